What follows belongs to an exercise in optimizing a design on an open flow for small area; a production flow would make more cautious choices. Function was checked by simulation only, so behaviour that the tests miss may differ from the original. The runs stand in the order in which they began. Some may have run side by side, so a run need not build on the results above it, and the first need not be the original design. Some runs may be left out. An edit can pass the tests and still lose a function that they never use. Power is estimated from default activity; no workload was simulated.

### run.sh
#!/bin/bash
# synth_recipe.tcl (not shown) runs the flow's synth.tcl, then flattens the netlist and writes it again
# the make line also repeats each setting of config.mk as NAME=value (left out here)
make -C /OpenROAD-flow-scripts/flow DESIGN_CONFIG=/design/flow/config.mk WORK_HOME=/design/flow/orfs CLKGATE_MAP_FILE= SYNTH_SCRIPT=/design/flow/synth_recipe.tcl finish
### config.mk
export PLATFORM = sky130hd
export DESIGN_NAME = nrf_spi_responder
export DESIGN_NICKNAME = nrf_spi_responder
export VERILOG_FILES = /design/flow/design.v
export SDC_FILE = /design/flow/constraint.sdc
export NUM_CORES = 4
export LEC_CHECK = 0
export CAP_MARGIN = 20
export CORE_MARGIN = 2
export CORE_UTILIZATION = 40
export SLEW_MARGIN = 20
### constraint.sdc
create_clock -name core_clock -period 10.0 [get_ports {CLOCK_50}]
set_input_delay 2.0000 -clock core_clock [delete_from_list [all_inputs] [get_ports {CLOCK_50}]]
set_output_delay 2.0000 -clock core_clock [all_outputs]
set_load 0.01 [all_outputs]
### design.v
module nrf_spi_responder #(
   parameter int unsigned PAYLOAD_BYTES = 32,
   parameter int unsigned SYNC_STAGES   = 2
) (
   input  logic       CLOCK_50,
   input  logic       RESET,
   input  logic       NRF_SCK,
   input  logic       NRF_CSN,
   input  logic       NRF_MOSI,
   output logic       NRF_MISO,
   output logic       NRF_IRQ,
   input  logic       rx_wr_en,
   input  logic [7:0] rx_wr_data,
   input  logic       rx_commit,
   output logic       rx_full,
   input  logic       tx_rd_en,
   output logic [7:0] tx_rd_data,
   output logic       tx_avail
);
   localparam int unsigned CW = $clog2(PAYLOAD_BYTES + 1);
   typedef enum logic [1:0] {StIdle, StCmd, StData, StIgnore} state_e;
   typedef enum logic [1:0] {CmdRReg, CmdWReg, CmdRRx, CmdWTx} cmd_e;
   logic [SYNC_STAGES-1:0] sck_sync_q, csn_sync_q, mosi_sync_q;
   logic                   sck_prev_q;
   logic                   sck_s, csn_s, mosi_s, sck_rise, sck_fall;
   state_e          state_q, state_d;
   logic [2:0]      bit_cnt_q, bit_cnt_d;
   logic [6:0]      shift_in_q, shift_in_d;
   logic [7:0]      shift_out_q, shift_out_d;
   logic            miso_q, miso_d;
   cmd_e            cmd_q, cmd_d;
   logic [4:0]      addr_q, addr_d;
   logic [31:0][7:0] reg_q, reg_d;
   logic            rx_dr_q, rx_dr_d, tx_ds_q, tx_ds_d;
   logic [PAYLOAD_BYTES-1:0][7:0] rx_buf_q, rx_buf_d;
   logic [CW-1:0]   rx_wr_ptr_q, rx_wr_ptr_d, rx_rd_ptr_q, rx_rd_ptr_d;
   logic            rx_full_q, rx_full_d, rx_read_q, rx_read_d;
   logic [PAYLOAD_BYTES-1:0][7:0] tx_buf_q, tx_buf_d;
   logic [CW-1:0]   tx_cnt_q, tx_cnt_d, tx_rd_ptr_q, tx_rd_ptr_d;
   logic [7:0]      tx_rd_data_q, tx_rd_data_d;
   logic            tx_avail_q, tx_avail_d, tx_wrote_q, tx_wrote_d;
   logic [7:0] rx_byte, status, rd_cmd_data, rd_next_data, rx_buf_next, tx_buf_next, out_byte;
   logic [4:0] addr_inc;
   logic       is_rreg, is_wreg, is_rrx, is_wtx, spi_start, spi_end, byte_done;
   function automatic logic [7:0] reg_rst(int a);
      case (a)
         0:       reg_rst = 8'h08;
         1:       reg_rst = 8'h3F;
         2, 3, 4: reg_rst = 8'h03;
         5:       reg_rst = 8'h02;
         6:       reg_rst = 8'h0E;
         default: reg_rst = 8'h00;
      endcase
   endfunction
   always_ff @(posedge CLOCK_50 or posedge RESET) begin
      if (RESET) begin
         sck_sync_q  <= '0;
         csn_sync_q  <= '1;
         mosi_sync_q <= '0;
         sck_prev_q  <= 1'b0;
      end else begin
         sck_sync_q  <= {sck_sync_q[SYNC_STAGES-2:0], NRF_SCK};
         csn_sync_q  <= {csn_sync_q[SYNC_STAGES-2:0], NRF_CSN};
         mosi_sync_q <= {mosi_sync_q[SYNC_STAGES-2:0], NRF_MOSI};
         sck_prev_q  <= sck_s;
      end
   end
   assign sck_s     = sck_sync_q[SYNC_STAGES-1];
   assign csn_s     = csn_sync_q[SYNC_STAGES-1];
   assign mosi_s    = mosi_sync_q[SYNC_STAGES-1];
   assign sck_rise  = sck_s & ~sck_prev_q;
   assign sck_fall  = ~sck_s & sck_prev_q;
   assign spi_start = ~csn_s & (state_q == StIdle);
   assign spi_end   = csn_s & (state_q != StIdle);
   assign byte_done = sck_rise & (bit_cnt_q == 3'd7) & ~csn_s & (state_q != StIdle);
   assign rx_byte  = {shift_in_q, mosi_s};
   assign status   = {1'b0, rx_dr_q, tx_ds_q, 1'b0, rx_full_q ? 3'b000 : 3'b111, tx_avail_q};
   assign is_rreg  = (rx_byte[7:5] == 3'b000);
   assign is_wreg  = (rx_byte[7:5] == 3'b001);
   assign is_rrx   = (rx_byte == 8'h61);
   assign is_wtx   = (rx_byte == 8'hA0) & ~tx_avail_q;
   assign addr_inc = addr_q + 5'd1;
   assign rd_cmd_data  = (rx_byte[4:0] == 5'd7) ? status : reg_q[rx_byte[4:0]];
   assign rd_next_data = (addr_inc == 5'd7) ? status : reg_q[addr_inc];
   always_comb begin
      rx_buf_next = '0;
      tx_buf_next = '0;
      for (int i = 0; i < int'(PAYLOAD_BYTES); i++) begin
         if (i == int'(rx_rd_ptr_q) + 1) rx_buf_next = rx_buf_q[i];
         if (i == int'(tx_rd_ptr_q) + 1) tx_buf_next = tx_buf_q[i];
      end
   end
   always_ff @(posedge CLOCK_50 or posedge RESET) begin
      if (RESET) state_q <= StIdle;
      else       state_q <= state_d;
   end
   always_comb begin
      state_d = state_q;
      if (spi_start) state_d = StCmd;
      else if (spi_end) state_d = StIdle;
      else if (byte_done && state_q == StCmd)
         state_d = (is_rreg | is_wreg | is_rrx | is_wtx) ? StData : StIgnore;
   end
   always_comb begin
      NRF_MISO = miso_q & (state_q != StIdle);
   end
   always_comb begin
      bit_cnt_d = bit_cnt_q;   shift_in_d = shift_in_q;   shift_out_d = shift_out_q;
      miso_d = miso_q;         cmd_d = cmd_q;             addr_d = addr_q;
      reg_d = reg_q;           rx_dr_d = rx_dr_q;         tx_ds_d = tx_ds_q;
      rx_buf_d = rx_buf_q;     rx_wr_ptr_d = rx_wr_ptr_q; rx_rd_ptr_d = rx_rd_ptr_q;
      rx_full_d = rx_full_q;   rx_read_d = rx_read_q;     tx_buf_d = tx_buf_q;
      tx_cnt_d = tx_cnt_q;     tx_rd_ptr_d = tx_rd_ptr_q; tx_rd_data_d = tx_rd_data_q;
      tx_avail_d = tx_avail_q; tx_wrote_d = tx_wrote_q;   out_byte = '0;
      if (tx_rd_en && tx_avail_q) begin
         if (int'(tx_rd_ptr_q) + 1 >= int'(tx_cnt_q)) begin
            tx_avail_d = 1'b0;
         end else begin
            tx_rd_ptr_d  = tx_rd_ptr_q + CW'(1);
            tx_rd_data_d = tx_buf_next;
         end
      end
      if (spi_start) begin
         bit_cnt_d   = '0;
         shift_out_d = {status[6:0], 1'b0};
         miso_d      = status[7];
         rx_read_d   = 1'b0;
         tx_wrote_d  = 1'b0;
      end else if (spi_end) begin
         bit_cnt_d = '0;
         miso_d    = 1'b0;
         if (rx_read_q) rx_full_d = 1'b0;
         if (tx_wrote_q) begin
            tx_avail_d   = 1'b1;
            tx_ds_d      = 1'b1;
            tx_rd_ptr_d  = '0;
            tx_rd_data_d = tx_buf_q[0];
         end
      end else if (state_q != StIdle) begin
         if (sck_rise) begin
            shift_in_d = {shift_in_q[5:0], mosi_s};
            bit_cnt_d  = bit_cnt_q + 3'd1;
            if (bit_cnt_q == 3'd7) begin
               case (state_q)
                  StCmd: begin
                     if (is_rreg) begin
                        cmd_d = CmdRReg; addr_d = rx_byte[4:0]; out_byte = rd_cmd_data;
                     end else if (is_wreg) begin
                        cmd_d = CmdWReg; addr_d = rx_byte[4:0];
                     end else if (is_rrx) begin
                        cmd_d = CmdRRx; rx_rd_ptr_d = '0; out_byte = rx_buf_q[0];
                     end else if (is_wtx) begin
                        cmd_d = CmdWTx; tx_cnt_d = '0; tx_rd_ptr_d = '0;
                     end else if (rx_byte == 8'hE1) begin
                        tx_avail_d = 1'b0; tx_cnt_d = '0; tx_rd_ptr_d = '0;
                     end else if (rx_byte == 8'hE2) begin
                        rx_full_d = 1'b0; rx_wr_ptr_d = '0; rx_rd_ptr_d = '0;
                     end
                  end
                  StData: begin
                     unique case (cmd_q)
                        CmdRReg: begin
                           addr_d = addr_inc; out_byte = rd_next_data;
                        end
                        CmdWReg: begin
                           addr_d = addr_inc;
                           if (addr_q == 5'd7) begin
                              rx_dr_d = rx_dr_q & ~rx_byte[6];
                              tx_ds_d = tx_ds_q & ~rx_byte[5];
                           end else begin
                              reg_d[addr_q] = rx_byte;
                           end
                        end
                        CmdRRx: begin
                           rx_read_d = 1'b1;
                           out_byte  = rx_buf_next;
                           if (int'(rx_rd_ptr_q) < int'(PAYLOAD_BYTES))
                              rx_rd_ptr_d = rx_rd_ptr_q + CW'(1);
                        end
                        CmdWTx: begin
                           if (int'(tx_cnt_q) < int'(PAYLOAD_BYTES)) begin
                              for (int i = 0; i < int'(PAYLOAD_BYTES); i++)
                                 if (i == int'(tx_cnt_q)) tx_buf_d[i] = rx_byte;
                              tx_cnt_d   = tx_cnt_q + CW'(1);
                              tx_wrote_d = 1'b1;
                           end
                        end
                     endcase
                  end
                  default: ;
               endcase
               shift_out_d = out_byte;
            end
         end else if (sck_fall) begin
            miso_d      = shift_out_q[7];
            shift_out_d = {shift_out_q[6:0], 1'b0};
         end
      end
      if (!rx_full_q) begin
         if (rx_wr_en && int'(rx_wr_ptr_q) < int'(PAYLOAD_BYTES)) begin
            for (int i = 0; i < int'(PAYLOAD_BYTES); i++)
               if (i == int'(rx_wr_ptr_q)) rx_buf_d[i] = rx_wr_data;
            rx_wr_ptr_d = rx_wr_ptr_q + CW'(1);
         end
         if (rx_commit && rx_wr_ptr_q != '0) begin
            rx_full_d   = 1'b1;
            rx_dr_d     = 1'b1;
            rx_wr_ptr_d = '0;
         end
      end
   end
   always_ff @(posedge CLOCK_50 or posedge RESET) begin
      if (RESET) begin
         bit_cnt_q <= '0;   shift_in_q <= '0;   shift_out_q <= '0;  miso_q <= 1'b0;
         cmd_q <= CmdRReg;  addr_q <= '0;       rx_dr_q <= 1'b0;    tx_ds_q <= 1'b0;
         rx_wr_ptr_q <= '0; rx_rd_ptr_q <= '0;  rx_full_q <= 1'b0;  rx_read_q <= 1'b0;
         tx_cnt_q <= '0;    tx_rd_ptr_q <= '0;  tx_rd_data_q <= '0; tx_avail_q <= 1'b0;
         tx_wrote_q <= 1'b0;
         for (int i = 0; i < 32; i++) reg_q[i] <= reg_rst(i);
         for (int i = 0; i < int'(PAYLOAD_BYTES); i++) begin
            rx_buf_q[i] <= '0;
            tx_buf_q[i] <= '0;
         end
      end else begin
         bit_cnt_q <= bit_cnt_d;     shift_in_q <= shift_in_d;   shift_out_q <= shift_out_d;
         miso_q <= miso_d;           cmd_q <= cmd_d;             addr_q <= addr_d;
         reg_q <= reg_d;             rx_dr_q <= rx_dr_d;         tx_ds_q <= tx_ds_d;
         rx_buf_q <= rx_buf_d;       rx_wr_ptr_q <= rx_wr_ptr_d; rx_rd_ptr_q <= rx_rd_ptr_d;
         rx_full_q <= rx_full_d;     rx_read_q <= rx_read_d;     tx_buf_q <= tx_buf_d;
         tx_cnt_q <= tx_cnt_d;       tx_rd_ptr_q <= tx_rd_ptr_d; tx_rd_data_q <= tx_rd_data_d;
         tx_avail_q <= tx_avail_d;   tx_wrote_q <= tx_wrote_d;
      end
   end
   assign rx_full    = rx_full_q;
   assign tx_avail   = tx_avail_q;
   assign tx_rd_data = tx_rd_data_q;
   logic irq_q;
   always_ff @(posedge CLOCK_50 or posedge RESET) begin
      if (RESET) irq_q <= 1'b1;
      else       irq_q <= ~|({rx_dr_q, tx_ds_q, 1'b0} & ~reg_q[0][6:4]);
   end
   assign NRF_IRQ = irq_q;
endmodule
==> qor.txt, run 1 <==
Status = finished clean
Vias = 32400
Clock slew at reported path FFs = 0.06 ns
Top cells by area, synth = dfrtp_1 46%, mux2_2 19%, mux4_2 7.7%, nand2_1 2.7%, o21ai_0 1.8%
Final Net Count = 3753
RSZ-0062 raised after global routing = no
Delay of the slowest cell on the worst path = 0.87 ns
Pre-Repair DR Iteration Count = 6
Post-synthesis simple-gate area fraction = 9.45%
Placed instance count = 5090
Dominant synthesized flop cell = dfrtp_1
MaxCap Viol Count = 0
Critical Path Most Common Cell = nor2b_1
Clock skew = 0.0274 ns
Vias in the first global route = 32200
Register area = 21100 um2
Port buffer count = 27
Slew headroom = 29.0%
Synth cell count leaders = 822 x dfrtp_1, 751 x mux2_2, 319 x nand2_1, 181 x clkbuf_1, 181 x nor2_1
Critical-path top delay cell = nor2b_1
Pwr/cell area = 178 nW/um2
Final hold vios = 0
Cts repair resizes = 0
Critical path arrival = 5.34 ns
Total track usage = 23.9%
Mapped Area = 44600 um2
First-pass GRT wire length = 209000 um
Fillers = 10200
Period utilization = 47.8%
Initial antenna violation count = 1
Ys async rst share = 100%
Pre-CTS setup slack = 5.10 ns
Worst Path Class, Setup = reg -> reg
DRC = 0
H-tree depth = 3
Die H = 338 um
Core region area = 111000 um2
Count leader, synth = dfrtp_1
Min Tclk post-route = 4.78 ns
CTS tree = built
I/O Pins = 28
1st-iter DRT viols = 3204
Grt ovf = 0
Placer Congestion = 0.903
Setup crit end kind = register
Number of synthesized flops with an enable pin = 0
Largest family of logic cells by synthesized area = multiplexers
Post-synthesis compound-gate area fraction = 11.8%
Gate Count Post-Synth = 3784
YS warnings = 1
Fin cells = 5266
FMAX = 209 MHz
Area of the multi-input gates = 22200 um2
Crit path required time = 10.56 ns
Post-cts hold buffer count = 0
Clk sink count = 842
Post-Route WL = 136000 um
Worst min-delay path category = reg -> reg
Lkg Pwr = 0.0224 uW
Die width = 338 um
Overall Power = 8820 uW
Crit path cell chain = inv_1, ha_1, inv_1, ha_1, nor2b_1, nor2b_1, nand2_1, nor4_1, and2_1, nor2b_1, mux2_2
Sequential share of the synthesized area = 47.3%
Post-synthesis adder-cell area fraction = 1.09%
Post-route ant nets = 0
Largest net degree at the start of global routing = 172
Post-synthesis mux area share = 27.0%
Crit start category = register
Synthesis-stage register bit count = 842
DR vias/cell = 6.16
Synth unique cells = 110
Root Buffer = clkbuf_16
Clock Tree Buf Depth = 3
Critical Path Fanout Max = 12
DIE AREA = 114000 um2
Area Overhead vs Synth = 11.0%
Number of pins with negative max-slew slack in the final report = 0
Initial core utilization = 40.3%
Setup violators final = 0
Area share of xor/xnor cells in the synthesized design = 0.309%
Post-synthesis average cell area = 11.8 um2
Total CTS buffers = 94
Row Count = 122
Worst IR Drop VDD = 0.141 mV
Synth area leader = dfrtp_1
Setup slack after layout = 5.22 ns
WL/cell = 25.8 um
Worst-Skew Late Latency = 0.69 ns
Detailed placement HPWL = 89900 um
Ant diodes = 0
Worst slew pin tran = 1.06 ns
Setup bufs post-CTS = 0
Share of layout cells above drive strength 1 = 32.5%
Top-area cell type share of the netlist area = 46.1%
[critical path, delay by kind of cell, from the launching register on]
kind / cells / cell delay, ns
multiplexers: 1 / 0.41
AND/OR/NAND/NOR: 6 / 2.82
buffers and inverters: 2 / 0.24
flip-flops: 1 / 0.43
adder cells (fa/ha/maj): 2 / 0.76
[layer usage]
metal / vias to the layer above / GRT usage, % / share of wire [%]
li1: 14000 / - / -
met1: 17000 / 33.9 / 44
met4: 0 / 7.15 / 3.1
met3: 249 / 3.76 / 6.2
met5: - / 0 / 0
met2: 1178 / 37.8 / 46
[sequential cells by signal, summed over array words and instances, names as in the netlist, 2 cells and up]
| register | count |
|---|---|
| shift_out_q | 8 |
| addr_q | 5 |
| shift_in_q | 7 |
| bit_cnt_q | 3 |
| cmd_q | 2 |
| state_q | 2 |
| tx_rd_data_q | 8 |
| reg_q | 256 |
| tx_buf_q | 256 |
| rx_buf_q | 256 |
| tx_cnt_q | 6 |
| tx_rd_ptr_q | 6 |
| rx_wr_ptr_q | 6 |
| rx_rd_ptr_q | 6 |
| sck_sync_q | 2 |
| csn_sync_q | 2 |
| mosi_sync_q | 2 |
[metrics by stage]
step / hold WS, ns / instance area, um2 / utilization, % / TNS [ns]
floorplan: 0.331 / 44600 / - / -2924.76
global placement: 0.340 / 46100 / 41.7 / 0
detailed placement: 0.368 / 46100 / 41.7 / 0
CTS: 0.380 / 49500 / 44.7 / 0
global route: 0.389 / 49500 / 44.7 / 0
finish: 0.367 / 49500 / 44.7 / 0
[where the power goes]
group,internal [uW],switching [uW],leakage (uW)
clock network,2310,1480,0.00166
registers,3570,243,0.0116
logic,382,830,0.00914
total,6270,2560,0.0224
[cell usage in the layout (no fill, tap or decap), types with 11 or more instances in the layout]
master	n
clkinv_2	19
or3_1	19
buf_4	59
nor3_1	66
o21ai_1	16
and2_1	15
nand4_1	31
clkbuf_8	18
a21boi_0	11
o211ai_1	30
nor2b_1	29
inv_1	50
and3_1	32
bufinv_16	15
dfstp_2	20
o221ai_1	19
dfrtp_1	814
nand3_1	100
nand2_1	319
ha_1	36
o21a_1	26
mux2_2	751
nor2_1	181
nor4_1	11
a22oi_1	35
clkbuf_1	16
o2111ai_1	16
a221oi_1	29
a31oi_1	17
a32oi_1	12
o22ai_1	62
clkdlybuf4s50_1	27
mux4_2	152
mux2i_1	11
a211oi_1	30
o21ai_0	158
nand2b_1	24
a21oi_1	150
clkbuf_16	98
[cells by family (layout without fill, tap and decap cells)]
family | count (synthesis) | in the layout
adders and majority gates | 39 | 39
and+or+nand+nor | 889 | 889
buffers and inverters | 324 | 318
muxes | 916 | 916
AOI/OAI and AO/OA | 760 | 760
DFF | 842 | 842
xor gates and xnor gates | 14 | 14
[path summary, 6_finish.rpt]
check / start / end / slack, ns / cells past startpoint
max: state_q[0] / reg_q[165] / 5.22 / 11
min: mosi_sync_q[0] / mosi_sync_q[1] / 0.37 / 0
max reg2reg: state_q[0] / reg_q[165] / 5.22 / 11
min reg2reg: mosi_sync_q[0] / mosi_sync_q[1] / 0.37 / 0
max in group asynchronous: RESET / rx_buf_q[99] / 5.88 / 4
min in group asynchronous: RESET / mosi_sync_q[0] / 1.88 / 2
[area by class of cell]
cell class	instances	area share [%]
inverter	54	0.417
timing repair buffer	88	1.52
sequential	842	42.7
tap	1488	3.76
clock inverter	44	1.28
clock buffer	132	5.58
multi-input combinational	2618	44.8
==> run 2: changes to the inputs <==
==> design.v (replaced) <==
module nrf_spi_responder (
   input  logic       CLOCK_50,
   input  logic       RESET,
   input  logic       NRF_SCK,
   input  logic       NRF_CSN,
   input  logic       NRF_MOSI,
   output logic       NRF_MISO,
   output logic       NRF_IRQ,
   input  logic       rx_wr_en,
   input  logic [7:0] rx_wr_data,
   input  logic       rx_commit,
   output logic       rx_full,
   input  logic       tx_rd_en,
   output logic [7:0] tx_rd_data,
   output logic       tx_avail
);
   localparam logic [1:0] StIdle = 2'd0, StCmd = 2'd1, StData = 2'd2, StIgnore = 2'd3;
   localparam logic [1:0] CmdRReg = 2'd0, CmdWReg = 2'd1, CmdRRx = 2'd2, CmdWTx = 2'd3;
   logic [1:0] sck_sync_q, mosi_sync_q, csn_sync_q;
   logic       sck_prev_q;
   always_ff @(posedge CLOCK_50) begin
      sck_sync_q  <= {sck_sync_q[0], NRF_SCK};
      mosi_sync_q <= {mosi_sync_q[0], NRF_MOSI};
      sck_prev_q  <= sck_sync_q[1];
   end
   always_ff @(posedge CLOCK_50 or posedge RESET) begin
      if (RESET) csn_sync_q <= 2'b11;
      else       csn_sync_q <= {csn_sync_q[0], NRF_CSN};
   end
   logic sck_s, csn_s, mosi_s, sck_rise, sck_fall;
   assign sck_s    = sck_sync_q[1];
   assign csn_s    = csn_sync_q[1];
   assign mosi_s   = mosi_sync_q[1];
   assign sck_rise = sck_s & ~sck_prev_q;
   assign sck_fall = ~sck_s & sck_prev_q;
   logic [1:0] state_q;
   logic [1:0] cmd_q;
   logic [2:0] bit_cnt_q;
   logic [6:0] shift_in_q;
   logic [7:0] shift_out_q;
   logic       miso_q;
   logic [4:0] addr_q;
   logic       addr_ovf_q;
   logic       rx_dr_q, tx_ds_q;
   logic       rx_full_q, rx_read_q;
   logic [5:0] rx_wr_ptr_q, rx_hwm_q;
   logic       tx_avail_q, tx_wrote_q;
   logic [5:0] tx_ptr_q;
   logic [7:0] tx_rd_data_q;
   logic [31:0][7:0] reg_q;
   logic [31:0][7:0] rx_buf_q;
   logic [31:0][7:0] tx_buf_q;
   logic idle, in_cmd, in_data, spi_start, spi_end, byte_done;
   assign idle      = (state_q == StIdle);
   assign in_cmd    = (state_q == StCmd);
   assign in_data   = (state_q == StData);
   assign spi_start = ~csn_s & idle;
   assign spi_end   = csn_s & ~idle;
   assign byte_done = sck_rise & (bit_cnt_q == 3'd7) & ~csn_s & ~idle;
   logic [7:0] rx_byte, status;
   logic       is_rreg, is_wreg, is_rrx, is_wtx, is_ftx, is_frx;
   assign rx_byte = {shift_in_q, mosi_s};
   assign status  = {1'b0, rx_dr_q, tx_ds_q, 1'b0, rx_full_q ? 3'b000 : 3'b111, tx_avail_q};
   assign is_rreg = (rx_byte[7:5] == 3'b000);
   assign is_wreg = (rx_byte[7:5] == 3'b001);
   assign is_rrx  = (rx_byte == 8'h61);
   assign is_wtx  = (rx_byte == 8'hA0) & ~tx_avail_q;
   assign is_ftx  = (rx_byte == 8'hE1);
   assign is_frx  = (rx_byte == 8'hE2);
   logic cmd_done, data_done, wreg_wr, wtx_wr, rrx_rd;
   assign cmd_done  = byte_done & in_cmd;
   assign data_done = byte_done & in_data;
   assign wreg_wr   = data_done & (cmd_q == CmdWReg);
   assign wtx_wr    = data_done & (cmd_q == CmdWTx) & (tx_ptr_q != 6'd0);
   assign rrx_rd    = data_done & (cmd_q == CmdRRx);
   logic [4:0] rd_addr, addr_next;
   logic       addr_carry;
   assign rd_addr = in_cmd ? {rx_byte[4:1], rx_byte[0] & ~rx_byte[6]} : addr_q;
   assign {addr_carry, addr_next} = rd_addr + {4'd0, ~(in_cmd & is_wreg)};
   logic [7:0] reg_rd, rx_rd, out_byte;
   logic [31:0] rd_sel;
   always_comb begin
      reg_rd = 8'h00;
      rx_rd  = 8'h00;
      for (int i = 0; i < 32; i++) begin
         rd_sel[i] = (rd_addr == 5'(i));
         reg_rd = reg_rd | ({8{rd_sel[i]}} & ((i == 7) ? status : reg_q[i]));
         rx_rd  = rx_rd  | ({8{rd_sel[i]}} & rx_buf_q[i]);
      end
   end
   logic sel_reg, sel_rx, rx_valid;
   assign sel_reg  = in_cmd ? is_rreg : in_data & (cmd_q == CmdRReg);
   assign sel_rx   = in_cmd ? is_rrx  : in_data & (cmd_q == CmdRRx);
   assign rx_valid = ~(in_data & addr_ovf_q) & ({1'b0, rd_addr} < rx_hwm_q);
   assign out_byte = (sel_reg ? reg_rd : 8'h00) | ((sel_rx & rx_valid) ? rx_rd : 8'h00);
   always_ff @(posedge CLOCK_50 or posedge RESET) begin
      if (RESET) state_q <= StIdle;
      else if (spi_start) state_q <= StCmd;
      else if (spi_end) state_q <= StIdle;
      else if (cmd_done) state_q <= (is_rreg | is_wreg | is_rrx | is_wtx) ? StData : StIgnore;
   end
   always_ff @(posedge CLOCK_50) begin
      if (spi_start) begin
         bit_cnt_q   <= 3'd0;
         shift_out_q <= {status[6:0], 1'b0};
         miso_q      <= status[7];
         rx_read_q   <= 1'b0;
         tx_wrote_q  <= 1'b0;
      end else if (spi_end) begin
         bit_cnt_q <= 3'd0;
         miso_q    <= 1'b0;
      end else if (!idle) begin
         if (sck_rise) begin
            shift_in_q <= rx_byte[6:0];
            bit_cnt_q  <= bit_cnt_q + 3'd1;
            if (bit_cnt_q == 3'd7) shift_out_q <= out_byte;
         end else if (sck_fall) begin
            miso_q      <= shift_out_q[7];
            shift_out_q <= {shift_out_q[6:0], 1'b0};
         end
      end
      if (cmd_done) begin
         cmd_q <= is_rreg ? CmdRReg : is_wreg ? CmdWReg : is_rrx ? CmdRRx : CmdWTx;
      end
      if (cmd_done | data_done) begin
         addr_q     <= addr_next;
         addr_ovf_q <= ~in_cmd & (addr_ovf_q | addr_carry);
      end
      if (rrx_rd) rx_read_q <= 1'b1;
      if (wtx_wr) tx_wrote_q <= 1'b1;
   end
   assign NRF_MISO = miso_q & ~idle;
   function automatic logic [7:0] reg_rst(int a);
      case (a)
         0:       reg_rst = 8'h08;
         1:       reg_rst = 8'h3F;
         2, 3, 4: reg_rst = 8'h03;
         5:       reg_rst = 8'h02;
         6:       reg_rst = 8'h0E;
         default: reg_rst = 8'h00;
      endcase
   endfunction
   for (genvar i = 0; i < 32; i++) begin : g_reg
      always_ff @(posedge CLOCK_50 or posedge RESET) begin
         if (RESET) reg_q[i] <= reg_rst(i);
         else if (i != 7 && wreg_wr && addr_q == 5'(i)) reg_q[i] <= rx_byte;
      end
   end
   logic rx_wr, rx_cm;
   assign rx_wr = ~rx_full_q & rx_wr_en & ~rx_wr_ptr_q[5];
   assign rx_cm = ~rx_full_q & rx_commit & (rx_wr_ptr_q != 6'd0);
   for (genvar i = 0; i < 32; i++) begin : g_rx
      always_ff @(posedge CLOCK_50) begin
         if (rx_wr && rx_wr_ptr_q[4:0] == 5'(i)) rx_buf_q[i] <= rx_wr_data;
      end
   end
   always_ff @(posedge CLOCK_50 or posedge RESET) begin
      if (RESET) begin
         rx_wr_ptr_q <= 6'd0;
         rx_hwm_q    <= 6'd0;
         rx_full_q   <= 1'b0;
         rx_dr_q     <= 1'b0;
      end else begin
         if (cmd_done && is_frx) begin
            rx_full_q   <= 1'b0;
            rx_wr_ptr_q <= 6'd0;
         end
         if (spi_end && rx_read_q) rx_full_q <= 1'b0;
         if (wreg_wr && addr_q == 5'd7 && rx_byte[6]) rx_dr_q <= 1'b0;
         if (rx_wr) begin
            rx_wr_ptr_q <= rx_wr_ptr_q + 6'd1;
            if (rx_wr_ptr_q == rx_hwm_q) rx_hwm_q <= rx_wr_ptr_q + 6'd1;
         end
         if (rx_cm) begin
            rx_full_q   <= 1'b1;
            rx_dr_q     <= 1'b1;
            rx_wr_ptr_q <= 6'd0;
         end
      end
   end
   always_ff @(posedge CLOCK_50) begin
      if (wtx_wr) tx_buf_q <= {rx_byte, tx_buf_q[31:1]};
   end
   logic [7:0] tx_rd;
   always_comb begin
      tx_rd = 8'h00;
      for (int i = 0; i < 32; i++)
         tx_rd = tx_rd | ({8{tx_ptr_q[4:0] == 5'(i)}} & tx_buf_q[i]);
   end
   logic tx_load, tx_pop;
   assign tx_load = spi_end & tx_wrote_q;
   assign tx_pop  = tx_rd_en & tx_avail_q;
   always_ff @(posedge CLOCK_50) begin
      if (cmd_done && is_wtx) tx_ptr_q <= 6'd32;
      else if (wtx_wr) tx_ptr_q <= tx_ptr_q - 6'd1;
      else if (tx_load || (tx_pop && !tx_ptr_q[5])) tx_ptr_q <= tx_ptr_q + 6'd1;
   end
   always_ff @(posedge CLOCK_50 or posedge RESET) begin
      if (RESET) begin
         tx_avail_q   <= 1'b0;
         tx_rd_data_q <= 8'h00;
         tx_ds_q      <= 1'b0;
      end else begin
         if (tx_pop) begin
            if (tx_ptr_q[5]) tx_avail_q <= 1'b0;
            else             tx_rd_data_q <= tx_rd;
         end
         if (cmd_done && is_ftx) tx_avail_q <= 1'b0;
         if (tx_load) begin
            tx_avail_q   <= 1'b1;
            tx_ds_q      <= 1'b1;
            tx_rd_data_q <= tx_rd;
         end
         if (wreg_wr && addr_q == 5'd7 && rx_byte[5]) tx_ds_q <= 1'b0;
      end
   end
   assign rx_full    = rx_full_q;
   assign tx_avail   = tx_avail_q;
   assign tx_rd_data = tx_rd_data_q;
   logic irq_q;
   always_ff @(posedge CLOCK_50 or posedge RESET) begin
      if (RESET) irq_q <= 1'b1;
      else       irq_q <= ~((rx_dr_q & ~reg_q[0][6]) | (tx_ds_q & ~reg_q[0][5]));
   end
   assign NRF_IRQ = irq_q;
endmodule
==> run 2 against run 1 <==
Net effect:
- still clean
- die area shrank 24%
- first-iteration DRC count up 5.5%
- via count shrank 30%
- area after synthesis fell by 24%
- sequential cell count down 13
- global-route usage is 2.8 points higher
- wire length is 14% lower
- clock-buffer cell count is 17 lower
- critical path type unchanged
==> qor.txt, run 2 <==
Critical-path top delay cell = nand2b_2
Dominant synthesized flop cell = edfxtp_1
Share of layout cells above drive strength 1 = 22.8%
Crit start category = register
Total CTS buffers = 87
Post-Route WL = 117000 um
Reg2Reg Setup Slack = 5.61 ns
Setup tns final = 0 ns
Post-route ant nets = 0
Area Overhead vs Synth = 14.0%
1st-iter DRT viols = 3380
Cell area after layout = 38500 um2
Clock skew = 0.0363 ns
Slew headroom = 16.6%
Reg2reg start = state_q[1]
Grt ovf = 0
Die width = 295 um
Worst IR Drop VDD = 0.162 mV
Synth cell count leaders = 533 x edfxtp_1, 257 x dfrtp_1, 251 x mux2_2, 199 x a22oi_1, 129 x nor2_1
Min Tclk post-route = 4.39 ns
Status = finished clean
Count leader, synth = edfxtp_1
Clk sink count = 829
Synth unique cells = 79
Most common cell after layout, fill and taps aside = edfxtp_1
Total track usage = 26.8%
Pwr/cell area = 209 nW/um2
I/O Pins = 28
Ys async rst share = 33.4%
Crit path required time = 10.41 ns
Top cells by area, synth = edfxtp_1 47%, dfrtp_1 19%, mux2_2 8.4%, a22oi_1 4.4%, a221oi_1 1.6%
Vias = 22600
Detailed placement HPWL = 76000 um
Largest registers = rx_buf_q x256, tx_buf_q x256, reg_q x248
Final hold vios = 0
CTS tree = built
Critical path launch point = state_q[1]
Clock slew at reported path FFs = 0.06 ns
Die H = 295 um
Placer Congestion = 0.991
Gate Count Post-Synth = 2248
Cts repair resizes = 0
Setup bufs post-CTS = 0
Worst slew pin tran = 1.24 ns
YS warnings = 1
Initial antenna violation count = 0
DRC = 0
Largest net degree at the start of global routing = 99
Port buffer count = 27
Critical Path Fanout Max = 46
RSZ-0062 raised after global routing = no
R2R Path End = shift_out_q[3]
Final Net Count = 2366
DIE AREA = 86800 um2
Initial core utilization = 40.4%
MaxCap Viol Count = 0
Number of pins with negative max-slew slack in the final report = 0
Root Buffer = clkbuf_16
FMAX = 228 MHz
Crit path cell chain = nand2b_2, a21oi_4, buf_4, nor3_4, a22oi_1, nand4_1, a2111oi_0, nor4b_2, o221ai_1
Lkg Pwr = 0.0142 uW
Worst-Skew Late Latency = 0.68 ns
Core region area = 83700 um2
Number of synthesized flops with an enable pin = 533
Period utilization = 43.9%
Row Count = 106
Clock Tree Buf Depth = 3
Most frequent cells in the layout = 533 x edfxtp_1, 257 x dfrtp_1, 251 x mux2_2
Synth area leader = edfxtp_1
Critical path arrival = 4.80 ns
Sequential share of the synthesized area = 69.1%
WL/cell = 33.0 um
Register area = 23300 um2
Post-synthesis average cell area = 15.0 um2
Delay of the slowest cell on the worst path = 0.68 ns
Pre-Repair DR Iteration Count = 7
Overall Power = 8060 uW
Vias in the first global route = 22300
Worst Path Class, Setup = reg -> reg
Mapped Area = 33800 um2
Setup violators final = 0
Worst min-delay path category = reg -> reg
DR vias/cell = 6.38
Post-cts hold buffer count = 0
Setup crit end kind = register
Worst setup path end = shift_out_q[3]
H-tree depth = 3
Area of the multi-input gates = 9880 um2
Fillers = 7258
Top-area cell type share of the netlist area = 47.4%
R2R depth = 9
Post-Place Cell Area = 35600 um2
First-pass GRT wire length = 166000 um
Final Util = 46.0%
Synthesis-stage register bit count = 829
run 2: critical path: cells and delay by family, from the launching register on:
kind / cells / cell delay [ns]
AND/OR/NAND/NOR: 4 / 1.58
buffers and inverters: 1 / 0.65
AO/OA/AOI/OAI: 4 / 1.40
flip-flops: 1 / 0.44
run 2: per-layer routing:
metal  vias up  share of wire (%)  GRT usage (%)
li1       9060                  -              -
met2      1566                 44           40.1
met1     11600                 38           35.3
met3       374                 11           7.19
met5         -                  0              0
met4         0                6.4           15.1
run 2: area by class of cell:
cell class,count,share of cell area [%]
clock buffer,115,6.19
clock inverter,49,1.40
antenna,1,0.00650
multi-input combinational,1274,25.7
sequential,829,60.6
timing repair buffer,98,2.01
tap,1134,3.69
inverter,37,0.400
run 2: kinds of logic after synthesis:
family,synth area share (%)
DFF,69.1
AOI/OAI and AO/OA,11.7
and+or+nand+nor,6.62
muxes,9.34
buffers and inverters,1.96
adders and majority gates,0.874
xor gates and xnor gates,0.441
run 2: where the power goes:
| part | switching, uW | internal, uW |
|---|---|---|
| Clock | 1420 | 1900 |
| Sequential | 43.9 | 3690 |
| Combinational | 763 | 241 |
| Total | 2220 | 5830 |
run 2: metrics by stage:
stage	hold slack (ns)	cells	worst slack (ns)
6_report	0.325	3537	5.61
5_1_grt	0.345	3536	5.44
4_1_cts	0.330	3536	5.63
3_5_place_dp	0.318	3372	5.35
3_3_place_gp	0.316	3369	5.42
2_1_floorplan	0.310	2248	0.396
run 2: worst min path at each step:
stage	startpoint	to	cells after the start
after floorplan	mosi_sync_q[0]	mosi_sync_q[1]	0
after global placement	mosi_sync_q[0]	mosi_sync_q[1]	0
after CTS	mosi_sync_q[0]	mosi_sync_q[1]	0
after global routing	mosi_sync_q[0]	mosi_sync_q[1]	0
after detailed placement	mosi_sync_q[0]	mosi_sync_q[1]	0
final	mosi_sync_q[0]	mosi_sync_q[1]	0
==> run 3: changes to the inputs <==
--- a/design.v
+++ b/design.v
@@ -142,6 +142,18 @@
    endfunction
+   logic rst_seen_q;
+   always_ff @(posedge CLOCK_50 or posedge RESET) begin
+      if (RESET) rst_seen_q <= 1'b1;
+      else       rst_seen_q <= 1'b0;
+   end
    for (genvar i = 0; i < 32; i++) begin : g_reg
-      always_ff @(posedge CLOCK_50 or posedge RESET) begin
-         if (RESET) reg_q[i] <= reg_rst(i);
-         else if (i != 7 && wreg_wr && addr_q == 5'(i)) reg_q[i] <= rx_byte;
+      if (i == 7) begin : g_status
+         always_ff @(posedge CLOCK_50) reg_q[i] <= 8'h00;
+      end else begin : g_store
+         logic       en;
+         logic [7:0] d;
+         assign en = rst_seen_q | (wreg_wr && addr_q == 5'(i));
+         assign d  = (rx_byte & ~{8{rst_seen_q}}) | (reg_rst(i) & {8{rst_seen_q}});
+         always_ff @(posedge CLOCK_50) begin
+            if (en) reg_q[i] <= d;
+         end
       end
==> run 3 against run 2 <==
Net effect:
- synthesized cell count is 12% lower
- area after synthesis is 5.6% lower
- non-clock buffer count is 19 higher
- final area is 5.2% lower
- sequential power is 8.6% higher
- first-iteration DRC count is 2.6% higher
- global-route usage is 1.9 points lower
- total power is 4.2% higher
- utilization is 0.18 points higher
- register-to-register slack better by 0.31 ns
- critical path depth is 6 lower
- die area is 5.5% lower
==> qor.txt, run 3 <==
Clock Tree Buf Depth = 3
Worst-Skew Late Latency = 0.66 ns
Final hold slack = 0.336 ns
Count leader, synth = edfxtp_1
Synth area leader = edfxtp_1
Crit path required time = 8.00 ns
Pre-CTS setup slack = 5.48 ns
Vias = 20300
Detailed placement HPWL = 67500 um
Synth cell count leaders = 781 x edfxtp_1, 230 x a22oi_1, 117 x nand2_1, 105 x nor2_1, 65 x clkbuf_1
Int Pwr = 6060 uW
H-tree depth = 3
Setup bufs post-CTS = 0
DIE AREA = 82000 um2
Ys async rst share = 3.61%
Total track usage = 24.9%
Post-synthesis average cell area = 16.1 um2
1st-iter DRT viols = 3468
Reg2reg start = state_q[1]
Port buffer count = 27
Most common cell after layout, fill and taps aside = edfxtp_1
DRC = 0
Period utilization = 42.5%
Post-route ant nets = 0
R2R Path End = shift_out_q[3]
Status = finished clean
Root Buffer = clkbuf_16
Comb pwr share = 15.1%
Clock skew = 0.0276 ns
Setup tns final = 0 ns
RSZ-0062 raised after global routing = no
Synth unique cells = 85
R2R depth = 9
Placer Congestion = 0.943
Die H = 286 um
WL/cell = 32.3 um
DR vias/cell = 6.35
Crit path cell chain = or2_2, and2_1, clkdlybuf4s50_1
Most frequent cells in the layout = 781 x edfxtp_1, 230 x a22oi_1, 117 x nand2_1
First-pass GRT wire length = 145000 um
Largest registers = rx_buf_q x256, tx_buf_q x256, reg_q x248
Bufs and invs on worst path = 1
Delay of the slowest cell on the worst path = 0.50 ns
Synthesis-stage register bit count = 830
Final hold vios = 0
Die width = 286 um
Worst slew pin tran = 1.21 ns
Clock slew at reported path FFs = 0.06 ns
MaxCap Viol Count = 0
Lkg Pwr = 0.0121 uW
Worst min-delay path category = reg -> reg
Ant diodes = 0
Critical path arrival = 2.25 ns
Critical Path Fanout Max = 13
Cts repair resizes = 0
CP top delay family = simple AND/OR/NAND/NOR gates
Cell area after layout = 36500 um2
Worst setup path end = NRF_MISO
Clk sink count = 830
Overall Power = 8400 uW
Post-Route WL = 104000 um
Pwr/cell area = 230 nW/um2
Critical-path top delay cell = dfrtp_1
Share of layout cells above drive strength 1 = 13.4%
WP depth = 3
Initial antenna violation count = 0
Worst IR Drop VDD = 0.120 mV
I/O Pins = 28
Setup crit end kind = output port
Total CTS buffers = 83
Area Overhead vs Synth = 14.4%
Setup slack after layout = 5.75 ns
Fillers = 6724
Sequential share of the synthesized area = 77.1%
CTS tree = built
Sequential power share = 48.2%
Critical path launch point = state_q[1]
FMAX = 235 MHz
Pre-Repair DR Iteration Count = 5
Mapped Area = 31900 um2
Grt ovf = 0
Worst Path Class, Setup = reg -> out
Number of pins with negative max-slew slack in the final report = 0
Vias in the first global route = 19200
Reg2Reg Setup Slack = 5.92 ns
Number of synthesized flops with an enable pin = 781
Post-cts hold buffer count = 0
Top-area cell type share of the netlist area = 73.6%
Slew headroom = 19.0%
Final Net Count = 2123
Largest net degree at the start of global routing = 115
Core region area = 79000 um2
Sw power = 2340 uW
Clk network pwr share = 36.7%
Dominant synthesized flop cell = edfxtp_1
Initial core utilization = 40.4%
YS warnings = 1
Post-Place Cell Area = 33800 um2
Min Tclk post-route = 4.25 ns
Gate Count Post-Synth = 1979
Crit start category = register
Setup violators final = 0
Top cells by area, synth = edfxtp_1 74%, a22oi_1 5.4%, dfrtp_1 2.0%, a22o_1 1.6%, nand2_1 1.4%
Row Count = 103
Sw frac = 27.9%
-- run 3: metrics by stage --
step | util, % | std cells
floorplan | - | 1979
global placement | 42.7 | 3044
detailed placement | 42.7 | 3047
CTS | 46.1 | 3198
global route | 46.2 | 3201
finish | 46.2 | 3201
-- run 3: layer usage --
layer | vias up | global-route usage, % | part of all wire [%]
met2 | 1508 | 37.4 | 45
met3 | 247 | 6.17 | 12
met4 | 0 | 10.2 | 4.1
li1 | 8239 | - | -
met5 | - | 0 | 0
met1 | 10300 | 34.8 | 39
-- run 3: power by group through the flow --
stage                     logic [uW]  registers, uW  clock network (uW)
after global placement          1210           4110                   0
final                           1270           4050                3080
after detailed placement        1230           4120                   0
after global routing            1320           4060                3240
after CTS                       1230           4050                3100
after floorplan                  722           4060                   0
-- run 3: how the worst min path moves through the flow --
stage / start / end / slack [ns] / cells after the start
6_report: mosi_sync_q[0] / mosi_sync_q[1] / 0.34 / 0
3_5_place_dp: mosi_sync_q[0] / mosi_sync_q[1] / 0.33 / 0
5_1_grt: mosi_sync_q[0] / mosi_sync_q[1] / 0.35 / 0
3_3_place_gp: mosi_sync_q[0] / mosi_sync_q[1] / 0.32 / 0
4_1_cts: mosi_sync_q[0] / mosi_sync_q[1] / 0.35 / 0
2_1_floorplan: mosi_sync_q[0] / mosi_sync_q[1] / 0.31 / 0
-- run 3: layout make-up --
cell class | instances | area (um2) | share of cell area, %
flip-flops and latches | 830 | 24600 | 67.4
multi-input cells | 1017 | 6840 | 18.7
clock buffers | 103 | 2240 | 6.15
well taps | 1050 | 1310 | 3.60
repair buffers | 117 | 917 | 2.51
clock inverters | 48 | 440 | 1.21
inverters | 36 | 143 | 0.391
-- run 3: logic make-up after synthesis --
kind of cell,Yosys count,share of synthesized area [%]
muxes,19,0.644
adders and majority gates,22,0.887
buffers and inverters,132,1.81
other,1,0.0118
DFF,830,77.1
AOI/OAI and AO/OA,494,11.8
xor gates and xnor gates,18,0.494
and+or+nand+nor,463,7.26
==> run 4: changes to the inputs <==
--- a/config.mk
+++ b/config.mk
@@ -10,2 +10,3 @@
 export CORE_UTILIZATION = 40
+export CTS_BUF_LIST = sky130_fd_sc_hd__clkbuf_4
 export SLEW_MARGIN = 20
==> run 4 against run 3 <==
Net effect:
- still clean on timing, DRC and antenna
- final area down 0.14%
- non-clock buffer count down 2
- setup slack worse by 0.43 ns
- clock skew up 0.058 ns
- synthesized cell count unchanged
- critical path depth unchanged
- critical endpoint unchanged
- highest routed layer unchanged
==> qor.txt, run 4 <==
Detailed placement HPWL = 67500 um
Setup tns final = 0 ns
DRC = 0
Core region area = 79000 um2
Number of pins with negative max-slew slack in the final report = 0
Comb pwr share = 15.5%
I/O Pins = 28
Clock skew = 0.0858 ns
Grt ovf = 0
Clock slew at reported path FFs = 0.07 ns
Largest registers = rx_buf_q x256, tx_buf_q x256, reg_q x248
Worst IR Drop VDD = 0.100 mV
Worst Path Class, Setup = reg -> out
Synth area leader = edfxtp_1
Sequential share of the synthesized area = 77.1%
Top-area cell type share of the netlist area = 73.6%
Setup crit end kind = output port
Worst slew pin tran = 1.24 ns
FMAX = 214 MHz
Area Overhead vs Synth = 14.3%
Critical path arrival = 2.68 ns
Die H = 286 um
Most frequent cells in the layout = 781 x edfxtp_1, 283 x clkbuf_4, 230 x a22oi_1
1st-iter DRT viols = 3420
Count leader, synth = edfxtp_1
Crit path required time = 8.00 ns
Most common cell after layout, fill and taps aside = edfxtp_1
Hold Path Stages = 0
Clk network pwr share = 34.8%
Total CTS buffers = 203
First-pass GRT wire length = 148000 um
R2R Path End = shift_out_q[4]
MaxCap Viol Count = 0
Min Tclk post-route = 4.68 ns
Period utilization = 46.8%
Worst-Skew Late Latency = 1.10 ns
Int Pwr = 5730 uW
Synth unique cells = 85
Status = finished clean
GRT met2 Usage = 37.6%
Port buffer count = 27
Post-synthesis average cell area = 16.1 um2
Sw power = 2420 uW
Post-Route WL = 105000 um
Total track usage = 25.4%
Top cells by area, synth = edfxtp_1 74%, a22oi_1 5.4%, dfrtp_1 2.0%, a22o_1 1.6%, nand2_1 1.4%
Initial core utilization = 40.4%
Initial antenna violation count = 2
Row Count = 103
Overall Power = 8150 uW
Clock Tree Buf Depth = 3
DIE AREA = 82000 um2
Final hold vios = 0
Hold EP = mosi_sync_q[1]
Setup violators final = 0
Die width = 286 um
Post-synthesis adder-cell area fraction = 0.887%
Lkg Pwr = 0.0123 uW
Dominant synthesized flop cell = edfxtp_1
Reg2reg start = state_q[1]
Mapped Area = 31900 um2
Largest family of logic cells by synthesized area = compound AO/OA/AOI/OAI gates
Sw frac = 29.7%
GR peak layer = met2
R2R depth = 8
H-tree depth = 4
Hold Path Origin = mosi_sync_q[0]
Worst min-delay path category = reg -> reg
Sequential power share = 49.7%
Root Buffer = clkbuf_4
Largest net degree at the start of global routing = 115
Synthesis-stage register bit count = 830
Ys async rst share = 3.61%
Post-synthesis compound-gate area fraction = 11.8%
Clk sink count = 830
Met1 GRT Util = 34.9%
Pwr/cell area = 224 nW/um2
Critical Path Fanout Max = 13
Post-synthesis mux area share = 0.644%
Final Net Count = 2241
CTS tree = built
Setup bufs post-CTS = 0
Placer Congestion = 0.943
Number of synthesized flops with an enable pin = 781
Slew headroom = 16.9%
YS warnings = 1
Routing usage on met3 = 6.88%
Post-route ant nets = 0
Gate Count Post-Synth = 1979
DR vias/cell = 6.15
Vias = 21000
Vias in the first global route = 20400
WL/cell = 30.6 um
Pre-Repair DR Iteration Count = 6
Reg2Reg Setup Slack = 5.79 ns
Post-synthesis simple-gate area fraction = 7.26%
Synth cell count leaders = 781 x edfxtp_1, 230 x a22oi_1, 117 x nand2_1, 105 x nor2_1, 65 x clkbuf_1
Cts repair resizes = 0
Area share of xor/xnor cells in the synthesized design = 0.494%
Crit start category = register
RSZ-0062 raised after global routing = no
Post-cts hold buffer count = 0
Share of layout cells above drive strength 1 = 20.1%
-- run 4: cell counts after synthesis --
No cell type changed its count.
-- run 4: cell families after synthesis --
logic type	after synthesis
adders and majority gates	22
xor gates and xnor gates	18
muxes	19
DFF	830
and+or+nand+nor	463
buffers and inverters	132
AOI/OAI and AO/OA	494
other	1
-- run 4: critical path, stage by stage, from the launching register on --
cell and delay (ns):
dfrtp_1 0.50, or2_2 0.42, and2_1 0.21, clkdlybuf4s50_1 0.49
-- run 4: layout make-up --
class	count	area, um2
Inverter	36	143
Sequential cell	830	24600
Tap cell	1050	1310
Clock buffer	283	2120
Fill cell	6874	42600
Multi-Input combinational cell	1017	6840
Antenna cell	7	17.5
Timing Repair Buffer	115	902
Clock inverter	78	507
-- run 4: how the worst max path moves through the flow --
stage	depth (start not counted)	from	endpoint
3_3_place_gp	5	rx_wr_en	rx_buf_q[81]
3_5_place_dp	5	rx_wr_en	rx_buf_q[50]
6_report	3	state_q[1]	NRF_MISO
5_1_grt	3	state_q[0]	NRF_MISO
2_1_floorplan	15	bit_cnt_q[0]	tx_ptr_q[5]
4_1_cts	3	state_q[0]	NRF_MISO
-- run 4: layer usage --
metal | routed length [um] | vias up
met5 | 0 | -
li1 | - | 8626
met1 | 40400 | 10500
met4 | 4370 | 0
met2 | 46800 | 1601
met3 | 13000 | 258
-- run 4: power by group through the flow --
stage	registers [uW]	clock network, uW	logic (uW)
final	4050	2840	1270
after global routing	4060	3070	1320
after CTS	4040	2890	1230
after detailed placement	4120	0	1230
after global placement	4110	0	1210
after floorplan	4060	0	722
-- run 4: per-stage QoR --
step,util [%],setup slack (ns),cell area [um2],hold WS (ns),instances
floorplan,-,1.60,31900,0.310,1979
global placement,42.7,5.57,33700,0.320,3044
detailed placement,42.7,5.48,33800,0.331,3047
CTS,46.1,5.22,36400,0.358,3408
global route,46.1,5.20,36400,0.367,3416
finish,46.1,5.32,36400,0.343,3416
==> run 5: changes to the inputs <==
==> flow/run.sh (new file) <==
#!/bin/bash
# Standard layout with two changes: the buffers abc put into the netlist are removed at
# floorplan (repair_design puts back what slew and capacitance need), and the clock tree uses
# small clock buffers without dummy loads.
set -e
export REMOVE_ABC_BUFFERS=1
export CTS_ARGS="-sink_clustering_enable -repair_clock_nets -buf_list sky130_fd_sc_hd__clkbuf_4 -dont_use_dummy_load"
bash standard.sh > standard.log 2>&1
==> standard.sh (new file) <==
#!/bin/bash
# synth_recipe.tcl (not shown) runs the flow's synth.tcl, then flattens the netlist and writes it again
# the make line also repeats each setting of config.mk as NAME=value (left out here)
make -C /OpenROAD-flow-scripts/flow DESIGN_CONFIG=/design/flow/config.mk WORK_HOME=/design/flow/orfs CLKGATE_MAP_FILE= SYNTH_SCRIPT=/design/flow/synth_recipe.tcl "${@:-finish}"
--- a/config.mk
+++ b/config.mk
@@ -10,3 +10,2 @@
 export CORE_UTILIZATION = 40
-export CTS_BUF_LIST = sky130_fd_sc_hd__clkbuf_4
 export SLEW_MARGIN = 20
removed: run.sh
==> run 5 against run 4 <==
Net effect:
- utilization decreased by 1.5 points
- maximum frequency increased by 0.63%
- critical endpoint unchanged
- non-clock buffer count decreased by 8
==> qor.txt, run 5 <==
Most common cell after layout, fill and taps aside = edfxtp_1
Routing usage on met3 = 6.06%
Worst IR Drop VDD = 0.107 mV
Lkg Pwr = 0.0117 uW
Vias in the first global route = 20200
Die width = 286 um
Pwr/cell area = 211 nW/um2
Initial antenna violation count = 3
Ys async rst share = 3.61%
Worst slew pin tran = 1.28 ns
Setup violators final = 0
Critical Path Fanout Max = 12
Setup bufs post-CTS = 0
Synthesis-stage register bit count = 830
Int Pwr = 5270 uW
I/O Pins = 28
Top cells by area, synth = edfxtp_1 74%, a22oi_1 5.4%, dfrtp_1 2.0%, a22o_1 1.6%, nand2_1 1.4%
Sequential share of the synthesized area = 77.1%
Final hold slack = 0.320 ns
Met1 GRT Util = 32.9%
H-tree depth = 4
Clock Tree Buf Depth = 3
Placer Congestion = 0.939
Pre-Repair DR Iteration Count = 8
WL/cell = 31.6 um
Detailed placement HPWL = 65900 um
YS warnings = 1
Critical path launch point = state_q[0]
Root Buffer = clkbuf_4
Count leader, synth = edfxtp_1
Total CTS buffers = 208
Gate Count Post-Synth = 1979
Number of synthesized flops with an enable pin = 781
Synth unique cells = 85
GR peak layer = met2
Synth cell count leaders = 781 x edfxtp_1, 230 x a22oi_1, 117 x nand2_1, 105 x nor2_1, 65 x clkbuf_1
Grt ovf = 0
Reg2reg start = state_q[1]
MaxCap Viol Count = 0
Area Overhead vs Synth = 10.6%
Top-area cell type share of the netlist area = 73.6%
Core region area = 79000 um2
Worst-Skew Late Latency = 1.08 ns
Clk network pwr share = 28.7%
Sw frac = 29.1%
GRT met2 Usage = 38.3%
FMAX = 215 MHz
DR vias/cell = 6.41
Post-Route WL = 103000 um
Cts repair resizes = 0
Row Count = 103
Post-cts hold buffer count = 0
Clock skew = 0.134 ns
DRC = 0
Fillers = 6956
Crit start category = register
Number of pins with negative max-slew slack in the final report = 0
Clk sink count = 830
Sw power = 2160 uW
Min Tclk post-route = 4.65 ns
Initial core utilization = 40.4%
1st-iter DRT viols = 3499
Largest registers = rx_buf_q x256, tx_buf_q x256, reg_q x248
Hold Path Origin = csn_sync_q[0]
Setup crit end kind = output port
CTS tree = built
Worst Path Class, Setup = reg -> out
Dominant synthesized flop cell = edfxtp_1
Total track usage = 24.8%
Mapped Area = 31900 um2
Pre-CTS setup slack = 5.52 ns
RSZ-0062 raised after global routing = no
Sequential power share = 54.4%
Area of the multi-input gates = 6830 um2
Port buffer count = 27
Final Net Count = 2238
Die H = 286 um
Post-synthesis average cell area = 16.1 um2
Setup slack after layout = 5.35 ns
DIE AREA = 82000 um2
Share of layout cells above drive strength 1 = 16.3%
Final hold vios = 0
Synth area leader = edfxtp_1
Slew headroom = 14.7%
Status = finished clean
Clock slew at reported path FFs = 0.06 ns
Worst min-delay path category = reg -> reg
Comb pwr share = 16.8%
Period utilization = 46.5%
Largest net degree at the start of global routing = 110
Critical path arrival = 2.65 ns
First-pass GRT wire length = 145000 um
Crit path required time = 8.00 ns
Vias = 20800
Most frequent cells in the layout = 781 x edfxtp_1, 230 x a22oi_1, 208 x clkbuf_4
Post-route ant nets = 0
Setup tns final = 0 ns
Register area = 24600 um2
## run 5: cell counts after synthesis
No cell type changed its count.
## run 5: cells by family after synthesis
| group | after synthesis | synth area share [%] |
|---|---|---|
| simple gates | 463 | 7.26 |
| buf+inv | 132 | 1.81 |
| compound gates | 494 | 11.8 |
| xor+xnor | 18 | 0.494 |
| flops | 830 | 77.1 |
| other cells | 1 | 0.0118 |
| mux | 19 | 0.644 |
| fa+ha+maj | 22 | 0.887 |
## run 5: per-layer routing
layer / up-vias / share of wire, %
li1: 8431 / -
met1: 10400 / 37
met2: 1675 / 46
met3: 295 / 12
met4: 2 / 4.9
met5: - / 0.013
## run 5: worst paths after layout
check                                  end  slack (ns)  depth (start not counted)
setup / recovery                  NRF_MISO        5.35                          3
hold / removal               csn_sync_q[1]        0.32                          0
setup reg to reg            shift_out_q[7]        5.89                          9
hold reg to reg              csn_sync_q[1]        0.32                          0
max in group asynchronous  tx_rd_data_q[0]        7.88                          2
min in group asynchronous          tx_ds_q        1.49                          2
## run 5: power groups by stage
stage               Combinational (uW)  Sequential (uW)  Clock [uW]
global placement                  1210             4110           0
finish                            1250             4050        2140
floorplan                          657             4080           0
CTS                               1220             4050        2180
global route                      1310             4060        2340
detailed placement                1220             4120           0
## run 5: final cells by class
class                           instances  share of cell area [%]
Clock buffer                          208                    4.43
Tap cell                             1050                    3.72
Inverter                               36                   0.404
Multi-Input combinational cell       1017                    19.4
Timing Repair Buffer                  107                    2.36
Antenna cell                            3                  0.0213
Sequential cell                       830                    69.7
## run 5: critical path, cell delays in order, from the launching register on
cell and delay, ns:
dfrtp_1 0.55, or2_2 0.26, and2_1 0.28, clkdlybuf4s50_1 0.58
## run 5: stage by stage
step,utilization [%],instance area (um2),power [uW],instances
2_1_floorplan,-,31400,4730,1883
3_3_place_gp,42.6,33700,5320,3037
3_5_place_dp,42.6,33700,5330,3038
4_1_cts,44.6,35200,7440,3246
5_1_grt,44.6,35300,7710,3251
6_report,44.6,35300,7440,3251
==> run 6: changes to the inputs <==
--- a/flow/run.sh
+++ b/flow/run.sh
@@ -6,3 +6,3 @@
 export REMOVE_ABC_BUFFERS=1
-export CTS_ARGS="-sink_clustering_enable -repair_clock_nets -buf_list sky130_fd_sc_hd__clkbuf_4 -dont_use_dummy_load"
+export CTS_ARGS="-sink_clustering_enable -repair_clock_nets -buf_list sky130_fd_sc_hd__clkbuf_8 -sink_clustering_size 15 -sink_clustering_max_diameter 50 -dont_use_dummy_load"
 bash standard.sh > standard.log 2>&1
==> run 6 against run 5 <==
Net effect:
- still clean on timing, DRC and antenna
- sequential share of layout area rose by 0.74 points
- synthesized cell count stayed put
- hold slack better by 0.0048 ns
- setup slack improved by 0.31 ns
- wire length is 1.5% lower
- largest cell class unchanged
- highest routed layer unchanged
==> qor.txt, run 6 <==
Status = finished clean
Lkg Pwr = 0.0114 uW
Reg2Reg Setup Slack = 5.87 ns
Ys async rst share = 3.61%
Detailed placement HPWL = 65900 um
Count leader, synth = edfxtp_1
Number of synthesized flops with an enable pin = 781
Most frequent cells in the layout = 781 x edfxtp_1, 230 x a22oi_1, 117 x nand2_1
YS warnings = 1
Pwr/cell area = 205 nW/um2
Post-cts hold buffer count = 0
Crit path required time = 8.00 ns
Row Count = 103
Total CTS buffers = 88
Hold Path Origin = csn_sync_q[0]
Mapped Area = 31900 um2
Worst IR Drop VDD = 0.0997 mV
WL/cell = 32.3 um
Clock slew at reported path FFs = 0.09 ns
Clock skew = 0.112 ns
Post-Route WL = 101000 um
Met3 routed WL = 11400 um
CTS tree = built
DRC = 0
Critical path arrival = 2.34 ns
Setup bufs post-CTS = 0
Post-Place Cell Area = 33700 um2
DIE AREA = 82000 um2
Post-synthesis average cell area = 16.1 um2
Crit start category = register
Dominant synthesized flop cell = edfxtp_1
R2R Path End = shift_out_q[7]
Grt ovf = 0
Area Overhead vs Synth = 9.47%
H-tree depth = 3
Pre-Repair DR Iteration Count = 6
Worst Path Class, Setup = reg -> out
Final hold vios = 0
Most common cell after layout, fill and taps aside = edfxtp_1
Share of layout cells above drive strength 1 = 11.4%
Cts repair resizes = 0
Die width = 286 um
RSZ-0062 raised after global routing = no
Routed wl met2 = 46000 um
DR vias/cell = 6.43
Cell area after layout = 34900 um2
Number of pins with negative max-slew slack in the final report = 0
Largest net degree at the start of global routing = 110
Setup tns final = 0 ns
Period utilization = 43.4%
Total track usage = 24.4%
Min Tclk post-route = 4.34 ns
Setup crit end kind = output port
Clock Tree Buf Depth = 3
Largest registers = rx_buf_q x256, tx_buf_q x256, reg_q x248
MaxCap Viol Count = 0
Core region area = 79000 um2
Final Net Count = 2116
Top cells by area, synth = edfxtp_1 74%, a22oi_1 5.4%, dfrtp_1 2.0%, a22o_1 1.6%, nand2_1 1.4%
Critical Path Fanout Max = 13
1st-iter DRT viols = 3363
Synth cell count leaders = 781 x edfxtp_1, 230 x a22oi_1, 117 x nand2_1, 105 x nor2_1, 65 x clkbuf_1
Reg2reg start = state_q[1]
Top-area cell type share of the netlist area = 73.6%
FMAX = 231 MHz
Die H = 286 um
Placer Congestion = 0.939
Post-Route M1 WL = 38000 um
R2R depth = 9
Synth unique cells = 85
Hold Path Stages = 0
First-pass GRT wire length = 142000 um
Post-route ant nets = 0
Port buffer count = 27
Gate Count Post-Synth = 1979
Sequential share of the synthesized area = 77.1%
Synthesis-stage register bit count = 830
Setup violators final = 0
Initial core utilization = 40.4%
Worst-Skew Late Latency = 0.71 ns
Hold EP = csn_sync_q[1]
Uppermost routed layer = met5
Vias = 20100
I/O Pins = 28
Vias in the first global route = 19200
Worst min-delay path category = reg -> reg
Root Buffer = clkbuf_8
Synth area leader = edfxtp_1
Final hold slack = 0.324 ns
Worst slew pin tran = 1.24 ns
Initial antenna violation count = 3
Slew headroom = 17.0%
Clk sink count = 830
-- run 6: changes by cell type in the layout (fill, tap and decap cells not counted) --
cell and delta:
buf_6 -1, buf_2 -1, diode_2 -2, clkbuf_4 -208, clkbuf_8 +88
-- run 6: through the flow --
step                      setup WS (ns)  utilization (%)  instances  power [uW]
after global placement             5.55             42.6       3037        5320
after CTS                          5.65             44.2       3126        7170
final                              5.66             44.2       3127        7170
after floorplan                    1.58                -       1883        4730
after detailed placement           5.52             42.6       3038        5330
after global routing               5.60             44.2       3127        7390
-- run 6: cell families after synthesis --
kind of cell / after synthesis / synth area share, %
simple gates: 463 / 7.26
other cells: 1 / 0.0118
xor+xnor: 18 / 0.494
compound gates: 494 / 11.8
mux: 19 / 0.644
buf+inv: 132 / 1.81
fa+ha+maj: 22 / 0.887
flops: 830 / 77.1
-- run 6: metal layers --
layer | track usage, % | vias up
li1 | - | 8116
met1 | 32.8 | 10100
met2 | 37.7 | 1535
met3 | 5.19 | 329
met4 | 12.0 | 4
met5 | 0 | -
-- run 6: cell type report --
type | instances | area (um2)
Timing Repair Buffer | 105 | 816
Sequential cell | 830 | 24600
Inverter | 36 | 143
Antenna cell | 1 | 2.50
Clock buffer | 88 | 1210
Fill cell | 6876 | 44100
Tap cell | 1050 | 1310
Multi-Input combinational cell | 1017 | 6830
-- run 6: worst max path at each step --
stage	start	to	slack (ns)
floorplan	sck_prev_q	tx_ptr_q[5]	1.58
CTS	state_q[1]	NRF_MISO	5.65
global placement	rx_wr_en	rx_buf_q[6]	5.55
detailed placement	rx_wr_en	rx_buf_q[2]	5.52
global route	state_q[0]	NRF_MISO	5.60
finish	state_q[1]	NRF_MISO	5.66
-- run 6: where the power goes --
part	switching [uW]	internal [uW]
sequential	112	3930
combinational	845	402
clock	1100	780
-- run 6: worst max-delay path, cell delays in order (launching register included) --
cell and delay, ns:
dfrtp_1 0.49, or2_2 0.42, and2_1 0.26, clkdlybuf4s50_1 0.51
==> run 7: changes to the inputs <==
--- a/flow/run.sh
+++ b/flow/run.sh
@@ -6,3 +6,3 @@
 export REMOVE_ABC_BUFFERS=1
-export CTS_ARGS="-sink_clustering_enable -repair_clock_nets -buf_list sky130_fd_sc_hd__clkbuf_8 -sink_clustering_size 15 -sink_clustering_max_diameter 50 -dont_use_dummy_load"
+export CTS_ARGS="-sink_clustering_enable -repair_clock_nets -buf_list sky130_fd_sc_hd__clkbuf_16 -sink_clustering_size 28 -sink_clustering_max_diameter 70 -dont_use_dummy_load"
 bash standard.sh > standard.log 2>&1
==> run 7 against run 6 <==
Net effect:
- area after synthesis unchanged
- sequential cell count unchanged
- critical path type unchanged
- setup slack improved by 0.077 ns
- register-to-register slack about the same
- global-route usage shrank 0.30 points
- non-clock buffer count up 1
==> qor.txt, run 7 <==
Status = finished clean
MaxCap Viol Count = 0
Count leader, synth = edfxtp_1
Worst-Skew Late Latency = 0.65 ns
Fillers = 6861
H-tree depth = 2
Synth cell count leaders = 781 x edfxtp_1, 230 x a22oi_1, 117 x nand2_1, 105 x nor2_1, 65 x clkbuf_1
Ys async rst share = 3.61%
I/O Pins = 28
Placer Congestion = 0.939
CP top delay family = simple AND/OR/NAND/NOR gates
Bufs and invs on worst path = 1
Worst slew pin tran = 1.22 ns
Row Count = 103
Detailed placement HPWL = 65900 um
Clk sink count = 830
Worst IR Drop VDD = 0.139 mV
Vias in the first global route = 18900
YS warnings = 1
Final Net Count = 2074
Register area = 24600 um2
Port buffer count = 27
Dominant synthesized flop cell = edfxtp_1
Setup bufs post-CTS = 0
Mapped Area = 31900 um2
Critical path arrival = 2.26 ns
Pwr/cell area = 205 nW/um2
Cts repair resizes = 0
Top cells by area, synth = edfxtp_1 74%, a22oi_1 5.4%, dfrtp_1 2.0%, a22o_1 1.6%, nand2_1 1.4%
Area of the multi-input gates = 6820 um2
Setup tns final = 0 ns
RSZ-0062 raised after global routing = no
Post-cts hold buffer count = 0
Number of pins with negative max-slew slack in the final report = 0
Final hold vios = 0
Synthesis-stage register bit count = 830
Die width = 286 um
Largest net degree at the start of global routing = 110
WL/cell = 32.7 um
DRC = 0
FMAX = 235 MHz
Critical Path Fanout Max = 13
Post-synthesis average cell area = 16.1 um2
Sequential share of the synthesized area = 77.1%
Synth unique cells = 85
Root Buffer = clkbuf_16
Delay of the slowest cell on the worst path = 0.51 ns
Initial antenna violation count = 2
Post-Route WL = 101000 um
Vias = 19900
Top-area cell type share of the netlist area = 73.6%
Largest registers = rx_buf_q x256, tx_buf_q x256, reg_q x248
Lkg Pwr = 0.0113 uW
Pre-Repair DR Iteration Count = 7
Worst min-delay path category = reg -> reg
Final hold slack = 0.313 ns
Synth area leader = edfxtp_1
Total CTS buffers = 45
Most common cell after layout, fill and taps aside = edfxtp_1
Worst Path Class, Setup = reg -> out
Number of synthesized flops with an enable pin = 781
Setup violators final = 0
1st-iter DRT viols = 3484
Area Overhead vs Synth = 9.22%
Post-route ant nets = 0
Setup crit end kind = output port
Slew headroom = 18.2%
First-pass GRT wire length = 141000 um
Total track usage = 24.1%
Die H = 286 um
Initial core utilization = 40.4%
Period utilization = 42.6%
Crit path required time = 8.00 ns
DIE AREA = 82000 um2
Grt ovf = 0
Min Tclk post-route = 4.26 ns
Pre-CTS setup slack = 5.52 ns
Gate Count Post-Synth = 1979
Crit start category = register
Setup slack after layout = 5.74 ns
Critical-path top delay cell = clkdlybuf4s50_1
Clock skew = 0.115 ns
Clock Tree Buf Depth = 3
Core region area = 79000 um2
DR vias/cell = 6.44
Clock slew at reported path FFs = 0.11 ns
Most frequent cells in the layout = 781 x edfxtp_1, 230 x a22oi_1, 117 x nand2_1
Crit path cell chain = or2_2, and2_1, clkdlybuf4s50_1
Share of layout cells above drive strength 1 = 9.59%
CTS tree = built
## run 7: cell count changes in the layout (fill, tap and decap cells not counted), sizes merged
cell	delta
clkbuf	-43
buf	+1
## run 7: power breakdown
group,internal [uW],switching [uW],total (uW)
combinational,402,847,1250
sequential,3930,112,4040
clock,801,1060,1860
## run 7: logic make-up after synthesis
group,count (synthesis),synth area share [%]
buffers and inverters,132,1.81
other,1,0.0118
multiplexers,19,0.644
adder cells (fa/ha/maj),22,0.887
AND/OR/NAND/NOR,463,7.26
XOR/XNOR,18,0.494
flip-flops,830,77.1
AO/OA/AOI/OAI,494,11.8
## run 7: worst paths after layout
| kind | to | slack, ns | from | depth (start not counted) |
|---|---|---|---|---|
| min in group asynchronous | tx_rd_data_q[4] | 1.90 | RESET | 2 |
| setup / recovery | NRF_MISO | 5.74 | state_q[1] | 3 |
| setup reg to reg | shift_out_q[7] | 5.87 | state_q[1] | 9 |
| hold reg to reg | csn_sync_q[1] | 0.31 | csn_sync_q[0] | 0 |
| max in group asynchronous | rx_full_q | 7.50 | RESET | 2 |
| hold / removal | csn_sync_q[1] | 0.31 | csn_sync_q[0] | 0 |
## run 7: final cells by class
cell class              count  share of cell area [%]
well taps                1050                    3.77
multi-input cells        1017                    19.6
inverters                  36                   0.410
diodes                      1                 0.00719
flip-flops and latches    830                    70.6
clock buffers              45                    3.23
repair buffers            106                    2.38
## run 7: layer usage
metal | track usage, % | routed length (um)
met3 | 4.17 | 10500
met4 | 10.6 | 4930
met2 | 38.1 | 46900
met5 | 0 | 28
met1 | 32.8 | 38400
## run 7: through the flow
stage	util [%]	power, uW	std cells	instance area (um2)
global placement	42.6	5320	3037	33700
CTS	44.0	7140	3083	34800
detailed placement	42.6	5330	3038	33700
floorplan	-	4730	1883	31400
global route	44.1	7340	3084	34800
finish	44.1	7150	3085	34800
==> run 8: changes to the inputs <==
==> flow/run.sh (replaced) <==
#!/bin/bash
# Standard synthesis, then abc re-maps the logic between the registers for area (registers
# untouched), then the standard layout with a clock tree of small buffers in large clusters,
# without dummy loads.
set -euo pipefail
R=orfs/results/sky130hd/nrf_spi_responder/base
bash standard.sh synth > synth_standard.log 2>&1
cp $R/1_2_yosys.v $R/1_2_yosys_standard.v
export LIB=$FLOW_HOME/platforms/sky130hd/lib/sky130_fd_sc_hd__tt_025C_1v80.lib
export SEQ_CELLS="$(grep -oE 'sky130_fd_sc_hd__(df|edf|sdf|sedf|dl)[a-z0-9_]*' $R/1_2_yosys_standard.v | sort -u | tr '\n' ' ')"
export DONT_USE="$(sed -n '/DONT_USE_CELLS += /,/^#/p' $FLOW_HOME/platforms/sky130hd/config.mk | grep -oE 'sky130_fd_sc_hd__[a-z0-9_]+' | tr '\n' ' ')"
export IN_V=$R/1_2_yosys_standard.v OUT_V=$R/1_2_yosys.v TOP=$FLOW_TOP STAT_OUT=reabc_stat.txt
export ABC_SCRIPT=$PWD/flow/area.abc ABC_D=$(awk "BEGIN{print $FLOW_PERIOD_NS*1000}")
yosys -c flow/reabc.tcl > reabc.log 2>&1
export REMOVE_ABC_BUFFERS=1
export CTS_ARGS="-sink_clustering_enable -repair_clock_nets -buf_list sky130_fd_sc_hd__clkbuf_16 -sink_clustering_size 28 -sink_clustering_max_diameter 70 -dont_use_dummy_load"
bash standard.sh > standard.log 2>&1
==> flow/area.abc (new file) <==
strash
dch
amap
topo
&get -n
&st
&dch
&nf -R 1000 -p
&put
topo
==> flow/reabc.tcl (new file) <==
# Re-maps the combinational logic of the standard synthesis netlist for area. Every register
# instance of the standard synthesis is kept as it is (same name, same cell); only the cells
# between them are re-mapped by abc.
yosys -import
set lib $::env(LIB)
set seq_cells $::env(SEQ_CELLS)
read_liberty -ignore_miss_func $lib
read_verilog -sv $::env(IN_V)
hierarchy -top $::env(TOP)
setattr -mod -set keep_hierarchy 1 {*}$seq_cells
flatten
opt_clean -purge
set dont_use {}
foreach c $::env(DONT_USE) { lappend dont_use -dont_use $c }
abc -script $::env(ABC_SCRIPT) -liberty $lib {*}$dont_use -D $::env(ABC_D)
opt_clean -purge
splitnets
opt_clean -purge
hilomap -singleton -hicell sky130_fd_sc_hd__conb_1 HI -locell sky130_fd_sc_hd__conb_1 LO
insbuf -buf sky130_fd_sc_hd__buf_4 A X
# left out here: clean up, hide names made inside functions
yosys rename -hide {w:_*_.*}
select -module $::env(TOP)
tee -o $::env(STAT_OUT) stat -liberty $lib
select -clear
blackbox {*}$seq_cells
check
write_verilog -noattr -nohex -nodec -selected $::env(OUT_V)
==> run 8 against run 7 <==
Net effect:
- global-route usage up 0.22 points
- final area down 2.5%
- final cell count down 3.7%
- non-clock buffer count down 7
- largest cell class unchanged
- hold slack better by 0.017 ns
- critical path type is now reg -> reg
- combinational power down 43%
- utilization up 0.60 points
- clock-buffer cell count down 1
- critical endpoint is now shift_out_q[6]
- still clean
- critical path depth up 13
==> qor.txt, run 8 <==
Routing usage on met3 = 4.96%
Die width = 281 um
GRT met2 Usage = 37.9%
Largest registers = rx_buf_q x256, tx_buf_q x256, reg_q x248
MaxCap Viol Count = 0
Worst Path Class, Setup = reg -> reg
Mapped Area = 30700 um2
Met1 GRT Util = 33.1%
DRC = 0
Pre-Repair DR Iteration Count = 9
Status = finished clean
Critical Path Fanout Max = 11
Clock slew at reported path FFs = 0.11 ns
Lkg Pwr = 0.0107 uW
Critical path arrival = 5.14 ns
Post-Route WL = 96000 um
Largest net degree at the start of global routing = 175
RSZ-0062 raised after global routing = no
Initial antenna violation count = 3
Register area = 24600 um2
Worst min-delay path category = reg -> reg
H-tree depth = 2
Worst IR Drop VDD = 0.109 mV
Int Pwr = 4850 uW
Fillers = 6568
Sw frac = 24.6%
Gate Count Post-Synth = 1803
GR peak layer = met2
Vias = 19000
Setup bufs post-CTS = 0
Clock Tree Buf Depth = 3
YS warnings = 1
Pwr/cell area = 190 nW/um2
Clock skew = 0.101 ns
Clk network pwr share = 28.3%
Number of pins with negative max-slew slack in the final report = 0
Sequential power share = 60.6%
Placer Congestion = 0.911
1st-iter DRT viols = 3707
Core region area = 75900 um2
DIE AREA = 78900 um2
Setup tns final = 0 ns
Post-synthesis average cell area = 17.0 um2
Total CTS buffers = 44
Slew headroom = 17.8%
Comb pwr share = 11.1%
Sw power = 1590 uW
Worst slew pin tran = 1.22 ns
Grt ovf = 0
Final hold vios = 0
Final hold slack = 0.330 ns
Setup violators final = 0
First-pass GRT wire length = 136000 um
I/O Pins = 28
Die H = 281 um
Crit path required time = 10.37 ns
Worst-Skew Late Latency = 0.64 ns
Crit start category = register
Setup crit end kind = register
Share of layout cells above drive strength 1 = 8.26%
Final Net Count = 1956
Vias in the first global route = 18100
Root Buffer = clkbuf_16
Period utilization = 47.7%
Area Overhead vs Synth = 10.7%
Post-route ant nets = 0
DR vias/cell = 6.39
Post-cts hold buffer count = 0
WL/cell = 32.3 um
Area of the multi-input gates = 6120 um2
Most common cell after layout, fill and taps aside = edfxtp_1
Initial core utilization = 40.4%
Most frequent cells in the layout = 781 x edfxtp_1, 147 x nand2_1, 134 x nor2_1
Port buffer count = 27
Row Count = 101
Cts repair resizes = 0
CTS tree = built
Clk sink count = 830
FMAX = 210 MHz
Min Tclk post-route = 4.77 ns
Total track usage = 24.3%
Detailed placement HPWL = 63300 um
-- run 8: cell types whose count changed in the layout (fill, tap and decap cells not counted), sizes merged, moves of 12 or more --
| cell | change |
|---|---|
| a22oi | -129 |
| a222oi | +89 |
| nor2 | +39 |
| inv | -36 |
| nand2 | +30 |
| a22o | -28 |
| and3 | -21 |
| ha | -21 |
| nand4 | +16 |
| o21bai | +15 |
| o21ai | -14 |
| mux2i | -12 |
-- run 8: per-stage QoR --
stage	setup slack [ns]	total power, uW	cells	cell area, um2	utilization, %
after global placement	5.02	4660	2923	32700	43.1
after floorplan	1.93	4330	1795	30600	-
final	5.23	6440	2971	33900	44.7
after global routing	5.00	6610	2968	33900	44.7
after CTS	5.42	6430	2967	33900	44.6
after detailed placement	5.27	4670	2923	32800	43.1
-- run 8: worst paths after layout --
check                      slack (ns)              end  cells past startpoint            from
max reg2reg                      5.23   shift_out_q[6]                     16      state_q[1]
min                              0.33   mosi_sync_q[1]                      0  mosi_sync_q[0]
min reg2reg                      0.33   mosi_sync_q[1]                      0  mosi_sync_q[0]
max in group asynchronous        7.71       rst_seen_q                      3           RESET
max                              5.23   shift_out_q[6]                     16      state_q[1]
min in group asynchronous        1.81  tx_rd_data_q[0]                      3           RESET
-- run 8: final cells by class --
cell class | count | share of cell area (%)
Inverter | 11 | 0.159
Multi-Input combinational cell | 954 | 18.0
Antenna cell | 3 | 0.0221
Timing Repair Buffer | 99 | 2.27
Tap cell | 1030 | 3.80
Sequential cell | 830 | 72.5
Clock buffer | 44 | 3.24
-- run 8: power by group through the flow --
stage               clock network (uW)  registers (uW)  logic, uW
floorplan                            0            3970        360
global placement                     0            3980        685
detailed placement                   0            3980        691
CTS                               1840            3900        692
global route                      1960            3910        743
finish                            1820            3900        714
-- run 8: critical path, stage by stage, from the launching register on --
cell and delay, ns:
dfrtp_1 0.47, nor2b_1 0.51, nand2_1 0.15, o21ai_0 0.55, nor2_1 0.20, nand2_1 0.41
nor3_2 0.26, buf_4 0.25, a222oi_1 0.35, nand3_1 0.10, a221o_1 0.32, a221oi_1 0.25
nand4_1 0.13, nor2_1 0.16, a21oi_1 0.10, o221ai_1 0.22, nand2_1 0.07
-- run 8: layer usage --
layer,vias up,wire length (um)
met2,1420,43600
met5,-,0
li1,7776,-
met3,232,11100
met1,9564,36600
met4,0,4650
==> run 9: changes to the inputs <==
==> flow/run.sh (replaced) <==
#!/bin/bash
# Standard layout with two changes: the buffers abc put into the netlist are removed at
# floorplan (repair_design puts back what slew and capacitance need), and the clock tree uses
# small clock buffers without dummy loads.
set -e
export REMOVE_ABC_BUFFERS=1
export CTS_ARGS="-sink_clustering_enable -repair_clock_nets -buf_list sky130_fd_sc_hd__clkbuf_8 -sink_clustering_size 18 -sink_clustering_max_diameter 60 -dont_use_dummy_load"
bash standard.sh > standard.log 2>&1
removed: flow/area.abc
removed: flow/reabc.tcl
==> run 9 against run 8 <==
Net effect:
- clock skew rose by 0.027 ns
- sequential share of layout area is 1.4 points lower
- first-iteration DRC count decreased by 2.2%
- register-to-register slack gained 0.59 ns
- utilization shrank 0.85 points
- setup slack better by 0.46 ns
- area after synthesis grew 4.0%
- total power grew 8.1%
- wire length is 5.5% higher
- via count increased by 5.9%
- clock power down 8%
- critical path type is now reg -> out
- largest power group unchanged
==> qor.txt, run 9 <==
Top cells by area, synth = edfxtp_1 74%, a22oi_1 5.4%, dfrtp_1 2.0%, a22o_1 1.6%, nand2_1 1.4%
Worst slew pin tran = 1.22 ns
Ant diodes = 0
Root Buffer = clkbuf_8
Dominant synthesized flop cell = edfxtp_1
Critical path launch point = state_q[0]
Count leader, synth = edfxtp_1
FMAX = 232 MHz
Die width = 286 um
Total track usage = 24.3%
Number of pins with negative max-slew slack in the final report = 0
Setup tns final = 0 ns
Total CTS buffers = 68
Initial core utilization = 40.4%
Setup violators final = 0
Worst Path Class, Setup = reg -> out
Worst min-delay path category = reg -> reg
Slew headroom = 18.9%
Overall Power = 6960 uW
I/O Pins = 28
Synth cell count leaders = 781 x edfxtp_1, 230 x a22oi_1, 117 x nand2_1, 105 x nor2_1, 65 x clkbuf_1
Lkg Pwr = 0.0112 uW
Share of layout cells above drive strength 1 = 10.6%
RSZ-0062 raised after global routing = no
Most common cell after layout, fill and taps aside = edfxtp_1
CTS tree = built
Final Net Count = 2096
First-pass GRT wire length = 142000 um
Synth area leader = edfxtp_1
Sequential share of the synthesized area = 77.1%
Grt ovf = 0
Status = finished clean
Fillers = 6901
Final hold vios = 0
Worst setup path end = NRF_MISO
Largest net degree at the start of global routing = 110
Core region area = 79000 um2
Crit path required time = 8.00 ns
Vias = 20100
Min Tclk post-route = 4.31 ns
Setup crit end kind = output port
Reg2Reg Setup Slack = 5.82 ns
Critical Path Fanout Max = 12
Clock skew = 0.128 ns
R2R depth = 9
Cts repair resizes = 0
Post-route ant nets = 0
Setup bufs post-CTS = 0
Placed instance count = 3038
Mapped Area = 31900 um2
Worst-Skew Late Latency = 0.72 ns
H-tree depth = 3
Ys async rst share = 3.61%
Detailed placement HPWL = 65900 um
DIE AREA = 82000 um2
Initial antenna violation count = 2
Synth unique cells = 85
R2R Path End = shift_out_q[7]
DRC = 0
Area Overhead vs Synth = 8.59%
Pre-Repair DR Iteration Count = 6
Clock Tree Buf Depth = 3
Vias in the first global route = 19000
Synthesis-stage register bit count = 830
Final hold slack = 0.325 ns
Port buffer count = 27
YS warnings = 1
Reg2reg start = state_q[0]
Crit start category = register
Fin cells = 3106
Most frequent cells in the layout = 781 x edfxtp_1, 230 x a22oi_1, 117 x nand2_1
MaxCap Viol Count = 0
Setup slack after layout = 5.69 ns
Placer Congestion = 0.939
WL/cell = 32.6 um
Pre-CTS setup slack = 5.52 ns
Die H = 286 um
Largest registers = rx_buf_q x256, tx_buf_q x256, reg_q x248
Clock slew at reported path FFs = 0.08 ns
Post-synthesis average cell area = 16.1 um2
DR vias/cell = 6.48
Number of synthesized flops with an enable pin = 781
Post-cts hold buffer count = 0
Worst IR Drop VDD = 0.0975 mV
Top-area cell type share of the netlist area = 73.6%
Clk sink count = 830
Row Count = 103
Period utilization = 43.1%
Gate Count Post-Synth = 1979
Critical path arrival = 2.31 ns
Post-Route WL = 101000 um
Pwr/cell area = 201 nW/um2
1st-iter DRT viols = 3624
## run 9: cells by family after synthesis
| kind of cell | count (synthesis) | synth area share [%] |
|---|---|---|
| mux | 19 | 0.644 |
| simple gates | 463 | 7.26 |
| flops | 830 | 77.1 |
| compound gates | 494 | 11.8 |
| xor+xnor | 18 | 0.494 |
| other cells | 1 | 0.0118 |
| buf+inv | 132 | 1.81 |
| fa+ha+maj | 22 | 0.887 |
## run 9: worst min path at each step
stage | start | end | slack, ns | depth (start not counted)
after global routing | mosi_sync_q[0] | mosi_sync_q[1] | 0.34 | 0
after detailed placement | mosi_sync_q[0] | mosi_sync_q[1] | 0.32 | 0
after floorplan | mosi_sync_q[0] | mosi_sync_q[1] | 0.31 | 0
after global placement | mosi_sync_q[0] | mosi_sync_q[1] | 0.32 | 0
final | mosi_sync_q[0] | mosi_sync_q[1] | 0.33 | 0
after CTS | mosi_sync_q[0] | mosi_sync_q[1] | 0.33 | 0
## run 9: per-stage QoR
stage,area [um2],util (%)
final,34600,43.8
after global routing,34600,43.8
after CTS,34600,43.8
after detailed placement,33700,42.6
after global placement,33700,42.6
after floorplan,31400,-
## run 9: layout make-up
cell class                      instances  area, um2  area share, %
Clock buffer                           68        936           2.70
Inverter                               36        143          0.412
Multi-Input combinational cell       1017       6830           19.7
Sequential cell                       830      24600           71.0
Tap cell                             1050       1310           3.79
Timing Repair Buffer                  105        816           2.36
## run 9: power breakdown
group          switching (uW)  leakage [uW]  internal, uW
Combinational             849       0.00291           402
Clock                    1060      0.000489           611
Sequential                114       0.00782          3930
## run 9: critical path, cell delays in order, from the launching register on
cell	delay [ns]
dfrtp_1	0.51
or2_2	0.40
and2_1	0.26
clkdlybuf4s50_1	0.50
## run 9: metal layers
| layer | track usage [%] | wire length, um | vias up | share of wire (%) |
|---|---|---|---|---|
| met5 | 0 | 13 | - | 0.013 |
| met4 | 11.0 | 5160 | 2 | 5.1 |
| met3 | 5.15 | 10800 | 273 | 11 |
| met2 | 37.9 | 46600 | 1448 | 46 |
| met1 | 32.7 | 38800 | 10300 | 38 |
| li1 | - | - | 8080 | - |
==> run 10: changes to the inputs <==
--- a/config.mk
+++ b/config.mk
@@ -7,5 +7,5 @@
 export LEC_CHECK = 0
-export CAP_MARGIN = 20
+export CAP_MARGIN = 0
 export CORE_MARGIN = 2
 export CORE_UTILIZATION = 40
-export SLEW_MARGIN = 20
+export SLEW_MARGIN = 0
==> run 10 against run 9 <==
Net effect:
- still clean on timing, DRC and antenna
- die area stayed put
- non-clock buffer count is 1 lower
- sequential cell count stayed put
- register-to-register slack better by 0.03 ns
- global-route usage hardly changed
- synthesized cell count stayed put
- sequential share of layout area is 0.085 points higher
- via count is 1.3% lower
- critical endpoint unchanged
- largest cell class unchanged
- largest power group unchanged
- highest routed layer is now met4
==> qor.txt, run 10 <==
Initial core utilization = 40.4%
Post-Place Cell Area = 33700 um2
Number of pins with negative max-slew slack in the final report = 0
Synthesis-stage register bit count = 830
Pre-Repair DR Iteration Count = 5
Synth unique cells = 85
Clock Tree Buf Depth = 3
Largest net degree at the start of global routing = 110
Setup slack after layout = 5.67 ns
Pwr/cell area = 201 nW/um2
YS warnings = 1
Synth cell count leaders = 781 x edfxtp_1, 230 x a22oi_1, 117 x nand2_1, 105 x nor2_1, 65 x clkbuf_1
Min Tclk post-route = 4.33 ns
Top-area cell type share of the netlist area = 73.6%
Worst IR Drop VDD = 0.102 mV
Grt ovf = 0
Post-synthesis simple-gate area fraction = 7.26%
Final hold slack = 0.325 ns
Die width = 286 um
Comb pwr share = 17.9%
Cell area after layout = 34600 um2
Gate Count Post-Synth = 1979
Lkg Pwr = 0.0112 uW
Setup violators final = 0
Port buffer count = 27
Int Pwr = 4930 uW
Cts repair resizes = 0
Vias in the first global route = 19100
Initial antenna violation count = 1
Core region area = 79000 um2
Register area = 24600 um2
Final hold vios = 0
Crit start category = register
Count leader, synth = edfxtp_1
Clock slew at reported path FFs = 0.09 ns
Ys async rst share = 3.61%
Clock skew = 0.136 ns
Sequential share of the synthesized area = 77.1%
Vias = 19900
Setup bufs post-CTS = 0
Number of synthesized flops with an enable pin = 781
Post-synthesis compound-gate area fraction = 11.8%
Post-route ant nets = 0
Largest family of logic cells by synthesized area = compound AO/OA/AOI/OAI gates
DR vias/cell = 6.39
Most common cell after layout, fill and taps aside = edfxtp_1
Worst Path Class, Setup = reg -> out
1st-iter DRT viols = 3363
Pre-CTS setup slack = 5.52 ns
H-tree depth = 3
Fillers = 6842
DIE AREA = 82000 um2
Clk network pwr share = 23.8%
Area of the multi-input gates = 6800 um2
Slew headroom = 5.25%
Post-synthesis mux area share = 0.644%
Overall Power = 6940 uW
Crit path required time = 8.00 ns
Period utilization = 43.3%
Hold Path Origin = mosi_sync_q[0]
Status = finished clean
Placer Congestion = 0.939
Post-cts hold buffer count = 0
Dominant synthesized flop cell = edfxtp_1
Area Overhead vs Synth = 8.46%
Mapped Area = 31900 um2
Sequential power share = 58.3%
Top cells by area, synth = edfxtp_1 74%, a22oi_1 5.4%, dfrtp_1 2.0%, a22o_1 1.6%, nand2_1 1.4%
Row Count = 103
WL/cell = 32.4 um
Reg2reg start = state_q[1]
Post-synthesis adder-cell area fraction = 0.887%
Most frequent cells in the layout = 781 x edfxtp_1, 230 x a22oi_1, 117 x nand2_1
Clk sink count = 830
Total CTS buffers = 67
I/O Pins = 28
Detailed placement HPWL = 65700 um
CTS tree = built
Setup tns final = 0 ns
Area share of xor/xnor cells in the synthesized design = 0.494%
DRC = 0
MaxCap Viol Count = 0
Post-synthesis average cell area = 16.1 um2
Largest registers = rx_buf_q x256, tx_buf_q x256, reg_q x248
Critical Path Fanout Max = 13
Critical path launch point = state_q[1]
First-pass GRT wire length = 142000 um
Total track usage = 24.3%
RSZ-0062 raised after global routing = no
Sw frac = 28.9%
Sw power = 2010 uW
Worst min-delay path category = reg -> reg
Final Net Count = 2094
Root Buffer = clkbuf_8
Synth area leader = edfxtp_1
FMAX = 231 MHz
Critical path arrival = 2.33 ns
Die H = 286 um
Worst slew pin tran = 1.41 ns
Share of layout cells above drive strength 1 = 10.4%
Post-Route WL = 101000 um
Setup crit end kind = output port
Worst-Skew Late Latency = 0.73 ns
[run 10: cell counts after synthesis]
Identical to the previous run, type by type.
[run 10: final cells by class]
cell class,count,area share [%]
Antenna cell,1,0.00724
Clock buffer,67,2.67
Inverter,36,0.412
Multi-Input combinational cell,1017,19.7
Sequential cell,830,71.1
Tap cell,1050,3.80
Timing Repair Buffer,104,2.34
[run 10: logic make-up (layout without fill, tap and decap cells)]
kind of cell             count (synthesis)  in the layout
other                                    1              2
AND/OR/NAND/NOR                        463            463
adder cells (fa/ha/maj)                 22             22
flip-flops                             830            830
XOR/XNOR                                18             18
AO/OA/AOI/OAI                          494            494
multiplexers                            19             19
buffers and inverters                  132            207
[run 10: per-stage QoR]
stage | std cells | utilization [%]
finish | 3105 | 43.8
floorplan | 1883 | -
detailed placement | 3037 | 42.6
CTS | 3104 | 43.8
global route | 3105 | 43.8
global placement | 3037 | 42.6
[run 10: routing by layer]
metal,vias up,part of all wire (%),GRT usage [%]
li1,8070,-,-
met1,10100,37,32.7
met2,1430,46,38.1
met3,269,11,4.71
met4,0,5.4,11.3
met5,-,0,0
[run 10: power groups by stage]
stage | sequential (uW) | combinational [uW] | clock, uW
after floorplan | 4080 | 657 | 0
after global placement | 4110 | 1210 | 0
after detailed placement | 4120 | 1210 | 0
after CTS | 4040 | 1220 | 1670
after global routing | 4060 | 1310 | 1790
final | 4040 | 1240 | 1650
[run 10: critical path, stage by stage (launching register included)]
cell	delay [ns]
dfrtp_1	0.51
or2_2	0.42
and2_1	0.26
clkdlybuf4s50_1	0.50
[run 10: worst paths after layout]
kind,end,slack (ns),cells after the start
worst max-delay path,NRF_MISO,5.67,3
worst min-delay path,mosi_sync_q[1],0.33,0
worst max register to register,shift_out_q[6],5.85,7
worst min register to register,mosi_sync_q[1],0.33,0
max in group asynchronous,rx_hwm_q[2],7.52,2
min in group asynchronous,tx_rd_data_q[4],1.83,2
==> run 11: changes to the inputs <==
==> flow/run.sh (replaced) <==
#!/bin/bash
# Standard synthesis, then abc re-maps the logic between the registers for area (registers
# untouched), then the standard layout with a clock tree of small buffers in large clusters,
# without dummy loads.
set -euo pipefail
R=orfs/results/sky130hd/nrf_spi_responder/base
bash standard.sh synth > synth_standard.log 2>&1
cp $R/1_2_yosys.v $R/1_2_yosys_standard.v
export LIB=$FLOW_HOME/platforms/sky130hd/lib/sky130_fd_sc_hd__tt_025C_1v80.lib
export SEQ_CELLS="$(grep -oE 'sky130_fd_sc_hd__(df|edf|sdf|sedf|dl)[a-z0-9_]*' $R/1_2_yosys_standard.v | sort -u | tr '\n' ' ')"
export DONT_USE="$(sed -n '/DONT_USE_CELLS += /,/^#/p' $FLOW_HOME/platforms/sky130hd/config.mk | grep -oE 'sky130_fd_sc_hd__[a-z0-9_]+' | tr '\n' ' ')"
export IN_V=$R/1_2_yosys_standard.v OUT_V=$R/1_2_yosys.v TOP=$FLOW_TOP STAT_OUT=reabc_stat.txt
export ABC_SCRIPT=$PWD/flow/area.abc ABC_D=$(awk "BEGIN{print $FLOW_PERIOD_NS*1000}")
yosys -c flow/reabc.tcl > reabc.log 2>&1
export REMOVE_ABC_BUFFERS=1
export CTS_ARGS="-sink_clustering_enable -repair_clock_nets -buf_list sky130_fd_sc_hd__clkbuf_8 -sink_clustering_size 18 -sink_clustering_max_diameter 60 -dont_use_dummy_load"
bash standard.sh > standard.log 2>&1
==> flow/area.abc (new file) <==
strash
dch
amap
topo
&get -n
&st
&dch
&nf -R 1000 -p
&put
topo
==> flow/reabc.tcl (new file) <==
# Re-maps the combinational logic of the standard synthesis netlist for area. Every register
# instance of the standard synthesis is kept as it is (same name, same cell); only the cells
# between them are re-mapped by abc.
yosys -import
set lib $::env(LIB)
set seq_cells $::env(SEQ_CELLS)
read_liberty -ignore_miss_func $lib
read_verilog -sv $::env(IN_V)
hierarchy -top $::env(TOP)
setattr -mod -set keep_hierarchy 1 {*}$seq_cells
flatten
opt_clean -purge
set dont_use {}
foreach c $::env(DONT_USE) { lappend dont_use -dont_use $c }
abc -script $::env(ABC_SCRIPT) -liberty $lib {*}$dont_use -D $::env(ABC_D)
opt_clean -purge
splitnets
opt_clean -purge
hilomap -singleton -hicell sky130_fd_sc_hd__conb_1 HI -locell sky130_fd_sc_hd__conb_1 LO
insbuf -buf sky130_fd_sc_hd__buf_4 A X
# left out here: clean up, hide names made inside functions
yosys rename -hide {w:_*_.*}
select -module $::env(TOP)
tee -o $::env(STAT_OUT) stat -liberty $lib
select -clear
blackbox {*}$seq_cells
check
write_verilog -noattr -nohex -nodec -selected $::env(OUT_V)
--- a/config.mk
+++ b/config.mk
@@ -7,5 +7,5 @@
 export LEC_CHECK = 0
-export CAP_MARGIN = 0
+export CAP_MARGIN = 20
 export CORE_MARGIN = 2
 export CORE_UTILIZATION = 40
-export SLEW_MARGIN = 0
+export SLEW_MARGIN = 20
==> run 11 against run 10 <==
Net effect:
- clock power down 7%
- first-iteration DRC count up 8.0%
- total power down 11%
- combinational power down 43%
- sequential power down 3%
- critical endpoint is now shift_out_q[6]
- non-clock buffer count down 5
- maximum frequency down 5.1%
- clock-buffer cell count down 10
- utilization up 0.49 points
==> qor.txt, run 11 <==
Slew headroom = 19.3%
Detailed placement HPWL = 63300 um
1st-iter DRT viols = 3633
RSZ-0062 raised after global routing = no
Core region area = 75900 um2
Worst Path Class, Setup = reg -> reg
Critical Path Fanout Max = 11
Total CTS buffers = 57
Final hold vios = 0
Setup slack after layout = 5.44 ns
Total track usage = 24.3%
Gate Count Post-Synth = 1803
Initial antenna violation count = 4
Cts repair resizes = 0
Pre-CTS setup slack = 5.27 ns
Sw power = 1570 uW
Comb pwr share = 11.6%
Setup tns final = 0 ns
YS warnings = 1
First-pass GRT wire length = 136000 um
Placer Congestion = 0.911
Setup crit end kind = register
DR vias/cell = 6.39
Post-cts hold buffer count = 0
Row Count = 101
Worst min-delay path category = reg -> reg
MaxCap Viol Count = 0
Clk network pwr share = 24.9%
Clock Tree Buf Depth = 3
Worst IR Drop VDD = 0.115 mV
Post-route ant nets = 0
Fin cells = 2983
Worst-Skew Late Latency = 0.75 ns
Sequential power share = 63.5%
Delay of the slowest cell on the worst path = 0.50 ns
Port buffer count = 27
DIE AREA = 78900 um2
Largest net degree at the start of global routing = 175
H-tree depth = 2
Worst slew pin tran = 1.21 ns
Number of pins with negative max-slew slack in the final report = 0
Crit start category = register
Crit path required time = 10.50 ns
I/O Pins = 28
Post-synthesis average cell area = 17.0 um2
Pwr/cell area = 183 nW/um2
Mapped Area = 30700 um2
Setup bufs post-CTS = 0
Clock slew at reported path FFs = 0.09 ns
Grt ovf = 0
Area Overhead vs Synth = 9.63%
Placed instance count = 2923
Root Buffer = clkbuf_8
Setup violators final = 0
Clk sink count = 830
Die width = 281 um
Critical Path Most Common Cell = nand2_1
Most frequent cells in the layout = 781 x edfxtp_1, 147 x nand2_1, 134 x nor2_1
Post-Route WL = 96500 um
Min Tclk post-route = 4.56 ns
Vias in the first global route = 18200
DRC = 0
FMAX = 219 MHz
Most common cell after layout, fill and taps aside = edfxtp_1
Final Net Count = 1969
Lkg Pwr = 0.0105 uW
CTS tree = built
Crit path cell chain = nor2b_1, nand2_1, o21ai_0, nor2_1, nand2_1, nor3_2, buf_4, a222oi_1, nand3_1, a221o_1, a221oi_1, nand4_1, nor2_1, a21oi_1, o221ai_1, nand2_1
Pre-Repair DR Iteration Count = 9
Clock skew = 0.142 ns
Sw frac = 25.6%
Status = finished clean
Critical-path top delay cell = nor2b_1
Vias = 19100
WL/cell = 32.3 um
Period utilization = 45.6%
Initial core utilization = 40.4%
Critical path arrival = 5.07 ns
Share of layout cells above drive strength 1 = 8.87%
Int Pwr = 4580 uW
Die H = 281 um
Largest registers = rx_buf_q x256, tx_buf_q x256, reg_q x248
run 11: cell count changes in the layout (fill, tap and decap cells not counted), moves of 12 or more:
cell | previous run | this run
and3_1 | 25 | 5
nor4_1 | 14 | 2
nand2_1 | 117 | 147
nor2_1 | 105 | 134
or2_0 | 0 | 14
a22oi_1 | 230 | 101
nand4_1 | 42 | 58
ha_1 | 21 | 0
a22o_1 | 59 | 31
a222oi_1 | 16 | 105
o21bai_1 | 1 | 14
or2_2 | 13 | 0
inv_1 | 33 | 0
run 11: power by group through the flow:
stage               Clock, uW  Sequential, uW  Combinational [uW]
floorplan                   0            3970                 360
global placement            0            3980                 685
detailed placement          0            3980                 691
CTS                      1550            3900                 692
global route             1660            3910                 740
finish                   1530            3900                 713
run 11: area by class of cell:
cell class	instances	area [um2]
fillers	6604	42300
well taps	1030	1290
diodes	2	5.00
repair buffers	99	771
flip-flops and latches	830	24600
inverters	11	53.8
clock buffers	57	785
multi-input cells	954	6120
run 11: final timing paths:
kind / from / end / slack, ns / cells past startpoint
max in group asynchronous: RESET / rst_seen_q / 7.78 / 3
max reg2reg: state_q[1] / shift_out_q[6] / 5.44 / 16
min: mosi_sync_q[0] / mosi_sync_q[1] / 0.34 / 0
min in group asynchronous: RESET / tx_rd_data_q[0] / 1.70 / 3
min reg2reg: mosi_sync_q[0] / mosi_sync_q[1] / 0.34 / 0
max: state_q[1] / shift_out_q[6] / 5.44 / 16
run 11: metrics by stage:
step | power (uW) | instance area (um2) | util [%] | hold slack (ns)
floorplan | 4330 | 30600 | - | 0.310
global placement | 4660 | 32700 | 43.1 | 0.322
detailed placement | 4670 | 32800 | 43.1 | 0.331
CTS | 6140 | 33500 | 44.2 | 0.341
global route | 6310 | 33600 | 44.3 | 0.350
finish | 6150 | 33600 | 44.3 | 0.341
run 11: per-layer routing:
| metal | share of wire [%] | GRT usage [%] | vias up |
|---|---|---|---|
| li1 | - | - | 7781 |
| met1 | 38 | 33.1 | 9628 |
| met2 | 46 | 38.3 | 1434 |
| met3 | 12 | 5.03 | 226 |
| met4 | 4.6 | 9.52 | 2 |
| met5 | 0.0073 | 0 | - |
run 11: critical path, delay by kind of cell (launching register included):
family / cells / cell delay, ns
buf+inv: 1 / 0.25
simple gates: 9 / 1.91
compound gates: 6 / 1.71
flops: 1 / 0.46
==> run 12: changes to the inputs <==
--- a/config.mk
+++ b/config.mk
@@ -9,3 +9,4 @@
 export CORE_MARGIN = 2
-export CORE_UTILIZATION = 40
+export CORE_UTILIZATION = 75
+export PLACE_DENSITY = 0.86
 export SLEW_MARGIN = 20
==> run 12 against run 11 <==
Net effect:
- total power is 0.45% lower
- first-iteration DRC count increased by 29%
- die area shrank 46%
- area after synthesis did not move
- register-to-register slack got worse by 0.57 ns
- clock-buffer cell count down 4
- clock skew is 0.065 ns lower
- global-route usage rose by 20 points
- synthesized cell count is the same
- maximum frequency down 11%
- hold slack better by 0.0053 ns
==> qor.txt, run 12 <==
Clock slew at reported path FFs = 0.11 ns
Final hold vios = 0
Worst-Skew Late Latency = 0.74 ns
Final Net Count = 1957
Status = finished clean
Cell area after layout = 32900 um2
Clock Tree Buf Depth = 3
Initial antenna violation count = 1
Total track usage = 43.9%
WL/cell = 36.8 um
Crit start category = register
Worst Path Class, Setup = reg -> reg
Overall Power = 6120 uW
DIE AREA = 42500 um2
Critical-path top delay cell = a2111oi_0
Die H = 206 um
Crit path required time = 10.46 ns
FMAX = 195 MHz
Post-Route M1 WL = 28000 um
1st-iter DRT viols = 4684
Pwr/cell area = 186 nW/um2
Total CTS buffers = 53
Post-Place Cell Area = 32100 um2
Post-Route WL = 91000 um
Cts repair resizes = 0
Detailed placement HPWL = 59900 um
Row Count = 74
Port buffer count = 27
YS warnings = 1
Clk sink count = 830
Clock skew = 0.0769 ns
Root Buffer = clkbuf_8
Critical Path Fanout Max = 11
Slew headroom = 16.2%
Crit path cell chain = nor2b_1, nand2_1, o21ai_0, nor2_1, nand2_1, nor2_1, a221oi_1, nand4_1, a221oi_1, nand4_1, a2111oi_0, o21ai_0
Critical path arrival = 5.59 ns
Delay of the slowest cell on the worst path = 0.84 ns
DRC = 0
Setup slack after layout = 4.87 ns
R2R depth = 12
Min Tclk post-route = 5.13 ns
Pre-CTS setup slack = 5.05 ns
Post-synthesis average cell area = 17.0 um2
Lkg Pwr = 0.0105 uW
Setup tns final = 0 ns
Largest net degree at the start of global routing = 183
H-tree depth = 2
Setup crit end kind = register
Post-cts hold buffer count = 0
Reg2Reg Setup Slack = 4.87 ns
Worst slew pin tran = 1.25 ns
Initial core utilization = 75.6%
Share of layout cells above drive strength 1 = 8.05%
Uppermost routed layer = met5
Met3 routed WL = 16000 um
Grt ovf = 0
Hold Path Origin = sck_sync_q[0]
Pre-Repair DR Iteration Count = 10
Die width = 206 um
Core region area = 40600 um2
Mapped Area = 30700 um2
MaxCap Viol Count = 0
I/O Pins = 28
CTS tree = built
Post-route ant nets = 0
Routed wl met2 = 40100 um
RSZ-0062 raised after global routing = no
Largest registers = rx_buf_q x256, tx_buf_q x256, reg_q x248
Setup violators final = 0
Reg2reg start = state_q[0]
Gate Count Post-Synth = 1803
Hold EP = sck_sync_q[1]
First-pass GRT wire length = 129000 um
Hold Path Stages = 0
Area Overhead vs Synth = 7.35%
DR vias/cell = 8.04
Most common cell after layout, fill and taps aside = edfxtp_1
Vias = 19900
Placer Congestion = 1.04
Setup bufs post-CTS = 0
R2R Path End = shift_out_q[7]
Most frequent cells in the layout = 781 x edfxtp_1, 147 x nand2_1, 129 x nor2_1
Worst IR Drop VDD = 0.145 mV
Period utilization = 51.3%
Vias in the first global route = 18800
Number of pins with negative max-slew slack in the final report = 0
Worst min-delay path category = reg -> reg
run 12: changes by cell type in the layout (fill, tap and decap cells not counted), sizes merged:
cell and change:
buf -15, clkbuf -5, clkdlybuf4s50 +8, diode -1
run 12: layer usage:
metal	global-route usage [%]	vias to the layer above
li1	-	7753
met1	58.3	9346
met2	64.6	2260
met3	15.8	515
met4	24.0	2
met5	0	-
run 12: area by class of cell:
type                    instances  area (um2)
diodes                          1        2.50
clock buffers                  53         729
fillers                      1995        7640
inverters                      11        53.8
multi-input cells             954        6130
flip-flops and latches        830       24600
well taps                     532         666
repair buffers                 91         751
run 12: worst max path at each step:
stage	endpoint	from	slack, ns	cells past startpoint
after CTS	shift_out_q[7]	state_q[1]	5.27	12
after detailed placement	rx_buf_q[136]	rx_wr_en	5.05	4
after floorplan	tx_buf_q[0]	tx_ptr_q[3]	1.93	4
after global routing	shift_out_q[7]	state_q[0]	4.71	12
after global placement	rx_buf_q[137]	rx_wr_en	5.19	4
final	shift_out_q[7]	state_q[0]	4.87	12
run 12: metrics by stage:
stage / hold WS [ns] / utilization [%] / std cells
2_1_floorplan: 0.310 / - / 1795
3_5_place_dp: 0.347 / 79.2 / 2417
3_3_place_gp: 0.350 / 79.1 / 2416
4_1_cts: 0.364 / 81.0 / 2470
6_report: 0.347 / 81.2 / 2472
5_1_grt: 0.370 / 81.2 / 2471
run 12: report_power, final:
| group | switching (uW) | internal [uW] |
|---|---|---|
| clock | 994 | 476 |
| combinational | 541 | 205 |
| sequential | 39.3 | 3870 |
| total | 1580 | 4550 |
run 12: critical path: cells and delay by family (launching register included):
family | cells | cell delay, ns
AO/OA/AOI/OAI | 5 | 2.31
AND/OR/NAND/NOR | 7 | 2.09
flip-flops | 1 | 0.47
==> run 13: changes to the inputs <==
--- a/config.mk
+++ b/config.mk
@@ -9,4 +9,4 @@
 export CORE_MARGIN = 2
-export CORE_UTILIZATION = 75
-export PLACE_DENSITY = 0.86
+export CORE_UTILIZATION = 60
+export PLACE_DENSITY = 0.72
 export SLEW_MARGIN = 20
==> run 13 against run 12 <==
Net effect:
- still clean on timing, DRC and antenna
- sequential share of layout area decreased by 0.34 points
- synthesized cell count did not move
- final area grew 0.46%
- clock-buffer cell count grew 1
- sequential power barely moved
- via count decreased by 3.3%
- clock power about the same
- critical path depth unchanged
- clock skew increased by 0.013 ns
- die area up 24%
- final cell count grew 5.7%
- hold slack got worse by 0.017 ns
- critical endpoint unchanged
==> qor.txt, run 13 <==
Clock slew at reported path FFs = 0.11 ns
Crit path cell chain = nor2b_1, nand2_1, o21ai_0, nor2_1, nand2_1, nor2_1, a221oi_1, nand4_1, a221oi_1, nand4_1, a2111oi_0, o21ai_0
Post-Route WL = 90400 um
Placed instance count = 2559
Hold Path Stages = 0
Row Count = 82
Largest net degree at the start of global routing = 164
WL/cell = 34.6 um
Share of layout cells above drive strength 1 = 8.19%
Final Util = 65.8%
Vias in the first global route = 18300
RSZ-0062 raised after global routing = no
Clock Tree Buf Depth = 3
Hold EP = mosi_sync_q[1]
MaxCap Viol Count = 0
Lkg Pwr = 0.0105 uW
Placer Congestion = 0.995
Setup bufs post-CTS = 0
Worst IR Drop VDD = 0.139 mV
Hold Path Origin = mosi_sync_q[0]
Ant diodes = 0
Vias = 19200
First-pass GRT wire length = 130000 um
Min Tclk post-route = 5.28 ns
Total CTS buffers = 54
Fin cells = 2613
Worst min-delay path category = reg -> reg
Cts repair resizes = 0
Die width = 230 um
Sw power = 1570 uW
Sequential power share = 63.7%
1st-iter DRT viols = 3924
R2R Path End = shift_out_q[7]
Fillers = 3486
DR vias/cell = 7.36
I/O Pins = 28
DIE AREA = 52900 um2
Slew headroom = 13.2%
Critical-path top delay cell = nor2b_1
Detailed placement HPWL = 59300 um
H-tree depth = 2
Mapped Area = 30700 um2
Area of the multi-input gates = 6110 um2
Area Overhead vs Synth = 7.85%
Port buffer count = 27
Critical path launch point = state_q[0]
Pre-CTS setup slack = 5.00 ns
Int Pwr = 4550 uW
Grt ovf = 0
Post-Place Cell Area = 32300 um2
Gate Count Post-Synth = 1803
CTS tree = built
FMAX = 189 MHz
Post-cts hold buffer count = 0
Status = finished clean
Reg2reg start = state_q[0]
Post-route ant nets = 0
Crit start category = register
Crit path required time = 10.47 ns
Pre-Repair DR Iteration Count = 7
Most frequent cells in the layout = 781 x edfxtp_1, 147 x nand2_1, 135 x nor2_1
Setup violators final = 0
Comb pwr share = 12.0%
Root Buffer = clkbuf_8
Pwr/cell area = 185 nW/um2
Critical path arrival = 5.74 ns
Delay of the slowest cell on the worst path = 0.66 ns
Cell area after layout = 33100 um2
Post-synthesis average cell area = 17.0 um2
Die H = 230 um
Largest registers = rx_buf_q x256, tx_buf_q x256, reg_q x248
Initial core utilization = 61.0%
Worst Path Class, Setup = reg -> reg
R2R depth = 12
Total track usage = 34.5%
Final Net Count = 1959
DRC = 0
Period utilization = 52.8%
Clock skew = 0.0898 ns
Setup tns final = 0 ns
Register area = 24600 um2
Worst-Skew Late Latency = 0.72 ns
Most common cell after layout, fill and taps aside = edfxtp_1
Setup slack after layout = 4.72 ns
Final hold vios = 0
Clk sink count = 830
Clk network pwr share = 24.3%
Sw frac = 25.7%
Core region area = 50300 um2
YS warnings = 1
Initial antenna violation count = 1
Worst slew pin tran = 1.30 ns
Reg2Reg Setup Slack = 4.72 ns
Number of pins with negative max-slew slack in the final report = 0
Critical Path Fanout Max = 11
Setup crit end kind = register
==> run 13: cell type report <==
type	count	area share, %
clock buffers	54	2.25
inverters	11	0.148
multi-input cells	954	18.5
flip-flops and latches	830	74.4
well taps	672	2.54
repair buffers	92	2.24
==> run 13: per-stage QoR <==
stage | power [uW] | hold WS [ns]
finish | 6130 | 0.330
global route | 6270 | 0.344
CTS | 6080 | 0.335
detailed placement | 4680 | 0.319
global placement | 4660 | 0.319
floorplan | 4330 | 0.310
==> run 13: worst max path at each step <==
stage / end / slack, ns / depth (start not counted)
after detailed placement: rx_buf_q[141] / 5.00 / 4
final: shift_out_q[7] / 4.72 / 12
after global routing: shift_out_q[7] / 4.57 / 12
after floorplan: tx_buf_q[0] / 1.93 / 4
after global placement: rx_buf_q[174] / 5.17 / 4
after CTS: shift_out_q[7] / 5.06 / 12
==> run 13: worst max-delay path, delay by kind of cell (launching register included) <==
kind | cells | cell delay [ns]
AOI/OAI and AO/OA | 5 | 2.38
DFF | 1 | 0.48
and+or+nand+nor | 7 | 2.17
==> run 13: power by group through the flow <==
stage          Clock [uW]  Sequential, uW  Combinational (uW)
2_1_floorplan           0            3970                 360
3_3_place_gp            0            3980                 686
3_5_place_dp            0            3980                 698
4_1_cts              1480            3900                 700
5_1_grt              1610            3910                 758
6_report             1490            3900                 734
==> run 13: layer usage <==
metal	part of all wire, %	track usage, %	vias up
li1	-	-	7759
met1	35	48.6	9425
met2	45	52.3	1751
met3	15	8.99	282
met4	4.9	13.9	2
met5	0.010	0	-
==> run 14: changes to the inputs <==
--- a/flow/run.sh
+++ b/flow/run.sh
@@ -14,3 +14,3 @@
 yosys -c flow/reabc.tcl > reabc.log 2>&1
-export REMOVE_ABC_BUFFERS=1
+export REMOVE_ABC_BUFFERS=0
 export CTS_ARGS="-sink_clustering_enable -repair_clock_nets -buf_list sky130_fd_sc_hd__clkbuf_8 -sink_clustering_size 18 -sink_clustering_max_diameter 60 -dont_use_dummy_load"
==> flow/area.abc (replaced) <==
strash
dch
amap
topo
&get -n
&st
&dch
&nf -R 1000 -p
&put
topo
buffer -c
upsize -c
dnsize -c
==> run 14 against run 13 <==
Net effect:
- still clean on timing, DRC and antenna
- area after synthesis grew 1.0%
- critical path depth down 4
- total power rose by 0.58%
- first-iteration DRC count rose by 5.5%
- clock skew grew 0.052 ns
- sequential power hardly changed
- global-route usage down 0.58 points
- maximum frequency rose by 11%
- synthesized cell count up 2.8%
- clock power rose by 3%
- register-to-register slack better by 0.52 ns
- sequential share of layout area fell by 0.26 points
- critical endpoint is now tx_buf_q[179]
==> qor.txt, run 14 <==
Status = finished clean
Setup slack after layout = 5.25 ns
Post-cts hold buffer count = 0
Setup crit end kind = register
Sequential power share = 63.4%
Ant diodes = 0
Worst min-delay path category = reg -> reg
Core region area = 51200 um2
Lkg Pwr = 0.0106 uW
Final hold slack = 0.327 ns
WL/cell = 34.2 um
Setup bufs post-CTS = 0
Pwr/cell area = 186 nW/um2
Most frequent cells in the layout = 781 x edfxtp_1, 146 x nand2_1, 135 x nor2_1
Final hold vios = 0
Post-route ant nets = 0
RSZ-0062 raised after global routing = no
Worst-Skew Late Latency = 0.77 ns
Vias in the first global route = 18400
YS warnings = 1
Comb pwr share = 11.8%
Root Buffer = clkbuf_8
Cts repair resizes = 0
Initial core utilization = 60.5%
Worst slew pin tran = 1.24 ns
CTS tree = built
Most common cell after layout, fill and taps aside = edfxtp_1
Mapped Area = 31000 um2
FMAX = 210 MHz
Crit start category = register
Gate Count Post-Synth = 1854
Placer Congestion = 1.05
Total track usage = 34.0%
Slew headroom = 17.1%
Number of pins with negative max-slew slack in the final report = 0
Die width = 231 um
Detailed placement HPWL = 59000 um
Area Overhead vs Synth = 7.14%
DIE AREA = 53500 um2
Clock skew = 0.142 ns
First-pass GRT wire length = 129000 um
1st-iter DRT viols = 4139
MaxCap Viol Count = 0
Share of layout cells above drive strength 1 = 9.71%
Pre-Repair DR Iteration Count = 8
I/O Pins = 28
Largest net degree at the start of global routing = 102
Period utilization = 47.5%
Worst Path Class, Setup = reg -> reg
Vias = 19400
Grt ovf = 0
Largest registers = rx_buf_q x256, tx_buf_q x256, reg_q x248
Initial antenna violation count = 3
Sw power = 1580 uW
Final Net Count = 1964
Worst IR Drop VDD = 0.127 mV
Post-synthesis average cell area = 16.7 um2
DR vias/cell = 7.39
Min Tclk post-route = 4.75 ns
Clk sink count = 830
Critical Path Fanout Max = 101
Post-Route WL = 89700 um
Setup violators final = 0
DRC = 0
Clk network pwr share = 24.8%
Int Pwr = 4580 uW
Critical path arrival = 5.09 ns
Final Util = 64.8%
Port buffer count = 27
H-tree depth = 2
Die H = 231 um
Sw frac = 25.6%
Clock Tree Buf Depth = 3
Row Count = 83
Cell area after layout = 33200 um2
Clock slew at reported path FFs = 0.10 ns
Post-Place Cell Area = 32400 um2
Pre-CTS setup slack = 5.13 ns
Total CTS buffers = 57
Crit path required time = 10.33 ns
Setup tns final = 0 ns
## run 14: changes by cell type in the layout (fill, tap and decap cells not counted), sizes merged
cell / before / now
inv: 1 / 11
clkinv: 10 / 0
and2b: 0 / 1
buf: 70 / 72
clkbuf: 54 / 57
nor2b: 19 / 18
## run 14: worst max-delay path, stage by stage (launching register included)
cell      delay, ns
dfxtp_1        0.37
nor2b_1        0.60
nand2b_1       0.23
nor2_1         0.14
nand2_1        0.09
or3_1          0.55
inv_8          0.51
buf_4          0.92
buf_4          0.87
## run 14: path summary, 6_finish.rpt
path / endpoint / from / slack [ns] / depth (start not counted)
worst max-delay path: tx_buf_q[179] / sck_sync_q[1] / 5.25 / 8
worst min-delay path: mosi_sync_q[1] / mosi_sync_q[0] / 0.33 / 0
worst max register to register: tx_buf_q[179] / sck_sync_q[1] / 5.25 / 8
worst min register to register: mosi_sync_q[1] / mosi_sync_q[0] / 0.33 / 0
max in group asynchronous: state_q[0] / RESET / 7.85 / 3
min in group asynchronous: tx_rd_data_q[0] / RESET / 1.71 / 3
## run 14: layer usage
metal | up-vias | track usage, % | wire length, um
met3 | 336 | 8.86 | 12900
met1 | 9496 | 46.9 | 31400
met4 | 6 | 16.3 | 5150
met2 | 1810 | 51.0 | 40200
met5 | - | 0 | 45
li1 | 7757 | - | -
## run 14: power by group through the flow
stage          sequential (uW)  combinational, uW  clock (uW)
2_1_floorplan             3970                403           0
3_3_place_gp              3980                689           0
3_5_place_dp              3980                697           0
4_1_cts                   3900                698        1520
5_1_grt                   3910                752        1640
6_report                  3900                728        1530
## run 14: layout make-up
| type | count | area, um2 |
|---|---|---|
| Sequential cell | 830 | 24600 |
| Fill cell | 3480 | 18000 |
| Multi-Input combinational cell | 954 | 6160 |
| Tap cell | 680 | 851 |
| Clock buffer | 57 | 785 |
| Timing Repair Buffer | 94 | 752 |
| Inverter | 11 | 48.8 |
## run 14: stage by stage
step           total power [uW]  cells
6_report                   6160   2626
5_1_grt                    6310   2626
4_1_cts                    6120   2626
3_5_place_dp               4680   2569
3_3_place_gp               4660   2568
2_1_floorplan              4370   1854
==> run 15: changes to the inputs <==
--- a/flow/run.sh
+++ b/flow/run.sh
@@ -14,4 +14,5 @@
 yosys -c flow/reabc.tcl > reabc.log 2>&1
-export REMOVE_ABC_BUFFERS=0
-export CTS_ARGS="-sink_clustering_enable -repair_clock_nets -buf_list sky130_fd_sc_hd__clkbuf_8 -sink_clustering_size 18 -sink_clustering_max_diameter 60 -dont_use_dummy_load"
+export REMOVE_ABC_BUFFERS=1
+export BUFFER_PORTS_ARGS="-buffer_cell sky130_fd_sc_hd__buf_1"
+export CTS_ARGS="-sink_clustering_enable -repair_clock_nets -buf_list sky130_fd_sc_hd__clkbuf_8 -sink_clustering_size 16 -sink_clustering_max_diameter 50 -dont_use_dummy_load"
 bash standard.sh > standard.log 2>&1
==> flow/area.abc (replaced) <==
strash
dch
amap
topo
&get -n
&st
&dch
&nf -R 1000 -p
&put
topo
==> run 15 against run 14 <==
Net effect:
- still clean
- synthesized cell count decreased by 2.8%
- critical path depth is 5 higher
- total power is 2.5% higher
- sequential cell count unchanged
- die area is 0.99% lower
- global-route usage grew 0.25 points
- clock-buffer cell count grew 14
- first-iteration DRC count decreased by 4.0%
- setup slack worse by 0.42 ns
- final cell count rose by 0.30%
- sequential power about the same
- via count about the same
- critical path type unchanged
- highest routed layer is now met4
==> qor.txt, run 15 <==
Pre-CTS setup slack = 5.07 ns
Most frequent cells in the layout = 781 x edfxtp_1, 147 x nand2_1, 131 x nor2_1
Worst-Skew Late Latency = 0.70 ns
Overall Power = 6310 uW
MaxCap Viol Count = 0
Slew headroom = 15.3%
Root Buffer = clkbuf_8
Worst Path Class, Setup = reg -> reg
Setup slack after layout = 4.83 ns
Uppermost routed layer = met4
Post-cts hold buffer count = 0
Comb pwr share = 11.6%
Area Overhead vs Synth = 8.31%
RSZ-0062 raised after global routing = no
Routed wl met2 = 40500 um
Status = finished clean
Int Pwr = 4700 uW
I/O Pins = 28
Mapped Area = 30700 um2
Reg2reg start = state_q[0]
Clock Tree Buf Depth = 3
Area of the multi-input gates = 6130 um2
FMAX = 193 MHz
Largest net degree at the start of global routing = 162
DIE AREA = 52900 um2
Final Net Count = 1979
Critical Path Fanout Max = 11
Post-route ant nets = 0
Total track usage = 34.2%
1st-iter DRT viols = 3975
Critical-path top delay cell = o21ai_0
YS warnings = 1
Vias = 19400
H-tree depth = 3
Clock skew = 0.0808 ns
Pre-Repair DR Iteration Count = 9
Share of layout cells above drive strength 1 = 9.13%
First-pass GRT wire length = 129000 um
Crit path required time = 10.42 ns
Sequential power share = 61.8%
Most common cell after layout, fill and taps aside = edfxtp_1
Fillers = 3452
Gate Count Post-Synth = 1803
Initial antenna violation count = 1
Row Count = 82
Final hold vios = 0
Clock slew at reported path FFs = 0.08 ns
WL/cell = 34.1 um
Setup bufs post-CTS = 0
Hold Path Origin = sck_sync_q[1]
Sw power = 1610 uW
Clk sink count = 830
Die width = 230 um
Crit start category = register
CP top delay family = compound AO/OA/AOI/OAI gates
R2R Path End = shift_out_q[7]
Lkg Pwr = 0.0105 uW
Total CTS buffers = 71
Post-Route M1 WL = 31200 um
Grt ovf = 0
Setup tns final = 0 ns
Post-Route WL = 89900 um
Bufs and invs on worst path = 1
Port buffer count = 27
Worst IR Drop VDD = 0.134 mV
Sw frac = 25.6%
Critical path arrival = 5.59 ns
Worst min-delay path category = reg -> reg
Hold Path Stages = 0
R2R depth = 13
Min Tclk post-route = 5.17 ns
Pwr/cell area = 190 nW/um2
DRC = 0
Worst slew pin tran = 1.27 ns
Clk network pwr share = 26.7%
CTS tree = built
Register area = 24600 um2
Core region area = 50300 um2
Largest registers = rx_buf_q x256, tx_buf_q x256, reg_q x248
Detailed placement HPWL = 57700 um
DR vias/cell = 7.37
Initial core utilization = 61.0%
Reg2Reg Setup Slack = 4.83 ns
Die H = 230 um
Crit path cell chain = nor2b_1, nand2_1, o21ai_0, nor2_1, nand2_1, nor2_1, buf_4, a222oi_1, nand4_1, a221oi_1, nand4_1, a2111oi_0, o21ai_0
Hold EP = sck_prev_q
Placer Congestion = 0.954
Delay of the slowest cell on the worst path = 0.66 ns
Vias in the first global route = 18700
Period utilization = 51.7%
Cts repair resizes = 0
Number of pins with negative max-slew slack in the final report = 0
Post-synthesis average cell area = 17.0 um2
Setup crit end kind = register
Setup violators final = 0
Met3 routed WL = 13300 um
## run 15: cell types whose count changed in the layout (fill, tap and decap cells not counted), moves of 3 or more
cell             before  now
nor2_1              135  131
mux2_1                0    3
nor2_2                9   12
mux2_2                3    0
and2_0                1    5
or2_0                 0   14
inv_1                10    0
or2_2                14    0
and2_1                4    0
clkinv_1              0   10
buf_2                 5    0
clkdlybuf4s50_1      22    0
buf_1                 0   27
clkbuf_8             57   71
## run 15: routing by layer
metal  track usage [%]  up-vias
li1                  -     7799
met1              46.7     9537
met2              51.5     1753
met3              9.51      328
met4              16.6        0
met5                 0        -
## run 15: per-stage QoR
step                      instances  instance area, um2  hold slack (ns)  util (%)
final                          2634               33200            0.314      66.1
after floorplan                1795               30600            0.310         -
after global placement         2558               32100            0.316      63.9
after detailed placement       2560               32200            0.319      64.0
after global routing           2634               33200            0.334      66.1
after CTS                      2631               33100            0.314      65.9
## run 15: power by group through the flow
| stage | Sequential (uW) | Combinational (uW) | Clock (uW) |
|---|---|---|---|
| after floorplan | 3970 | 360 | 0 |
| after global placement | 3970 | 682 | 0 |
| after detailed placement | 3980 | 692 | 0 |
| after CTS | 3900 | 694 | 1680 |
| after global routing | 3910 | 749 | 1800 |
| final | 3900 | 730 | 1680 |
## run 15: worst max-delay path by stage
stage	from	end	slack, ns	cells past startpoint
after floorplan	tx_ptr_q[3]	tx_buf_q[0]	1.93	4
after global placement	state_q[0]	shift_out_q[7]	5.07	13
after detailed placement	state_q[0]	shift_out_q[7]	5.07	13
after CTS	state_q[0]	shift_out_q[7]	5.10	13
after global routing	state_q[0]	shift_out_q[7]	4.64	13
final	state_q[0]	shift_out_q[7]	4.83	13
## run 15: area by class of cell
| cell class | instances | share of cell area (%) |
|---|---|---|
| Clock buffer | 71 | 2.94 |
| Antenna cell | 1 | 0.00753 |
| Multi-Input combinational cell | 954 | 18.5 |
| Sequential cell | 830 | 74.0 |
| Inverter | 11 | 0.147 |
| Timing Repair Buffer | 95 | 1.88 |
| Tap cell | 672 | 2.53 |
==> run 16: changes to the inputs <==
--- a/flow/run.sh
+++ b/flow/run.sh
@@ -16,3 +16,3 @@
 export BUFFER_PORTS_ARGS="-buffer_cell sky130_fd_sc_hd__buf_1"
-export CTS_ARGS="-sink_clustering_enable -repair_clock_nets -buf_list sky130_fd_sc_hd__clkbuf_8 -sink_clustering_size 16 -sink_clustering_max_diameter 50 -dont_use_dummy_load"
+export CTS_ARGS="-sink_clustering_enable -repair_clock_nets -buf_list sky130_fd_sc_hd__clkbuf_16 -sink_clustering_size 30 -sink_clustering_max_diameter 60 -dont_use_dummy_load"
 bash standard.sh > standard.log 2>&1
==> run 16 against run 15 <==
Net effect:
- die area is the same
- first-iteration DRC count shrank 0.91%
- final cell count shrank 0.95%
- register-to-register slack gained 0.07 ns
- final area grew 0.60%
- wire length shrank 0.52%
==> qor.txt, run 16 <==
Crit path cell chain = nor2b_1, nand2_1, o21ai_0, nor2_1, nand2_1, nor2_1, buf_4, a22oi_1, nand3_1, a221o_1, a221oi_1, nand4_1, nor2_1, a21oi_1, o221ai_1, nand2_1
Hold EP = mosi_sync_q[1]
Setup violators final = 0
Detailed placement HPWL = 57700 um
Root Buffer = clkbuf_16
Critical Path Fanout Max = 11
1st-iter DRT viols = 3939
MaxCap Viol Count = 0
R2R Path End = shift_out_q[6]
Clock skew = 0.0625 ns
FMAX = 196 MHz
Fillers = 3436
Area Overhead vs Synth = 8.96%
Placer Congestion = 0.954
WL/cell = 34.3 um
Pre-CTS setup slack = 5.07 ns
Pre-Repair DR Iteration Count = 9
DIE AREA = 52900 um2
Worst min-delay path category = reg -> reg
Largest net degree at the start of global routing = 162
Post-synthesis average cell area = 17.0 um2
R2R depth = 16
Most common cell after layout, fill and taps aside = edfxtp_1
Number of pins with negative max-slew slack in the final report = 0
Vias in the first global route = 18400
Clk sink count = 830
Min Tclk post-route = 5.10 ns
Die H = 230 um
YS warnings = 1
CTS tree = built
Die width = 230 um
Post-Route WL = 89400 um
Worst slew pin tran = 1.26 ns
Total CTS buffers = 47
Share of layout cells above drive strength 1 = 8.05%
Vias = 19300
H-tree depth = 2
Period utilization = 51.0%
Hold Path Stages = 0
Post-route ant nets = 0
Largest registers = rx_buf_q x256, tx_buf_q x256, reg_q x248
RSZ-0062 raised after global routing = no
Port buffer count = 27
Reg2reg start = state_q[0]
Bufs and invs on worst path = 1
I/O Pins = 28
Critical path launch point = state_q[0]
Setup crit end kind = register
Reg2Reg Setup Slack = 4.90 ns
Clock Tree Buf Depth = 3
Pwr/cell area = 195 nW/um2
Setup bufs post-CTS = 0
Ant diodes = 0
Worst Path Class, Setup = reg -> reg
Critical-path top delay cell = o21ai_0
Gate Count Post-Synth = 1803
Total track usage = 33.9%
Clock slew at reported path FFs = 0.07 ns
Critical path arrival = 5.44 ns
Setup tns final = 0 ns
Crit start category = register
Lkg Pwr = 0.0106 uW
Initial core utilization = 61.0%
Grt ovf = 0
DR vias/cell = 7.42
Delay of the slowest cell on the worst path = 0.63 ns
Core region area = 50300 um2
Hold Path Origin = mosi_sync_q[0]
Final Net Count = 1955
Final hold vios = 0
Worst-Skew Late Latency = 0.62 ns
Crit path required time = 10.34 ns
First-pass GRT wire length = 128000 um
CP top delay family = simple AND/OR/NAND/NOR gates
Most frequent cells in the layout = 781 x edfxtp_1, 147 x nand2_1, 130 x nor2_1
Worst IR Drop VDD = 0.172 mV
Mapped Area = 30700 um2
Post-cts hold buffer count = 0
Status = finished clean
Initial antenna violation count = 1
Setup slack after layout = 4.90 ns
Slew headroom = 15.4%
Cts repair resizes = 0
Row Count = 82
DRC = 0
## run 16: layout make-up
type / instances / area, um2 / share of cell area (%)
Sequential cell: 830 / 24600 / 73.6
Inverter: 11 / 48.8 / 0.146
Timing Repair Buffer: 95 / 623 / 1.86
Tap cell: 672 / 841 / 2.52
Clock buffer: 47 / 1180 / 3.52
Multi-Input combinational cell: 954 / 6130 / 18.4
## run 16: routing by layer
metal,vias to the layer above,wire length (um),global-route usage (%)
met5,-,0,0
met3,324,13000,9.00
met4,0,4790,15.5
li1,7770,-,-
met1,9567,31500,46.5
met2,1688,40200,51.5
## run 16: report_power, final
part / internal [uW] / switching (uW)
combinational: 198 / 535
clock: 835 / 1040
sequential: 3870 / 35.9
## run 16: worst max path at each step
stage | cells after the start | endpoint | slack, ns
3_3_place_gp | 13 | shift_out_q[7] | 5.07
6_report | 16 | shift_out_q[6] | 4.90
3_5_place_dp | 13 | shift_out_q[7] | 5.07
5_1_grt | 13 | shift_out_q[7] | 4.62
2_1_floorplan | 4 | tx_buf_q[0] | 1.93
4_1_cts | 13 | shift_out_q[7] | 5.08
## run 16: worst register-to-register path, stage by stage (launching register included)
cell      delay (ns)
dfrtp_1         0.43
nor2b_1         0.54
nand2_1         0.14
o21ai_0         0.63
nor2_1          0.28
nand2_1         0.45
nor2_1          0.36
buf_4           0.28
a22oi_1         0.22
nand3_1         0.11
a221o_1         0.28
a221oi_1        0.37
nand4_1         0.14
nor2_1          0.19
a21oi_1         0.12
o221ai_1        0.25
nand2_1         0.08
## run 16: through the flow
step / cell area [um2] / util [%] / cells / hold slack [ns] / total power [uW]
3_3_place_gp: 32100 / 63.9 / 2558 / 0.316 / 4660
2_1_floorplan: 30600 / - / 1795 / 0.310 / 4330
4_1_cts: 33300 / 66.3 / 2607 / 0.329 / 6460
5_1_grt: 33400 / 66.5 / 2609 / 0.340 / 6650
3_5_place_dp: 32200 / 64.0 / 2560 / 0.319 / 4670
6_report: 33400 / 66.5 / 2609 / 0.325 / 6510
==> run 17: changes to the inputs <==
--- a/flow/run.sh
+++ b/flow/run.sh
@@ -16,3 +16,3 @@
 export BUFFER_PORTS_ARGS="-buffer_cell sky130_fd_sc_hd__buf_1"
-export CTS_ARGS="-sink_clustering_enable -repair_clock_nets -buf_list sky130_fd_sc_hd__clkbuf_16 -sink_clustering_size 30 -sink_clustering_max_diameter 60 -dont_use_dummy_load"
+export CTS_ARGS="-sink_clustering_enable -repair_clock_nets -buf_list sky130_fd_sc_hd__clkbuf_8 -sink_clustering_size 20 -sink_clustering_max_diameter 50 -dont_use_dummy_load"
 bash standard.sh > standard.log 2>&1
==> run 17 against run 16 <==
Net effect:
- synthesized cell count did not move
- area after synthesis did not move
- critical endpoint unchanged
- sequential share of layout area rose by 0.56 points
- maximum frequency fell by 2.9%
- largest power group unchanged
- setup slack got worse by 0.15 ns
==> qor.txt, run 17 <==
Setup tns final = 0 ns
Crit start category = register
WL/cell = 34.1 um
Vias = 19500
Setup bufs post-CTS = 0
Vias in the first global route = 18600
Share of layout cells above drive strength 1 = 8.99%
RSZ-0062 raised after global routing = no
Critical path launch point = state_q[0]
Sw frac = 25.6%
Sequential power share = 62.4%
Die width = 230 um
Clk sink count = 830
DIE AREA = 52900 um2
Uppermost routed layer = met5
Met3 routed WL = 13100 um
Final hold slack = 0.327 ns
Clock slew at reported path FFs = 0.08 ns
YS warnings = 1
Placer Congestion = 0.954
Worst IR Drop VDD = 0.131 mV
Post-synthesis average cell area = 17.0 um2
Row Count = 82
Status = finished clean
MaxCap Viol Count = 0
Post-Route M1 WL = 31300 um
Cts repair resizes = 0
Final hold vios = 0
Core region area = 50300 um2
H-tree depth = 3
Placed instance count = 2560
Setup crit end kind = register
Min Tclk post-route = 5.25 ns
Final Net Count = 1976
Worst min-delay path category = reg -> reg
Area of the multi-input gates = 6130 um2
FMAX = 190 MHz
Detailed placement HPWL = 57700 um
Mapped Area = 30700 um2
Initial core utilization = 61.0%
Worst slew pin tran = 1.20 ns
Total CTS buffers = 66
Worst Path Class, Setup = reg -> reg
Hold Path Origin = mosi_sync_q[0]
I/O Pins = 28
Clk network pwr share = 26.0%
Register area = 24600 um2
Largest registers = rx_buf_q x256, tx_buf_q x256, reg_q x248
Period utilization = 52.5%
Grt ovf = 0
Sw power = 1600 uW
Critical path arrival = 5.64 ns
Die H = 230 um
Clock skew = 0.0755 ns
Root Buffer = clkbuf_8
Critical Path Fanout Max = 11
Post-Place Cell Area = 32200 um2
Gate Count Post-Synth = 1803
Post-cts hold buffer count = 0
Clock Tree Buf Depth = 3
Lkg Pwr = 0.0105 uW
Cell area after layout = 33200 um2
1st-iter DRT viols = 3867
Most frequent cells in the layout = 781 x edfxtp_1, 147 x nand2_1, 131 x nor2_1
Setup violators final = 0
DRC = 0
Worst-Skew Late Latency = 0.69 ns
Number of pins with negative max-slew slack in the final report = 0
Initial antenna violation count = 2
Routed wl met2 = 40200 um
Reg2reg start = state_q[0]
Fin cells = 2631
Crit path required time = 10.39 ns
Post-Route WL = 89600 um
Int Pwr = 4660 uW
Port buffer count = 27
Area Overhead vs Synth = 8.13%
Comb pwr share = 11.7%
Most common cell after layout, fill and taps aside = edfxtp_1
Post-route ant nets = 0
Pre-Repair DR Iteration Count = 7
Slew headroom = 19.9%
Pwr/cell area = 189 nW/um2
CTS tree = built
First-pass GRT wire length = 128000 um
Largest net degree at the start of global routing = 162
Fillers = 3460
Total track usage = 34.1%
DR vias/cell = 7.40
run 17: worst max-delay path, stage by stage, from the launching register on:
cell and delay, ns:
dfrtp_1 0.44, nor2b_1 0.55, nand2_1 0.14, o21ai_0 0.66, nor2_1 0.28, nand2_1 0.48
nor2_1 0.37, buf_4 0.29, a22oi_1 0.21, nand3_1 0.11, a221o_1 0.28, a221oi_1 0.39
nand4_1 0.15, nor2_1 0.20, a21oi_1 0.13, o221ai_1 0.23, nand2_1 0.07
run 17: metal layers:
layer / track usage, % / vias up
met4: 15.3 / 2
met5: 0 / -
met2: 51.8 / 1751
met3: 9.39 / 349
li1: - / 7792
met1: 46.7 / 9586
run 17: path summary, 6_finish.rpt:
check	cells past startpoint	to	slack (ns)
max	16	shift_out_q[6]	4.75
min	0	mosi_sync_q[1]	0.33
max reg2reg	16	shift_out_q[6]	4.75
min reg2reg	0	mosi_sync_q[1]	0.33
max in group asynchronous	3	tx_rd_data_q[5]	8.19
min in group asynchronous	3	rx_dr_q	1.41
run 17: final cells by class:
class                           count  share of cell area (%)
Tap cell                          672                    2.54
Sequential cell                   830                    74.2
Antenna cell                        1                 0.00755
Clock buffer                       66                    2.74
Inverter                           11                   0.147
Multi-Input combinational cell    954                    18.5
Timing Repair Buffer               97                    1.92
run 17: power groups by stage:
stage	Combinational [uW]	Clock (uW)	Sequential, uW
6_report	731	1620	3900
5_1_grt	750	1740	3910
4_1_cts	694	1620	3900
3_5_place_dp	692	0	3980
3_3_place_gp	682	0	3970
2_1_floorplan	360	0	3970
run 17: stage by stage:
| step | setup slack [ns] | total power (uW) | util [%] |
|---|---|---|---|
| global placement | 5.07 | 4660 | 63.9 |
| global route | 4.58 | 6390 | 66.0 |
| floorplan | 1.93 | 4330 | - |
| finish | 4.75 | 6260 | 66.0 |
| CTS | 5.04 | 6210 | 65.8 |
| detailed placement | 5.07 | 4670 | 64.0 |
==> run 18: changes to the inputs <==
--- a/flow/run.sh
+++ b/flow/run.sh
@@ -16,3 +16,3 @@
 export BUFFER_PORTS_ARGS="-buffer_cell sky130_fd_sc_hd__buf_1"
-export CTS_ARGS="-sink_clustering_enable -repair_clock_nets -buf_list sky130_fd_sc_hd__clkbuf_8 -sink_clustering_size 20 -sink_clustering_max_diameter 50 -dont_use_dummy_load"
+export CTS_ARGS="-sink_clustering_enable -repair_clock_nets -buf_list sky130_fd_sc_hd__clkbuf_8 -sink_clustering_size 18 -sink_clustering_max_diameter 55 -dont_use_dummy_load"
 bash standard.sh > standard.log 2>&1
==> run 18 against run 17 <==
Net effect:
- global-route usage is 0.13 points lower
- critical path depth stayed put
- non-clock buffer count is 1 lower
- sequential cell count stayed put
- clock skew is 0.022 ns higher
- critical endpoint unchanged
- die area stayed put
- clock power is 6% lower
- clock-buffer cell count is 9 lower
- critical path type unchanged
- register-to-register slack hardly changed
- final area is 0.40% lower
==> qor.txt, run 18 <==
1st-iter DRT viols = 3884
Detailed placement HPWL = 57700 um
Setup tns final = 0 ns
Worst IR Drop VDD = 0.138 mV
Pre-CTS setup slack = 5.07 ns
Die H = 230 um
Setup slack after layout = 4.74 ns
DRC = 0
Post-Route WL = 89500 um
Clock skew = 0.0971 ns
Vias = 19300
Post-Place Cell Area = 32200 um2
Crit path required time = 10.41 ns
Critical Path Fanout Max = 11
RSZ-0062 raised after global routing = no
Worst min-delay path category = reg -> reg
Largest registers = rx_buf_q x256, tx_buf_q x256, reg_q x248
Post-route ant nets = 0
Final hold vios = 0
Critical path arrival = 5.67 ns
Crit start category = register
Initial core utilization = 61.0%
Final Util = 65.7%
Mapped Area = 30700 um2
Root Buffer = clkbuf_8
Pwr/cell area = 186 nW/um2
Delay of the slowest cell on the worst path = 0.65 ns
Pre-Repair DR Iteration Count = 8
Worst slew pin tran = 1.27 ns
Post-cts hold buffer count = 0
Initial antenna violation count = 0
I/O Pins = 28
Period utilization = 52.6%
MaxCap Viol Count = 0
Worst Path Class, Setup = reg -> reg
Post-synthesis average cell area = 17.0 um2
Vias in the first global route = 18500
Core region area = 50300 um2
Setup violators final = 0
Clk sink count = 830
Row Count = 82
DIE AREA = 52900 um2
Cts repair resizes = 0
Gate Count Post-Synth = 1803
FMAX = 190 MHz
Setup crit end kind = register
Clock Tree Buf Depth = 3
Slew headroom = 13.0%
Die width = 230 um
Placer Congestion = 0.954
Most frequent cells in the layout = 781 x edfxtp_1, 147 x nand2_1, 131 x nor2_1
Clock slew at reported path FFs = 0.08 ns
Bufs and invs on worst path = 1
WL/cell = 34.2 um
CTS tree = built
First-pass GRT wire length = 128000 um
Most common cell after layout, fill and taps aside = edfxtp_1
Total track usage = 34.0%
Worst-Skew Late Latency = 0.75 ns
Port buffer count = 27
Number of pins with negative max-slew slack in the final report = 0
Largest net degree at the start of global routing = 162
H-tree depth = 2
Lkg Pwr = 0.0104 uW
Crit path cell chain = nor2b_1, nand2_1, o21ai_0, nor2_1, nand2_1, nor2_1, buf_4, a22oi_1, nand3_1, a221o_1, a221oi_1, nand4_1, nor2_1, a21oi_1, o221ai_1, nand2_1
Share of layout cells above drive strength 1 = 8.52%
Final hold slack = 0.331 ns
Ant diodes = 0
DR vias/cell = 7.37
Critical-path top delay cell = o21ai_0
YS warnings = 1
Cell area after layout = 33000 um2
CP top delay family = simple AND/OR/NAND/NOR gates
Area Overhead vs Synth = 7.70%
Status = finished clean
Total CTS buffers = 57
Setup bufs post-CTS = 0
Min Tclk post-route = 5.26 ns
Final Net Count = 1966
Grt ovf = 0
## run 18: final cells by class
class | count | area [um2]
Clock buffer | 57 | 785
Inverter | 11 | 48.8
Multi-Input combinational cell | 954 | 6130
Sequential cell | 830 | 24600
Timing Repair Buffer | 96 | 631
Tap cell | 672 | 841
Fill cell | 3457 | 17200
## run 18: per-layer routing
layer  vias up  wire length, um  track usage (%)  share of wire (%)
met5         -                0                0                  0
met4         0             4780             15.7                5.3
met3       315            13100             8.99                 15
met2      1736            40400             51.8                 45
met1      9494            31200             46.5                 35
li1       7765                -                -                  -
## run 18: path summary, 6_finish.rpt
check	startpoint	depth (start not counted)	end	slack, ns
setup / recovery	state_q[0]	16	shift_out_q[6]	4.74
hold / removal	mosi_sync_q[0]	0	mosi_sync_q[1]	0.33
setup reg to reg	state_q[0]	16	shift_out_q[6]	4.74
hold reg to reg	mosi_sync_q[0]	0	mosi_sync_q[1]	0.33
max in group asynchronous	RESET	3	irq_q	8.18
min in group asynchronous	RESET	3	tx_rd_data_q[0]	1.36
## run 18: report_power, final
group,internal (uW),switching [uW]
clock network,509,1010
registers,3870,36.0
logic,198,534
total,4570,1580
## run 18: per-stage QoR
step                      instances  total power, uW
after floorplan                1795             4330
after global placement         2558             4660
after detailed placement       2560             4670
after CTS                      2617             6110
after global routing           2620             6290
final                          2620             6160
==> run 19: changes to the inputs <==
==> flow/area.abc (replaced) <==
strash
dch
amap
topo
&get -n
&st
&dch
&nf -R 1000 -p
&put
topo
stime -c
upsize -c
dnsize -c
==> run 19 against run 18 <==
Net effect:
- still clean
- first-iteration DRC count is 8.7% higher
- clock-buffer cell count unchanged
- area after synthesis up 0.34%
- utilization is essentially flat
- setup slack gained 1.2 ns
- non-clock buffer count is 2 higher
==> qor.txt, run 19 <==
Area Overhead vs Synth = 7.51%
Largest net degree at the start of global routing = 178
Clk sink count = 830
DR vias/cell = 7.38
Row Count = 82
First-pass GRT wire length = 128000 um
Share of layout cells above drive strength 1 = 9.13%
Setup tns final = 0 ns
Slew headroom = 14.5%
Critical path arrival = 4.71 ns
Pre-Repair DR Iteration Count = 10
Gate Count Post-Synth = 1803
Number of pins with negative max-slew slack in the final report = 0
R2R depth = 14
Total CTS buffers = 57
Vias in the first global route = 18500
Period utilization = 40.8%
Hold EP = mosi_sync_q[1]
Die H = 230 um
Reg2reg start = state_q[1]
Mapped Area = 30800 um2
Final Net Count = 1968
I/O Pins = 28
Critical Path Fanout Max = 19
Setup violators final = 0
Worst slew pin tran = 1.28 ns
Setup crit end kind = register
Crit start category = register
Port buffer count = 27
R2R Path End = shift_out_q[5]
Worst Path Class, Setup = reg -> reg
Core region area = 50400 um2
Largest registers = rx_buf_q x256, tx_buf_q x256, reg_q x248
Vias = 19300
MaxCap Viol Count = 0
Root Buffer = clkbuf_8
RSZ-0062 raised after global routing = no
Clock skew = 0.0729 ns
Crit path required time = 10.63 ns
Total track usage = 34.0%
Status = finished clean
Lkg Pwr = 0.0105 uW
Register area = 24600 um2
Setup slack after layout = 5.92 ns
Crit path cell chain = nand2b_4, nor2_2, a22oi_4, nand2b_1, nor2_1, buf_4, a222oi_1, nand2_1, a221oi_1, nand4_1, nor2_1, a21oi_1, o22ai_1, o21ai_0
H-tree depth = 2
Die width = 230 um
Grt ovf = 0
DRC = 0
Most frequent cells in the layout = 781 x edfxtp_1, 145 x nand2_1, 130 x nor2_1
Initial core utilization = 61.1%
Post-Place Cell Area = 32200 um2
Fillers = 3454
Initial antenna violation count = 0
Critical Path Most Common Cell = nor2_1
Pwr/cell area = 186 nW/um2
Worst IR Drop VDD = 0.158 mV
WL/cell = 34.3 um
Min Tclk post-route = 4.08 ns
Area of the multi-input gates = 6180 um2
Clock Tree Buf Depth = 3
Post-route ant nets = 0
Final hold vios = 0
Cts repair resizes = 0
FMAX = 245 MHz
1st-iter DRT viols = 4220
Cell area after layout = 33100 um2
Hold Path Stages = 0
Final Util = 65.7%
Reg2Reg Setup Slack = 5.92 ns
DIE AREA = 53100 um2
Post-synthesis average cell area = 17.1 um2
Pre-CTS setup slack = 5.78 ns
Post-Route WL = 90000 um
Critical-path top delay cell = nor2_1
Placer Congestion = 0.978
Delay of the slowest cell on the worst path = 0.93 ns
CTS tree = built
Hold Path Origin = mosi_sync_q[0]
Clock slew at reported path FFs = 0.12 ns
Most common cell after layout, fill and taps aside = edfxtp_1
Worst-Skew Late Latency = 0.72 ns
Setup bufs post-CTS = 0
Worst min-delay path category = reg -> reg
Post-cts hold buffer count = 0
Detailed placement HPWL = 58700 um
YS warnings = 1
## run 19: report_power, final
| part | leakage, uW | switching [uW] | internal (uW) | total (uW) |
|---|---|---|---|---|
| registers | 0.00779 | 39.3 | 3870 | 3900 |
| logic | 0.00227 | 531 | 206 | 737 |
| clock network | 0.000410 | 1020 | 510 | 1530 |
| total | 0.0105 | 1590 | 4580 | 6170 |
## run 19: per-layer routing
layer  wire, um  vias up  track usage [%]  share of wire [%]
met1      32000     9501             47.6                 36
met5          0        -                0                  0
met2      40100     1758             51.1                 45
met3      12900      316             8.34                 14
li1           -     7771                -                  -
met4       4910        0             15.6                5.5
## run 19: layout make-up
class,instances,area share (%)
well taps,672,2.54
inverters,11,0.163
diodes,1,0.00756
clock buffers,57,2.37
multi-input cells,954,18.7
repair buffers,98,1.91
flip-flops and latches,830,74.3
## run 19: worst max-delay path: cells and delay by family (launching register included)
kind	cells	cell delay [ns]
AO/OA/AOI/OAI	6	1.20
flip-flops	1	0.52
buffers and inverters	1	0.38
AND/OR/NAND/NOR	7	1.91
## run 19: how the worst max path moves through the flow
stage | cells after the start | from | endpoint
floorplan | 4 | tx_ptr_q[3] | tx_buf_q[0]
global placement | 5 | rx_wr_en | rx_buf_q[240]
detailed placement | 7 | sck_sync_q[1] | tx_buf_q[12]
CTS | 7 | sck_sync_q[1] | tx_buf_q[17]
global route | 7 | sck_sync_q[1] | tx_buf_q[225]
finish | 14 | state_q[1] | shift_out_q[5]
## run 19: stage by stage
stage | cells | hold WS, ns | power (uW)
after detailed placement | 2564 | 0.342 | 4680
after global placement | 2564 | 0.350 | 4670
after CTS | 2621 | 0.379 | 6130
after floorplan | 1795 | 0.310 | 4350
final | 2623 | 0.369 | 6170
after global routing | 2622 | 0.372 | 6300
==> run 20: changes to the inputs <==
==> flow/area.abc (replaced) <==
strash
dch
amap
topo
&get -n
&st
&dch
&nf -R 1000 -p
&put
topo
--- a/config.mk
+++ b/config.mk
@@ -7,3 +7,3 @@
 export LEC_CHECK = 0
-export CAP_MARGIN = 20
+export CAP_MARGIN = 10
 export CORE_MARGIN = 2
@@ -11,2 +11,2 @@
 export PLACE_DENSITY = 0.72
-export SLEW_MARGIN = 20
+export SLEW_MARGIN = 10
==> run 20 against run 19 <==
Net effect:
- critical path type unchanged
- global-route usage grew 0.071 points
- hold slack lost 0.047 ns
- critical endpoint is now shift_out_q[4]
- combinational power shrank 1%
- sequential power is essentially flat
==> qor.txt, run 20 <==
Crit start category = register
Vias = 19300
Worst Path Class, Setup = reg -> reg
Worst-Skew Late Latency = 0.74 ns
Post-synthesis average cell area = 17.0 um2
Critical-path top delay cell = a2111oi_0
DRC = 0
Fillers = 3454
Most common cell after layout, fill and taps aside = edfxtp_1
Vias in the first global route = 18500
Setup violators final = 0
RSZ-0062 raised after global routing = no
Gate Count Post-Synth = 1803
Most frequent cells in the layout = 781 x edfxtp_1, 147 x nand2_1, 142 x nor2_1
Setup slack after layout = 4.78 ns
Clock slew at reported path FFs = 0.11 ns
Critical Path Fanout Max = 12
Placer Congestion = 0.954
Pwr/cell area = 187 nW/um2
Critical Path Most Common Cell = a21oi_1
Root Buffer = clkbuf_8
Fin cells = 2620
Largest net degree at the start of global routing = 162
H-tree depth = 2
Final Util = 65.5%
Slew headroom = 8.02%
MaxCap Viol Count = 0
Setup tns final = 0 ns
Row Count = 82
Status = finished clean
Port buffer count = 27
Setup crit end kind = register
Crit path required time = 10.46 ns
Initial antenna violation count = 0
Clock skew = 0.105 ns
DIE AREA = 52900 um2
Post-cts hold buffer count = 0
Number of pins with negative max-slew slack in the final report = 0
Die width = 230 um
Period utilization = 52.2%
Initial core utilization = 61.0%
Lkg Pwr = 0.0104 uW
Worst min-delay path category = reg -> reg
Largest registers = rx_buf_q x256, tx_buf_q x256, reg_q x248
FMAX = 192 MHz
Final hold vios = 0
I/O Pins = 28
CTS tree = built
Core region area = 50300 um2
First-pass GRT wire length = 129000 um
Min Tclk post-route = 5.22 ns
Area Overhead vs Synth = 7.39%
Worst IR Drop VDD = 0.152 mV
Setup bufs post-CTS = 0
Delay of the slowest cell on the worst path = 1.09 ns
WL/cell = 34.3 um
Share of layout cells above drive strength 1 = 7.61%
Crit path cell chain = nand2b_1, nand2_1, nor2_1, a21oi_1, nand2b_1, nor2_1, buf_4, a222oi_1, nand3_1, a2111oi_0, a21oi_1, a21oi_1, nand3_1
Mapped Area = 30700 um2
Area of the multi-input gates = 6060 um2
Register area = 24600 um2
Die H = 230 um
Cts repair resizes = 0
Total track usage = 34.0%
1st-iter DRT viols = 3900
Pre-Repair DR Iteration Count = 10
Total CTS buffers = 56
Clock Tree Buf Depth = 3
Grt ovf = 0
Final Net Count = 1963
Worst slew pin tran = 1.37 ns
Pre-CTS setup slack = 5.09 ns
Clk sink count = 830
Placed instance count = 2560
Detailed placement HPWL = 57800 um
Post-Route WL = 89900 um
Critical path arrival = 5.68 ns
Post-route ant nets = 0
YS warnings = 1
DR vias/cell = 7.38
-- run 20: cell types whose count changed in the layout (fill, tap and decap cells not counted), moves of 3 or more --
cell / previous run / this run
nor2b_2: 3 / 6
buf_4: 70 / 65
nor2_1: 130 / 142
nor2b_4: 5 / 1
nor2_2: 14 / 2
-- run 20: area by class of cell --
class / instances / share of cell area, %
antenna: 3 / 0.0228
clock buffer: 56 / 2.34
inverter: 11 / 0.148
multi-input combinational: 954 / 18.4
sequential: 830 / 74.7
tap: 672 / 2.55
timing repair buffer: 94 / 1.86
-- run 20: path summary, 6_finish.rpt --
kind                                  endpoint           from  cells after the start  slack (ns)
worst min-delay path             csn_sync_q[1]  csn_sync_q[0]                      0        0.32
worst min register to register   csn_sync_q[1]  csn_sync_q[0]                      0        0.32
max in group asynchronous           rst_seen_q          RESET                      3        8.21
worst max register to register  shift_out_q[4]     state_q[1]                     13        4.78
min in group asynchronous       rx_wr_ptr_q[5]          RESET                      3        1.35
worst max-delay path            shift_out_q[4]     state_q[1]                     13        4.78
-- run 20: metrics by stage --
step	hold WS [ns]	total power, uW	instance area, um2
3_3_place_gp	0.316	4660	32100
4_1_cts	0.326	6100	32900
5_1_grt	0.335	6280	32900
6_report	0.321	6140	32900
3_5_place_dp	0.319	4670	32100
2_1_floorplan	0.310	4330	30600
-- run 20: critical path: cells and delay by family (launching register included) --
| family | cells | cell delay, ns |
|---|---|---|
| flops | 1 | 0.45 |
| compound gates | 5 | 3.01 |
| simple gates | 7 | 1.29 |
| buf+inv | 1 | 0.20 |
-- run 20: power breakdown --
part	total, uW	internal (uW)	switching, uW	leakage, uW
Sequential	3900	3870	35.4	0.00779
Clock	1520	501	1020	0.000403
Combinational	727	195	532	0.00219
-- run 20: per-layer routing --
| layer | GRT usage, % | routed length (um) | vias to the layer above |
|---|---|---|---|
| li1 | - | - | 7753 |
| met1 | 46.9 | 32100 | 9546 |
| met2 | 52.4 | 40700 | 1714 |
| met3 | 8.58 | 12300 | 323 |
| met4 | 14.6 | 4870 | 0 |
| met5 | 0 | 0 | - |

port drivers added, routing unchanged:
The flow's constraints put no driver on any port. The routed layouts listed below were extracted and timed again, unchanged, in two steps. Step 1, drivers: a clkbuf_16 drives CLOCK_50 and a buf_2 each remaining input, both assumed. Step 2, shift: input delay + t, output delay - t, t = (earliest + latest rising clock arrival at the registers) / 2. This alone moves slack from input paths to output paths. Three values: ideal ports, drivers, drivers and shift; two values: the first two.
run | t (ns) | setup WS [ns] | worst hold slack (ns) | worst setup path at the end | clock arrival spread, ns
run 1 | 0.745 | 5.220 / 5.220 / 5.181 | 0.367 / 0.367 / 0.367 | input, reset recovery | 0.032 / 0.032
run 2 | 0.728 | 5.606 / 5.560 / 5.328 | 0.325 / 0.325 / 0.325 | input, reset recovery | 0.047 / 0.047
run 3 | 0.704 | 5.748 / 5.685 / 5.396 | 0.336 / 0.336 / 0.336 | input to register | 0.032 / 0.032
run 4 | 1.127 | 5.321 / 5.261 / 5.386 | 0.343 / 0.343 / 0.343 | input to register | 0.106 / 0.107
run 5 | 1.073 | 5.351 / 5.296 / 5.412 | 0.320 / 0.320 / 0.320 | input to register | 0.140 / 0.140
run 6 | 0.737 | 5.664 / 5.599 / 5.432 | 0.324 / 0.324 / 0.324 | input to register | 0.150 / 0.150
run 7 | 0.655 | 5.741 / 5.677 / 5.491 | 0.313 / 0.313 / 0.313 | input to register | 0.120 / 0.120
run 8 | 0.659 | 5.230 / 5.230 / 5.149 | 0.330 / 0.330 / 0.330 | input to register | 0.108 / 0.107
run 9 | 0.721 | 5.686 / 5.623 / 5.494 | 0.325 / 0.325 / 0.325 | input to register | 0.142 / 0.141
run 10 | 0.726 | 5.671 / 5.602 / 5.474 | 0.325 / 0.325 / 0.325 | input to register | 0.136 / 0.136
run 11 | 0.752 | 5.437 / 5.437 / 5.132 | 0.341 / 0.341 / 0.341 | input to register | 0.151 / 0.151
run 12 | 0.753 | 4.872 / 4.872 / 4.872 | 0.347 / 0.347 / 0.347 | register to register | 0.077 / 0.078
run 13 | 0.739 | 4.723 / 4.723 / 4.723 | 0.330 / 0.330 / 0.330 | register to register | 0.097 / 0.096
run 14 | 0.754 | 5.245 / 5.245 / 5.245 | 0.327 / 0.327 / 0.327 | register to register | 0.142 / 0.142
run 15 | 0.723 | 4.829 / 4.829 / 4.829 | 0.314 / 0.314 / 0.314 | register to register | 0.082 / 0.082
run 16 | 0.665 | 4.902 / 4.902 / 4.902 | 0.325 / 0.325 / 0.325 | register to register | 0.081 / 0.080
run 17 | 0.710 | 4.749 / 4.749 / 4.749 | 0.327 / 0.327 / 0.327 | register to register | 0.087 / 0.087
run 18 | 0.762 | 4.737 / 4.737 / 4.737 | 0.331 / 0.331 / 0.331 | register to register | 0.097 / 0.097
run 19 | 0.752 | 5.920 / 5.920 / 5.637 | 0.369 / 0.369 / 0.369 | input to register | 0.088 / 0.087
run 20 | 0.752 | 4.784 / 4.784 / 4.784 | 0.321 / 0.321 / 0.321 | register to register | 0.105 / 0.106
After both steps setup and hold are still met in every run listed. The setup slack of run 3, which loses most, moves by -0.063 ns with the drivers and by -0.352 ns with both steps. Setup slack includes reset recovery checks.
